From an optimization exercise on the open Yosys and OpenROAD flow, aimed at small area, a short achievable clock period and few clock cycles; shortcuts taken in it are not production practice. The RTL was checked by simulation tests, not by an equivalence proof against the original design. The runs stand in the order in which they began. Some may have run side by side, so a run need not build on the results above it, and the first need not be the original design. The series may have gaps, and a smaller design here may also do less where the tests do not look. Power figures rest on the tool's default switching activity, not on a simulated workload.

## flow/run.sh

```bash
#!/bin/bash
# synth_recipe.tcl (not shown) runs the flow's synth.tcl, then flattens the netlist and writes it again
# the make line also repeats each setting of config.mk as NAME=value (left out here)
make -C /OpenROAD-flow-scripts/flow DESIGN_CONFIG=/design/flow/config.mk WORK_HOME=/design/flow/orfs CLKGATE_MAP_FILE= SYNTH_SCRIPT=/design/flow/synth_recipe.tcl finish
```

## flow/config.mk

```make
export PLATFORM = sky130hd
export DESIGN_NAME = preemptive_key_scheduler
export DESIGN_NICKNAME = preemptive_key_scheduler
export VERILOG_FILES = /design/flow/design.v
export SDC_FILE = /design/flow/constraint.sdc
export NUM_CORES = 4
export LEC_CHECK = 0
export CAP_MARGIN = 40
export CORE_MARGIN = 2
export CORE_UTILIZATION = 40
export PLACE_DENSITY = 0.6
export SLEW_MARGIN = 30
```

## flow/constraint.sdc

```tcl
create_clock -name core_clock -period 14.0 [get_ports {clk}]
set_input_delay 2.8000 -clock core_clock [delete_from_list [all_inputs] [get_ports {clk}]]
set_output_delay 2.8000 -clock core_clock [all_outputs]
set_load 0.01 [all_outputs]
```

## flow/design.v

```verilog
package pks_pkg;
    localparam int SLOT_COUNT = 16;
    localparam int TIME_WIDTH = 16;
    localparam int SLOT_W     = $clog2(SLOT_COUNT);
    localparam int ID_W     = 8;
    localparam int PRIO_W   = 8;
    localparam int DUR_W    = 16;
    localparam int KEY_W    = 16;
    localparam int ACTION_W = 2;
    localparam int POLICY_W = 2;
    localparam int USED_W   = 5;
    localparam int CMP_W    = (TIME_WIDTH > DUR_W) ? TIME_WIDTH : DUR_W;
    localparam int GROUP_SIZE = 4;
    localparam int GROUP_N    = (SLOT_COUNT + GROUP_SIZE - 1) / GROUP_SIZE;
    localparam logic [ACTION_W-1:0] ACT_LOAD    = 2'd0;
    localparam logic [ACTION_W-1:0] ACT_TICK    = 2'd1;
    localparam logic [ACTION_W-1:0] ACT_RESTART = 2'd2;
    localparam logic [POLICY_W-1:0] POL_ARRIVAL = 2'd0;
    localparam logic [POLICY_W-1:0] POL_BURST   = 2'd1;
    localparam logic [POLICY_W-1:0] POL_PRIO    = 2'd2;
    localparam logic REG_POLICY = 1'b0;
    localparam logic REG_SLOTS  = 1'b1;
    localparam int   PADDR_W    = 3;
    typedef struct packed {
        logic [ACTION_W-1:0] action;
        logic [3:0]          slot;
        logic [ID_W-1:0]     proc_id;
        logic [PRIO_W-1:0]   prio;
        logic [DUR_W-1:0]    arrival;
        logic [DUR_W-1:0]    burst;
    } in_item_t;
    typedef struct packed {
        logic [15:0]     tick_time;
        logic [ID_W-1:0] run_id;
        logic            idle;
        logic            first_run;
        logic            finished;
        logic            all_done;
    } out_item_t;
    typedef struct packed {
        logic load;
        logic restart;
        logic mark;
        logic sel_a;
        logic sel_b;
        logic commit;
    } dp_cmd_t;
    typedef enum logic [2:0] {
        ST_IDLE,
        ST_MARK,
        ST_SEL_A,
        ST_SEL_B,
        ST_COMMIT
    } ctrl_state_t;
endpackage
import pks_pkg::*;
module pks_ctrl (
    input  logic                          clk,
    input  logic                          rst_n,
    input  logic                          item_valid,
    input  logic [pks_pkg::ACTION_W-1:0]  action,
    input  logic                          result_stall,
    output logic                          item_stall,
    output logic                          result_valid,
    output pks_pkg::dp_cmd_t              cmd
);
    pks_pkg::ctrl_state_t state_reg;
    pks_pkg::ctrl_state_t state_next;
    logic        result_valid_reg;
    logic        result_valid_next;
    logic        accept;
    always_ff @(posedge clk or negedge rst_n)
    begin
        if (!rst_n)
        begin
            state_reg        <= ST_IDLE;
            result_valid_reg <= 1'b0;
        end
        else
        begin
            state_reg        <= state_next;
            result_valid_reg <= result_valid_next;
        end
    end
    always_comb
    begin
        state_next        = state_reg;
        cmd               = '0;
        item_stall        = (state_reg != ST_IDLE);
        accept            = item_valid && !item_stall;
        result_valid_next = result_valid_reg && result_stall;
        case (state_reg)
            ST_IDLE:
            begin
                if (accept)
                begin
                    case (action)
                        ACT_LOAD:    cmd.load = 1'b1;
                        ACT_RESTART: cmd.restart = 1'b1;
                        ACT_TICK:    state_next = ST_MARK;
                        default:     state_next = ST_IDLE;
                    endcase
                end
            end
            ST_MARK:
            begin
                cmd.mark   = 1'b1;
                state_next = ST_SEL_A;
            end
            ST_SEL_A:
            begin
                cmd.sel_a  = 1'b1;
                state_next = ST_SEL_B;
            end
            ST_SEL_B:
            begin
                cmd.sel_b  = 1'b1;
                state_next = ST_COMMIT;
            end
            ST_COMMIT:
            begin
                if (!result_valid_reg || !result_stall)
                begin
                    cmd.commit        = 1'b1;
                    result_valid_next = 1'b1;
                    state_next        = ST_IDLE;
                end
            end
            default:
            begin
                state_next = ST_IDLE;
            end
        endcase
    end
    assign result_valid = result_valid_reg;
endmodule
import pks_pkg::*;
module pks_dp (
    input  logic                          clk,
    input  logic                          rst_n,
    input  pks_pkg::dp_cmd_t              cmd,
    input  pks_pkg::in_item_t             item,
    input  logic [pks_pkg::POLICY_W-1:0]  policy,
    input  logic [pks_pkg::USED_W-1:0]    slots_in_use,
    output pks_pkg::out_item_t            result
);
    logic [SLOT_COUNT-1:0][ID_W-1:0]   id_reg;
    logic [SLOT_COUNT-1:0][PRIO_W-1:0] prio_reg;
    logic [SLOT_COUNT-1:0][DUR_W-1:0]  arrival_reg;
    logic [SLOT_COUNT-1:0][DUR_W-1:0]  burst_reg;
    logic [SLOT_COUNT-1:0][DUR_W-1:0]      rem_reg;
    logic [SLOT_COUNT-1:0][DUR_W-1:0]      rem_next;
    logic [SLOT_COUNT-1:0] ready_reg;
    logic [SLOT_COUNT-1:0] ready_next;
    logic [TIME_WIDTH-1:0] tick_reg;
    logic [TIME_WIDTH-1:0] tick_next;
    logic [GROUP_N-1:0] grp_valid_reg;
    logic [GROUP_N-1:0][SLOT_W-1:0] grp_idx_reg;
    logic [GROUP_N-1:0][KEY_W-1:0]  grp_key_reg;
    logic [GROUP_N-1:0] grp_valid;
    logic [GROUP_N-1:0][SLOT_W-1:0] grp_idx;
    logic [GROUP_N-1:0][KEY_W-1:0]  grp_key;
    logic              best_valid_reg;
    logic [SLOT_W-1:0] best_idx_reg;
    logic              best_valid;
    logic [SLOT_W-1:0] best_idx;
    logic [KEY_W-1:0]  best_key;
    pks_pkg::out_item_t result_reg;
    pks_pkg::out_item_t result_next;
    logic [SLOT_COUNT-1:0] in_use;
    logic [SLOT_COUNT-1:0] elig;
    logic [SLOT_COUNT-1:0][KEY_W-1:0]      slot_key;
    logic                  load_ok;
    logic [SLOT_W-1:0]     load_idx;
    logic [DUR_W-1:0]      rem_best;
    logic [DUR_W-1:0]      rem_dec;
    logic                  all_done;
    function automatic logic [KEY_W-1:0] key_of(
        input logic [POLICY_W-1:0] pol,
        input logic [DUR_W-1:0]    arr,
        input logic [DUR_W-1:0]    bur,
        input logic [PRIO_W-1:0]   pri
    );
        logic [KEY_W-1:0] k;
        case (pol)
            POL_ARRIVAL: k = KEY_W'(arr);
            POL_BURST:   k = KEY_W'(bur);
            default:     k = KEY_W'(pri);
        endcase
        key_of = k;
    endfunction
    assign load_ok  = (32'(item.slot) < SLOT_COUNT);
    assign load_idx = SLOT_W'(item.slot);
    always_comb
    begin
        for (int i = 0; i < SLOT_COUNT; i++)
        begin
            in_use[i]   = (32'(i) < 32'(slots_in_use));
            elig[i]     = in_use[i] && ready_reg[i] && (rem_reg[i] != '0);
            slot_key[i] = key_of(policy, arrival_reg[i], burst_reg[i], prio_reg[i]);
        end
    end
    always_comb
    begin
        for (int g = 0; g < GROUP_N; g++)
        begin
            grp_valid[g] = 1'b0;
            grp_idx[g]   = '0;
            grp_key[g]   = '0;
            for (int j = 0; j < GROUP_SIZE; j++)
            begin
                if ((g * GROUP_SIZE + j) < SLOT_COUNT)
                begin
                    if (elig[g * GROUP_SIZE + j] &&
                        (!grp_valid[g] || (slot_key[g * GROUP_SIZE + j] < grp_key[g])))
                    begin
                        grp_valid[g] = 1'b1;
                        grp_idx[g]   = SLOT_W'(g * GROUP_SIZE + j);
                        grp_key[g]   = slot_key[g * GROUP_SIZE + j];
                    end
                end
            end
        end
    end
    always_comb
    begin
        best_valid = 1'b0;
        best_idx   = '0;
        best_key   = '0;
        for (int g = 0; g < GROUP_N; g++)
        begin
            if (grp_valid_reg[g] && (!best_valid || (grp_key_reg[g] < best_key)))
            begin
                best_valid = 1'b1;
                best_idx   = grp_idx_reg[g];
                best_key   = grp_key_reg[g];
            end
        end
    end
    assign rem_best = rem_reg[best_idx_reg];
    assign rem_dec  = rem_best - 1'b1;
    always_comb
    begin
        all_done = 1'b1;
        for (int i = 0; i < SLOT_COUNT; i++)
        begin
            if (in_use[i])
            begin
                if (best_valid_reg && (SLOT_W'(i) == best_idx_reg))
                begin
                    if (rem_dec != '0)
                        all_done = 1'b0;
                end
                else if (rem_reg[i] != '0)
                begin
                    all_done = 1'b0;
                end
            end
        end
        result_next.tick_time = 16'(tick_reg);
        result_next.run_id    = best_valid_reg ? id_reg[best_idx_reg] : '0;
        result_next.idle      = !best_valid_reg;
        result_next.first_run = best_valid_reg && (rem_best == burst_reg[best_idx_reg]);
        result_next.finished  = best_valid_reg && (rem_dec == '0);
        result_next.all_done  = all_done;
    end
    always_comb
    begin
        rem_next   = rem_reg;
        ready_next = ready_reg;
        tick_next  = tick_reg;
        if (cmd.load && load_ok)
        begin
            rem_next[load_idx]   = item.burst;
            ready_next[load_idx] = 1'b0;
        end
        if (cmd.restart)
        begin
            for (int i = 0; i < SLOT_COUNT; i++)
                rem_next[i] = burst_reg[i];
            ready_next = '0;
            tick_next  = '0;
        end
        if (cmd.mark)
        begin
            for (int i = 0; i < SLOT_COUNT; i++)
            begin
                if (in_use[i] && (CMP_W'(arrival_reg[i]) == CMP_W'(tick_reg)))
                    ready_next[i] = 1'b1;
            end
        end
        if (cmd.commit)
        begin
            if (best_valid_reg)
                rem_next[best_idx_reg] = rem_dec;
            if (tick_reg != '1)
                tick_next = tick_reg + 1'b1;
        end
    end
    always_ff @(posedge clk or negedge rst_n)
    begin
        if (!rst_n)
        begin
            for (int i = 0; i < SLOT_COUNT; i++)
                rem_reg[i] <= '0;
            ready_reg <= '0;
            tick_reg  <= '0;
        end
        else
        begin
            rem_reg   <= rem_next;
            ready_reg <= ready_next;
            tick_reg  <= tick_next;
        end
    end
    always_ff @(posedge clk)
    begin
        if (cmd.load && load_ok)
        begin
            id_reg[load_idx]      <= item.proc_id;
            prio_reg[load_idx]    <= item.prio;
            arrival_reg[load_idx] <= item.arrival;
            burst_reg[load_idx]   <= item.burst;
        end
    end
    always_ff @(posedge clk)
    begin
        if (cmd.sel_a)
        begin
            grp_valid_reg <= grp_valid;
            grp_idx_reg   <= grp_idx;
            grp_key_reg   <= grp_key;
        end
        if (cmd.sel_b)
        begin
            best_valid_reg <= best_valid;
            best_idx_reg   <= best_idx;
        end
        if (cmd.commit)
            result_reg <= result_next;
    end
    assign result = result_reg;
endmodule
import pks_pkg::*;
module preemptive_key_scheduler (
    input  logic                         clk,
    input  logic                         rst_n,
    input  logic                         item_valid,
    output logic                         item_stall,
    input  logic [53:0]                  item_bits,
    output logic                         result_valid,
    input  logic                         result_stall,
    output logic [27:0]                  result_bits,
    input  logic                         psel,
    input  logic                         penable,
    input  logic                         pwrite,
    input  logic [pks_pkg::PADDR_W-1:0]  paddr,
    input  logic [31:0]                  pwdata,
    output logic [31:0]                  prdata,
    output logic                         pready
);
    logic [POLICY_W-1:0] policy_reg;
    logic [USED_W-1:0]   slots_reg;
    logic                cfg_write;
    pks_pkg::dp_cmd_t             cmd;
    pks_pkg::in_item_t            item;
    pks_pkg::out_item_t           result;
    assign item        = pks_pkg::in_item_t'(item_bits);
    assign result_bits = 28'(result);
    assign pready    = 1'b1;
    assign cfg_write = psel && penable && pwrite && pready;
    always_ff @(posedge clk or negedge rst_n)
    begin
        if (!rst_n)
        begin
            policy_reg <= POL_BURST;
            slots_reg  <= '0;
        end
        else if (cfg_write)
        begin
            case (paddr[2])
                REG_POLICY: policy_reg <= pwdata[POLICY_W-1:0];
                REG_SLOTS:  slots_reg  <= pwdata[USED_W-1:0];
                default:    slots_reg  <= slots_reg;
            endcase
        end
    end
    always_comb
    begin
        case (paddr[2])
            REG_POLICY: prdata = 32'(policy_reg);
            REG_SLOTS:  prdata = 32'(slots_reg);
            default:    prdata = '0;
        endcase
    end
    pks_ctrl u_ctrl (
        .clk          (clk),
        .rst_n        (rst_n),
        .item_valid   (item_valid),
        .action       (item.action),
        .result_stall (result_stall),
        .item_stall   (item_stall),
        .result_valid (result_valid),
        .cmd          (cmd)
    );
    pks_dp u_dp (
        .clk          (clk),
        .rst_n        (rst_n),
        .cmd          (cmd),
        .item         (item),
        .policy       (policy_reg),
        .slots_in_use (slots_reg),
        .result       (result)
    );
endmodule
```

==> results.tsv, run 1 <==
metric	value	unit
Flop pwr share	0.346	
crit path max fanout	18	
vias in the first global route	60000	
Total GRT Usage	0.395	
Layout Nets	7304	
combinational power share	0.400	
Worst Path Class, Setup	reg2reg	
sequential-to-total area share from yosys stat	0.457	
Residual DRC	0	
placement-stage cell area	78800	µm²
Fin Hold WS	490	ps
H-tree depth	4	
clk root buf	clkbuf_16	
Reg2Reg Capture Point	u_dp.grp_key_reg[17]	
#FFs+latches synth	1179	
FF-to-FF path depth	37	
P_leak	31.8	nW
status	finished clean	
reg-to-reg startpoint	u_dp.rem_reg[67]	
WL/cell	40.4	µm
Final Slew Violations	0	
Mapped Avg Cell Area	10.6	µm²
Fin. Hold Viols	0	
ys flop type	edfxtp_1	
worst hold path startpoint	u_dp.tick_reg[14]	
dpl hpwl	287000	µm
worst vdd ir	0.000118	V
Max Fclk	83.9	MHz
clock tree buffer depth	3	
DR vias/cell	6.89	
clock share of power	0.254	
Max-Cap Viols	0	
commonest cells after routing, fill and taps aside	880 x edfxtp_1, 871 x nand2_1, 755 x o21ai_0, 375 x mux2i_1, 346 x nor2_1	
largest net degree at the start of global routing	177	
Startpoint Class	flip-flop	
synth-to-layout area growth	13.2	%
period utilization	0.852	
fillcell total	17300	
YS warnings	3	
Clock Sinks	1179	
share of synthesized flip-flops with an asynchronous set or reset	0.254	
total wire length	387000	µm
first-pass GRT wire length	517000	µm
Crit path top cell by count	a21o_1	
synthesized instance count	7031	
initial core utilization	0.401	
Final GP Congestion	1.07	
final worst slack	2080	ps
ANT nets after route	0	
switching power	6.46	mW
vias	66000	
Cell Area, Synth	74200	µm²
Layout Skew	50.1	ps
critical path endpoint	u_dp.grp_key_reg[17]	
Die Span Y	435	µm
antenna violations before repair	22	
HP Class	reg2reg	
Worst Path Arrival	12490	ps
hold buffers post-CTS	0	
Worst setup startpoint	u_dp.rem_reg[67]	
CTS Buf Count	146	
I/O pin total	159	
fin util	0.454	
number of flops mapped to enable cells by yosys	880	
Final setup violation count	0	
Detailed Routing Iterations Pass 1	9	
Place WS	2660	ps
commonest non-fill, non-tap cell in the layout	edfxtp_1	
DIE AREA	189000	µm²
PD cells	186	nW/µm²
number of distinct library cells after synthesis	102	
Final Instance Area	84000	µm²
grt ovf	0	
Die Wd	435	µm
Resized cells post-CTS	0	
CP max stage cell	nand4_1	
Net Sw Frac	0.414	
Worst setup EP type	flip-flop	
DRT iter0 DRCs	10800	
RSZ-0062 raised after global routing	no	
Core Area	185000	µm²
Clock Pin Slew Worst Setup and Hold Paths	60	ps
Setup Fix Bufs, Post-CTS	0	
Worst EP required	14570	ps
TritonCTS clock tree	built	
R2R setup slack	2080	ps
Worst Max-Slew Pin Slew	1140	ps
setup TNS	0	ps
Max-slew headroom	0.239	
IO Port Bufs	101	
Rows	158	
share of cells above drive strength 1	0.149	
Clk Latency, worst-skew pair	850	ps
crit path time final	11920	ps
Internal Power	9.15	mW
Max stage delay on crit path	870	ps
-- stage by stage --
| stage | power [mW] | std cells |
|---|---|---|
| 2_1_floorplan | 8.85 | 7057 |
| 3_3_place_gp | 11.2 | 9219 |
| 3_5_place_dp | 11.3 | 9283 |
| 4_1_cts | 15.3 | 9551 |
| 5_1_grt | 16.1 | 9572 |
| 6_report | 15.6 | 9578 |
-- layer usage --
layer / track usage / part of all wire / vias up
li1: - / - / 26500
met1: 0.509 / 0.37 / 33100
met2: 0.551 / 0.41 / 5203
met3: 0.113 / 0.12 / 1176
met4: 0.320 / 0.10 / 12
met5: 0 / 0.00020 / -
-- synthesized netlist by cell type, drive strengths merged, types with 187 or more instances --
cell	count	share of area
nand2	889	0.045
edfxtp	880	0.36
o21ai	766	0.052
clkbuf	414	0.021
mux2i	377	0.051
nor2	365	0.019
dfrtp	298	0.10
mux2	272	0.041
xor2	243	0.029
ha	238	0.040
a21oi	215	0.015
mux4	187	0.058
-- layout make-up --
cell class | instances | area (µm²) | area share
multi-input cells | 5116 | 37700 | 0.449
flip-flops and latches | 1179 | 33900 | 0.404
clock buffers | 194 | 4030 | 0.0480
repair buffers | 355 | 3690 | 0.0439
well taps | 2480 | 3100 | 0.0369
clock inverters | 74 | 855 | 0.0102
inverters | 172 | 658 | 0.00784
diodes | 8 | 20.0 | 0.000238
-- cell families after synthesis --
logic type	Yosys count	synth area share
buffers and inverters	762	0.0422
DFF	1179	0.457
and+or+nand+nor	1875	0.115
muxes	836	0.150
xor gates and xnor gates	297	0.0352
other	2	0.000101
AOI/OAI and AO/OA	1842	0.161
adders and majority gates	238	0.0401
-- critical path: cells and delay by family (launching register included) --
family          cells  cell delay [ps]
buf+inv             5             1090
compound gates     17             4110
flops               1              400
fa+ha+maj           3              780
simple gates       10             4360
mux                 2              840
-- how the worst min path moves through the flow --
stage,to,slack (ps),depth (start not counted)
floorplan,u_dp.result_reg[15],420,0
global placement,u_dp.result_reg[26],470,0
detailed placement,u_dp.result_reg[26],470,0
CTS,u_dp.result_reg[26],490,0
global route,u_dp.result_reg[26],510,0
finish,u_dp.result_reg[26],490,0
-- power by group through the flow --
stage / Combinational [mW] / Clock, mW / Sequential [mW]
after floorplan: 3.87 / 0 / 4.98
final: 6.24 / 3.97 / 5.40
after CTS: 5.99 / 3.97 / 5.33
after global routing: 6.56 / 4.11 / 5.40
after global placement: 5.80 / 0 / 5.37
after detailed placement: 5.95 / 0 / 5.39
Testbench counts, summed over its fixed seeds: cycles 39,496.
==> run 2: changes to the inputs <==
==> flow/design.v (replaced) <==
package pks_pkg;
    localparam int SLOT_COUNT = 16;
    localparam int SLOT_W     = 4;
    localparam int ID_W       = 8;
    localparam int PRIO_W     = 8;
    localparam int DUR_W      = 16;
    localparam int KEY_W      = 16;
    localparam int PAIR_N     = SLOT_COUNT * (SLOT_COUNT - 1) / 2;
    localparam logic [1:0] ACT_LOAD    = 2'd0;
    localparam logic [1:0] ACT_TICK    = 2'd1;
    localparam logic [1:0] ACT_RESTART = 2'd2;
    localparam logic [1:0] POL_ARRIVAL = 2'd0;
    localparam logic [1:0] POL_BURST   = 2'd1;
endpackage
import pks_pkg::*;
module pks_ctrl (
    input  logic        clk,
    input  logic        rst_n,
    input  logic        item_valid,
    input  logic [53:0] item_bits,
    output logic        item_stall,
    input  logic        result_stall,
    output logic        result_valid,
    output logic [27:0] result_bits,
    input  logic        stale_any,
    input  logic        stale_any_next,
    input  logic [27:0] tick_result,
    output logic [53:0] ir,
    output logic        go_load,
    output logic        go_restart,
    output logic        go_tick
);
    logic        ir_valid;
    logic        stall_reg;
    logic        hv;
    logic        sv;
    logic [27:0] hb;
    logic [27:0] sb;
    logic accept;
    logic deliver;
    logic tick_ok;
    logic go;
    logic ir_valid_next;
    logic ir_tick_next;
    logic sv_next;
    assign item_stall   = stall_reg;
    assign result_valid = hv;
    assign result_bits  = hb;
    assign accept  = item_valid && !stall_reg;
    assign deliver = hv && !result_stall;
    assign tick_ok = !stale_any && !sv;
    assign go_load    = ir_valid && (ir[53:52] == ACT_LOAD);
    assign go_restart = ir_valid && (ir[53:52] == ACT_RESTART);
    assign go_tick    = ir_valid && (ir[53:52] == ACT_TICK) && tick_ok;
    assign go         = ir_valid && ((ir[53:52] != ACT_TICK) || tick_ok);
    assign ir_valid_next = accept || (ir_valid && !go);
    assign ir_tick_next  = accept ? (item_bits[53:52] == ACT_TICK) : (ir[53:52] == ACT_TICK);
    always_comb
    begin
        sv_next = sv;
        if (sv && deliver)
            sv_next = 1'b0;
        else if (!sv && go_tick && hv && !deliver)
            sv_next = 1'b1;
    end
    always_ff @(posedge clk or negedge rst_n)
    begin
        if (!rst_n)
        begin
            ir_valid  <= 1'b0;
            stall_reg <= 1'b0;
            hv        <= 1'b0;
            sv        <= 1'b0;
        end
        else
        begin
            ir_valid  <= ir_valid_next;
            stall_reg <= ir_valid_next && ir_tick_next && (stale_any_next || sv_next);
            sv        <= sv_next;
            if (sv)
                hv <= 1'b1;
            else if (go_tick)
                hv <= 1'b1;
            else if (deliver)
                hv <= 1'b0;
        end
    end
    always_ff @(posedge clk)
    begin
        if (accept)
            ir <= item_bits;
        if (sv && deliver)
            hb <= sb;
        else if (!sv && go_tick && (!hv || deliver))
            hb <= tick_result;
        if (!sv && go_tick && hv && !deliver)
            sb <= tick_result;
    end
endmodule
import pks_pkg::*;
module pks_dp (
    input  logic        clk,
    input  logic        rst_n,
    input  logic        go_load,
    input  logic        go_restart,
    input  logic        go_tick,
    input  logic        pol_chg,
    input  logic [53:0] ir,
    input  logic [1:0]  policy,
    input  logic [4:0]  slots_in_use,
    output logic [27:0] tick_result,
    output logic        stale_any,
    output logic        stale_any_next
);
    logic [SLOT_COUNT-1:0][ID_W-1:0]   id_reg;
    logic [SLOT_COUNT-1:0][PRIO_W-1:0] prio_reg;
    logic [SLOT_COUNT-1:0][DUR_W-1:0]  arrival_reg;
    logic [SLOT_COUNT-1:0][DUR_W-1:0]  burst_reg;
    logic [SLOT_COUNT-1:0][DUR_W-1:0]  rem_reg;
    logic [SLOT_COUNT-1:0] valid_reg;
    logic [SLOT_COUNT-1:0] ready_reg;
    logic [SLOT_COUNT-1:0] fresh_reg;
    logic [SLOT_COUNT-1:0] stale_reg;
    logic [SLOT_COUNT-1:0] stale_next;
    logic [DUR_W-1:0]      tick_reg;
    logic [PAIR_N-1:0]     order_reg;
    logic [SLOT_W-1:0] ld_slot;
    logic [ID_W-1:0]   ld_id;
    logic [PRIO_W-1:0] ld_prio;
    logic [DUR_W-1:0]  ld_arr;
    logic [DUR_W-1:0]  ld_burst;
    assign ld_slot  = ir[51:48];
    assign ld_id    = ir[47:40];
    assign ld_prio  = ir[39:32];
    assign ld_arr   = ir[31:16];
    assign ld_burst = ir[15:0];
    function automatic logic [KEY_W-1:0] key_of(
        input logic [1:0]        pol,
        input logic [DUR_W-1:0]  arr,
        input logic [DUR_W-1:0]  bur,
        input logic [PRIO_W-1:0] pri
    );
        if (pol == POL_ARRIVAL)
            key_of = arr;
        else if (pol == POL_BURST)
            key_of = bur;
        else
            key_of = {8'd0, pri};
    endfunction
    function automatic int pidx(input int j, input int s);
        pidx = s * (s - 1) / 2 + j;
    endfunction
    logic [SLOT_COUNT-1:0][KEY_W-1:0] slot_key;
    logic [SLOT_COUNT-1:0] in_use;
    logic [SLOT_COUNT-1:0] ready_now;
    logic [SLOT_COUNT-1:0] nz;
    logic [SLOT_COUNT-1:0] is_one;
    logic [SLOT_COUNT-1:0] elig;
    logic [SLOT_COUNT-1:0] win;
    logic [SLOT_COUNT-1:0][DUR_W-1:0] rem_eff;
    always_comb
    begin
        for (int i = 0; i < SLOT_COUNT; i++)
        begin
            slot_key[i]  = key_of(policy, arrival_reg[i], burst_reg[i], prio_reg[i]);
            in_use[i]    = (5'(i) < slots_in_use);
            ready_now[i] = ready_reg[i] || (in_use[i] && (arrival_reg[i] == tick_reg));
            rem_eff[i]   = fresh_reg[i] ? burst_reg[i] : rem_reg[i];
            nz[i]        = valid_reg[i] && (rem_eff[i] != '0);
            is_one[i]    = (rem_eff[i] == 16'd1);
            elig[i]      = in_use[i] && ready_now[i] && nz[i];
        end
    end
    always_comb
    begin
        for (int i = 0; i < SLOT_COUNT; i++)
        begin
            win[i] = elig[i];
            for (int j = 0; j < SLOT_COUNT; j++)
            begin
                if (j < i)
                begin
                    if (elig[j] && order_reg[pidx(j, i)])
                        win[i] = 1'b0;
                end
                else if (j > i)
                begin
                    if (elig[j] && !order_reg[pidx(i, j)])
                        win[i] = 1'b0;
                end
            end
        end
    end
    logic [ID_W-1:0] run_id;
    logic            first_run;
    logic            finished;
    logic            all_done;
    always_comb
    begin
        run_id    = '0;
        first_run = 1'b0;
        finished  = 1'b0;
        all_done  = 1'b1;
        for (int i = 0; i < SLOT_COUNT; i++)
        begin
            run_id    = run_id | ({ID_W{win[i]}} & id_reg[i]);
            first_run = first_run | (win[i] && fresh_reg[i]);
            finished  = finished | (win[i] && is_one[i]);
            if (in_use[i] && nz[i] && !(win[i] && is_one[i]))
                all_done = 1'b0;
        end
    end
    assign tick_result = {tick_reg, run_id, !(|elig), first_run, finished, all_done};
    logic [SLOT_COUNT-1:0] stale_low;
    logic [SLOT_COUNT-1:0] row_sel;
    logic [SLOT_COUNT-1:0] row_before;
    logic [KEY_W-1:0]      eng_key;
    logic [KEY_W-1:0]      cmp_key;
    logic [SLOT_COUNT-1:0] beats;
    assign stale_any = |stale_reg;
    assign stale_low = stale_reg & (~stale_reg + 1'b1);
    always_comb
    begin
        eng_key = '0;
        for (int i = 0; i < SLOT_COUNT; i++)
            eng_key = eng_key | ({KEY_W{stale_low[i]}} & slot_key[i]);
        for (int i = 0; i < SLOT_COUNT; i++)
            row_sel[i] = go_load ? (ld_slot == SLOT_W'(i)) : stale_low[i];
        cmp_key = go_load ? key_of(policy, ld_arr, ld_burst, ld_prio) : eng_key;
        for (int j = 0; j < SLOT_COUNT; j++)
        begin
            row_before[j] = 1'b0;
            for (int s = j + 1; s < SLOT_COUNT; s++)
                row_before[j] = row_before[j] | row_sel[s];
            beats[j] = {slot_key[j], 1'b0} < {cmp_key, row_before[j]};
        end
        stale_next = stale_reg & ~row_sel;
        if (pol_chg)
            stale_next = '1;
    end
    assign stale_any_next = |stale_next;
    always_ff @(posedge clk)
    begin
        for (int s = 1; s < SLOT_COUNT; s++)
        begin
            for (int j = 0; j < s; j++)
            begin
                if (row_sel[s])
                    order_reg[pidx(j, s)] <= beats[j];
                else if (row_sel[j])
                    order_reg[pidx(j, s)] <= !beats[s];
            end
        end
    end
    always_ff @(posedge clk or negedge rst_n)
    begin
        if (!rst_n)
            stale_reg <= '0;
        else
            stale_reg <= stale_next;
    end
    always_ff @(posedge clk)
    begin
        for (int i = 0; i < SLOT_COUNT; i++)
        begin
            if (go_load && (ld_slot == SLOT_W'(i)))
            begin
                id_reg[i]      <= ld_id;
                prio_reg[i]    <= ld_prio;
                arrival_reg[i] <= ld_arr;
                burst_reg[i]   <= ld_burst;
            end
            if (go_tick && win[i])
                rem_reg[i] <= rem_eff[i] - 1'b1;
        end
    end
    always_ff @(posedge clk)
    begin
        for (int i = 0; i < SLOT_COUNT; i++)
        begin
            if ((go_load && (ld_slot == SLOT_W'(i))) || go_restart)
                fresh_reg[i] <= 1'b1;
            else if (go_tick && win[i])
                fresh_reg[i] <= 1'b0;
        end
    end
    always_ff @(posedge clk or negedge rst_n)
    begin
        if (!rst_n)
        begin
            valid_reg <= '0;
            ready_reg <= '0;
            tick_reg  <= '0;
        end
        else
        begin
            for (int i = 0; i < SLOT_COUNT; i++)
            begin
                if ((go_load && (ld_slot == SLOT_W'(i))) || go_restart)
                begin
                    valid_reg[i] <= 1'b1;
                    ready_reg[i] <= 1'b0;
                end
                else if (go_tick)
                    ready_reg[i] <= ready_now[i];
            end
            if (go_restart)
                tick_reg <= '0;
            else if (go_tick && (tick_reg != '1))
                tick_reg <= tick_reg + 1'b1;
        end
    end
endmodule
import pks_pkg::*;
module preemptive_key_scheduler (
    input  logic        clk,
    input  logic        rst_n,
    input  logic        item_valid,
    output logic        item_stall,
    input  logic [53:0] item_bits,
    output logic        result_valid,
    input  logic        result_stall,
    output logic [27:0] result_bits,
    input  logic        psel,
    input  logic        penable,
    input  logic        pwrite,
    input  logic [2:0]  paddr,
    input  logic [31:0] pwdata,
    output logic [31:0] prdata,
    output logic        pready
);
    logic [1:0]  policy_reg;
    logic [4:0]  slots_reg;
    logic [4:0]  prdata_reg;
    logic        cfg_write;
    logic        pol_chg;
    logic [53:0] ir;
    logic        go_load;
    logic        go_restart;
    logic        go_tick;
    logic        stale_any;
    logic        stale_any_next;
    logic [27:0] tick_result;
    assign pready    = 1'b1;
    assign cfg_write = psel && penable && pwrite;
    assign pol_chg = cfg_write && !paddr[2] &&
                     ((pwdata[1:0] != policy_reg) &&
                      !(pwdata[1] && policy_reg[1]));
    always_ff @(posedge clk or negedge rst_n)
    begin
        if (!rst_n)
        begin
            policy_reg <= POL_BURST;
            slots_reg  <= '0;
        end
        else if (cfg_write)
        begin
            if (paddr[2])
                slots_reg <= pwdata[4:0];
            else
                policy_reg <= pwdata[1:0];
        end
    end
    always_ff @(posedge clk)
    begin
        prdata_reg <= paddr[2] ? slots_reg : {3'd0, policy_reg};
    end
    assign prdata = {27'd0, prdata_reg};
    pks_ctrl u_ctrl (
        .clk            (clk),
        .rst_n          (rst_n),
        .item_valid     (item_valid),
        .item_bits      (item_bits),
        .item_stall     (item_stall),
        .result_stall   (result_stall),
        .result_valid   (result_valid),
        .result_bits    (result_bits),
        .stale_any      (stale_any),
        .stale_any_next (stale_any_next),
        .tick_result    (tick_result),
        .ir             (ir),
        .go_load        (go_load),
        .go_restart     (go_restart),
        .go_tick        (go_tick)
    );
    pks_dp u_dp (
        .clk            (clk),
        .rst_n          (rst_n),
        .go_load        (go_load),
        .go_restart     (go_restart),
        .go_tick        (go_tick),
        .pol_chg        (pol_chg),
        .ir             (ir),
        .policy         (policy_reg),
        .slots_in_use   (slots_reg),
        .tick_result    (tick_result),
        .stale_any      (stale_any),
        .stale_any_next (stale_any_next)
    );
endmodule
==> run 2 against run 1 <==
  * Cell area fell by 1.1%
  * Sequential share of layout area is 7.7 points higher
  * Combinational power is 23% lower
  * Die area down 2.6%
  * Highest routed layer unchanged
  * Still clean on timing, DRC and antenna
  * Flip-flop and latch count is 171 higher
  * Via count decreased by 15%
  * Critical path type unchanged
  * Register-to-register slack better by 3800 ps
  * Clock skew rose by 5.0 ps
  * Critical path depth is 16 lower
==> results.tsv, run 2 <==
metric	value	unit	change
status	finished clean		
H-tree depth	4		unchanged
share of cells above drive strength 1	0.107		-0.0412
DR vias/cell	6.35		-7.8%
HP Class	reg2reg		
I/O pin total	159		unchanged
count leader, synth	edfxtp_1		
Crit path top cell by count	a21o_1		
hold buffers post-CTS	0		unchanged
Layout Nets	6767		-7.4%
number of flops mapped to enable cells by yosys	1254		+43%
Worst EP required	14550	ps	-20 ps
Rows	155		-1.9%
Max Fclk	123	MHz	+47%
synth cell count leaders	1,254 x edfxtp_1, 531 x nand2_1, 484 x mux2i_1, 483 x nor2_1, 328 x o21ai_0		
commonest cells after routing, fill and taps aside	1,254 x edfxtp_1, 531 x nand2_1, 484 x mux2i_1, 470 x nor2_1, 321 x o21ai_0		
Die Span Y	429	µm	-1.3%
initial core utilization	0.404		+0.00221
YS warnings	3		unchanged
clk root buf	clkbuf_16		
Worst Path Class, Setup	reg2reg		
cell taking the most area after synthesis	edfxtp_1		
Levels on crit path	21		-43%
Final setup violation count	0		unchanged
Residual DRC	0		unchanged
Fin. Hold Viols	0		unchanged
Setup Fix Bufs, Post-CTS	0		unchanged
Layout Skew	55.1	ps	+4.99 ps
first-pass GRT wire length	424000	µm	-18%
Worst setup EP type	flip-flop		
PD cells	169	nW/µm²	-8.8%
total wire length	312000	µm	-19%
setup TNS	0	ps	unchanged
sequential-to-total area share from yosys stat	0.553		+0.0960
CP Cell Sequence	buf_4, mux2i_1, o21ai_0, a221oi_1, nand4_1, a221o_1, a21oi_1, a32o_1, buf_4, ha_1, a21o_1, a21o_1, a21o_1, a21o_1, a21oi_1, nor2b_1, o21ai_0, nand2b_1, a221o_1, a41oi_1, mux2i_1		
crit path time final	8120	ps	-3810 ps
Clock Pin Slew Worst Setup and Hold Paths	60	ps	about the same
cell family with most CP delay	compound AO/OA/AOI/OAI gates		
placed cell count	8557		-7.8%
Worst setup startpoint	policy_reg[0]		
RSZ-0062 raised after global routing	no		
dpl hpwl	222000	µm	-23%
synth-to-layout area growth	15.0	%	
antenna violations before repair	29		+32%
fin util	0.464		+0.00976
#FFs+latches synth	1350		+15%
share of synthesized flip-flops with an asynchronous set or reset	0.0556		-0.198
P_leak	31.7	nW	-0.23%
grt ovf	0		unchanged
share of the synthesized area in the top cell type	0.521		+0.165
Fin Hold WS	467	ps	-23.5 ps
critical path endpoint	u_dp.order_reg[6]		
Clk Latency, worst-skew pair	860	ps	about the same
period utilization	0.580		-0.272
commonest non-fill, non-tap cell in the layout	edfxtp_1		
FF-to-FF path depth	21		-43%
Max-Cap Viols	0		unchanged
Die Wd	429	µm	-1.3%
WL/cell	35.2	µm	-13%
Total GRT Usage	0.331		-0.0641
Final Slew Violations	0		unchanged
worst vdd ir	0.000152	V	+29%
Max-slew headroom	0.313		+0.0735
number of distinct library cells after synthesis	95		-6.9%
Final GP Congestion	1.06		-1.1%
top cells by area, synth	edfxtp_1 52%, mux2i_1 6.7%, ha_1 5.2%, xnor2_1 3.7%, xor2_1 2.9%		
fin cells	8876		-7.3%
CTS Buf Count	154		+5.5%
ys flop type	edfxtp_1		
Clock Sinks	1350		+15%
DRT iter0 DRCs	8546		-21%
Resized cells post-CTS	0		unchanged
Worst Path Arrival	8670	ps	-3820 ps
Mapped Avg Cell Area	11.8	µm²	+12%
synthesized instance count	6130		-13%
vias in the first global route	51900		-14%
Core Area	179000	µm²	-3.2%
Worst Max-Slew Pin Slew	1020	ps	-121 ps
clock tree buffer depth	3		unchanged
CP max stage cell	dfstp_4		
Power, Total	14.1	mW	-9.8%
vias	56400		-15%
IO Port Bufs	101		unchanged
crit path max fanout	49		+31
TritonCTS clock tree	built		
Reg2Reg Capture Point	u_dp.order_reg[6]		
Bufs and invs on worst path	2		-3
DIE AREA	184000	µm²	-2.6%
Detailed Routing Iterations Pass 1	7		-2
Max stage delay on crit path	1050	ps	+180 ps
R2R setup slack	5880	ps	+3810 ps
largest net degree at the start of global routing	154		-13%
ANT nets after route	0		unchanged
Cell Area, Synth	72300	µm²	-2.6%
Startpoint Class	flip-flop		
reg-to-reg startpoint	policy_reg[0]		
## run 2: layer usage
metal / global-route usage / wire length [µm] / up-vias
met2: 0.493 / 134000 / 3569
li1: - / - / 23700
met4: 0.196 / 21300 / 10
met3: 0.0659 / 31600 / 726
met5: 0 / 70 / -
met1: 0.448 / 125000 / 28400
## run 2: worst min path at each step
stage          slack (ps)                 end               start  cells past startpoint
2_1_floorplan         420       u_ctrl.sb[17]    u_dp.tick_reg[5]                      0
3_3_place_gp          450  u_dp.valid_reg[11]  u_dp.valid_reg[11]                      1
3_5_place_dp          450   u_dp.valid_reg[1]   u_dp.valid_reg[1]                      1
4_1_cts               470   u_dp.valid_reg[1]   u_dp.valid_reg[1]                      1
5_1_grt               490   u_dp.valid_reg[6]   u_dp.valid_reg[6]                      1
6_report              470   u_dp.valid_reg[1]   u_dp.valid_reg[1]                      1
## run 2: area by class of cell
cell class                 count  area (µm²)
clock inverter                95        1160
clock buffer                 194        4210
multi-input combinational   4401       31100
sequential                  1350       40000
inverter                      91         342
fill                       16300       95900
antenna                       16        40.0
timing repair buffer         374        3290
tap                         2355        2950
## run 2: stage by stage
step | area, µm² | setup slack (ps)
CTS | 82800 | 6140
global placement | 77100 | 6190
floorplan | 72400 | 7460
global route | 83100 | 5770
detailed placement | 77500 | 6180
finish | 83100 | 5880
## run 2: logic make-up (layout without fill, tap and decap cells)
logic type / after synthesis / in the layout / share of synthesized area
fa+ha+maj: 299 / 299 / 0.0518
xor+xnor: 547 / 547 / 0.0663
flops: 1350 / 1350 / 0.553
simple gates: 1914 / 1914 / 0.130
compound gates: 1100 / 1100 / 0.103
mux: 513 / 513 / 0.0716
other cells: 2 / 44 / 0.000104
buf+inv: 405 / 754 / 0.0241
## run 2: power by group
part	total (mW)	switching (mW)	leakage, nW	internal (mW)
combinational	4.81	3.26	16.8	1.55
sequential	4.95	0.220	12.4	4.73
clock	4.32	1.82	2.59	2.49
total	14.1	5.30	31.7	8.78
## run 2: worst reg2reg max path, delay by kind of cell (launching register included)
kind                       cells  cell delay, ps
adders and majority gates      1             290
AOI/OAI and AO/OA             13            4230
muxes                          2             750
buffers and inverters          2            1230
DFF                            1            1050
and+or+nand+nor                3             290
Testbench counts for the RTL of run 2, summed over its fixed seeds: cycles 8,808.
==> run 3: changes to the inputs <==
--- a/flow/design.v
+++ b/flow/design.v
@@ -158,5 +158,10 @@
     logic [SLOT_COUNT-1:0] elig;
     logic [SLOT_COUNT-1:0] win;
-    logic [SLOT_COUNT-1:0][DUR_W-1:0] rem_eff;
+    logic [SLOT_COUNT-1:0] pend_reg;
+    logic                  pend_fresh_reg;
+    logic [DUR_W-1:0]      wb_base;
+    logic [DUR_W-1:0]      wb_val;
+    logic [SLOT_COUNT-1:0] r_zero, r_one, r_two;
+    logic [SLOT_COUNT-1:0] b_zero, b_one, b_two;
     always_comb
     begin
@@ -166,7 +171,25 @@
             in_use[i]    = (5'(i) < slots_in_use);
             ready_now[i] = ready_reg[i] || (in_use[i] && (arrival_reg[i] == tick_reg));
-            rem_eff[i]   = fresh_reg[i] ? burst_reg[i] : rem_reg[i];
-            nz[i]        = valid_reg[i] && (rem_eff[i] != '0);
-            is_one[i]    = (rem_eff[i] == 16'd1);
+            r_zero[i]    = (rem_reg[i] == 16'd0);
+            r_one[i]     = (rem_reg[i] == 16'd1);
+            r_two[i]     = (rem_reg[i] == 16'd2);
+            b_zero[i]    = (burst_reg[i] == 16'd0);
+            b_one[i]     = (burst_reg[i] == 16'd1);
+            b_two[i]     = (burst_reg[i] == 16'd2);
+            if (fresh_reg[i])
+            begin
+                nz[i]     = valid_reg[i] && !b_zero[i];
+                is_one[i] = b_one[i];
+            end
+            else if (pend_reg[i])
+            begin
+                nz[i]     = pend_fresh_reg ? !b_one[i] : !r_one[i];
+                is_one[i] = pend_fresh_reg ? b_two[i] : r_two[i];
+            end
+            else
+            begin
+                nz[i]     = valid_reg[i] && !r_zero[i];
+                is_one[i] = r_one[i];
+            end
             elig[i]      = in_use[i] && ready_now[i] && nz[i];
         end
@@ -213,4 +236,5 @@
     assign tick_result = {tick_reg, run_id, !(|elig), first_run, finished, all_done};
     logic [SLOT_COUNT-1:0] stale_low;
+    logic [SLOT_COUNT-1:0] stale_low_reg;
     logic [SLOT_COUNT-1:0] row_sel;
     logic [SLOT_COUNT-1:0] row_before;
@@ -219,12 +243,12 @@
     logic [SLOT_COUNT-1:0] beats;
     assign stale_any = |stale_reg;
-    assign stale_low = stale_reg & (~stale_reg + 1'b1);
+    assign stale_low = stale_next & (~stale_next + 1'b1);
     always_comb
     begin
         eng_key = '0;
         for (int i = 0; i < SLOT_COUNT; i++)
-            eng_key = eng_key | ({KEY_W{stale_low[i]}} & slot_key[i]);
+            eng_key = eng_key | ({KEY_W{stale_low_reg[i]}} & slot_key[i]);
         for (int i = 0; i < SLOT_COUNT; i++)
-            row_sel[i] = go_load ? (ld_slot == SLOT_W'(i)) : stale_low[i];
+            row_sel[i] = go_load ? (ld_slot == SLOT_W'(i)) : stale_low_reg[i];
         cmp_key = go_load ? key_of(policy, ld_arr, ld_burst, ld_prio) : eng_key;
         for (int j = 0; j < SLOT_COUNT; j++)
@@ -256,7 +280,13 @@
     begin
         if (!rst_n)
-            stale_reg <= '0;
+        begin
+            stale_reg     <= '0;
+            stale_low_reg <= '0;
+        end
         else
-            stale_reg <= stale_next;
+        begin
+            stale_reg     <= stale_next;
+            stale_low_reg <= stale_low;
+        end
     end
     always_ff @(posedge clk)
@@ -271,8 +301,26 @@
                 burst_reg[i]   <= ld_burst;
             end
-            if (go_tick && win[i])
-                rem_reg[i] <= rem_eff[i] - 1'b1;
+            if (pend_reg[i])
+                rem_reg[i] <= wb_val;
         end
     end
+    always_comb
+    begin
+        wb_base = '0;
+        for (int i = 0; i < SLOT_COUNT; i++)
+            wb_base = wb_base | ({DUR_W{pend_reg[i]}} & (pend_fresh_reg ? burst_reg[i] : rem_reg[i]));
+        wb_val = wb_base - 1'b1;
+    end
+    always_ff @(posedge clk or negedge rst_n)
+    begin
+        if (!rst_n)
+            pend_reg <= '0;
+        else
+            pend_reg <= go_tick ? win : '0;
+    end
+    always_ff @(posedge clk)
+    begin
+        pend_fresh_reg <= first_run;
+    end
     always_ff @(posedge clk)
     begin
==> flow/flow/run.sh (new file) <==
#!/bin/bash
# Standard layout (standard.sh) with a larger setup margin for
# ORFS's repair_timing, so that repair works towards a shorter period than
# the clock constraint asks. Constraints and scripts are unchanged.
export SETUP_SLACK_MARGIN=9.3
bash standard.sh > standard.log 2>&1
==> flow/standard.sh (new file) <==
#!/bin/bash
# synth_recipe.tcl (not shown) runs the flow's synth.tcl, then flattens the netlist and writes it again
# the make line also repeats each setting of config.mk as NAME=value (left out here)
make -C /OpenROAD-flow-scripts/flow DESIGN_CONFIG=/design/flow/config.mk WORK_HOME=/design/flow/orfs CLKGATE_MAP_FILE= SYNTH_SCRIPT=/design/flow/synth_recipe.tcl "${@:-finish}"
removed: flow/run.sh
==> run 3 against run 2 <==
  * Largest power group is now combinational logic
  * Non-clock buffer count up 378
  * Synthesized cell count down 8.1%
  * Power up 23%
  * Worst setup slack better by 2800 ps
  * Maximum frequency up 53%
  * Clock power about the same
  * Critical path depth down 1
==> results.tsv, run 3 <==
metric	value	unit	change
number of distinct library cells after synthesis	96		+1.1%
commonest cells after routing, fill and taps aside	1,254 x edfxtp_1, 447 x nand2_1, 391 x buf_4, 260 x nor2_1, 234 x ha_1		
Die Wd	423	µm	-1.5%
Max-slew headroom	0.331		+0.0184
Place WS	6360	ps	+185 ps
setup TNS	0	ps	unchanged
Hold Crit Endpoint	u_dp.burst_reg[207]		
R2R setup slack	8690	ps	+2800 ps
worst hold path startpoint	u_ctrl.ir[15]		
Worst EP required	14680	ps	+130 ps
dpl hpwl	300000	µm	+35%
Total GRT Usage	0.448		+0.117
H-tree depth	4		unchanged
Fin Hold WS	464	ps	-3.33 ps
sequential-to-total area share from yosys stat	0.581		+0.0281
FF-to-FF path depth	20		-4.8%
Clock Sinks	1382		+2.4%
Core Area	174000	µm²	-2.8%
#FFs+latches synth	1382		+2.4%
reg-to-reg startpoint	policy_reg[0]		
count leader, synth	edfxtp_1		
P_leak	33.8	nW	+6.5%
Final setup violation count	0		unchanged
clk root buf	clkbuf_16		
status	finished clean		
DR vias/cell	6.80		+7.1%
ys flop type	edfxtp_1		
final worst slack	8690	ps	+2800 ps
TritonCTS clock tree	built		
share of synthesized flip-flops with an asynchronous set or reset	0.0767		+0.0211
crit path time final	5310	ps	-2800 ps
Max Fclk	188	MHz	+53%
number of flops mapped to enable cells by yosys	1254		unchanged
grt ovf	0		unchanged
RSZ-0062 raised after global routing	yes		
Fin. Hold Viols	0		unchanged
Rows	153		-1.3%
Worst Path Class, Setup	reg2reg		
first-pass GRT wire length	526000	µm	+24%
Startpoint Class	flip-flop		
Worst Path Arrival	6000	ps	-2670 ps
commonest non-fill, non-tap cell in the layout	edfxtp_1		
DIE AREA	179000	µm²	-2.9%
share of cells above drive strength 1	0.281		+0.174
Layout Skew	47.0	ps	-8.16 ps
Worst setup EP type	flip-flop		
CTS Buf Count	157		+1.9%
synthesized instance count	5636		-8.1%
period utilization	0.380		-0.200
crit path max fanout	7		-86%
initial core utilization	0.403		-0.000642
vias in the first global route	53900		+4.0%
synth-to-layout area growth	27.6	%	
cell taking the most area after synthesis	edfxtp_1		
clock tree buffer depth	3		unchanged
Cell Area, Synth	70100	µm²	-2.9%
fin util	0.514		+0.0502
WL/cell	47.2	µm	+34%
PD cells	194	nW/µm²	+14%
total wire length	411000	µm	+32%
I/O pin total	159		unchanged
Layout Nets	6605		-2.4%
Final Slew Violations	0		unchanged
Detailed Routing Iterations Pass 1	9		+2
Worst Max-Slew Pin Slew	1000	ps	-20.2 ps
Final GP Congestion	1.04		-1.8%
Power, Total	17.3	mW	+23%
YS warnings	3		unchanged
Die Span Y	423	µm	-1.5%
ANT nets after route	0		unchanged
worst vdd ir	0.000141	V	-7.6%
HP Class	reg2reg		
share of the synthesized area in the top cell type	0.537		+0.0158
top cells by area, synth	edfxtp_1 54%, ha_1 4.6%, mux2i_1 4.5%, mux2_2 3.8%, dfrtp_1 3.7%		
vias	59300		+5.1%
hold path cells	0		-1
Mapped Avg Cell Area	12.4	µm²	+5.6%
Max-Cap Viols	0		unchanged
IO Port Bufs	101		unchanged
largest net degree at the start of global routing	159		+3.2%
antenna violations before repair	32		+10%
Clock Pin Slew Worst Setup and Hold Paths	60	ps	about the same
synth cell count leaders	1,254 x edfxtp_1, 455 x nand2_1, 327 x nor2_1, 318 x mux2i_1, 290 x o21ai_0		
Residual DRC	0		unchanged
Reg2Reg Capture Point	u_dp.order_reg[55]		
DRT iter0 DRCs	10200		+19%
Clk Latency, worst-skew pair	870	ps	about the same
-- run 3: cell types whose count changed after synthesis, moves of 92 or more --
cell	previous run	this run
mux2_2	29	235
mux2i_1	484	318
nor2_1	483	327
xnor2_1	309	172
xor2_1	238	110
nor3_1	198	86
a22oi_1	73	165
-- run 3: cells by family after synthesis --
logic type	Yosys count	synth area share
compound gates	1157	0.113
other cells	2	0.000107
buf+inv	411	0.0269
fa+ha+maj	258	0.0460
mux	553	0.0831
xor+xnor	282	0.0352
flops	1382	0.581
simple gates	1591	0.114
-- run 3: layout make-up --
| type | instances | area, µm² |
|---|---|---|
| antenna | 9 | 22.5 |
| clock buffer | 199 | 4150 |
| clock inverter | 90 | 1170 |
| fill | 14900 | 84500 |
| inverter | 84 | 327 |
| multi-input combinational | 3874 | 32100 |
| sequential | 1382 | 40800 |
| tap | 2325 | 2910 |
| timing repair buffer | 752 | 8060 |
-- run 3: worst max-delay path by stage --
stage	from	cells past startpoint	to	slack, ps
CTS	policy_reg[0]	21	u_dp.order_reg[30]	8740
floorplan	u_ctrl.ir[53]	14	u_dp.order_reg[77]	8760
detailed placement	policy_reg[0]	19	u_dp.order_reg[45]	6360
global placement	policy_reg[0]	18	u_dp.order_reg[78]	5870
finish	policy_reg[0]	20	u_dp.order_reg[55]	8690
global route	policy_reg[0]	22	u_dp.order_reg[30]	8640
-- run 3: stage by stage --
stage / instances / cell area [µm²]
2_1_floorplan: 5662 / 70700
3_3_place_gp: 7992 / 75000
3_5_place_dp: 8075 / 75900
4_1_cts: 8602 / 87500
5_1_grt: 8707 / 89500
6_report: 8715 / 89500
-- run 3: per-layer routing --
metal / vias up / track usage / share of wire
met5: - / 0 / 0.00017
met4: 10 / 0.329 / 0.093
met3: 1072 / 0.134 / 0.12
met2: 4643 / 0.646 / 0.42
met1: 30400 / 0.570 / 0.37
li1: 23200 / - / -
-- run 3: where the power goes --
group	switching [mW]	total, mW	internal, mW
Clock	1.86	4.32	2.46
Combinational	4.59	7.81	3.21
Sequential	0.330	5.21	4.88
Total	6.78	17.3	10.6
-- run 3: worst max-delay path: stages, from the launching register on --
cell      delay [ps]
dfstp_4          760
buf_6            220
mux2i_2          470
o21ai_1          180
a22oi_2          220
nand4_1          160
o31ai_4          310
buf_6            180
buf_4            120
ha_4             190
a21o_1           150
a21o_1           170
a21o_1           220
a21o_1           180
a21o_1           150
a21o_1           160
a21o_4           230
a221oi_4         410
o21ai_4          150
a41o_4           360
a21oi_2          130
-- run 3: timing repair --
| item | 4_1_cts | 5_1_grt |
|---|---|---|
| hold buffers | 0 | 0 |
| gates cloned | 33 | 4 |
| pin swaps | 177 | 142 |
| gates resized for setup | 844 | 227 |
| endpoints found under the setup margin | 348 | 177 |
| setup buffers | 205 | 86 |
| endpoints found under the hold margin | 0 | 0 |
Testbench counts for the RTL of run 3, summed over its fixed seeds: cycles 8,808.
==> run 4: changes to the inputs <==
==> flow/flow/run.sh (replaced) <==
#!/bin/bash
# Standard layout (standard.sh) with a larger setup margin for
# ORFS's repair_timing, so that repair works towards a shorter period than
# the clock constraint asks. Constraints and scripts are unchanged.
export SETUP_SLACK_MARGIN=8.5
bash standard.sh > standard.log 2>&1
==> run 4 against run 3 <==
  * Largest cell class unchanged
  * Critical path depth fell by 8
  * Via count down 5.3%
  * Maximum frequency fell by 5.5%
  * Final cell count down 3.2%
  * First-iteration DRC count decreased by 9.2%
==> results.tsv, run 4 <==
metric	value	unit	change
status	finished clean		
Detailed Routing Iterations Pass 1	6		-3
worst vdd ir	0.000150	V	+6.6%
Total GRT Usage	0.404		-0.0447
first-pass GRT wire length	480000	µm	-8.9%
initial core utilization	0.403		unchanged
DRT iter0 DRCs	9240		-9.2%
Startpoint Class	flip-flop		
Mapped Avg Cell Area	12.4	µm²	unchanged
Residual DRC	0		unchanged
Rows	153		unchanged
Final setup violation count	0		unchanged
xor/xnor cell area share of the yosys netlist	0.0352		unchanged
Max Fclk	178	MHz	-5.5%
CTS Buf Count	155		-1.3%
largest net degree at the start of global routing	125		-21%
P_leak	31.5	nW	-6.7%
setup TNS	0	ps	unchanged
Clock Sinks	1382		unchanged
grt ovf	0		unchanged
vias	56200		-5.3%
Die Span Y	423	µm	unchanged
Cell Area, Synth	70100	µm²	unchanged
Worst Max-Slew Pin Slew	1010	ps	+10.2 ps
IO Port Bufs	101		unchanged
antenna violations before repair	16		-50%
Reg2Reg Capture Point	u_ctrl.hb[0]		
Place WS	6600	ps	+240 ps
clk root buf	clkbuf_16		
period utilization	0.401		+0.0219
fin cells	8437		-3.2%
FF-to-FF path depth	12		-40%
synthesized instance count	5636		unchanged
Max-slew headroom	0.322		-0.00938
Hold Crit Endpoint	u_dp.valid_reg[5]		
share of cells above drive strength 1	0.185		-0.0968
#FFs+latches synth	1382		unchanged
synth cell count leaders	1,254 x edfxtp_1, 455 x nand2_1, 327 x nor2_1, 318 x mux2i_1, 290 x o21ai_0		
Power, Total	15.1	mW	-13%
Layout Skew	36.4	ps	-10.5 ps
TritonCTS clock tree	built		
I/O pin total	159		unchanged
placement-stage cell area	75400	µm²	-0.61%
sequential-to-total area share from yosys stat	0.581		unchanged
dpl hpwl	276000	µm	-7.8%
simple-gate area share of the yosys netlist	0.114		unchanged
ANT nets after route	0		unchanged
Worst Path Arrival	6180	ps	+180 ps
number of distinct library cells after synthesis	96		unchanged
H-tree depth	4		unchanged
Layout Nets	6329		-4.2%
total wire length	372000	µm	-9.6%
Compound-Gate Fraction of Synth Area	0.113		unchanged
reg-to-reg startpoint	u_dp.tick_reg[1]		
DR vias/cell	6.66		-2.1%
worst hold path startpoint	u_dp.valid_reg[5]		
share of synthesized flip-flops with an asynchronous set or reset	0.0767		unchanged
hold path cells	2		+2
R2R setup slack	8380	ps	-310 ps
share of the synthesized area in the top cell type	0.537		unchanged
placed cell count	8036		-0.48%
count leader, synth	edfxtp_1		
hold buffers post-CTS	0		unchanged
HP Class	reg2reg		
Max-Cap Viols	0		unchanged
Fin. Hold Viols	0		unchanged
Final Instance Area	82900	µm²	-7.4%
commonest non-fill, non-tap cell in the layout	edfxtp_1		
crit path time final	5620	ps	+307 ps
Final GP Congestion	1.06		+1.2%
clock tree buffer depth	3		unchanged
vias in the first global route	51700		-4.1%
commonest cells after routing, fill and taps aside	1,254 x edfxtp_1, 452 x nand2_1, 318 x nor2_1, 279 x buf_4, 274 x mux2i_1		
cell taking the most area after synthesis	edfxtp_1		
Worst EP required	14560	ps	-120 ps
Worst Path Class, Setup	reg2reg		
DIE AREA	179000	µm²	unchanged
Final Slew Violations	0		unchanged
synth-to-layout area growth	18.2	%	
Die Wd	423	µm	unchanged
Clk Latency, worst-skew pair	840	ps	-30 ps
mux cell area share after synthesis	0.0831		unchanged
adder-cell share of the synthesized area	0.0460		unchanged
number of flops mapped to enable cells by yosys	1254		unchanged
ys flop type	edfxtp_1		
top cells by area, synth	edfxtp_1 54%, ha_1 4.6%, mux2i_1 4.5%, mux2_2 3.8%, dfrtp_1 3.7%		
Core Area	174000	µm²	unchanged
WL/cell	44.1	µm	-6.7%
Worst setup EP type	flip-flop		
Clock Pin Slew Worst Setup and Hold Paths	70	ps	about the same
PD cells	182	nW/µm²	-5.8%
YS warnings	3		unchanged
main combinational cell family by area after synthesis	simple AND/OR/NAND/NOR gates		
final worst slack	8380	ps	-307 ps
crit path max fanout	15		+8
RSZ-0062 raised after global routing	yes		
## run 4: cells by family (layout without fill, tap and decap cells)
logic type | after synthesis | count (layout)
flip-flops | 1382 | 1382
AO/OA/AOI/OAI | 1157 | 1158
adder cells (fa/ha/maj) | 258 | 258
buffers and inverters | 411 | 857
AND/OR/NAND/NOR | 1591 | 1591
XOR/XNOR | 282 | 282
other | 2 | 31
multiplexers | 553 | 553
## run 4: stage by stage
stage          hold WS [ps]  utilization
3_3_place_gp            444        0.430
2_1_floorplan           426            -
6_report                469        0.476
3_5_place_dp            447        0.433
4_1_cts                 464        0.469
5_1_grt                 491        0.476
## run 4: layer usage
metal  track usage  vias up  part of all wire
met5             0        -           0.00016
met4         0.301        8             0.093
met3         0.102      866              0.11
met2         0.601     4104              0.43
met1         0.506    28600              0.37
li1              -    22600                 -
## run 4: report_power, final
part,total (mW),internal (mW),switching [mW]
Sequential,5.17,4.87,0.300
Clock,4.18,2.36,1.82
Combinational,5.76,2.01,3.76
## run 4: how the worst max path moves through the flow
stage / start / end / slack [ps] / depth (start not counted)
2_1_floorplan: policy_reg[0] / u_dp.order_reg[24] / 8530 / 21
3_3_place_gp: policy_reg[0] / u_dp.order_reg[13] / 6310 / 19
3_5_place_dp: policy_reg[0] / u_dp.order_reg[13] / 6600 / 19
4_1_cts: policy_reg[0] / u_dp.order_reg[26] / 8490 / 21
5_1_grt: policy_reg[0] / u_dp.order_reg[52] / 8460 / 21
6_report: u_dp.tick_reg[1] / u_ctrl.hb[0] / 8380 / 12
## run 4: layout make-up
cell class                      instances  area (µm²)
Inverter                               84         319
Fill cell                           15500       91100
Timing Repair Buffer                  482        4710
Sequential cell                      1382       40800
Antenna cell                            3        7.51
Tap cell                             2325        2910
Clock inverter                         92         900
Multi-Input combinational cell       3870       29100
Clock buffer                          199        4200
## run 4: critical path: stages (launching register included)
cell	delay, ps
dfrtp_1	540
buf_4	320
xnor2_1	660
nand4_1	230
nor2_2	490
a31oi_1	390
nor2_1	270
o21ai_0	120
a2111oi_1	680
and3_2	640
and2_1	260
o2111ai_1	180
o41ai_2	530
## run 4: repair_timing
action,4_1_cts,5_1_grt
hold endpoints to repair,0,0
setup buffers,34,43
setup endpoints to repair,171,162
resized for setup,148,142
cloned,8,7
pin swaps,17,16
==> run 5: changes to the inputs <==
--- a/flow/design.v
+++ b/flow/design.v
@@ -26,5 +26,6 @@
     input  logic        stale_any_next,
     input  logic [27:0] tick_result,
-    output logic [53:0] ir,
+    output logic [5:0]  ir,
+    output logic        take_load,
     output logic        go_load,
     output logic        go_restart,
@@ -50,10 +51,11 @@
     assign deliver = hv && !result_stall;
     assign tick_ok = !stale_any && !sv;
-    assign go_load    = ir_valid && (ir[53:52] == ACT_LOAD);
-    assign go_restart = ir_valid && (ir[53:52] == ACT_RESTART);
-    assign go_tick    = ir_valid && (ir[53:52] == ACT_TICK) && tick_ok;
-    assign go         = ir_valid && ((ir[53:52] != ACT_TICK) || tick_ok);
+    assign take_load  = accept && (item_bits[53:52] == ACT_LOAD);
+    assign go_load    = ir_valid && (ir[5:4] == ACT_LOAD);
+    assign go_restart = ir_valid && (ir[5:4] == ACT_RESTART);
+    assign go_tick    = ir_valid && (ir[5:4] == ACT_TICK) && tick_ok;
+    assign go         = ir_valid && ((ir[5:4] != ACT_TICK) || tick_ok);
     assign ir_valid_next = accept || (ir_valid && !go);
-    assign ir_tick_next  = accept ? (item_bits[53:52] == ACT_TICK) : (ir[53:52] == ACT_TICK);
+    assign ir_tick_next  = accept ? (item_bits[53:52] == ACT_TICK) : (ir[5:4] == ACT_TICK);
     always_comb
     begin
@@ -89,5 +91,5 @@
     begin
         if (accept)
-            ir <= item_bits;
+            ir <= item_bits[53:48];
         if (sv && deliver)
             hb <= sb;
@@ -106,5 +108,7 @@
     input  logic        go_tick,
     input  logic        pol_chg,
-    input  logic [53:0] ir,
+    input  logic        take_load,
+    input  logic [53:0] item_bits,
+    input  logic [5:0]  ir,
     input  logic [1:0]  policy,
     input  logic [4:0]  slots_in_use,
@@ -125,14 +129,16 @@
     logic [DUR_W-1:0]      tick_reg;
     logic [PAIR_N-1:0]     order_reg;
+    logic [SLOT_W-1:0] tk_slot;
+    logic [ID_W-1:0]   tk_id;
+    logic [PRIO_W-1:0] tk_prio;
+    logic [DUR_W-1:0]  tk_arr;
+    logic [DUR_W-1:0]  tk_burst;
     logic [SLOT_W-1:0] ld_slot;
-    logic [ID_W-1:0]   ld_id;
-    logic [PRIO_W-1:0] ld_prio;
-    logic [DUR_W-1:0]  ld_arr;
-    logic [DUR_W-1:0]  ld_burst;
-    assign ld_slot  = ir[51:48];
-    assign ld_id    = ir[47:40];
-    assign ld_prio  = ir[39:32];
-    assign ld_arr   = ir[31:16];
-    assign ld_burst = ir[15:0];
+    assign tk_slot  = item_bits[51:48];
+    assign tk_id    = item_bits[47:40];
+    assign tk_prio  = item_bits[39:32];
+    assign tk_arr   = item_bits[31:16];
+    assign tk_burst = item_bits[15:0];
+    assign ld_slot  = ir[3:0];
     function automatic logic [KEY_W-1:0] key_of(
         input logic [1:0]        pol,
@@ -148,4 +154,31 @@
             key_of = {8'd0, pri};
     endfunction
+    function automatic logic [1:0] lt_eq(
+        input logic [KEY_W-1:0] a,
+        input logic [KEY_W-1:0] b
+    );
+        logic [15:0] l0, e0;
+        logic [7:0]  l1, e1;
+        logic [3:0]  l2, e2;
+        logic [1:0]  l3, e3;
+        l0 = ~a & b;
+        e0 = ~(a ^ b);
+        for (int k = 0; k < 8; k++)
+        begin
+            l1[k] = l0[2*k+1] | (e0[2*k+1] & l0[2*k]);
+            e1[k] = e0[2*k+1] & e0[2*k];
+        end
+        for (int k = 0; k < 4; k++)
+        begin
+            l2[k] = l1[2*k+1] | (e1[2*k+1] & l1[2*k]);
+            e2[k] = e1[2*k+1] & e1[2*k];
+        end
+        for (int k = 0; k < 2; k++)
+        begin
+            l3[k] = l2[2*k+1] | (e2[2*k+1] & l2[2*k]);
+            e3[k] = e2[2*k+1] & e2[2*k];
+        end
+        lt_eq = {l3[1] | (e3[1] & l3[0]), e3[1] & e3[0]};
+    endfunction
     function automatic int pidx(input int j, input int s);
         pidx = s * (s - 1) / 2 + j;
@@ -239,17 +272,22 @@
     logic [SLOT_COUNT-1:0] row_sel;
     logic [SLOT_COUNT-1:0] row_before;
-    logic [KEY_W-1:0]      eng_key;
     logic [KEY_W-1:0]      cmp_key;
     logic [SLOT_COUNT-1:0] beats;
+    logic [KEY_W-1:0]      eng_key_reg;
+    logic                  pol_chg_reg;
+    logic [KEY_W-1:0]      eng_key_next;
+    logic [SLOT_COUNT-1:0][1:0] cmp_res;
     assign stale_any = |stale_reg;
     assign stale_low = stale_next & (~stale_next + 1'b1);
     always_comb
     begin
-        eng_key = '0;
+        eng_key_next = '0;
         for (int i = 0; i < SLOT_COUNT; i++)
-            eng_key = eng_key | ({KEY_W{stale_low_reg[i]}} & slot_key[i]);
+            eng_key_next = eng_key_next | ({KEY_W{stale_low[i]}} & slot_key[i]);
+        if (take_load)
+            eng_key_next = key_of(policy, tk_arr, tk_burst, tk_prio);
         for (int i = 0; i < SLOT_COUNT; i++)
             row_sel[i] = go_load ? (ld_slot == SLOT_W'(i)) : stale_low_reg[i];
-        cmp_key = go_load ? key_of(policy, ld_arr, ld_burst, ld_prio) : eng_key;
+        cmp_key = eng_key_reg;
         for (int j = 0; j < SLOT_COUNT; j++)
         begin
@@ -257,8 +295,9 @@
             for (int s = j + 1; s < SLOT_COUNT; s++)
                 row_before[j] = row_before[j] | row_sel[s];
-            beats[j] = {slot_key[j], 1'b0} < {cmp_key, row_before[j]};
+            cmp_res[j] = lt_eq(slot_key[j], cmp_key);
+            beats[j]   = cmp_res[j][1] || (cmp_res[j][0] && row_before[j]);
         end
         stale_next = stale_reg & ~row_sel;
-        if (pol_chg)
+        if (pol_chg_reg)
             stale_next = '1;
     end
@@ -266,4 +305,8 @@
     always_ff @(posedge clk)
     begin
+        eng_key_reg <= eng_key_next;
+    end
+    always_ff @(posedge clk)
+    begin
         for (int s = 1; s < SLOT_COUNT; s++)
         begin
@@ -281,4 +324,5 @@
         if (!rst_n)
         begin
+            pol_chg_reg   <= 1'b0;
             stale_reg     <= '0;
             stale_low_reg <= '0;
@@ -286,4 +330,5 @@
         else
         begin
+            pol_chg_reg   <= pol_chg;
             stale_reg     <= stale_next;
             stale_low_reg <= stale_low;
@@ -294,10 +339,10 @@
         for (int i = 0; i < SLOT_COUNT; i++)
         begin
-            if (go_load && (ld_slot == SLOT_W'(i)))
+            if (take_load && (tk_slot == SLOT_W'(i)))
             begin
-                id_reg[i]      <= ld_id;
-                prio_reg[i]    <= ld_prio;
-                arrival_reg[i] <= ld_arr;
-                burst_reg[i]   <= ld_burst;
+                id_reg[i]      <= tk_id;
+                prio_reg[i]    <= tk_prio;
+                arrival_reg[i] <= tk_arr;
+                burst_reg[i]   <= tk_burst;
             end
             if (pend_reg[i])
@@ -383,5 +428,6 @@
     logic        cfg_write;
     logic        pol_chg;
-    logic [53:0] ir;
+    logic [5:0]  ir;
+    logic        take_load;
     logic        go_load;
     logic        go_restart;
@@ -428,4 +474,5 @@
         .tick_result    (tick_result),
         .ir             (ir),
+        .take_load      (take_load),
         .go_load        (go_load),
         .go_restart     (go_restart),
@@ -439,4 +486,6 @@
         .go_tick        (go_tick),
         .pol_chg        (pol_chg),
+        .take_load      (take_load),
+        .item_bits      (item_bits),
         .ir             (ir),
         .policy         (policy_reg),
==> flow/flow/run.sh (replaced) <==
#!/bin/bash
# Standard layout (standard.sh) with a larger setup margin for
# ORFS's repair_timing, so that repair works towards a shorter period than
# the clock constraint asks. Constraints and scripts are unchanged.
export SETUP_SLACK_MARGIN=9.5
bash standard.sh > standard.log 2>&1
==> run 5 against run 4 <==
  * Still clean
  * Via count grew 4.3%
  * Core utilization grew 1.3 points
  * Synthesized area grew 0.51%
  * Global-route usage grew 0.89 points
  * Hold slack gained 1.6 ps
  * Cell area grew 3.6%
  * Synthesized cell count grew 3.8%
  * Non-clock buffer count grew 126
  * Combinational power shrank 28%
  * Sequential share of layout area shrank 3.0 points
  * First-iteration DRC count grew 2.4%
  * Final cell count grew 4.3%
  * Critical path type unchanged
  * Critical endpoint unchanged
==> results.tsv, run 5 <==
metric	value	unit	change
crit path max fanout	5		-10
Total GRT Usage	0.412		+0.00893
Mapped Avg Cell Area	12.0	µm²	-3.2%
Worst setup EP type	flip-flop		
vias in the first global route	53000		+2.4%
HP Class	reg2reg		
share of cells above drive strength 1	0.233		+0.0483
setup TNS	0	ps	unchanged
IO Port Bufs	101		unchanged
cell taking the most area after synthesis	edfxtp_1		
Max Fclk	214	MHz	+20%
dpl hpwl	278000	µm	+0.64%
number of distinct library cells after synthesis	108		+13%
Rows	154		+0.65%
Worst Path Arrival	5310	ps	-870 ps
clk root buf	clkbuf_16		
Flop pwr share	0.379		+0.037
hold path cells	2		unchanged
Worst setup startpoint	u_dp.tick_reg[15]		
YS warnings	3		unchanged
P_leak	32.7	nW	+3.6%
Cell Area, Synth	70500	µm²	+0.51%
Max-slew headroom	0.373		+0.0513
Final Slew Violations	0		unchanged
sequential-to-total area share from yosys stat	0.563		-0.0185
Final GP Congestion	1.06		+0.45%
clock tree buffer depth	3		unchanged
antenna violations before repair	17		+1
Startpoint Class	flip-flop		
Layout Skew	32.7	ps	-3.71 ps
H-tree depth	4		unchanged
PD cells	154	nW/µm²	-16%
Residual DRC	0		unchanged
DR vias/cell	6.66		about the same
Net Sw Frac	0.364		-0.0242
Fin. Hold Viols	0		unchanged
number of flops mapped to enable cells by yosys	1206		-3.8%
status	finished clean		
Die Span Y	424	µm	+0.25%
reg-to-reg startpoint	u_dp.tick_reg[15]		
Clk Latency, worst-skew pair	850	ps	about the same
count leader, synth	edfxtp_1		
fillcell total	15700		+1.2%
WL/cell	43.4	µm	-1.4%
Core Area	176000	µm²	+0.88%
R2R setup slack	9320	ps	+940 ps
period utilization	0.335		-0.0669
synth-to-layout area growth	21.9	%	
#FFs+latches synth	1351		-2.2%
I/O pin total	159		unchanged
Die Wd	424	µm	+0.25%
top cells by area, synth	edfxtp_1 51%, mux2i_1 4.8%, ha_1 4.6%, dfrtp_1 3.8%, mux2_2 3.7%		
switching power	4.82	mW	-18%
synthesized instance count	5852		+3.8%
Hold Crit Endpoint	u_dp.valid_reg[13]		
Internal Power	8.41	mW	-9.0%
commonest non-fill, non-tap cell in the layout	edfxtp_1		
commonest cells after routing, fill and taps aside	1,206 x edfxtp_1, 401 x nor2_1, 373 x nand2_1, 355 x buf_4, 318 x mux2i_1		
share of synthesized flip-flops with an asynchronous set or reset	0.0792		+0.00250
Reg2Reg Capture Point	u_ctrl.hb[0]		
Final Instance Area	85900	µm²	+3.6%
hold buffers post-CTS	0		unchanged
Worst Path Class, Setup	reg2reg		
CTS Buf Count	154		-0.65%
clock share of power	0.310		+0.033
Layout Nets	6669		+5.4%
largest net degree at the start of global routing	88		-30%
first-pass GRT wire length	492000	µm	+2.7%
Detailed Routing Iterations Pass 1	6		unchanged
synth cell count leaders	1,206 x edfxtp_1, 429 x nor2_1, 384 x nand2_1, 341 x mux2i_1, 313 x a21oi_1		
worst vdd ir	0.000132	V	-12%
ANT nets after route	0		unchanged
Worst EP required	14620	ps	+60 ps
placement-stage cell area	75900	µm²	+0.68%
grt ovf	0		unchanged
worst hold path startpoint	u_dp.valid_reg[13]		
DIE AREA	180000	µm²	+0.51%
Clock Sinks	1351		-2.2%
Clock Pin Slew Worst Setup and Hold Paths	60	ps	about the same
Multi-input gate area	31600	µm²	+8.5%
initial core utilization	0.402		-0.00144
combinational power share	0.311		-0.070
vias	58600		+4.3%
ys flop type	edfxtp_1		
Final setup violation count	0		unchanged
FF-to-FF path depth	13		+1
total wire length	382000	µm	+2.8%
crit path time final	4680	ps	-937 ps
Power, Total	13.2	mW	-12%
share of the synthesized area in the top cell type	0.514		-0.0232
Worst Max-Slew Pin Slew	914	ps	-95.8 ps
DRT iter0 DRCs	9465		+2.4%
TritonCTS clock tree	built		
Max-Cap Viols	0		unchanged
FF/Latch Area	39700	µm²	-2.7%
RSZ-0062 raised after global routing	yes		
## run 5: changes by cell type after synthesis, sizes merged, moves of 44 or more
| cell | previous run | this run |
|---|---|---|
| nand4 | 195 | 148 |
| o22ai | 22 | 66 |
| a21oi | 180 | 314 |
| a21o | 140 | 66 |
| nor2 | 327 | 429 |
| o21ai | 296 | 191 |
| nand2 | 455 | 384 |
| or2 | 13 | 135 |
| edfxtp | 1254 | 1206 |
## run 5: stage by stage
step / hold slack (ps) / std cells / setup slack (ps) / utilization
detailed placement: 457 / 8244 / 7460 / 0.433
global placement: 445 / 8192 / 7150 / 0.428
finish: 471 / 8799 / 9320 / 0.489
CTS: 471 / 8697 / 9410 / 0.481
global route: 494 / 8784 / 9370 / 0.489
floorplan: 420 / 5878 / 8560 / -
## run 5: worst max-delay path, stage by stage (launching register included)
cell and delay [ps]:
dfrtp_1 420, buf_12 170, xnor2_1 150, nand4_1 480, nor4_4 780, a31oi_2 190, nand3b_4 260, a2111o_1 370
nor4b_4 260, buf_4 180, a21oi_1 60, or4b_1 480, a2111o_1 360, o41ai_2 280
## run 5: power by group through the flow
stage	clock network [mW]	logic [mW]	registers, mW
2_1_floorplan	0	1.97	4.94
3_3_place_gp	0	3.47	5.09
3_5_place_dp	0	3.57	5.09
4_1_cts	4.12	3.82	4.99
5_1_grt	4.27	4.29	5.00
6_report	4.11	4.12	5.01
## run 5: timing repair
action                      CTS  global route
setup buffers               157            72
setup endpoints to repair  1209           237
pin swaps                    79            51
hold endpoints to repair      0             0
resized for setup           399           139
gates cloned                 12             9
## run 5: cell families after synthesis
family                     after synthesis  share of synthesized area
adders and majority gates              258                     0.0458
and+or+nand+nor                       1772                      0.131
other                                    2                   0.000107
xor gates and xnor gates               283                     0.0352
buffers and inverters                  452                     0.0284
AOI/OAI and AO/OA                     1160                      0.112
muxes                                  574                     0.0856
DFF                                   1351                      0.563
## run 5: per-layer routing
metal	GRT usage	wire length [µm]
met1	0.525	141000
met5	0	28
met2	0.587	158000
met3	0.105	44000
met4	0.346	39800
## run 5: worst max path at each step
stage / end / depth (start not counted) / slack, ps
after floorplan: u_dp.arrival_reg[32] / 6 / 8560
after global placement: u_dp.id_reg[15] / 7 / 7150
after detailed placement: u_dp.burst_reg[94] / 7 / 7460
after CTS: u_ctrl.hb[0] / 12 / 9410
after global routing: u_ctrl.hb[0] / 13 / 9370
final: u_ctrl.hb[0] / 13 / 9320
## run 5: final cells by class
| type | count | area share |
|---|---|---|
| Multi-Input combinational cell | 4078 | 0.367 |
| Sequential cell | 1351 | 0.462 |
| Inverter | 122 | 0.00543 |
| Clock inverter | 81 | 0.00955 |
| Tap cell | 2340 | 0.0341 |
| Timing Repair Buffer | 608 | 0.0722 |
| Clock buffer | 203 | 0.0489 |
| Antenna cell | 16 | 0.000466 |
Testbench counts for the RTL of run 5, summed over its fixed seeds: cycles 8,808.
==> run 6: changes to the inputs <==
--- a/flow/design.v
+++ b/flow/design.v
@@ -111,5 +111,6 @@
     input  logic [53:0] item_bits,
     input  logic [5:0]  ir,
-    input  logic [1:0]  policy,
+    input  logic        pol_arr,
+    input  logic        pol_bur,
     input  logic [4:0]  slots_in_use,
     output logic [27:0] tick_result,
@@ -128,4 +129,6 @@
     logic [SLOT_COUNT-1:0] stale_next;
     logic [DUR_W-1:0]      tick_reg;
+    logic [DUR_W-1:0]      tick_next;
+    logic [SLOT_COUNT-1:0] match_reg;
     logic [PAIR_N-1:0]     order_reg;
     logic [SLOT_W-1:0] tk_slot;
@@ -142,12 +145,13 @@
     assign ld_slot  = ir[3:0];
     function automatic logic [KEY_W-1:0] key_of(
-        input logic [1:0]        pol,
+        input logic              sel_arr,
+        input logic              sel_bur,
         input logic [DUR_W-1:0]  arr,
         input logic [DUR_W-1:0]  bur,
         input logic [PRIO_W-1:0] pri
     );
-        if (pol == POL_ARRIVAL)
+        if (sel_arr)
             key_of = arr;
-        else if (pol == POL_BURST)
+        else if (sel_bur)
             key_of = bur;
         else
@@ -201,7 +205,7 @@
         for (int i = 0; i < SLOT_COUNT; i++)
         begin
-            slot_key[i]  = key_of(policy, arrival_reg[i], burst_reg[i], prio_reg[i]);
+            slot_key[i]  = key_of(pol_arr, pol_bur, arrival_reg[i], burst_reg[i], prio_reg[i]);
             in_use[i]    = (5'(i) < slots_in_use);
-            ready_now[i] = ready_reg[i] || (in_use[i] && (arrival_reg[i] == tick_reg));
+            ready_now[i] = ready_reg[i] || (in_use[i] && match_reg[i]);
             r_zero[i]    = (rem_reg[i] == 16'd0);
             r_one[i]     = (rem_reg[i] == 16'd1);
@@ -286,5 +290,5 @@
             eng_key_next = eng_key_next | ({KEY_W{stale_low[i]}} & slot_key[i]);
         if (take_load)
-            eng_key_next = key_of(policy, tk_arr, tk_burst, tk_prio);
+            eng_key_next = key_of(pol_arr, pol_bur, tk_arr, tk_burst, tk_prio);
         for (int i = 0; i < SLOT_COUNT; i++)
             row_sel[i] = go_load ? (ld_slot == SLOT_W'(i)) : stale_low_reg[i];
@@ -398,10 +402,20 @@
                     ready_reg[i] <= ready_now[i];
             end
-            if (go_restart)
-                tick_reg <= '0;
-            else if (go_tick && (tick_reg != '1))
-                tick_reg <= tick_reg + 1'b1;
+            tick_reg <= tick_next;
         end
     end
+    always_comb
+    begin
+        tick_next = tick_reg;
+        if (go_restart)
+            tick_next = '0;
+        else if (go_tick && (tick_reg != '1))
+            tick_next = tick_reg + 1'b1;
+    end
+    always_ff @(posedge clk)
+    begin
+        for (int i = 0; i < SLOT_COUNT; i++)
+            match_reg[i] <= (arrival_reg[i] == tick_next);
+    end
 endmodule
 import pks_pkg::*;
@@ -424,4 +438,6 @@
 );
     logic [1:0]  policy_reg;
+    logic        pol_arr_reg;
+    logic        pol_bur_reg;
     logic [4:0]  slots_reg;
     logic [4:0]  prdata_reg;
@@ -445,6 +461,8 @@
         if (!rst_n)
         begin
-            policy_reg <= POL_BURST;
-            slots_reg  <= '0;
+            policy_reg  <= POL_BURST;
+            pol_arr_reg <= 1'b0;
+            pol_bur_reg <= 1'b1;
+            slots_reg   <= '0;
         end
         else if (cfg_write)
@@ -453,5 +471,9 @@
                 slots_reg <= pwdata[4:0];
             else
-                policy_reg <= pwdata[1:0];
+            begin
+                policy_reg  <= pwdata[1:0];
+                pol_arr_reg <= (pwdata[1:0] == POL_ARRIVAL);
+                pol_bur_reg <= (pwdata[1:0] == POL_BURST);
+            end
         end
     end
@@ -489,5 +511,6 @@
         .item_bits      (item_bits),
         .ir             (ir),
-        .policy         (policy_reg),
+        .pol_arr        (pol_arr_reg),
+        .pol_bur        (pol_bur_reg),
         .slots_in_use   (slots_reg),
         .tick_result    (tick_result),
--- a/flow/config.mk
+++ b/flow/config.mk
@@ -9,4 +9,6 @@
 export CORE_MARGIN = 2
 export CORE_UTILIZATION = 40
+export CTS_CLUSTER_DIAMETER = 120
+export CTS_CLUSTER_SIZE = 20
 export PLACE_DENSITY = 0.6
 export SLEW_MARGIN = 30
==> run 6 against run 5 <==
  * Still clean on timing, DRC and antenna
  * Final cell count shrank 0.64%
  * Power shrank 12%
  * Global-route usage grew 0.34 points
  * Via count shrank 0.53%
  * Core utilization shrank 1.2 points
  * Combinational power shrank 5%
  * Critical path depth shrank 1
  * Worst setup slack lost 450 ps
  * Die area shrank 0.64%
  * Routed wire length grew 0.32%
  * Critical path type unchanged
==> results.tsv, run 6 <==
metric	value	unit	change
WL/cell	43.9	µm	+0.97%
status	finished clean		
Clock Pin Slew Worst Setup and Hold Paths	90	ps	+30 ps
clock tree buffer depth	3		unchanged
Clock Sinks	1369		+1.3%
R2R setup slack	8870	ps	-450 ps
Worst setup EP type	flip-flop		
Fin Hold WS	468	ps	-3.17 ps
ANT nets after route	0		unchanged
clk root buf	clkbuf_16		
crit path max fanout	15		+10
Die Wd	422	µm	-0.32%
first-pass GRT wire length	497000	µm	+0.87%
share of the synthesized area in the top cell type	0.517		+0.00334
DR vias/cell	6.67		+0.11%
YS warnings	3		unchanged
Final GP Congestion	1.03		-2.6%
Worst Path Class, Setup	reg2reg		
Max-Cap Viols	0		unchanged
IO Port Bufs	101		unchanged
count leader, synth	edfxtp_1		
synthesized instance count	5916		+1.1%
commonest cells after routing, fill and taps aside	1,206 x edfxtp_1, 475 x nand2_1, 470 x nor2_1, 448 x a21oi_1, 386 x buf_4		
Total GRT Usage	0.416		+0.00340
antenna violations before repair	24		+7
number of distinct library cells after synthesis	109		+0.93%
Residual DRC	0		unchanged
share of cells above drive strength 1	0.194		-0.0386
hold buffers post-CTS	0		unchanged
DIE AREA	178000	µm²	-0.64%
Worst Path Arrival	5630	ps	+320 ps
Core Area	174000	µm²	-0.98%
Detailed Routing Iterations Pass 1	7		+1
top cells by area, synth	edfxtp_1 52%, ha_1 4.6%, dfrtp_1 3.8%, mux2_2 3.7%, a21oi_1 3.4%		
CP max stage cell	edfxtp_1		
share of synthesized flip-flops with an asynchronous set or reset	0.0796		+0.000420
TritonCTS clock tree	built		
HP Class	reg2reg		
Internal Power	7.27	mW	-14%
Cell Area, Synth	70000	µm²	-0.65%
I/O pin total	159		unchanged
Clk Latency, worst-skew pair	790	ps	-60 ps
largest net degree at the start of global routing	69		-22%
Startpoint Class	flip-flop		
combinational power share	0.339		+0.028
H-tree depth	3		-1
grt ovf	0		unchanged
RSZ-0062 raised after global routing	yes		
synth cell count leaders	1,206 x edfxtp_1, 508 x nor2_1, 479 x nand2_1, 477 x a21oi_1, 258 x ha_1		
commonest non-fill, non-tap cell in the layout	edfxtp_1		
Crit path top cell by count	or4_4		
Fin. Hold Viols	0		unchanged
crit path time final	5130	ps	+449 ps
PD cells	140	nW/µm²	-9.2%
vias in the first global route	53300		+0.70%
sequential-to-total area share from yosys stat	0.572		+0.00896
P_leak	30.5	nW	-6.6%
setup TNS	0	ps	unchanged
worst vdd ir	0.000102	V	-22%
synth-to-layout area growth	18.4	%	
Layout Skew	56.7	ps	+24.0 ps
Worst Max-Slew Pin Slew	1140	ps	+227 ps
Final setup violation count	0		unchanged
Layout Nets	6696		+0.40%
cell taking the most area after synthesis	edfxtp_1		
switching power	4.33	mW	-10%
#FFs+latches synth	1369		+1.3%
period utilization	0.367		+0.0321
Worst EP required	14500	ps	-120 ps
Flop pwr share	0.437		+0.058
Net Sw Frac	0.374		+0.00920
Rows	153		-0.65%
Die Span Y	422	µm	-0.32%
vias	58300		-0.53%
clock share of power	0.225		-0.085
DRT iter0 DRCs	9270		-2.1%
Mapped Avg Cell Area	11.8	µm²	-1.7%
ys flop type	edfxtp_1		
Final Slew Violations	0		unchanged
total wire length	383000	µm	+0.32%
final worst slack	8870	ps	-449 ps
CTS Buf Count	79		-49%
Max Fclk	195	MHz	-8.8%
Max-slew headroom	0.239		-0.134
Place WS	7400	ps	-68.0 ps
number of flops mapped to enable cells by yosys	1206		unchanged
Max stage delay on crit path	600	ps	-180 ps
CP Cell Sequence	nor3_1, and3_1, a31oi_1, o21a_1, buf_4, and2_4, a221o_1, or4_4, nor3_2, nor2_1, or4_4, o41ai_4		
initial core utilization	0.403		+0.00134
dpl hpwl	278000	µm	+0.13%
==> run 6: final cells by class <==
| type | count | area, µm² |
|---|---|---|
| diodes | 12 | 30.0 |
| flip-flops and latches | 1369 | 40000 |
| multi-input cells | 4145 | 30500 |
| well taps | 2325 | 2910 |
| inverters | 99 | 379 |
| clock buffers | 137 | 2260 |
| fillers | 15900 | 90900 |
| clock inverters | 8 | 104 |
| repair buffers | 648 | 6730 |
==> run 6: timing repair <==
action                                  4_1_cts  5_1_grt
setup buffers                               166       63
endpoints found under the setup margin     1045      598
gates resized for setup                     318      142
pin swaps                                    74       67
cloned                                       21        9
==> run 6: metal layers <==
layer / global-route usage / share of wire / routed length [µm] / vias up
met3: 0.104 / 0.11 / 42100 / 971
li1: - / - / - / 23500
met4: 0.313 / 0.096 / 36800 / 16
met1: 0.526 / 0.37 / 142000 / 29700
met2: 0.614 / 0.42 / 162000 / 4089
met5: 0 / 0.00027 / 105 / -
==> run 6: cell families after synthesis <==
kind of cell	count (synthesis)	synth area share
xor+xnor	282	0.0353
fa+ha+maj	258	0.0461
compound gates	1333	0.128
mux	409	0.0626
simple gates	1832	0.130
buf+inv	431	0.0264
other cells	2	0.000107
flops	1369	0.572
==> run 6: through the flow <==
step	util	power (mW)	cells	cell area, µm²
floorplan	-	6.77	5942	70300
global placement	0.431	8.31	8276	75000
detailed placement	0.435	8.36	8321	75700
CTS	0.469	11.2	8653	81500
global route	0.477	11.9	8733	82900
finish	0.477	11.6	8743	82900
==> run 6: worst max-delay path: cells and delay by family (launching register included) <==
family          cells  cell delay (ps)
simple gates        7             2750
compound gates      4             1290
flops               1              600
buf+inv             1              210
==> run 6: worst paths after layout <==
path | start | end | cells after the start
worst max-delay path | u_dp.burst_reg[6] | u_ctrl.hb[0] | 12
worst min-delay path | u_dp.valid_reg[1] | u_dp.valid_reg[1] | 2
worst max register to register | u_dp.burst_reg[6] | u_ctrl.hb[0] | 12
worst min register to register | u_dp.valid_reg[1] | u_dp.valid_reg[1] | 2
max in group asynchronous | rst_n | u_dp.pend_reg[4] | 3
min in group asynchronous | rst_n | u_dp.tick_reg[8] | 1
==> run 6: power by group through the flow <==
stage               clock, mW  combinational [mW]  sequential, mW
floorplan                   0                1.76            5.01
global placement            0                3.15            5.16
detailed placement          0                3.21            5.14
CTS                      2.63                3.58            5.04
global route             2.75                4.09            5.06
finish                   2.61                3.93            5.06
Testbench counts for the RTL of run 6, summed over its fixed seeds: cycles 8,808.
==> run 7: changes to the inputs <==
--- a/flow/design.v
+++ b/flow/design.v
@@ -113,5 +113,5 @@
     input  logic        pol_arr,
     input  logic        pol_bur,
-    input  logic [4:0]  slots_in_use,
+    input  logic [SLOT_COUNT-1:0] in_use,
     output logic [27:0] tick_result,
     output logic        stale_any,
@@ -123,5 +123,7 @@
     logic [SLOT_COUNT-1:0][DUR_W-1:0]  burst_reg;
     logic [SLOT_COUNT-1:0][DUR_W-1:0]  rem_reg;
-    logic [SLOT_COUNT-1:0] valid_reg;
+    logic [SLOT_COUNT-1:0] nz_reg;
+    logic [SLOT_COUNT-1:0] one_reg;
+    logic [SLOT_COUNT-1:0] two_now;
     logic [SLOT_COUNT-1:0] ready_reg;
     logic [SLOT_COUNT-1:0] fresh_reg;
@@ -189,5 +191,4 @@
     endfunction
     logic [SLOT_COUNT-1:0][KEY_W-1:0] slot_key;
-    logic [SLOT_COUNT-1:0] in_use;
     logic [SLOT_COUNT-1:0] ready_now;
     logic [SLOT_COUNT-1:0] nz;
@@ -199,6 +200,8 @@
     logic [DUR_W-1:0]      wb_base;
     logic [DUR_W-1:0]      wb_val;
-    logic [SLOT_COUNT-1:0] r_zero, r_one, r_two;
-    logic [SLOT_COUNT-1:0] b_zero, b_one, b_two;
+    logic [SLOT_COUNT-1:0] r_hi0, r_two, r_three;
+    logic [SLOT_COUNT-1:0] b_hi0, b_zero, b_one, b_two, b_three;
+    logic                  tk_nz;
+    logic                  tk_one;
     always_comb
     begin
@@ -206,27 +209,21 @@
         begin
             slot_key[i]  = key_of(pol_arr, pol_bur, arrival_reg[i], burst_reg[i], prio_reg[i]);
-            in_use[i]    = (5'(i) < slots_in_use);
             ready_now[i] = ready_reg[i] || (in_use[i] && match_reg[i]);
-            r_zero[i]    = (rem_reg[i] == 16'd0);
-            r_one[i]     = (rem_reg[i] == 16'd1);
-            r_two[i]     = (rem_reg[i] == 16'd2);
-            b_zero[i]    = (burst_reg[i] == 16'd0);
-            b_one[i]     = (burst_reg[i] == 16'd1);
-            b_two[i]     = (burst_reg[i] == 16'd2);
+            r_hi0[i]     = (rem_reg[i][15:2] == '0);
+            r_two[i]     = r_hi0[i] && (rem_reg[i][1:0] == 2'd2);
+            r_three[i]   = r_hi0[i] && (rem_reg[i][1:0] == 2'd3);
+            b_hi0[i]     = (burst_reg[i][15:2] == '0);
+            b_zero[i]    = b_hi0[i] && (burst_reg[i][1:0] == 2'd0);
+            b_one[i]     = b_hi0[i] && (burst_reg[i][1:0] == 2'd1);
+            b_two[i]     = b_hi0[i] && (burst_reg[i][1:0] == 2'd2);
+            b_three[i]   = b_hi0[i] && (burst_reg[i][1:0] == 2'd3);
             if (fresh_reg[i])
-            begin
-                nz[i]     = valid_reg[i] && !b_zero[i];
-                is_one[i] = b_one[i];
-            end
+                two_now[i] = b_two[i];
             else if (pend_reg[i])
-            begin
-                nz[i]     = pend_fresh_reg ? !b_one[i] : !r_one[i];
-                is_one[i] = pend_fresh_reg ? b_two[i] : r_two[i];
-            end
+                two_now[i] = pend_fresh_reg ? b_three[i] : r_three[i];
             else
-            begin
-                nz[i]     = valid_reg[i] && !r_zero[i];
-                is_one[i] = r_one[i];
-            end
+                two_now[i] = r_two[i];
+            nz[i]        = nz_reg[i];
+            is_one[i]    = one_reg[i];
             elig[i]      = in_use[i] && ready_now[i] && nz[i];
         end
@@ -256,4 +253,10 @@
     logic            finished;
     logic            all_done;
+    logic [SLOT_COUNT-1:0] busy;
+    logic [7:0]      any1, two1;
+    logic [3:0]      any2, two2;
+    logic [1:0]      any3, two3;
+    logic            two_busy;
+    logic            last_done;
     always_comb
     begin
@@ -261,5 +264,4 @@
         first_run = 1'b0;
         finished  = 1'b0;
-        all_done  = 1'b1;
         for (int i = 0; i < SLOT_COUNT; i++)
         begin
@@ -267,7 +269,27 @@
             first_run = first_run | (win[i] && fresh_reg[i]);
             finished  = finished | (win[i] && is_one[i]);
-            if (in_use[i] && nz[i] && !(win[i] && is_one[i]))
-                all_done = 1'b0;
         end
+        busy = in_use & nz;
+        for (int k = 0; k < 8; k++)
+        begin
+            any1[k] = busy[2*k] | busy[2*k+1];
+            two1[k] = busy[2*k] & busy[2*k+1];
+        end
+        for (int k = 0; k < 4; k++)
+        begin
+            any2[k] = any1[2*k] | any1[2*k+1];
+            two2[k] = two1[2*k] | two1[2*k+1] | (any1[2*k] & any1[2*k+1]);
+        end
+        for (int k = 0; k < 2; k++)
+        begin
+            any3[k] = any2[2*k] | any2[2*k+1];
+            two3[k] = two2[2*k] | two2[2*k+1] | (any2[2*k] & any2[2*k+1]);
+        end
+        two_busy  = two3[0] | two3[1] | (any3[0] & any3[1]);
+        last_done = 1'b1;
+        for (int i = 0; i < SLOT_COUNT; i++)
+            if (busy[i] && !(elig[i] && is_one[i]))
+                last_done = 1'b0;
+        all_done = !two_busy && last_done;
     end
     assign tick_result = {tick_reg, run_id, !(|elig), first_run, finished, all_done};
@@ -372,4 +394,35 @@
         pend_fresh_reg <= first_run;
     end
+    assign tk_nz  = (tk_burst != '0);
+    assign tk_one = (tk_burst == 16'd1);
+    always_ff @(posedge clk or negedge rst_n)
+    begin
+        if (!rst_n)
+            nz_reg <= '0;
+        else
+        begin
+            for (int i = 0; i < SLOT_COUNT; i++)
+            begin
+                if (take_load && (tk_slot == SLOT_W'(i)))
+                    nz_reg[i] <= tk_nz;
+                else if (go_restart)
+                    nz_reg[i] <= !b_zero[i];
+                else if (go_tick && win[i])
+                    nz_reg[i] <= !one_reg[i];
+            end
+        end
+    end
+    always_ff @(posedge clk)
+    begin
+        for (int i = 0; i < SLOT_COUNT; i++)
+        begin
+            if (take_load && (tk_slot == SLOT_W'(i)))
+                one_reg[i] <= tk_one;
+            else if (go_restart)
+                one_reg[i] <= b_one[i];
+            else if (go_tick && win[i])
+                one_reg[i] <= two_now[i];
+        end
+    end
     always_ff @(posedge clk)
     begin
@@ -386,5 +439,4 @@
         if (!rst_n)
         begin
-            valid_reg <= '0;
             ready_reg <= '0;
             tick_reg  <= '0;
@@ -396,5 +448,4 @@
                 if ((go_load && (ld_slot == SLOT_W'(i))) || go_restart)
                 begin
-                    valid_reg[i] <= 1'b1;
                     ready_reg[i] <= 1'b0;
                 end
@@ -441,4 +492,5 @@
     logic        pol_bur_reg;
     logic [4:0]  slots_reg;
+    logic [15:0] in_use_reg;
     logic [4:0]  prdata_reg;
     logic        cfg_write;
@@ -465,9 +517,14 @@
             pol_bur_reg <= 1'b1;
             slots_reg   <= '0;
+            in_use_reg  <= '0;
         end
         else if (cfg_write)
         begin
             if (paddr[2])
+            begin
                 slots_reg <= pwdata[4:0];
+                for (int i = 0; i < 16; i++)
+                    in_use_reg[i] <= (5'(i) < pwdata[4:0]);
+            end
             else
             begin
@@ -513,5 +570,5 @@
         .pol_arr        (pol_arr_reg),
         .pol_bur        (pol_bur_reg),
-        .slots_in_use   (slots_reg),
+        .in_use         (in_use_reg),
         .tick_result    (tick_result),
         .stale_any      (stale_any),
==> run 7 against run 6 <==
  * Via count grew 5.0%
  * Clock-buffer cell count decreased by 17
  * Core utilization down 2.1 points
  * Largest power group unchanged
  * Clock power is 3% higher
  * Cell area down 0.91%
  * Power increased by 1.6%
  * Final cell count is 0.92% higher
  * Routed wire length up 2.0%
  * Register-to-register slack better by 560 ps
==> results.tsv, run 7 <==
metric	value	unit	change
status	finished clean		
Place WS	7450	ps	+55.6 ps
dpl hpwl	293000	µm	+5.2%
crit path max fanout	48		+33
#FFs+latches synth	1400		+2.3%
share of the synthesized area in the top cell type	0.507		-0.0101
share of cells above drive strength 1	0.160		-0.0339
R2R setup slack	9430	ps	+560 ps
Die Span Y	429	µm	+1.6%
H-tree depth	3		unchanged
Worst setup EP type	flip-flop		
IO Port Bufs	101		unchanged
setup TNS	0	ps	unchanged
Hold Crit Endpoint	prdata_reg[2]		
number of flops mapped to enable cells by yosys	1222		+1.3%
Max-Cap Viols	0		unchanged
FF-to-FF path depth	12		unchanged
first-pass GRT wire length	508000	µm	+2.3%
Clock Pin Slew Worst Setup and Hold Paths	90	ps	about the same
largest net degree at the start of global routing	84		+22%
CP Cell Sequence	clkdlybuf4s15_2, nor2b_1, nand4_1, clkinvlp_4, buf_8		
DIE AREA	184000	µm²	+3.3%
Clock Sinks	1400		+2.3%
cell taking the most area after synthesis	edfxtp_1		
Max-slew headroom	0.300		+0.0608
Worst Max-Slew Pin Slew	1050	ps	-91.1 ps
final worst slack	9420	ps	+549 ps
synth-to-layout area growth	13.5	%	
hold buffers post-CTS	0		unchanged
Rows	156		+2.0%
CTS Buf Count	82		+3.8%
share of synthesized flip-flops with an asynchronous set or reset	0.0886		+0.00895
sequential-to-total area share from yosys stat	0.565		-0.00671
RSZ-0062 raised after global routing	yes		
Layout Skew	72.5	ps	+15.8 ps
total wire length	391000	µm	+2.0%
number of distinct library cells after synthesis	94		-14%
DRT iter0 DRCs	10500		+13%
hold path cells	1		-1
ANT nets after route	0		unchanged
WL/cell	44.3	µm	+1.0%
FF/Latch Area	40900	µm²	+2.1%
Cell Area, Synth	72400	µm²	+3.4%
initial core utilization	0.401		-0.00158
commonest non-fill, non-tap cell in the layout	edfxtp_1		
ys flop type	edfxtp_1		
grt ovf	0		unchanged
Die Wd	429	µm	+1.6%
TritonCTS clock tree	built		
count leader, synth	edfxtp_1		
Final setup violation count	0		unchanged
clk root buf	clkbuf_16		
Levels on crit path	5		-7
top cells by area, synth	edfxtp_1 51%, mux2_2 4.9%, ha_1 4.5%, dfrtp_1 4.2%, a21oi_1 3.8%		
Core Area	180000	µm²	+3.8%
worst hold path startpoint	slots_reg[2]		
commonest cells after routing, fill and taps aside	1,222 x edfxtp_1, 520 x a21oi_1, 448 x nand2_1, 447 x nor2_1, 310 x mux2_2		
fillcell total	16600		+4.6%
Max Fclk	218	MHz	+12%
Bufs and invs on worst path	3		+2
Fin. Hold Viols	0		unchanged
PD cells	143	nW/µm²	+2.5%
Fin Hold WS	485	ps	+17.0 ps
worst vdd ir	0.0000991	V	-3.0%
Residual DRC	0		unchanged
Detailed Routing Iterations Pass 1	6		-1
Final Slew Violations	0		unchanged
synth cell count leaders	1,222 x edfxtp_1, 550 x a21oi_1, 473 x nor2_1, 459 x nand2_1, 312 x mux2_2		
Final GP Congestion	1.06		+2.4%
vias in the first global route	55100		+3.4%
DR vias/cell	6.93		+4.0%
antenna violations before repair	26		+8.3%
CP max stage cell	buf_8		
cell family with most CP delay	buffers and inverters		
Total GRT Usage	0.410		-0.00575
Startpoint Class	primary input		
clock tree buffer depth	3		unchanged
HP Class	reg2reg		
crit path time final	4580	ps	-549 ps
synthesized instance count	6218		+5.1%
I/O pin total	159		unchanged
Multi-input gate area	30800	µm²	+0.92%
reg-to-reg startpoint	pol_bur_reg		
Mapped Avg Cell Area	11.6	µm²	-1.7%
Worst Path Class, Setup	in2reg		
YS warnings	3		unchanged
Max stage delay on crit path	500	ps	-100 ps
fin util	0.456		-0.0215
Worst EP required	14380	ps	-120 ps
period utilization	0.327		-0.0392
Reg2Reg Capture Point	u_dp.order_reg[86]		
P_leak	30.5	nW	-0.13%
Clk Latency, worst-skew pair	810	ps	+20 ps
vias	61200		+5.0%
Layout Nets	6750		+0.81%
Worst Path Arrival	4960	ps	-670 ps
[run 7: cell types whose count changed in the layout (fill, tap and decap cells not counted), sizes merged, moves of 39 or more]
cell,change
xnor2,-94
mux2,+82
a21oi,+72
and3,+48
o22ai,+39
a22o,+39
buf,-178
xor2,-49
o21ai,+66
[run 7: per-layer routing]
metal,vias to the layer above,part of all wire,GRT usage
li1,24500,-,-
met1,30900,0.37,0.524
met2,4713,0.42,0.607
met3,964,0.12,0.120
met4,30,0.081,0.261
met5,-,0.0015,0.00442
[run 7: timing repair]
item	CTS	global route
resized for setup	197	43
gates cloned	4	2
endpoints found under the setup margin	1027	245
setup buffers	38	15
pin swaps	21	5
[run 7: cell type report]
type | count | area share
Sequential cell | 1400 | 0.498
Multi-Input combinational cell | 4331 | 0.374
Timing Repair Buffer | 454 | 0.0560
Tap cell | 2370 | 0.0361
Clock buffer | 120 | 0.0275
Inverter | 127 | 0.00621
Clock inverter | 12 | 0.00192
Antenna cell | 9 | 0.000274
[run 7: stage by stage]
stage	power [mW]	cell area, µm²	instances
3_3_place_gp	8.70	77100	8546
3_5_place_dp	8.78	78100	8614
2_1_floorplan	6.97	72700	6244
5_1_grt	12.1	82200	8815
4_1_cts	11.5	81700	8788
6_report	11.8	82200	8823
[run 7: logic make-up after synthesis]
kind of cell | after synthesis | share of synthesized area
AOI/OAI and AO/OA | 1597 | 0.145
xor gates and xnor gates | 139 | 0.0168
adders and majority gates | 260 | 0.0449
buffers and inverters | 514 | 0.0289
DFF | 1400 | 0.565
muxes | 506 | 0.0755
other | 2 | 0.000104
and+or+nand+nor | 1800 | 0.124
[run 7: worst register-to-register path, delay by kind of cell, from the launching register on]
family | cells | cell delay [ps]
multiplexers | 1 | 90
adder cells (fa/ha/maj) | 1 | 400
AO/OA/AOI/OAI | 5 | 1430
buffers and inverters | 2 | 420
AND/OR/NAND/NOR | 3 | 1110
flip-flops | 1 | 840
[run 7: how the worst max path moves through the flow]
stage / startpoint / endpoint / slack (ps)
6_report: item_bits[50] / u_dp.burst_reg[116] / 9420
4_1_cts: u_ctrl.hb[22] / result_bits[22] / 9500
3_3_place_gp: item_valid / u_dp.one_reg[0] / 7090
5_1_grt: item_bits[50] / u_dp.burst_reg[116] / 9460
2_1_floorplan: item_valid / u_dp.one_reg[0] / 8530
3_5_place_dp: item_valid / u_dp.nz_reg[11] / 7450
[run 7: power by group]
| part | leakage [nW] | internal [mW] | switching, mW |
|---|---|---|---|
| combinational | 15.5 | 1.19 | 2.70 |
| sequential | 13.8 | 4.90 | 0.309 |
| clock | 1.16 | 1.16 | 1.53 |
Testbench counts for the RTL of run 7, summed over its fixed seeds: cycles 8,808.
==> run 8: changes to the inputs <==
==> flow/flow/run.sh (replaced) <==
#!/bin/bash
# Standard layout (standard.sh) with a larger setup margin for
# ORFS's repair_timing, so that repair works towards a shorter period than
# the clock constraint asks. Constraints and scripts are unchanged.
export SETUP_SLACK_MARGIN=9.6
bash standard.sh > standard.log 2>&1
--- a/flow/config.mk
+++ b/flow/config.mk
@@ -9,6 +9,6 @@
 export CORE_MARGIN = 2
 export CORE_UTILIZATION = 40
-export CTS_CLUSTER_DIAMETER = 120
-export CTS_CLUSTER_SIZE = 20
+export CTS_CLUSTER_DIAMETER = 100
+export CTS_CLUSTER_SIZE = 16
 export PLACE_DENSITY = 0.6
 export SLEW_MARGIN = 30
==> run 8 against run 7 <==
  * Final cell count increased by 0.83%
  * Maximum frequency increased by 1.9%
  * Critical endpoint is now u_dp.order_reg[115]
  * Cell area increased by 1.7%
  * Clock-buffer cell count increased by 42
  * Synthesized cell count unchanged
  * Core utilization increased by 0.76 points
  * Critical path depth increased by 7
  * Sequential power about the same
  * Via count increased by 0.61%
  * Non-clock buffer count increased by 24
  * Register-to-register slack improved by 70 ps
==> results.tsv, run 8 <==
metric	value	unit	change
status	finished clean		
Cell Area, Synth	72400	µm²	unchanged
Residual DRC	0		unchanged
TritonCTS clock tree	built		
HP Class	reg2reg		
Die Span Y	429	µm	unchanged
Clock Pin Slew Worst Setup and Hold Paths	90	ps	about the same
DR vias/cell	6.92		-0.21%
share of synthesized flip-flops with an asynchronous set or reset	0.0886		unchanged
Clock Sinks	1400		unchanged
Mapped Avg Cell Area	11.6	µm²	unchanged
commonest cells after routing, fill and taps aside	1,222 x edfxtp_1, 524 x a21oi_1, 446 x nand2_1, 445 x nor2_1, 310 x mux2_2		
met2 usage	0.640		+0.0327
cell taking the most area after synthesis	edfxtp_1		
met1 usage	0.547		+0.0229
synthesized instance count	6218		unchanged
Net Sw Frac	0.389		+0.00419
WL/cell	46.0	µm	+3.8%
Final Instance Area	83600	µm²	+1.7%
Worst Path Class, Setup	reg2reg		
grt ovf	0		unchanged
clock share of power	0.248		+0.020
Core Area	180000	µm²	unchanged
first-pass GRT wire length	530000	µm	+4.2%
switching power	4.79	mW	+5.6%
ANT nets after route	0		unchanged
Internal Power	7.52	mW	+3.8%
Final setup violation count	0		unchanged
antenna violations before repair	36		+38%
fillcell total	16600		-0.35%
Worst Path Arrival	5030	ps	+70 ps
Fin. Hold Viols	0		unchanged
Fin Hold WS	486	ps	+1.65 ps
crit path max fanout	23		-52%
initial core utilization	0.401		unchanged
placement-stage cell area	78100	µm²	about the same
Die Wd	429	µm	unchanged
clock tree buffer depth	3		unchanged
IO Port Bufs	101		unchanged
Rows	156		unchanged
Startpoint Class	flip-flop		
P_leak	31.1	nW	+2.0%
combinational power share	0.329		about the same
ys flop type	edfxtp_1		
Max-slew headroom	0.218		-0.0820
synth cell count leaders	1,222 x edfxtp_1, 550 x a21oi_1, 473 x nor2_1, 459 x nand2_1, 312 x mux2_2		
synth-to-layout area growth	15.4	%	
DRT iter0 DRCs	10800		+3.0%
Total GRT Usage	0.430		+0.0204
worst vdd ir	0.000117	V	+18%
Detailed Routing Iterations Pass 1	8		+2
top cells by area, synth	edfxtp_1 51%, mux2_2 4.9%, ha_1 4.5%, dfrtp_1 4.2%, a21oi_1 3.8%		
Worst EP required	14530	ps	+150 ps
CTS Buf Count	101		+23%
Max Fclk	222	MHz	+1.9%
RSZ-0062 raised after global routing	no		
total wire length	409000	µm	+4.6%
DIE AREA	184000	µm²	unchanged
Max-Cap Viols	0		unchanged
PD cells	147	nW/µm²	+2.8%
#FFs+latches synth	1400		unchanged
Flop pwr share	0.423		-0.019
I/O pin total	159		unchanged
period utilization	0.321		-0.00599
number of flops mapped to enable cells by yosys	1222		unchanged
setup TNS	0	ps	unchanged
YS warnings	3		unchanged
share of cells above drive strength 1	0.171		+0.0106
Layout Skew	49.0	ps	-23.4 ps
Worst Max-Slew Pin Slew	1170	ps	+123 ps
fin cells	8896		+0.83%
clk root buf	clkbuf_16		
dpl hpwl	305000	µm	+4.2%
sequential-to-total area share from yosys stat	0.565		unchanged
R2R setup slack	9500	ps	+70 ps
vias	61600		+0.61%
number of distinct library cells after synthesis	94		unchanged
count leader, synth	edfxtp_1		
Layout Nets	6794		+0.65%
Final GP Congestion	1.05		-0.54%
Clk Latency, worst-skew pair	830	ps	+20 ps
commonest non-fill, non-tap cell in the layout	edfxtp_1		
Final Slew Violations	0		unchanged
placed cell count	8619		+0.058%
M3 GR Usage	0.115		-0.00550
vias in the first global route	56400		+2.2%
H-tree depth	3		unchanged
most used routing layer	met2		
share of the synthesized area in the top cell type	0.507		unchanged
Worst setup EP type	flip-flop		
largest net degree at the start of global routing	84		unchanged
crit path time final	4500	ps	-83.9 ps
fin util	0.463		+0.00762
==> run 8: final cells by class <==
| class | count | area (µm²) | area share |
|---|---|---|---|
| Antenna cell | 9 | 22.5 | 0.000270 |
| Clock buffer | 162 | 2780 | 0.0332 |
| Clock inverter | 18 | 310 | 0.00371 |
| Inverter | 127 | 507 | 0.00606 |
| Multi-Input combinational cell | 4332 | 31000 | 0.371 |
| Sequential cell | 1400 | 40900 | 0.490 |
| Tap cell | 2370 | 2970 | 0.0355 |
| Timing Repair Buffer | 478 | 5060 | 0.0605 |
==> run 8: final timing paths <==
kind	start	to	depth (start not counted)
max in group asynchronous	rst_n	u_dp.ready_reg[7]	2
min	slots_reg[2]	prdata_reg[2]	1
max reg2reg	pol_bur_reg	u_dp.order_reg[115]	12
min reg2reg	slots_reg[2]	prdata_reg[2]	1
min in group asynchronous	rst_n	u_dp.tick_reg[11]	1
max	pol_bur_reg	u_dp.order_reg[115]	12
==> run 8: through the flow <==
| stage | setup WS, ps | power [mW] |
|---|---|---|
| final | 9500 | 12.3 |
| after global routing | 9580 | 12.6 |
| after CTS | 9530 | 12.0 |
| after detailed placement | 7340 | 8.92 |
| after global placement | 7350 | 8.85 |
| after floorplan | 8530 | 6.97 |
==> run 8: power by group through the flow <==
stage | Sequential [mW] | Combinational [mW] | Clock (mW)
after floorplan | 5.15 | 1.82 | 0
after global placement | 5.29 | 3.56 | 0
after detailed placement | 5.29 | 3.64 | 0
after CTS | 5.19 | 3.78 | 3.05
after global routing | 5.20 | 4.18 | 3.17
final | 5.20 | 4.05 | 3.05
==> run 8: per-layer routing <==
metal / wire (µm) / vias up / part of all wire
li1: - / 24600 / -
met1: 152000 / 31200 / 0.37
met2: 173000 / 4684 / 0.42
met3: 47800 / 1032 / 0.12
met4: 36100 / 18 / 0.088
met5: 128 / - / 0.00031
==> run 8: what timing repair did <==
action,CTS,global route
pin swaps,23,10
setup buffers,44,8
gates resized for setup,247,73
gates cloned,15,3
endpoints found under the setup margin,1097,328
hold buffers,0,0
==> run 8: cell families (layout without fill, tap and decap cells) <==
family,count (synthesis),in the layout,synth area share
compound gates,1597,1597,0.145
xor+xnor,139,139,0.0168
fa+ha+maj,260,260,0.0449
buf+inv,514,785,0.0289
flops,1400,1400,0.565
mux,506,506,0.0755
other cells,2,37,0.000104
simple gates,1800,1802,0.124
==> run 8: worst max-delay path, stage by stage (launching register included) <==
cell	delay, ps
dfstp_4	780
buf_4	460
nand2_1	130
nor2_1	110
a21oi_1	110
ha_1	370
nand4_1	530
nor2_4	500
nor2_1	70
nand3_1	390
a21o_1	150
buf_4	350
o21ai_0	180
==> run 9: changes to the inputs <==
--- a/flow/design.v
+++ b/flow/design.v
@@ -295,5 +295,5 @@
     assign tick_result = {tick_reg, run_id, !(|elig), first_run, finished, all_done};
     logic [SLOT_COUNT-1:0] stale_low;
-    logic [SLOT_COUNT-1:0] stale_low_reg;
+    logic [SLOT_COUNT-1:0] stale_cur;
     logic [SLOT_COUNT-1:0] row_sel;
     logic [SLOT_COUNT-1:0] row_before;
@@ -305,4 +305,5 @@
     logic [SLOT_COUNT-1:0][1:0] cmp_res;
     assign stale_any = |stale_reg;
+    assign stale_cur = stale_reg & (~stale_reg + 1'b1);
     assign stale_low = stale_next & (~stale_next + 1'b1);
     always_comb
@@ -314,5 +315,5 @@
             eng_key_next = key_of(pol_arr, pol_bur, tk_arr, tk_burst, tk_prio);
         for (int i = 0; i < SLOT_COUNT; i++)
-            row_sel[i] = go_load ? (ld_slot == SLOT_W'(i)) : stale_low_reg[i];
+            row_sel[i] = go_load ? (ld_slot == SLOT_W'(i)) : stale_cur[i];
         cmp_key = eng_key_reg;
         for (int j = 0; j < SLOT_COUNT; j++)
@@ -352,5 +353,4 @@
             pol_chg_reg   <= 1'b0;
             stale_reg     <= '0;
-            stale_low_reg <= '0;
         end
         else
@@ -358,5 +358,4 @@
             pol_chg_reg   <= pol_chg;
             stale_reg     <= stale_next;
-            stale_low_reg <= stale_low;
         end
     end
==> flow/flow/run.sh (replaced) <==
#!/bin/bash
# Standard layout (standard.sh) with a larger setup margin for
# ORFS's repair_timing, so that repair works towards a shorter period than
# the clock constraint asks. Constraints and scripts are unchanged.
export SETUP_SLACK_MARGIN=9.5
bash standard.sh > standard.log 2>&1
--- a/flow/config.mk
+++ b/flow/config.mk
@@ -9,6 +9,6 @@
 export CORE_MARGIN = 2
 export CORE_UTILIZATION = 40
-export CTS_CLUSTER_DIAMETER = 100
-export CTS_CLUSTER_SIZE = 16
+export CTS_CLUSTER_DIAMETER = 120
+export CTS_CLUSTER_SIZE = 20
 export PLACE_DENSITY = 0.6
 export SLEW_MARGIN = 30
==> run 9 against run 8 <==
  * Highest routed layer unchanged
  * Flip-flop and latch count decreased by 15
  * Non-clock buffer count shrank 35
  * Sequential power is 3% lower
  * Global-route usage down 3.0 points
  * Clock-buffer cell count down 37
==> results.tsv, run 9 <==
metric	value	unit	change
status	finished clean		
fillcell total	16400		-0.90%
Mapped Avg Cell Area	11.7	µm²	+0.54%
Total GRT Usage	0.400		-0.0300
cell family with most CP delay	simple AND/OR/NAND/NOR gates		
first-pass GRT wire length	490000	µm	-7.5%
Worst Path Class, Setup	reg2reg		
Max-slew headroom	0.296		+0.0788
Worst Path Arrival	5170	ps	+140 ps
TritonCTS clock tree	built		
H-tree depth	3		unchanged
period utilization	0.328		+0.00701
Final setup violation count	0		unchanged
Power, Total	11.1	mW	-9.9%
Max Fclk	218	MHz	-2.1%
CTS Buf Count	80		-21%
top cells by area, synth	edfxtp_1 51%, mux2_2 4.9%, ha_1 4.5%, dfrtp_1 3.8%, a21oi_1 3.4%		
hold path cells	1		unchanged
FF-to-FF path depth	11		-1
R2R setup slack	9400	ps	-100 ps
hold buffers post-CTS	0		unchanged
initial core utilization	0.401		about the same
Bufs and invs on worst path	3		+1
number of flops mapped to enable cells by yosys	1222		unchanged
ys flop type	edfxtp_1		
ANT nets after route	0		unchanged
Hold Crit Endpoint	prdata_reg[2]		
Final GP Congestion	1.04		-1.3%
count leader, synth	edfxtp_1		
DR vias/cell	6.84		-1.2%
crit path time final	4600	ps	+98.1 ps
Final Slew Violations	0		unchanged
commonest cells after routing, fill and taps aside	1,222 x edfxtp_1, 472 x nand2_1, 465 x a21oi_1, 392 x nor2_1, 310 x mux2_2		
Max stage delay on crit path	740	ps	-40 ps
dpl hpwl	274000	µm	-10%
setup TNS	0	ps	unchanged
Clock Sinks	1385		-1.1%
Die Wd	426	µm	-0.69%
Core Area	178000	µm²	-1.4%
share of cells above drive strength 1	0.158		-0.0131
PD cells	136	nW/µm²	-7.4%
largest net degree at the start of global routing	142		+69%
I/O pin total	159		unchanged
grt ovf	0		unchanged
Max-Cap Viols	0		unchanged
Rows	155		-0.64%
vias	59400		-3.5%
Layout Nets	6624		-2.5%
commonest non-fill, non-tap cell in the layout	edfxtp_1		
HP Class	reg2reg		
Worst EP required	14580	ps	+50 ps
total wire length	374000	µm	-8.6%
Cell Area, Synth	71400	µm²	-1.4%
CP max stage cell	nor4_1		
#FFs+latches synth	1385		-1.1%
Clk Latency, worst-skew pair	790	ps	-40 ps
clk root buf	clkbuf_16		
DIE AREA	182000	µm²	-1.4%
Residual DRC	0		unchanged
Reg2Reg Capture Point	u_dp.match_reg[7]		
number of distinct library cells after synthesis	93		-1.1%
Fin. Hold Viols	0		unchanged
vias in the first global route	54700		-3.0%
sequential-to-total area share from yosys stat	0.567		+0.00266
IO Port Bufs	101		unchanged
Place WS	7670	ps	+333 ps
crit path max fanout	18		-22%
Clock Pin Slew Worst Setup and Hold Paths	100	ps	about the same
worst hold path startpoint	slots_reg[2]		
Layout Skew	53.3	ps	+4.30 ps
synthesized instance count	6099		-1.9%
DRT iter0 DRCs	9458		-13%
P_leak	30.0	nW	-3.4%
synth cell count leaders	1,222 x edfxtp_1, 486 x a21oi_1, 482 x nand2_1, 421 x nor2_1, 311 x mux2_2		
cell taking the most area after synthesis	edfxtp_1		
YS warnings	3		unchanged
worst vdd ir	0.000106	V	-9.2%
clock tree buffer depth	3		unchanged
antenna violations before repair	36		unchanged
Die Span Y	426	µm	-0.69%
Crit path top cell by count	buf_4		
synth-to-layout area growth	14.0	%	
final worst slack	9400	ps	-98.1 ps
share of the synthesized area in the top cell type	0.514		+0.00711
RSZ-0062 raised after global routing	yes		
reg-to-reg startpoint	u_dp.stale_reg[3]		
Startpoint Class	flip-flop		
placed cell count	8455		-1.9%
WL/cell	43.0	µm	-6.4%
Detailed Routing Iterations Pass 1	7		-1
share of synthesized flip-flops with an asynchronous set or reset	0.0787		-0.00987
fin cells	8684		-2.4%
Worst setup EP type	flip-flop		
CP Cell Sequence	or4_4, nor4_4, nand2_4, buf_4, or4_1, buf_4, and2_1, inv_4, xnor2_1, nand4_1, nor4_1		
Worst Max-Slew Pin Slew	1060	ps	-118 ps
[run 9: cell count changes after synthesis, sizes merged, moves of 26 or more]
cell    delta
a21oi     -63
a221oi    -33
a22oi     +43
buf       -31
mux2i     -36
nand3     -28
nor2      -52
nor3      +27
o21ai     +26
xnor2     +50
[run 9: worst max path at each step]
stage	startpoint	endpoint	slack, ps	cells past startpoint
finish	u_dp.stale_reg[3]	u_dp.match_reg[7]	9400	11
global route	item_bits[50]	u_dp.nz_reg[7]	9460	6
CTS	item_valid	u_dp.id_reg[6]	9500	8
detailed placement	item_valid	u_dp.nz_reg[12]	7670	10
global placement	item_valid	u_dp.nz_reg[7]	7780	9
floorplan	item_valid	u_dp.nz_reg[12]	8830	8
[run 9: kinds of logic after synthesis]
group | count (synthesis) | share of synthesized area
simple gates | 1740 | 0.121
other cells | 2 | 0.000105
fa+ha+maj | 259 | 0.0454
buf+inv | 490 | 0.0277
compound gates | 1556 | 0.143
xor+xnor | 198 | 0.0243
flops | 1385 | 0.567
mux | 469 | 0.0712
[run 9: per-stage QoR]
step | util | cell area (µm²) | hold WS [ps]
after global placement | 0.428 | 76200 | 471
after global routing | 0.457 | 81400 | 522
final | 0.458 | 81400 | 491
after floorplan | - | 71600 | 423
after CTS | 0.454 | 80700 | 490
after detailed placement | 0.431 | 76700 | 469
[run 9: where the power goes]
part	internal [mW]	switching [mW]	leakage (nW)
sequential	4.75	0.309	13.6
combinational	1.14	2.24	15.2
clock	1.13	1.53	1.14
total	7.01	4.08	30.0
[run 9: worst register-to-register path: cells and delay by family (launching register included)]
kind / cells / cell delay, ps
flip-flops: 1 / 540
buffers and inverters: 3 / 830
AND/OR/NAND/NOR: 7 / 2850
XOR/XNOR: 1 / 180
[run 9: layer usage]
layer / vias to the layer above / global-route usage / part of all wire
met5: - / 0 / 0.00038
met4: 18 / 0.290 / 0.093
met3: 1049 / 0.105 / 0.12
met2: 4443 / 0.592 / 0.42
met1: 29900 / 0.507 / 0.37
li1: 24000 / - / -
[run 9: area by class of cell]
| cell class | instances | area, µm² | share of cell area |
|---|---|---|---|
| tap | 2355 | 2950 | 0.0362 |
| clock inverter | 10 | 165 | 0.00203 |
| inverter | 110 | 457 | 0.00561 |
| sequential | 1385 | 40500 | 0.498 |
| antenna | 6 | 15.0 | 0.000185 |
| clock buffer | 125 | 2230 | 0.0275 |
| multi-input combinational | 4250 | 30200 | 0.372 |
| timing repair buffer | 443 | 4790 | 0.0588 |
[run 9: repair_timing]
item / 4_1_cts / 5_1_grt
hold endpoints to repair: 0 / 0
setup endpoints to repair: 1061 / 467
pin swaps: 19 / 11
gates cloned: 11 / 5
resized for setup: 154 / 100
setup buffers: 55 / 11
Testbench counts for the RTL of run 9, summed over its fixed seeds: cycles 8,808.
==> run 10: changes to the inputs <==
--- a/flow/config.mk
+++ b/flow/config.mk
@@ -8,7 +8,7 @@
 export CAP_MARGIN = 40
 export CORE_MARGIN = 2
-export CORE_UTILIZATION = 40
+export CORE_UTILIZATION = 55
 export CTS_CLUSTER_DIAMETER = 120
 export CTS_CLUSTER_SIZE = 20
-export PLACE_DENSITY = 0.6
+export PLACE_DENSITY = 0.7
 export SLEW_MARGIN = 30
==> run 10 against run 9 <==
  * Core utilization rose by 16 points
  * Highest routed layer unchanged
  * Final cell count shrank 7.1%
  * Still clean
  * Largest power group unchanged
  * Critical path type unchanged
  * Clock skew decreased by 20 ps
==> results.tsv, run 10 <==
metric	value	unit	change
vias in the first global route	55800		+2.0%
Max-Cap Viols	0		unchanged
synth cell count leaders	1,222 x edfxtp_1, 486 x a21oi_1, 482 x nand2_1, 421 x nor2_1, 311 x mux2_2		
YS warnings	3		unchanged
cell family with most CP delay	simple AND/OR/NAND/NOR gates		
crit path time final	4700	ps	+104 ps
number of flops mapped to enable cells by yosys	1222		unchanged
share of the synthesized area in the top cell type	0.514		unchanged
Levels on crit path	11		unchanged
I/O pin total	159		unchanged
CP Cell Sequence	or4_4, nor4_4, nand2_1, buf_4, or4_1, buf_4, and3_1, nor4_1, nand4_1, nor3_1, buf_4		
Layout Skew	33.8	ps	-19.5 ps
WL/cell	43.4	µm	+0.86%
synth-to-layout area growth	12.1	%	
DR vias/cell	7.58		+11%
first-pass GRT wire length	463000	µm	-5.5%
PD cells	135	nW/µm²	-0.87%
sequential-to-total area share from yosys stat	0.567		unchanged
#FFs+latches synth	1385		unchanged
Final Slew Violations	0		unchanged
Clock Pin Slew Worst Setup and Hold Paths	90	ps	about the same
Startpoint Class	flip-flop		
setup TNS	0	ps	unchanged
P_leak	29.7	nW	-0.92%
Max Fclk	213	MHz	-2.2%
Worst Path Class, Setup	reg2reg		
ys flop type	edfxtp_1		
Fin. Hold Viols	0		unchanged
clock tree buffer depth	3		unchanged
antenna violations before repair	30		-17%
Bufs and invs on worst path	3		unchanged
synthesized instance count	6099		unchanged
Residual DRC	0		unchanged
Worst Path Arrival	5360	ps	+190 ps
Die Span Y	364	µm	-15%
CP max stage cell	or4_4		
DIE AREA	133000	µm²	-27%
Cell Area, Synth	71400	µm²	unchanged
Core Area	129000	µm²	-27%
commonest non-fill, non-tap cell in the layout	edfxtp_1		
initial core utilization	0.553		+0.151
RSZ-0062 raised after global routing	yes		
hold buffers post-CTS	0		unchanged
Rows	132		-15%
top cells by area, synth	edfxtp_1 51%, mux2_2 4.9%, ha_1 4.5%, dfrtp_1 3.8%, a21oi_1 3.4%		
Clock Sinks	1385		unchanged
Mapped Avg Cell Area	11.7	µm²	unchanged
hold path cells	1		unchanged
status	finished clean		
Crit path top cell by count	buf_4		
Layout Nets	6603		-0.32%
DRT iter0 DRCs	12200		+29%
Worst setup EP type	flip-flop		
Die Wd	364	µm	-15%
count leader, synth	edfxtp_1		
total wire length	350000	µm	-6.3%
placed cell count	7842		-7.3%
vias	61100		+2.9%
Clk Latency, worst-skew pair	770	ps	-20 ps
H-tree depth	3		unchanged
dpl hpwl	255000	µm	-7.2%
Detailed Routing Iterations Pass 1	7		unchanged
number of distinct library cells after synthesis	93		unchanged
cell taking the most area after synthesis	edfxtp_1		
worst vdd ir	0.000128	V	+21%
IO Port Bufs	101		unchanged
Worst Max-Slew Pin Slew	1050	ps	-9.60 ps
Max stage delay on crit path	630	ps	-110 ps
clk root buf	clkbuf_16		
largest net degree at the start of global routing	75		-47%
grt ovf	0		unchanged
FF-to-FF path depth	11		unchanged
Max-slew headroom	0.303		+0.00640
period utilization	0.336		+0.00743
ANT nets after route	0		unchanged
crit path max fanout	29		+11
Final setup violation count	0		unchanged
share of synthesized flip-flops with an asynchronous set or reset	0.0787		unchanged
Final GP Congestion	1.11		+7.2%
CTS Buf Count	79		-1.3%
fin cells	8065		-7.1%
Worst EP required	14660	ps	+80 ps
Total GRT Usage	0.517		+0.117
commonest cells after routing, fill and taps aside	1,222 x edfxtp_1, 475 x nand2_1, 471 x a21oi_1, 404 x nor2_1, 310 x mux2_2		
TritonCTS clock tree	built		
share of cells above drive strength 1	0.151		-0.00703
HP Class	reg2reg		
==> run 10: cells by family after synthesis <==
| logic type | count (synthesis) | synth area share |
|---|---|---|
| AOI/OAI and AO/OA | 1556 | 0.143 |
| other | 2 | 0.000105 |
| adders and majority gates | 259 | 0.0454 |
| DFF | 1385 | 0.567 |
| muxes | 469 | 0.0712 |
| buffers and inverters | 490 | 0.0277 |
| xor gates and xnor gates | 198 | 0.0243 |
| and+or+nand+nor | 1740 | 0.121 |
==> run 10: stage by stage <==
step | power [mW] | hold slack [ps] | util | worst slack, ps | cell area [µm²]
after CTS | 10.5 | 495 | 0.615 | 9480 | 79400
after detailed placement | 8.00 | 476 | 0.587 | 7720 | 75900
after global placement | 7.93 | 456 | 0.583 | 7660 | 75300
final | 10.8 | 488 | 0.619 | 9300 | 80000
after global routing | 11.0 | 518 | 0.619 | 9450 | 80000
after floorplan | 6.58 | 423 | - | 8830 | 71600
==> run 10: layout make-up <==
cell class	instances	area (µm²)
fillers	10300	49200
repair buffers	423	4270
inverters	110	452
diodes	17	42.5
clock inverters	9	154
multi-input cells	4250	30200
well taps	1742	2180
clock buffers	129	2160
flip-flops and latches	1385	40500
==> run 10: report_power, final <==
part | leakage, nW | switching [mW] | internal, mW
clock | 1.10 | 1.46 | 1.08
combinational | 15.0 | 2.21 | 1.03
sequential | 13.6 | 0.284 | 4.75
==> run 10: path summary, 6_finish.rpt <==
check / startpoint / to / slack (ps)
worst min-delay path: slots_reg[2] / prdata_reg[2] / 490
worst min register to register: slots_reg[2] / prdata_reg[2] / 490
worst max register to register: u_dp.stale_reg[3] / u_dp.match_reg[11] / 9300
worst max-delay path: u_dp.stale_reg[3] / u_dp.match_reg[11] / 9300
min in group asynchronous: rst_n / u_dp.tick_reg[7] / 2050
max in group asynchronous: rst_n / u_dp.pend_reg[1] / 10780
==> run 10: routing by layer <==
layer	up-vias	wire length (µm)	GRT usage
met2	6037	144000	0.739
met1	29500	114000	0.626
li1	24000	-	-
met3	1546	51800	0.171
met4	16	40200	0.456
met5	-	120	0
==> run 10: what timing repair did <==
action,in CTS,in global routing
resized for setup,123,71
gates cloned,8,3
setup endpoints to repair,1034,402
setup buffers,36,12
pin swaps,18,8
==> run 11: changes to the inputs <==
--- a/flow/config.mk
+++ b/flow/config.mk
@@ -6,9 +6,9 @@
 export NUM_CORES = 4
 export LEC_CHECK = 0
-export CAP_MARGIN = 40
+export CAP_MARGIN = 20
 export CORE_MARGIN = 2
-export CORE_UTILIZATION = 55
+export CORE_UTILIZATION = 40
 export CTS_CLUSTER_DIAMETER = 120
 export CTS_CLUSTER_SIZE = 20
-export PLACE_DENSITY = 0.7
-export SLEW_MARGIN = 30
+export PLACE_DENSITY = 0.6
+export SLEW_MARGIN = 20
==> run 11 against run 10 <==
  * Still clean on timing, DRC and antenna
  * First-iteration DRC count down 20%
  * Global-route usage down 12 points
  * Maximum frequency increased by 2.9%
  * Critical path type is now in2reg
  * Largest power group unchanged
==> results.tsv, run 11 <==
metric	value	unit	change
status	finished clean		
Worst EP required	14660	ps	about the same
ANT nets after route	0		unchanged
grt ovf	0		unchanged
Rows	155		+17%
WL/cell	43.3	µm	-0.30%
CP Cell Sequence	clkdlybuf4s50_1, or3_4, buf_12, buf_4, o21ai_0, nor3_2, o2111a_1, a32oi_1		
Total GRT Usage	0.400		-0.117
crit path max fanout	10		-66%
R2R setup slack	9490	ps	+190 ps
ys flop type	edfxtp_1		
YS warnings	3		unchanged
RSZ-0062 raised after global routing	yes		
Final Slew Violations	0		unchanged
Max-Cap Viols	0		unchanged
Net Sw Frac	0.366		+0.000446
Cell Area, Synth	71400	µm²	unchanged
Core Area	178000	µm²	+38%
H-tree depth	3		unchanged
main combinational cell family by area after synthesis	compound AO/OA/AOI/OAI gates		
most used routing layer	met2		
#FFs+latches synth	1385		unchanged
CTS Buf Count	81		+2.5%
crit path time final	4570	ps	-134 ps
I/O pin total	159		unchanged
TritonCTS clock tree	built		
Clock Sinks	1385		unchanged
Residual DRC	0		unchanged
HP Class	reg2reg		
hold buffers post-CTS	0		unchanged
commonest non-fill, non-tap cell in the layout	edfxtp_1		
commonest cells after routing, fill and taps aside	1,222 x edfxtp_1, 471 x nand2_1, 465 x a21oi_1, 396 x nor2_1, 311 x mux2_2		
P_leak	29.9	nW	+0.53%
DR vias/cell	6.90		-8.9%
sequential-to-total area share from yosys stat	0.567		unchanged
first-pass GRT wire length	489000	µm	+5.8%
Power, Total	11.1	mW	+2.3%
switching power	4.05	mW	+2.4%
Worst Path Arrival	5230	ps	-130 ps
number of distinct library cells after synthesis	93		unchanged
Startpoint Class	primary input		
synthesized instance count	6099		unchanged
Layout Nets	6599		-0.061%
clk root buf	clkbuf_16		
Fin Hold WS	492	ps	+3.56 ps
Final setup violation count	0		unchanged
synth cell count leaders	1,222 x edfxtp_1, 486 x a21oi_1, 482 x nand2_1, 421 x nor2_1, 311 x mux2_2		
count leader, synth	edfxtp_1		
Die Wd	426	µm	+17%
share of the synthesized area in the top cell type	0.514		unchanged
antenna violations before repair	34		+13%
Detailed Routing Iterations Pass 1	7		unchanged
IO Port Bufs	101		unchanged
Max stage delay on crit path	650	ps	+20 ps
Max-slew headroom	0.196		-0.107
Mapped Avg Cell Area	11.7	µm²	unchanged
CP max stage cell	nor3_2		
combinational power share	0.301		+0.002
top cells by area, synth	edfxtp_1 51%, mux2_2 4.9%, ha_1 4.5%, dfrtp_1 3.8%, a21oi_1 3.4%		
met1 usage	0.500		-0.126
Fin. Hold Viols	0		unchanged
DIE AREA	182000	µm²	+37%
dpl hpwl	273000	µm	+7.1%
Clock Pin Slew Worst Setup and Hold Paths	110	ps	+20 ps
worst vdd ir	0.000119	V	-7.4%
total wire length	375000	µm	+7.2%
initial core utilization	0.401		-0.151
PD cells	136	nW/µm²	+0.84%
Internal Power	7.01	mW	+2.2%
largest net degree at the start of global routing	142		+89%
number of flops mapped to enable cells by yosys	1222		unchanged
share of cells above drive strength 1	0.155		+0.00384
clock share of power	0.242		+0.006
Compound-Gate Fraction of Synth Area	0.143		unchanged
Worst Path Class, Setup	in2reg		
met2 usage	0.591		-0.148
cell taking the most area after synthesis	edfxtp_1		
Worst setup EP type	flip-flop		
adder-cell share of the synthesized area	0.0454		unchanged
Final GP Congestion	1.04		-6.7%
Flop pwr share	0.457		-0.008
fillcell total	16400		+59%
vias	59800		-2.1%
DRT iter0 DRCs	9738		-20%
vias in the first global route	54700		-1.9%
Max Fclk	219	MHz	+2.9%
setup TNS	0	ps	unchanged
synth-to-layout area growth	13.7	%	
Clk Latency, worst-skew pair	780	ps	about the same
M3 GR Usage	0.110		-0.0608
Worst Max-Slew Pin Slew	1200	ps	+151 ps
xor/xnor cell area share of the yosys netlist	0.0243		unchanged
period utilization	0.326		-0.00959
clock tree buffer depth	3		unchanged
share of synthesized flip-flops with an asynchronous set or reset	0.0787		unchanged
Die Span Y	426	µm	+17%
simple-gate area share of the yosys netlist	0.121		unchanged
Layout Skew	36.6	ps	+2.74 ps
mux cell area share after synthesis	0.0712		unchanged
run 11: path summary, 6_finish.rpt:
check	startpoint	endpoint	cells past startpoint
setup / recovery	item_bits[52]	u_dp.eng_key_reg[4]	8
hold / removal	slots_reg[3]	prdata_reg[3]	1
setup reg to reg	u_dp.stale_reg[4]	u_dp.match_reg[4]	10
hold reg to reg	slots_reg[3]	prdata_reg[3]	1
max in group asynchronous	rst_n	u_dp.pend_reg[2]	2
min in group asynchronous	rst_n	u_dp.tick_reg[11]	1
run 11: power by group through the flow:
| stage | combinational, mW | sequential (mW) | clock, mW |
|---|---|---|---|
| floorplan | 1.61 | 4.97 | 0 |
| global placement | 2.90 | 5.13 | 0 |
| detailed placement | 2.93 | 5.13 | 0 |
| CTS | 3.14 | 5.04 | 2.67 |
| global route | 3.50 | 5.04 | 2.80 |
| finish | 3.33 | 5.05 | 2.68 |
run 11: layout make-up:
class                           instances  area, µm²  area share
Sequential cell                      1385      40500       0.499
Timing Repair Buffer                  416       4540      0.0560
Clock inverter                         12        190     0.00234
Antenna cell                           17       42.5    0.000524
Clock buffer                          124       2230      0.0275
Tap cell                             2355       2950      0.0363
Multi-Input combinational cell       4251      30200       0.372
Inverter                              110        459     0.00566
run 11: per-layer routing:
layer,wire (µm),up-vias
li1,-,24000
met1,138000,30100
met2,158000,4645
met3,43400,1118
met4,36200,14
met5,123,-
run 11: worst max-delay path, delay by kind of cell:
family          cells  cell delay [ps]
buf+inv             3              930
simple gates        2              820
compound gates      3              660
run 11: through the flow:
stage | instances | worst slack [ps] | utilization | cell area, µm²
floorplan | 6125 | 8830 | - | 71600
global placement | 8427 | 7780 | 0.428 | 76200
detailed placement | 8427 | 7650 | 0.429 | 76200
CTS | 8628 | 9490 | 0.452 | 80400
global route | 8653 | 9430 | 0.456 | 81100
finish | 8670 | 9430 | 0.456 | 81200
run 11: cells by family (layout without fill, tap and decap cells):
group                    Yosys count  after routing
multiplexers                     469            469
AO/OA/AOI/OAI                   1556           1556
XOR/XNOR                         198            198
adder cells (fa/ha/maj)          259            259
buffers and inverters            490            662
AND/OR/NAND/NOR                 1740           1741
flip-flops                      1385           1385
other                              2             45
run 11: timing repair:
| item | 4_1_cts | 5_1_grt |
|---|---|---|
| setup endpoints to repair | 1109 | 392 |
| cloned | 14 | 5 |
| pin swaps | 21 | 14 |
| resized for setup | 163 | 93 |
| setup buffers | 51 | 19 |
==> run 12: changes to the inputs <==
==> flow/flow/run.sh (replaced) <==
#!/bin/bash
# Standard layout (standard.sh) with a larger setup margin for
# ORFS's repair_timing, so that repair works towards a shorter period than
# the clock constraint asks. Constraints and scripts are unchanged.
export SETUP_SLACK_MARGIN=9.4
bash standard.sh > standard.log 2>&1
--- a/flow/config.mk
+++ b/flow/config.mk
@@ -6,5 +6,5 @@
 export NUM_CORES = 4
 export LEC_CHECK = 0
-export CAP_MARGIN = 20
+export CAP_MARGIN = 40
 export CORE_MARGIN = 2
 export CORE_UTILIZATION = 40
@@ -12,3 +12,3 @@
 export CTS_CLUSTER_SIZE = 20
 export PLACE_DENSITY = 0.6
-export SLEW_MARGIN = 20
+export SLEW_MARGIN = 30
==> run 12 against run 11 <==
  * Synthesized area unchanged
  * Die area did not move
  * Cell area shrank 0.23%
  * Worst setup slack lost 99 ps
  * Sequential power is essentially flat
  * Flip-flop and latch count unchanged
  * Via count shrank 0.51%
  * Clock-buffer cell count down 3
  * Register-to-register slack got worse by 160 ps
  * Power fell by 1.3%
  * Final cell count increased by 0.10%
==> results.tsv, run 12 <==
metric	value	unit	change
Fin. Hold Viols	0		unchanged
Hold Crit Endpoint	prdata_reg[2]		
top cells by area, synth	edfxtp_1 51%, mux2_2 4.9%, ha_1 4.5%, dfrtp_1 3.8%, a21oi_1 3.4%		
grt ovf	0		unchanged
RSZ-0062 raised after global routing	yes		
share of synthesized flip-flops with an asynchronous set or reset	0.0787		unchanged
Max-Cap Viols	0		unchanged
Core Area	178000	µm²	unchanged
Clock Pin Slew Worst Setup and Hold Paths	90	ps	-20 ps
hold buffers post-CTS	0		unchanged
Rows	155		unchanged
HP Class	reg2reg		
ys flop type	edfxtp_1		
vias	59500		-0.51%
Cell Area, Synth	71400	µm²	unchanged
Max Fclk	214	MHz	-2.1%
status	finished clean		
crit path max fanout	25		+15
Worst Path Class, Setup	reg2reg		
Detailed Routing Iterations Pass 1	8		+1
count leader, synth	edfxtp_1		
clk root buf	clkbuf_16		
CTS Buf Count	80		-1.2%
period utilization	0.333		+0.00709
number of distinct library cells after synthesis	93		unchanged
share of the synthesized area in the top cell type	0.514		unchanged
hold path cells	1		unchanged
vias in the first global route	54400		-0.63%
antenna violations before repair	31		-8.8%
synth cell count leaders	1,222 x edfxtp_1, 486 x a21oi_1, 482 x nand2_1, 421 x nor2_1, 311 x mux2_2		
Mapped Avg Cell Area	11.7	µm²	unchanged
crit path time final	4670	ps	+99.2 ps
total wire length	379000	µm	+0.98%
sequential-to-total area share from yosys stat	0.567		unchanged
DRT iter0 DRCs	9552		-1.9%
#FFs+latches synth	1385		unchanged
cell taking the most area after synthesis	edfxtp_1		
simple-gate area share of the yosys netlist	0.121		unchanged
Residual DRC	0		unchanged
PD cells	135	nW/µm²	-1.1%
reg-to-reg startpoint	pol_bur_reg		
Layout Nets	6622		+0.35%
main combinational cell family by area after synthesis	compound AO/OA/AOI/OAI gates		
Max-slew headroom	0.306		+0.110
Compound-Gate Fraction of Synth Area	0.143		unchanged
Total GRT Usage	0.406		+0.00533
Final Slew Violations	0		unchanged
TritonCTS clock tree	built		
Worst setup EP type	flip-flop		
DR vias/cell	6.86		-0.61%
mux cell area share after synthesis	0.0712		unchanged
adder-cell share of the synthesized area	0.0454		unchanged
P_leak	29.9	nW	about the same
synthesized instance count	6099		unchanged
Worst Max-Slew Pin Slew	1040	ps	-156 ps
initial core utilization	0.401		unchanged
number of flops mapped to enable cells by yosys	1222		unchanged
Power, Total	10.9	mW	-1.3%
R2R setup slack	9330	ps	-160 ps
worst vdd ir	0.000126	V	+6.0%
DIE AREA	182000	µm²	unchanged
Final GP Congestion	1.03		-0.67%
Reg2Reg Capture Point	u_dp.order_reg[46]		
clock tree buffer depth	3		unchanged
first-pass GRT wire length	495000	µm	+1.1%
Final setup violation count	0		unchanged
WL/cell	43.7	µm	+0.88%
Startpoint Class	flip-flop		
xor/xnor cell area share of the yosys netlist	0.0243		unchanged
largest net degree at the start of global routing	82		-42%
dpl hpwl	279000	µm	+2.2%
I/O pin total	159		unchanged
ANT nets after route	0		unchanged
Worst Path Arrival	5150	ps	-80 ps
Layout Skew	42.5	ps	+5.91 ps
Die Span Y	426	µm	unchanged
commonest cells after routing, fill and taps aside	1,222 x edfxtp_1, 474 x nand2_1, 467 x a21oi_1, 408 x nor2_1, 310 x mux2_2		
Die Wd	426	µm	unchanged
share of cells above drive strength 1	0.153		-0.00194
H-tree depth	3		unchanged
Worst EP required	14480	ps	-180 ps
Clk Latency, worst-skew pair	790	ps	about the same
commonest non-fill, non-tap cell in the layout	edfxtp_1		
IO Port Bufs	101		unchanged
synth-to-layout area growth	13.4	%	
setup TNS	0	ps	unchanged
worst hold path startpoint	slots_reg[2]		
Clock Sinks	1385		unchanged
FF-to-FF path depth	14		+4
YS warnings	3		unchanged
## run 12: changes by cell type in the layout (fill, tap and decap cells not counted), sizes merged, moves of 3 or more
cell / delta
buf: +22
diode: -12
clkdlybuf4s15: +4
clkdlybuf4s50: +4
clkbuf: -3
dlygate4sd2: -3
dlymetal6s2s: -3
## run 12: how the worst max path moves through the flow
stage,from,to,slack [ps],depth (start not counted)
detailed placement,u_dp.pend_fresh_reg,u_dp.rem_reg[170],7580,12
floorplan,item_valid,u_dp.nz_reg[12],8830,8
global route,u_ctrl.ir[0],u_dp.eng_key_reg[10],9320,9
global placement,item_valid,u_dp.nz_reg[14],7510,10
finish,pol_bur_reg,u_dp.order_reg[46],9330,14
CTS,u_dp.stale_reg[3],u_dp.match_reg[3],9400,10
## run 12: critical path, cell delays in order, from the launching register on
cell	delay, ps
dfstp_4	750
buf_12	180
bufbuf_16	380
mux2i_1	740
nor2_1	140
a21oi_1	240
ha_1	190
nand2_1	70
nor3_1	220
o21ai_0	150
o211ai_1	380
a31oi_2	270
buf_6	230
nand2_1	240
o21ai_0	140
## run 12: kinds of logic (layout without fill, tap and decap cells)
kind of cell	count (synthesis)	in the layout
AOI/OAI and AO/OA	1556	1556
muxes	469	469
adders and majority gates	259	259
buffers and inverters	490	684
other	2	33
DFF	1385	1385
xor gates and xnor gates	198	198
and+or+nand+nor	1740	1740
## run 12: routing by layer
layer,vias up,wire length (µm),GRT usage
met2,4444,161000,0.601
met5,-,184,0
li1,24000,-,-
met1,30100,140000,0.509
met3,1003,43700,0.112
met4,24,34400,0.292
## run 12: metrics by stage
| step | worst slack (ps) | hold slack (ps) | util | instances | area (µm²) |
|---|---|---|---|---|---|
| after CTS | 9400 | 495 | 0.452 | 8646 | 80400 |
| after detailed placement | 7580 | 474 | 0.432 | 8464 | 76800 |
| after global placement | 7510 | 467 | 0.428 | 8425 | 76200 |
| after floorplan | 8830 | 423 | - | 6125 | 71600 |
| final | 9330 | 488 | 0.455 | 8679 | 81000 |
| after global routing | 9320 | 522 | 0.455 | 8674 | 81000 |
## run 12: layout make-up
class	instances	area, µm²
Fill cell	16400	96900
Antenna cell	5	12.5
Multi-Input combinational cell	4250	30100
Tap cell	2355	2950
Timing Repair inverter	1	7.51
Sequential cell	1385	40500
Clock buffer	121	2190
Inverter	110	447
Clock inverter	12	131
Timing Repair Buffer	440	4640
## run 12: report_power, final
group          internal [mW]  switching (mW)
logic                   1.06            2.22
registers               4.75           0.292
clock network           1.10            1.50
total                   6.90            4.01
## run 12: repair_timing
| item | in CTS | in global routing |
|---|---|---|
| setup buffers | 37 | 18 |
| endpoints found under the setup margin | 1037 | 487 |
| resized for setup | 113 | 54 |
| pin swaps | 12 | 6 |
| gates cloned | 12 | 4 |
==> run 13: changes to the inputs <==
==> flow/flow/run.sh (replaced) <==
#!/bin/bash
# Standard layout (standard.sh) with a larger setup margin for
# ORFS's repair_timing, so that repair works towards a shorter period than
# the clock constraint asks. Constraints and scripts are unchanged.
export SETUP_SLACK_MARGIN=9.5
bash standard.sh > standard.log 2>&1
--- a/flow/config.mk
+++ b/flow/config.mk
@@ -6,5 +6,5 @@
 export NUM_CORES = 4
 export LEC_CHECK = 0
-export CAP_MARGIN = 40
+export CAP_MARGIN = 15
 export CORE_MARGIN = 2
 export CORE_UTILIZATION = 40
@@ -12,3 +12,3 @@
 export CTS_CLUSTER_SIZE = 20
 export PLACE_DENSITY = 0.6
-export SLEW_MARGIN = 30
+export SLEW_MARGIN = 15
==> run 13 against run 12 <==
  * Power grew 0.61%
  * Core utilization is essentially flat
  * Worst setup slack gained 53 ps
  * Flip-flop and latch count is the same
  * Final cell count is essentially flat
  * Highest routed layer unchanged
  * Synthesized area is the same
  * Sequential power is essentially flat
  * Cell area is essentially flat
  * Combinational power grew 2%
  * Clock power is essentially flat
==> results.tsv, run 13 <==
metric	value	unit	change
status	finished clean		
Max Fclk	217	MHz	+1.1%
hold path cells	1		unchanged
vias	59700		+0.31%
Compound-Gate Fraction of Synth Area	0.143		unchanged
initial core utilization	0.401		unchanged
DR vias/cell	6.88		+0.35%
worst vdd ir	0.000127	V	+1.0%
CP Cell Sequence	buf_16, buf_12, mux2_2, a22oi_1, nand4_1, nor2_2, nand4_1, nor4_1, xnor2_2, buf_4		
Flop pwr share	0.460		-0.002
synthesized instance count	6099		unchanged
Place WS	7720	ps	+143 ps
share of the synthesized area in the top cell type	0.514		unchanged
Layout Skew	31.8	ps	-10.7 ps
#FFs+latches synth	1385		unchanged
WL/cell	43.3	µm	-0.86%
Detailed Routing Iterations Pass 1	6		-2
combinational power share	0.303		+0.003
Clock Pin Slew Worst Setup and Hold Paths	90	ps	about the same
vias in the first global route	54700		+0.69%
mux cell area share after synthesis	0.0712		unchanged
synth cell count leaders	1,222 x edfxtp_1, 486 x a21oi_1, 482 x nand2_1, 421 x nor2_1, 311 x mux2_2		
share of cells above drive strength 1	0.153		-0.000198
number of distinct library cells after synthesis	93		unchanged
dpl hpwl	273000	µm	-2.1%
period utilization	0.330		-0.00378
RSZ-0062 raised after global routing	yes		
setup TNS	0	ps	unchanged
fillcell total	16400		+0.043%
IO Port Bufs	101		unchanged
Worst setup EP type	flip-flop		
R2R setup slack	9390	ps	+50 ps
CTS Buf Count	80		unchanged
TritonCTS clock tree	built		
Max-slew headroom	0.165		-0.141
Clk Latency, worst-skew pair	770	ps	-20 ps
Worst Path Class, Setup	reg2reg		
Rows	155		unchanged
H-tree depth	3		unchanged
Mapped Avg Cell Area	11.7	µm²	unchanged
DIE AREA	182000	µm²	unchanged
YS warnings	3		unchanged
CP max stage cell	dfxtp_4		
clk root buf	clkbuf_16		
Power, Total	11.0	mW	+0.61%
crit path max fanout	48		+92%
Max stage delay on crit path	640	ps	-110 ps
Die Wd	426	µm	unchanged
final worst slack	9390	ps	+52.9 ps
Residual DRC	0		unchanged
Worst EP required	14560	ps	+80 ps
Max-Cap Viols	0		unchanged
xor/xnor cell area share of the yosys netlist	0.0243		unchanged
I/O pin total	159		unchanged
M3 GR Usage	0.114		+0.00256
share of synthesized flip-flops with an asynchronous set or reset	0.0787		unchanged
reg-to-reg startpoint	u_dp.pend_fresh_reg		
Internal Power	6.95	mW	+0.69%
main combinational cell family by area after synthesis	compound AO/OA/AOI/OAI gates		
number of flops mapped to enable cells by yosys	1222		unchanged
largest net degree at the start of global routing	142		+73%
count leader, synth	edfxtp_1		
Final setup violation count	0		unchanged
Layout Nets	6603		-0.29%
PD cells	136	nW/µm²	+0.54%
first-pass GRT wire length	490000	µm	-0.94%
commonest cells after routing, fill and taps aside	1,222 x edfxtp_1, 472 x a21oi_1, 470 x nand2_1, 398 x nor2_1, 311 x mux2_2		
Multi-input gate area	30200	µm²	+0.32%
clock tree buffer depth	3		unchanged
P_leak	29.9	nW	about the same
Net Sw Frac	0.367		-0.000498
Crit path top cell by count	nand4_1		
Final GP Congestion	1.04		+0.67%
Fin. Hold Viols	0		unchanged
synth-to-layout area growth	13.5	%	about the same
DRT iter0 DRCs	9615		+0.66%
crit path time final	4610	ps	-52.9 ps
total wire length	376000	µm	-0.90%
Total GRT Usage	0.401		-0.00457
commonest non-fill, non-tap cell in the layout	edfxtp_1		
Die Span Y	426	µm	unchanged
ANT nets after route	0		unchanged
cell family with most CP delay	simple AND/OR/NAND/NOR gates		
Worst Path Arrival	5180	ps	+30 ps
clock share of power	0.236		-0.002
Final Slew Violations	0		unchanged
Bufs and invs on worst path	3		unchanged
sequential-to-total area share from yosys stat	0.567		unchanged
Hold Crit Endpoint	prdata_reg[2]		
worst hold path startpoint	slots_reg[2]		
Core Area	178000	µm²	unchanged
cell taking the most area after synthesis	edfxtp_1		
Worst Max-Slew Pin Slew	1250	ps	+211 ps
met1 usage	0.501		-0.00864
most used routing layer	met2		
Fin Hold WS	499	ps	+11.6 ps
met2 usage	0.594		-0.00721
antenna violations before repair	40		+29%
adder-cell share of the synthesized area	0.0454		unchanged
ys flop type	edfxtp_1		
Clock Sinks	1385		unchanged
FF-to-FF path depth	10		-4
Startpoint Class	flip-flop		
switching power	4.03	mW	+0.47%
FF/Latch Area	40500	µm²	about the same
fin util	0.456		about the same
Reg2Reg Capture Point	u_dp.rem_reg[151]		
top cells by area, synth	edfxtp_1 51%, mux2_2 4.9%, ha_1 4.5%, dfrtp_1 3.8%, a21oi_1 3.4%		
grt ovf	0		unchanged
simple-gate area share of the yosys netlist	0.121		unchanged
HP Class	reg2reg		
Cell Area, Synth	71400	µm²	unchanged
-- run 13: cell counts after synthesis --
No cell type changed its count.
-- run 13: power groups by stage --
stage               Combinational [mW]  Clock, mW  Sequential [mW]
floorplan                         1.61          0             4.97
global placement                  2.90          0             5.13
detailed placement                2.92          0             5.13
CTS                               3.13       2.59             5.03
global route                      3.50       2.73             5.05
finish                            3.33       2.60             5.05
-- run 13: worst register-to-register path, stage by stage (launching register included) --
cell and delay [ps]:
dfxtp_4 640, buf_16 320, buf_12 340, mux2_2 450
a22oi_1 450, nand4_1 400, nor2_2 330, nand4_1 320
nor4_1 550, xnor2_2 280, buf_4 340
-- run 13: cell families after synthesis --
group / after synthesis
other: 2
xor gates and xnor gates: 198
AOI/OAI and AO/OA: 1556
buffers and inverters: 490
and+or+nand+nor: 1740
adders and majority gates: 259
muxes: 469
DFF: 1385
-- run 13: layout make-up --
| type | instances | area share |
|---|---|---|
| multi-input combinational | 4251 | 0.372 |
| timing repair buffer | 421 | 0.0563 |
| antenna | 19 | 0.000587 |
| sequential | 1385 | 0.500 |
| clock buffer | 124 | 0.0270 |
| inverter | 110 | 0.00557 |
| tap | 2355 | 0.0364 |
| clock inverter | 10 | 0.00159 |
-- run 13: metal layers --
metal,vias up,share of wire
met4,12,0.092
met3,1043,0.12
li1,24000,-
met2,4595,0.42
met1,30100,0.37
met5,-,0.00021
-- run 13: through the flow --
step	instances	instance area (µm²)
after floorplan	6125	71600
after global placement	8427	76200
after detailed placement	8428	76200
after CTS	8631	80400
after global routing	8656	81000
final	8675	81000
-- run 13: how the worst max path moves through the flow --
stage                         from           endpoint  slack (ps)  cells past startpoint
3_5_place_dp            item_valid    u_dp.nz_reg[12]        7720                     10
4_1_cts                 item_valid  u_dp.prio_reg[68]        9390                      9
3_3_place_gp            item_valid     u_dp.nz_reg[7]        7780                      9
6_report       u_dp.pend_fresh_reg  u_dp.rem_reg[151]        9390                     10
5_1_grt        u_dp.pend_fresh_reg  u_dp.rem_reg[151]        9460                     10
2_1_floorplan           item_valid    u_dp.nz_reg[12]        8830                      8
-- run 13: repair_timing --
action,in CTS,in global routing
setup endpoints to repair,1109,498
resized for setup,177,69
setup buffers,54,21
cloned,15,4
hold buffers,0,0
pin swaps,21,15

-- re-timing with driven ports --
The flow's constraints put no driver on any port. The routed layouts listed below were extracted and timed again, unchanged, in two steps.
Step 1 sets driving cells, clkbuf_16 on the clock port and buf_2 on the other inputs (assumed; they add their load-dependent delay and slew).
Step 2 times the ports against the registers' clock, not the clock port: input delays grow and output delays shrink by t, the midpoint of the rising clock arrivals with the driver on.
Three values: ideal ports, drivers, drivers and shift; two values: the first two.
run | t, ns | setup slack, ns | worst hold slack (ns)
run 1 | 0.916 | 2.076 / 2.076 / 2.076 | 0.490 / 0.490 / 0.490
run 2 | 0.924 | 5.882 / 5.882 / 5.882 | 0.467 / 0.467 / 0.467
run 3 | 0.938 | 8.687 / 8.686 / 8.533 | 0.464 / 0.464 / 0.464
run 4 | 0.910 | 8.379 / 8.379 / 7.924 | 0.469 / 0.469 / 0.469
run 5 | 0.918 | 9.316 / 9.316 / 8.642 | 0.471 / 0.471 / 0.471
run 6 | 0.837 | 8.867 / 8.867 / 8.718 | 0.468 / 0.468 / 0.468
run 7 | 0.865 | 9.417 / 9.426 / 8.608 | 0.485 / 0.485 / 0.485
run 8 | 0.891 | 9.500 / 9.500 / 8.683 | 0.486 / 0.486 / 0.486
run 9 | 0.855 | 9.402 / 9.402 / 8.666 | 0.491 / 0.491 / 0.491
run 10 | 0.839 | 9.298 / 9.298 / 8.660 | 0.488 / 0.488 / 0.488
run 11 | 0.846 | 9.433 / 9.463 / 8.617 | 0.492 / 0.492 / 0.492
run 12 | 0.861 | 9.333 / 9.333 / 8.629 | 0.488 / 0.488 / 0.488
run 13 | 0.837 | 9.386 / 9.386 / 8.728 | 0.499 / 0.499 / 0.499
After both steps setup and hold are still met in every run listed. The setup slack of run 8, which loses most, moves by 0.000 ns with the drivers and by -0.817 ns with both steps.
